Context: an optimization exercise on an open-source flow, tuned for small area, a short achievable clock period and few clock cycles per item. The choices shown serve that exercise and are no tape-out recipe. Function was checked by simulation only, so behaviour that the tests miss may differ from the original. Order is by start time. A run may have started before the one above it ended, and the first run may already hold edits. Not every run is shown, and edits may drop behaviour that the tests do not exercise. Power and IR drop assume default switching activity.

$ cat flow/config.mk
export PLATFORM = sky130hd
export DESIGN_NAME = mod_exp
export DESIGN_NICKNAME = mod_exp
export VERILOG_FILES = /design/flow/design.v
export SDC_FILE = /design/flow/constraint.sdc
export NUM_CORES = 4
export LEC_CHECK = 0
export ABC_CLOCK_PERIOD_IN_PS = 4000
export CAP_MARGIN = 20
export CORE_MARGIN = 2
export CORE_UTILIZATION = 40
export SLEW_MARGIN = 20
$ cat flow/constraint.sdc
create_clock -name core_clock -period 11.0 [get_ports {clk}]
set_input_delay 2.2000 -clock core_clock [delete_from_list [all_inputs] [get_ports {clk}]]
set_output_delay 2.2000 -clock core_clock [all_outputs]
set_load 0.01 [all_outputs]
$ cat flow/design.v
`timescale 1ns/1ps
`default_nettype none
module csa_row #(
    parameter int W = 132
) (
    input  logic [W-1:0] x,
    input  logic [W-1:0] y,
    input  logic [W-1:0] z,
    output logic [W-1:0] s,
    output logic [W-1:0] c
);
    logic [W-1:0] maj;
    assign s   = x ^ y ^ z;
    assign maj = (x & y) | (x & z) | (y & z);
    assign c   = {maj[W-2:0], 1'b0};    
endmodule
`default_nettype wire
`timescale 1ns/1ps
`default_nettype none
module operand_store #(
    parameter int U = 4
) (
    input  logic         clk,
    input  logic         load_fire,
    input  logic [2:0]   load_idx,
    input  logic [15:0]  m_word,
    input  logic [15:0]  e_word,
    input  logic [15:0]  n_word,
    input  logic [15:0]  t_word,
    input  logic [15:0]  nprime0,
    input  logic         wr_c,
    input  logic         wr_m,
    input  logic [126:0] sum,
    input  logic [1:0]   a_src,      
    input  logic [$clog2(128/U)-1:0] a_idx,
    input  logic [U-1:0] a_const,
    output logic [U-1:0] a_digit,
    input  logic [6:0]   e_idx,
    output logic         e_bit,
    input  logic [2:0]   res_idx,
    output logic [15:0]  res_word,
    output logic [126:0] c_q,
    output logic [125:0] n_q,
    output logic [U-1:0] np_q
);
    localparam logic [1:0] A_C   = 2'd0;
    localparam logic [1:0] A_M   = 2'd1;
    localparam logic [1:0] A_SUM = 2'd2;
    logic [127:0] n_r;       
    logic [127:0] e_r;
    logic [127:0] m_r;       
    logic [127:0] c_r;
    always_ff @(posedge clk) begin
        if (load_fire) begin
            n_r[load_idx*16 +: 16] <= n_word;
            e_r[load_idx*16 +: 16] <= e_word;
            if (load_idx == 3'd0) begin
                np_q <= nprime0[U-1:0];
            end
        end
        if (load_fire) begin
            m_r[load_idx*16 +: 16] <= m_word;
        end else if (wr_m) begin
            m_r <= {1'b0, sum};
        end
        if (load_fire) begin
            c_r[load_idx*16 +: 16] <= t_word;
        end else if (wr_c) begin
            c_r <= {1'b0, sum};
        end
    end
    always_comb begin
        case (a_src)
            A_C:     a_digit = c_r[a_idx*U +: U];
            A_M:     a_digit = m_r[a_idx*U +: U];
            A_SUM:   a_digit = sum[U-1:0];
            default: a_digit = a_const;
        endcase
    end
    logic [127:0] c_q_ext;
    assign c_q      = c_r[126:0];
    assign c_q_ext  = {1'b0, c_r[126:0]};
    assign n_q      = n_r[125:0];
    assign e_bit    = e_r[e_idx];
    assign res_word = c_q_ext[res_idx*16 +: 16];
endmodule
`default_nettype wire
`timescale 1ns/1ps
`default_nettype none
module mont_mult #(
    parameter int U = 4
) (
    input  logic         clk,
    input  logic         run,       
    input  logic [U-1:0] a,         
    input  logic [126:0] b,         
    input  logic [125:0] n,         
    input  logic [U-1:0] np,        
    output logic [126:0] sum        
);
    localparam int W = 132;
    logic [127:0] ss, sc;
    logic         cin;
    logic [U-1:0] lo, q;
    always_comb begin
        lo = ss[U-1:0] + sc[U-1:0] + U'(cin) + U'(a * b[U-1:0]);
        q  = U'(lo * np);
    end
    logic [W-1:0] pa0;
    assign pa0 = W'(b & {127{a[0]}}) << 0;
    logic [W-1:0] pa1;
    assign pa1 = (W'(b & {127{a[1]}}) << 1) | W'(cin);
    logic [W-1:0] pa2;
    assign pa2 = W'(b & {127{a[2]}}) << 2;
    logic [W-1:0] pa3;
    assign pa3 = W'(b & {127{a[3]}}) << 3;
    logic [W-1:0] ts0, tc0;
    csa_row #(.W(W)) u_t0 (.x(W'(ss)), .y(W'(sc)), .z(pa0), .s(ts0), .c(tc0));
    logic [W-1:0] ts1, tc1;
    csa_row #(.W(W)) u_t1 (.x(pa1), .y(pa2), .z(pa3), .s(ts1), .c(tc1));
    logic [W-1:0] ts2, tc2;
    csa_row #(.W(W)) u_t2 (.x(ts0), .y(tc0), .z(ts1), .s(ts2), .c(tc2));
    logic [W-1:0] ts3, tc3;
    csa_row #(.W(W)) u_t3 (.x(ts2), .y(tc2), .z(tc1), .s(ts3), .c(tc3));
    logic [W-1:0] pq0;
    assign pq0 = W'(n & {126{q[0]}}) << 0;
    logic [W-1:0] pq1;
    assign pq1 = W'(n & {126{q[1]}}) << 1;
    logic [W-1:0] pq2;
    assign pq2 = W'(n & {126{q[2]}}) << 2;
    logic [W-1:0] pq3;
    assign pq3 = W'(n & {126{q[3]}}) << 3;
    logic [W-1:0] rs4, rc4;
    csa_row #(.W(W)) u_r4 (.x(ts3), .y(tc3), .z(pq0), .s(rs4), .c(rc4));
    logic [W-1:0] rs5, rc5;
    csa_row #(.W(W)) u_r5 (.x(pq1), .y(pq2), .z(pq3), .s(rs5), .c(rc5));
    logic [W-1:0] rs6, rc6;
    csa_row #(.W(W)) u_r6 (.x(rs4), .y(rc4), .z(rs5), .s(rs6), .c(rc6));
    logic [W-1:0] rs7, rc7;
    csa_row #(.W(W)) u_r7 (.x(rs6), .y(rc6), .z(rc5), .s(rs7), .c(rc7));
    wire [W-1:0] xs = rs7;
    wire [W-1:0] xc = rc7;
    always_ff @(posedge clk) begin
        if (run) begin
            ss  <= xs[U +: 128];
            sc  <= xc[U +: 128];
            cin <= |xs[U-1:0];    
        end else begin
            ss  <= '0;
            sc  <= '0;
            cin <= 1'b0;
        end
    end
    assign sum = 127'(ss + sc + 128'(cin));
endmodule
`default_nettype wire
`timescale 1ns/1ps
`default_nettype none
module mod_exp_ctrl #(
    parameter int U = 4
) (
    input  logic         clk,
    input  logic         reset,
    input  logic         load_valid,
    output logic         load_ready,
    output logic         load_fire,
    output logic [2:0]   load_idx,
    output logic         res_valid,
    input  logic         res_ready,
    output logic [2:0]   res_idx,
    output logic [6:0]   e_idx,
    input  logic         e_bit,
    output logic         run,
    output logic         wr_c,
    output logic         wr_m,
    output logic [1:0]   a_src,
    output logic [$clog2(128/U)-1:0] a_idx,
    output logic [U-1:0] a_const
);
    localparam int D   = 128 / U;
    localparam int IW  = $clog2(D);
    localparam logic [IW-1:0] LAST = IW'(D - 1);
    localparam logic [1:0] A_C   = 2'd0;
    localparam logic [1:0] A_M   = 2'd1;
    localparam logic [1:0] A_SUM = 2'd2;
    localparam logic [1:0] A_K   = 2'd3;
    localparam logic [1:0] S_LOAD = 2'd0;
    localparam logic [1:0] S_SCAN = 2'd1;
    localparam logic [1:0] S_RUN  = 2'd2;
    localparam logic [1:0] S_OUT  = 2'd3;
    localparam logic [1:0] OP_MBAR  = 2'd0;
    localparam logic [1:0] OP_SQR   = 2'd1;
    localparam logic [1:0] OP_MUL   = 2'd2;
    localparam logic [1:0] OP_FINAL = 2'd3;
    logic [1:0]    state;
    logic [1:0]    op;
    logic [IW-1:0] it;
    logic          conv;       
    logic          ezero;      
    logic [1:0]    nxt;        
    assign load_ready = (state == S_LOAD);
    assign load_fire  = load_valid && load_ready;
    assign res_valid  = (state == S_OUT);
    assign run        = (state == S_RUN) && !conv;
    assign wr_c       = (state == S_RUN) && conv;
    assign wr_m       = wr_c && (op == OP_MBAR);
    always_comb begin
        case (op)
            OP_MBAR: nxt = (e_idx == 7'd0) ? OP_FINAL : OP_SQR;
            OP_SQR:  nxt = e_bit ? OP_MUL : ((e_idx == 7'd0) ? OP_FINAL : OP_SQR);
            default: nxt = (e_idx == 7'd0) ? OP_FINAL : OP_SQR;
        endcase
    end
    always_comb begin
        a_idx   = it + 1'b1;
        a_const = '0;
        a_src   = A_K;
        if (state == S_SCAN) begin
            a_idx   = '0;
            a_src   = e_bit ? A_M : A_K;
            a_const = U'(1);
        end else if (conv) begin
            a_idx   = '0;
            a_const = U'(1);
            case (nxt)
                OP_SQR:  a_src = A_SUM;
                OP_MUL:  a_src = A_M;
                default: a_src = A_K;
            endcase
        end else begin
            case (op)
                OP_SQR:          a_src = A_C;
                OP_MUL, OP_MBAR: a_src = ezero ? A_K : A_M;
                default:         a_src = A_K;
            endcase
        end
    end
    always_ff @(posedge clk or posedge reset) begin
        if (reset) begin
            state    <= S_LOAD;
            op       <= OP_MBAR;
            it       <= '0;
            conv     <= 1'b0;
            ezero    <= 1'b0;
            load_idx <= '0;
            res_idx  <= '0;
            e_idx    <= 7'd127;
        end else begin
            case (state)
                S_LOAD: begin
                    if (load_valid) begin
                        load_idx <= load_idx + 1'b1;
                        if (load_idx == 3'd7) begin
                            e_idx <= 7'd127;
                            state <= S_SCAN;
                        end
                    end
                end
                S_SCAN: begin
                    if (e_bit || e_idx == 7'd0) begin
                        ezero <= !e_bit;
                        op    <= OP_MBAR;
                        it    <= '0;
                        conv  <= 1'b0;
                        state <= S_RUN;
                    end else begin
                        e_idx <= e_idx - 1'b1;
                    end
                end
                S_RUN: begin
                    if (!conv) begin
                        it <= it + 1'b1;
                        if (it == LAST) begin
                            conv <= 1'b1;
                        end
                    end else begin
                        conv <= 1'b0;
                        it   <= '0;
                        if (op == OP_FINAL) begin
                            state <= S_OUT;
                        end else begin
                            op <= nxt;
                            if (!(op == OP_SQR && e_bit) && e_idx != 7'd0) begin
                                e_idx <= e_idx - 1'b1;
                            end
                        end
                    end
                end
                default: begin
                    if (res_ready) begin
                        res_idx <= res_idx + 1'b1;
                        if (res_idx == 3'd7) begin
                            state <= S_LOAD;
                        end
                    end
                end
            endcase
        end
    end
endmodule
`default_nettype wire
`timescale 1ns/1ps
`default_nettype none
module mod_exp #(
    parameter int NUM_WORDS  = 8,
    parameter int WORD_WIDTH = 16
) (
    input  logic                  clk,
    input  logic                  reset,
    input  logic                  load_valid,
    output logic                  load_ready,
    input  logic [WORD_WIDTH-1:0] m_word,
    input  logic [WORD_WIDTH-1:0] e_word,
    input  logic [WORD_WIDTH-1:0] n_word,
    input  logic [WORD_WIDTH-1:0] r_word,
    input  logic [WORD_WIDTH-1:0] t_word,
    input  logic [WORD_WIDTH-1:0] nprime0,
    output logic                  res_valid,
    input  logic                  res_ready,
    output logic [WORD_WIDTH-1:0] res_word
);
    localparam int U  = 4;                  
    localparam int IW = $clog2(128 / U);
    logic         load_fire;
    logic [2:0]   load_idx;
    logic [2:0]   res_idx;
    logic [6:0]   e_idx;
    logic         e_bit;
    logic         run;
    logic         wr_c;
    logic         wr_m;
    logic [1:0]   a_src;
    logic [IW-1:0] a_idx;
    logic [U-1:0] a_const;
    logic [U-1:0] a_digit;
    logic [U-1:0] a_q;
    logic [126:0] sum;
    logic [126:0] c_q;
    logic [125:0] n_q;
    logic [U-1:0] np_q;
    logic [WORD_WIDTH-1:0] unused_r;
    assign unused_r = r_word;
    mod_exp_ctrl #(.U(U)) ctrl_i (
        .clk        (clk),
        .reset      (reset),
        .load_valid (load_valid),
        .load_ready (load_ready),
        .load_fire  (load_fire),
        .load_idx   (load_idx),
        .res_valid  (res_valid),
        .res_ready  (res_ready),
        .res_idx    (res_idx),
        .e_idx      (e_idx),
        .e_bit      (e_bit),
        .run        (run),
        .wr_c       (wr_c),
        .wr_m       (wr_m),
        .a_src      (a_src),
        .a_idx      (a_idx),
        .a_const    (a_const)
    );
    operand_store #(.U(U)) store_i (
        .clk       (clk),
        .load_fire (load_fire),
        .load_idx  (load_idx),
        .m_word    (m_word),
        .e_word    (e_word),
        .n_word    (n_word),
        .t_word    (t_word),
        .nprime0   (nprime0),
        .wr_c      (wr_c),
        .wr_m      (wr_m),
        .sum       (sum),
        .a_src     (a_src),
        .a_idx     (a_idx),
        .a_const   (a_const),
        .a_digit   (a_digit),
        .e_idx     (e_idx),
        .e_bit     (e_bit),
        .res_idx   (res_idx),
        .res_word  (res_word),
        .c_q       (c_q),
        .n_q       (n_q),
        .np_q      (np_q)
    );
    always_ff @(posedge clk) begin
        a_q <= a_digit;
    end
    mont_mult #(.U(U)) mont_mult_i (
        .clk (clk),
        .run (run),
        .a   (a_q),
        .b   (c_q),
        .n   (n_q),
        .np  (np_q),
        .sum (sum)
    );
endmodule
`default_nettype wire
$ cat flow/run.sh
#!/bin/bash
# synth_recipe.tcl (not shown) runs the flow's synth.tcl, then flattens the netlist and writes it again
# the make line also repeats each setting of config.mk as NAME=value (left out here)
make -C /OpenROAD-flow-scripts/flow DESIGN_CONFIG=/design/flow/config.mk WORK_HOME=/design/flow/orfs CLKGATE_MAP_FILE= SYNTH_SCRIPT=/design/flow/synth_recipe.tcl finish
==> flow_summary.ini, run 1 <==
[status]
outcome = timing/DRC/antenna clean

[yosys]
yosysUniqueCellTypes = 83
synthFlopType = edfxtp_1
synth.yosys.seq_area_share_pct = 29.4
avgSynthCellArea_um2 = 9.77
yosysWarnings = 4
ys_ff_latch = 799
async_flop_share_pct = 3.00
syn_nets = 8692
synth_area_um2 = 72400
synth_edf_count = 514
synth_cells = 7406

[detailed_routing]
drt_iter0_markers = 6210
antenna_left = 0
dr.pass1.iters = 6
routed_wl_mm = 254
vias_per_cell = 5.88
wl_per_cell_um = 26.1
vias = 57100
drc = 0

[layout]
syn2layout_area_growth_pct = 9.00
num-fill-cells = 17200
fin_nets = 8485
final_util_pct = 43.8
drive_above_1_share_pct = 6.39
seq_area_um2 = 21300
multi_input_area_um2 = 46600

[timing]
worst_pin_slew_ns = 1.28
finalSetupViolations = 0
final_max_slew_viol_count = 0
clock-skew-final_ns = 0.0599
relSlewSlack_pct = 14.4
rsz0062_at_grt = false
hold_viol_final = 0
period_needed_ns = 7.37
tns_ns = 0
holdWs_ns = 0.478
timing.final.crit_share_pct = 67.0
fmax_mhz = 136

[clock_tree]
h-tree-depth = 3
clockBufferDepth = 3
cts.repair.resized = 0
clk_pin_slew_worst_paths_ns = 0.06
cts_setup_buffers = 0
cts-root-buf = clkbuf_16
clk_latency_ns = 0.78
clkSinkCount = 799
cts_tree = built
cts_hold_buf = 0
cts_made_buffers = 101

[global_routing]
overflow = 0
busiest_layer = met2
grt_pass1_wl_mm = 379
use_met2_pct = 43.1
use_met3_pct = 5.33
met1_usage_pct = 36.1
antenna_found_initial = 22
grt_pass1_vias = 58000
grt_usage_pct = 27.5
grt_max_degree = 220

[worst_setup_path]
crit_fanout = 74
startpoint = a_q[0]$_DFF_P_
arrival_ns = 8.02
endpoint_kind = flip-flop
required_ns = 11.65
cp-start-kind = flip-flop
path_class = flip-flop to flip-flop
r2r-start = a_q[0]$_DFF_P_

[placement]
routabilityCongestion = 0.967
hpwl_mm = 184
io_buffers = 89

[flow_run]
maxCapViolCount = 0

[floorplan]
ios = 118
die_width_um = 429
fp.dieArea_um2 = 184000
row_count = 156
dieHeight_um = 429
start_util_pct = 40.2
core_um2 = 180000

[min_path]
hp-start = ctrl_i.it[4]$_DFFE_PP0P_
hp-class = flip-flop to flip-flop
final cells by class:
type,count,area share [%]
clock inverters,63,0.792
inverters,757,3.62
well taps,2370,3.76
flip-flops and latches,799,27.0
repair buffers,194,2.16
multi-input cells,5346,59.0
clock buffers,128,3.48
diodes,47,0.149
through the flow:
stage | setup slack (ns) | std cells | area [um^2]
floorplan | 0.466 | 7406 | 72400
global placement | 3.67 | 9465 | 75400
detailed placement | 3.61 | 9466 | 75400
CTS | 3.57 | 9657 | 78700
global route | 3.27 | 9667 | 78800
finish | 3.63 | 9704 | 78900
routing by layer:
layer  vias up  share of wire, %
met4         4               6.2
met1     29100                40
li1      24600                 -
met5         -            0.0099
met2      2746                45
met3       623               8.7
cells in the final DEF (no fill, tap or decap), types with 82 or more instances in the layout:
master | Yosys | routed
a21o_1 | 94 | 94
a21oi_1 | 269 | 268
a221oi_1 | 252 | 252
and2_1 | 166 | 165
and3_1 | 279 | 279
buf_4 | 1 | 103
clkbuf_16 | 0 | 103
clkdlybuf4s50_1 | 0 | 89
dfxtp_1 | 261 | 257
edfxtp_1 | 514 | 514
fa_1 | 1014 | 1014
ha_1 | 172 | 167
inv_1 | 755 | 754
nand2_1 | 1312 | 1304
nor2_1 | 431 | 428
o21ai_0 | 388 | 388
o22ai_1 | 91 | 91
xnor2_1 | 83 | 82
synth_stat cells (15+ instances only):
master / n / area (um^2)
nand2_1: 1312 / 4920
fa_1: 1014 / 20300
inv_1: 755 / 2830
edfxtp_1: 514 / 15400
nor2_1: 431 / 1620
clkbuf_1: 426 / 1600
o21ai_0: 388 / 1940
and3_1: 279 / 1750
a21oi_1: 269 / 1350
dfxtp_1: 261 / 5230
a221oi_1: 252 / 2210
ha_1: 172 / 2150
and2_1: 166 / 1040
a21o_1: 94 / 706
o22ai_1: 91 / 569
xnor2_1: 83 / 727
nand4_1: 72 / 450
buf_1: 63 / 236
mux2_2: 63 / 709
mux4_2: 62 / 1400
nor2b_1: 47 / 294
nand2b_1: 46 / 288
xor2_1: 45 / 394
mux2i_1: 44 / 440
a211oi_1: 42 / 315
o21bai_1: 41 / 308
nor3_1: 39 / 195
nand3_1: 37 / 185
a31oi_1: 22 / 138
o21a_1: 19 / 143
o31ai_1: 18 / 135
dfrtp_1: 17 / 425
a211o_1: 16 / 140
nor4_1: 15 / 93.8
o221ai_1: 15 / 131
flip-flops by register name, indices dropped and copies added (netlist names), 2 cells and up:
register	cells
store_i.n_r	126
ctrl_i.it	5
ctrl_i.load_idx	3
ctrl_i.state	2
store_i.m_r	128
a_q	4
mont_mult_i.ss	128
store_i.e_r	128
mont_mult_i.sc	128
store_i.np_q	4
store_i.c_r	128
ctrl_i.op	2
ctrl_i.e_idx	7
ctrl_i.res_idx	3
worst paths after layout:
path / depth (start not counted) / slack [ns] / endpoint
max: 20 / 3.63 / mont_mult_i.ss[64]$_SDFF_PN0_
min reg2reg: 2 / 0.48 / ctrl_i.it[4]$_DFFE_PP0P_
min in group asynchronous: 3 / 1.85 / ctrl_i.state[1]$_DFFE_PP0P_
max in group asynchronous: 3 / 8.78 / ctrl_i.res_idx[0]$_DFFE_PP0P_
max reg2reg: 20 / 3.63 / mont_mult_i.ss[64]$_SDFF_PN0_
min: 2 / 0.48 / ctrl_i.it[4]$_DFFE_PP0P_
logic make-up (layout without fill, tap and decap cells):
logic type / after synthesis / in the layout / share of synthesized area, %
DFF: 799 / 799 / 29.4
buffers and inverters: 1261 / 1142 / 6.57
other: 0 / 47 / 0
adders and majority gates: 1186 / 1186 / 31.0
and+or+nand+nor: 2494 / 2494 / 15.5
xor gates and xnor gates: 128 / 128 / 1.55
muxes: 169 / 169 / 3.52
AOI/OAI and AO/OA: 1369 / 1369 / 12.5
critical path, cell delays in order (launching register included):
cell and delay [ns]:
dfxtp_4 0.76, buf_4 0.69, and2_1 0.26, ha_1 0.24, inv_1 0.07, fa_1 0.49
nor2b_1 0.15, ha_1 0.23, ha_1 0.21, xor2_1 0.15, xnor2_1 0.20, xnor2_1 0.17
xnor2_1 0.14, xnor2_2 0.55, buf_4 0.76, nand2_1 0.18, fa_1 0.54, fa_1 0.55
inv_1 0.05, fa_1 0.45, and3_1 0.20
Testbench counts, summed over its fixed seeds: cycles 202,513, items 32.
Power of run 1 is not shown: default switching activity piles up to over one toggle a cycle in this logic, so the estimate is an artifact.
==> run 2: changes to the inputs <==
--- a/flow/design.v
+++ b/flow/design.v
@@ -89,5 +89,5 @@
 `default_nettype none
 module mont_mult #(
-    parameter int U = 4
+    parameter int U = 8
 ) (
     input  logic         clk,
@@ -99,5 +99,5 @@
     output logic [126:0] sum        
 );
-    localparam int W = 132;
+    localparam int W = 136;
     logic [127:0] ss, sc;
     logic         cin;
@@ -115,4 +115,12 @@
     logic [W-1:0] pa3;
     assign pa3 = W'(b & {127{a[3]}}) << 3;
+    logic [W-1:0] pa4;
+    assign pa4 = W'(b & {127{a[4]}}) << 4;
+    logic [W-1:0] pa5;
+    assign pa5 = W'(b & {127{a[5]}}) << 5;
+    logic [W-1:0] pa6;
+    assign pa6 = W'(b & {127{a[6]}}) << 6;
+    logic [W-1:0] pa7;
+    assign pa7 = W'(b & {127{a[7]}}) << 7;
     logic [W-1:0] ts0, tc0;
     csa_row #(.W(W)) u_t0 (.x(W'(ss)), .y(W'(sc)), .z(pa0), .s(ts0), .c(tc0));
@@ -120,7 +128,15 @@
     csa_row #(.W(W)) u_t1 (.x(pa1), .y(pa2), .z(pa3), .s(ts1), .c(tc1));
     logic [W-1:0] ts2, tc2;
-    csa_row #(.W(W)) u_t2 (.x(ts0), .y(tc0), .z(ts1), .s(ts2), .c(tc2));
+    csa_row #(.W(W)) u_t2 (.x(pa4), .y(pa5), .z(pa6), .s(ts2), .c(tc2));
     logic [W-1:0] ts3, tc3;
-    csa_row #(.W(W)) u_t3 (.x(ts2), .y(tc2), .z(tc1), .s(ts3), .c(tc3));
+    csa_row #(.W(W)) u_t3 (.x(ts0), .y(tc0), .z(ts1), .s(ts3), .c(tc3));
+    logic [W-1:0] ts4, tc4;
+    csa_row #(.W(W)) u_t4 (.x(tc1), .y(ts2), .z(tc2), .s(ts4), .c(tc4));
+    logic [W-1:0] ts5, tc5;
+    csa_row #(.W(W)) u_t5 (.x(ts3), .y(tc3), .z(ts4), .s(ts5), .c(tc5));
+    logic [W-1:0] ts6, tc6;
+    csa_row #(.W(W)) u_t6 (.x(ts5), .y(tc5), .z(tc4), .s(ts6), .c(tc6));
+    logic [W-1:0] ts7, tc7;
+    csa_row #(.W(W)) u_t7 (.x(ts6), .y(tc6), .z(pa7), .s(ts7), .c(tc7));
     logic [W-1:0] pq0;
     assign pq0 = W'(n & {126{q[0]}}) << 0;
@@ -131,14 +147,30 @@
     logic [W-1:0] pq3;
     assign pq3 = W'(n & {126{q[3]}}) << 3;
-    logic [W-1:0] rs4, rc4;
-    csa_row #(.W(W)) u_r4 (.x(ts3), .y(tc3), .z(pq0), .s(rs4), .c(rc4));
-    logic [W-1:0] rs5, rc5;
-    csa_row #(.W(W)) u_r5 (.x(pq1), .y(pq2), .z(pq3), .s(rs5), .c(rc5));
-    logic [W-1:0] rs6, rc6;
-    csa_row #(.W(W)) u_r6 (.x(rs4), .y(rc4), .z(rs5), .s(rs6), .c(rc6));
-    logic [W-1:0] rs7, rc7;
-    csa_row #(.W(W)) u_r7 (.x(rs6), .y(rc6), .z(rc5), .s(rs7), .c(rc7));
-    wire [W-1:0] xs = rs7;
-    wire [W-1:0] xc = rc7;
+    logic [W-1:0] pq4;
+    assign pq4 = W'(n & {126{q[4]}}) << 4;
+    logic [W-1:0] pq5;
+    assign pq5 = W'(n & {126{q[5]}}) << 5;
+    logic [W-1:0] pq6;
+    assign pq6 = W'(n & {126{q[6]}}) << 6;
+    logic [W-1:0] pq7;
+    assign pq7 = W'(n & {126{q[7]}}) << 7;
+    logic [W-1:0] rs8, rc8;
+    csa_row #(.W(W)) u_r8 (.x(ts7), .y(tc7), .z(pq0), .s(rs8), .c(rc8));
+    logic [W-1:0] rs9, rc9;
+    csa_row #(.W(W)) u_r9 (.x(pq1), .y(pq2), .z(pq3), .s(rs9), .c(rc9));
+    logic [W-1:0] rs10, rc10;
+    csa_row #(.W(W)) u_r10 (.x(pq4), .y(pq5), .z(pq6), .s(rs10), .c(rc10));
+    logic [W-1:0] rs11, rc11;
+    csa_row #(.W(W)) u_r11 (.x(rs8), .y(rc8), .z(rs9), .s(rs11), .c(rc11));
+    logic [W-1:0] rs12, rc12;
+    csa_row #(.W(W)) u_r12 (.x(rc9), .y(rs10), .z(rc10), .s(rs12), .c(rc12));
+    logic [W-1:0] rs13, rc13;
+    csa_row #(.W(W)) u_r13 (.x(rs11), .y(rc11), .z(rs12), .s(rs13), .c(rc13));
+    logic [W-1:0] rs14, rc14;
+    csa_row #(.W(W)) u_r14 (.x(rs13), .y(rc13), .z(rc12), .s(rs14), .c(rc14));
+    logic [W-1:0] rs15, rc15;
+    csa_row #(.W(W)) u_r15 (.x(rs14), .y(rc14), .z(pq7), .s(rs15), .c(rc15));
+    wire [W-1:0] xs = rs15;
+    wire [W-1:0] xc = rc15;
     always_ff @(posedge clk) begin
         if (run) begin
@@ -320,5 +352,5 @@
     output logic [WORD_WIDTH-1:0] res_word
 );
-    localparam int U  = 4;                  
+    localparam int U  = 8;                  
     localparam int IW = $clog2(128 / U);
     logic         load_fire;
--- a/flow/config.mk
+++ b/flow/config.mk
@@ -6,5 +6,5 @@
 export NUM_CORES = 4
 export LEC_CHECK = 0
-export ABC_CLOCK_PERIOD_IN_PS = 4000
+export ABC_CLOCK_PERIOD_IN_PS = 5500
 export CAP_MARGIN = 20
 export CORE_MARGIN = 2
==> run 2 against run 1 <==
Net effect: global-route usage grew 1.3 points; core utilization shrank 0.54 points; synthesized cell count grew 40%; clock skew is 0.046 ns higher; sequential share of layout area decreased by 7.5 points; fmax decreased by 29%; largest cell class unchanged; highest routed layer unchanged.
==> flow_summary.ini, run 2 <==
[status]
outcome = timing/DRC/antenna clean

[detailed_routing]
drt_iter0_markers = 8872
wl_met1_mm = 149
route.met3.wl_mm = 39.6
dr_wl_met2_mm = 161
vias_per_cell = 5.83
antenna_left = 0
drc = 0
wl_per_cell_um = 27.7
dr.pass1.iters = 8
dr.max_layer_used = met5
vias = 78100
routed_wl_mm = 371

[floorplan]
dieHeight_um = 510
start_util_pct = 40.3
row_count = 185
ios = 118
fp.dieArea_um2 = 260000
die_width_um = 510
core_um2 = 254000

[layout]
mostFrequentLayoutCells = fa_1 (2049), nand2_1 (1703), inv_1 (1208), and2_1 (831), nor2_1 (691)
drive_above_1_share_pct = 5.42
final_util_pct = 43.2
fin_nets = 12300
final_cells = 13400
layout_commonest_cell = fa_1
syn2layout_area_growth_pct = 7.31

[clock_tree]
clk_latency_ns = 0.84
h-tree-depth = 3
clockBufferDepth = 3
cts_made_buffers = 104
cts-root-buf = clkbuf_16
clkSinkCount = 806
clk_pin_slew_worst_paths_ns = 0.06
cts_setup_buffers = 0
cts_tree = built
cts.repair.resized = 0
cts_hold_buf = 0

[global_routing]
grt_pass1_wl_mm = 553
antenna_found_initial = 36
grt_usage_pct = 28.8
overflow = 0
grt_max_degree = 162
grt_pass1_vias = 81800

[worst_setup_path]
crit_fanout = 41
endpoint_kind = flip-flop
cp-start-kind = flip-flop
required_ns = 11.62
arrival_ns = 11.00
path_class = flip-flop to flip-flop

[min_path]
hp-class = flip-flop to flip-flop

[flow_run]
maxCapViolCount = 0

[timing]
final_max_slew_viol_count = 0
holdWs_ns = 0.515
tns_ns = 0
clock-skew-final_ns = 0.106
rsz0062_at_grt = false
finalSetupViolations = 0
timing.final.crit_share_pct = 94.4
relSlewSlack_pct = 9.79
fmax_mhz = 96.3
worst_pin_slew_ns = 1.35
period_needed_ns = 10.38
hold_viol_final = 0

[yosys]
async_flop_share_pct = 2.85
synth.largest_area_cell = fa_1
yosysMostFrequentCell = fa_1
synth.yosys.seq_area_share_pct = 20.9
synthFlopType = edfxtp_1
yosysTopAreaCellShare_pct = 40.0
yosysUniqueCellTypes = 87
synth_area_um2 = 103000
syn_nets = 12800
synth.top_cells.by_count = fa_1 (2050), nand2_1 (1713), inv_1 (1210)
synth_edf_count = 518
avgSynthCellArea_um2 = 9.87
ys_ff_latch = 806
yosysWarnings = 4
synth_area_leaders = fa_1 (40%), edfxtp_1 (15%), nand2_1 (6.3%)
synth_cells = 10400

[placement]
io_buffers = 93
routabilityCongestion = 0.992
dp_cells = 13200
hpwl_mm = 278
## run 2: cell count changes in the layout (fill, tap and decap cells not counted), moves of 153 or more
| cell | change |
|---|---|
| nand2_1 | +399 |
| and3_1 | -231 |
| nor2_1 | +263 |
| fa_1 | +1035 |
| o21ai_0 | -153 |
| inv_1 | +454 |
| and2_1 | +666 |
## run 2: layout make-up
class / instances / area, um^2
fill: 24100 / 144000
multi-input combinational: 7550 / 73800
sequential: 806 / 21500
inverter: 1210 / 4550
tap: 3366 / 4210
clock buffer: 131 / 2880
timing repair buffer: 238 / 2140
clock inverter: 67 / 838
antenna: 28 / 70.1
## run 2: path summary, 6_finish.rpt
kind	from	to	slack [ns]	cells after the start
hold reg to reg	ctrl_i.res_idx[0]$_DFFE_PP0P_	ctrl_i.res_idx[0]$_DFFE_PP0P_	0.52	1
min in group asynchronous	reset	ctrl_i.load_idx[1]$_DFFE_PP0P_	1.80	2
setup / recovery	store_i.c_r[0]$_DFFE_PP_	mont_mult_i.ss[5]$_SDFF_PN0_	0.62	27
max in group asynchronous	reset	ctrl_i.res_idx[0]$_DFFE_PP0P_	8.69	2
hold / removal	ctrl_i.res_idx[0]$_DFFE_PP0P_	ctrl_i.res_idx[0]$_DFFE_PP0P_	0.52	1
setup reg to reg	store_i.c_r[0]$_DFFE_PP_	mont_mult_i.ss[5]$_SDFF_PN0_	0.62	27
## run 2: cells by family (layout without fill, tap and decap cells)
family	after synthesis	in the layout	share of synthesized area, %
xor+xnor	145	145	1.24
fa+ha+maj	2288	2288	42.9
simple gates	3658	3658	16.3
compound gates	1330	1330	9.15
other cells	0	28	0
buf+inv	2028	1646	7.46
mux	129	129	1.97
flops	806	806	20.9
## run 2: metal layers
metal | global-route usage [%] | up-vias
met4 | 14.6 | 20
met1 | 39.4 | 41000
li1 | - | 32200
met3 | 7.14 | 768
met2 | 42.6 | 4123
met5 | 0 | -
## run 2: through the flow
step	worst slack (ns)	cell area, um^2
2_1_floorplan	1.31	103000
3_3_place_gp	0.686	106000
3_5_place_dp	0.685	106000
4_1_cts	0.631	110000
5_1_grt	0.193	110000
6_report	0.619	110000
## run 2: critical path, cell delays in order (launching register included)
cell and delay [ns]:
edfxtp_1 0.81, nand2_1 0.24, fa_1 0.54, fa_1 0.52, inv_1 0.04, ha_1 0.27, inv_1 0.05, fa_1 0.48
inv_1 0.05, fa_1 0.45, ha_1 0.33, xnor2_1 0.42, and2_1 0.23, fa_1 0.40, ha_1 0.28, inv_1 0.04
fa_1 0.47, inv_1 0.07, fa_4 1.22, buf_4 0.38, and2_1 0.19, fa_1 0.44, fa_1 0.51, inv_1 0.05
fa_1 0.57, fa_1 0.49, fa_1 0.52, nor2_1 0.05
Testbench counts for the RTL of run 2, summed over its fixed seeds: cycles 104,609, items 32.
Power of run 2 is left out for the same reason.
==> run 3: changes to the inputs <==
--- a/flow/design.v
+++ b/flow/design.v
@@ -89,5 +89,5 @@
 `default_nettype none
 module mont_mult #(
-    parameter int U = 8
+    parameter int U = 4
 ) (
     input  logic         clk,
@@ -99,90 +99,59 @@
     output logic [126:0] sum        
 );
-    localparam int W = 136;
-    logic [127:0] ss, sc;
-    logic         cin;
-    logic [U-1:0] lo, q;
+    localparam int VW = 132;
+    localparam int W  = 136;
+    logic [VW-1:0] vs, vc;
+    logic          cin;
+    logic [U-1:0]  lo, q;
     always_comb begin
-        lo = ss[U-1:0] + sc[U-1:0] + U'(cin) + U'(a * b[U-1:0]);
+        lo = vs[U-1:0] + vc[U-1:0] + U'(cin);
         q  = U'(lo * np);
     end
     logic [W-1:0] pa0;
-    assign pa0 = W'(b & {127{a[0]}}) << 0;
+    assign pa0 = W'(b & {127{a[0]}}) << 4;
     logic [W-1:0] pa1;
-    assign pa1 = (W'(b & {127{a[1]}}) << 1) | W'(cin);
+    assign pa1 = W'(b & {127{a[1]}}) << 5;
     logic [W-1:0] pa2;
-    assign pa2 = W'(b & {127{a[2]}}) << 2;
+    assign pa2 = W'(b & {127{a[2]}}) << 6;
     logic [W-1:0] pa3;
-    assign pa3 = W'(b & {127{a[3]}}) << 3;
-    logic [W-1:0] pa4;
-    assign pa4 = W'(b & {127{a[4]}}) << 4;
-    logic [W-1:0] pa5;
-    assign pa5 = W'(b & {127{a[5]}}) << 5;
-    logic [W-1:0] pa6;
-    assign pa6 = W'(b & {127{a[6]}}) << 6;
-    logic [W-1:0] pa7;
-    assign pa7 = W'(b & {127{a[7]}}) << 7;
+    assign pa3 = W'(b & {127{a[3]}}) << 7;
     logic [W-1:0] ts0, tc0;
-    csa_row #(.W(W)) u_t0 (.x(W'(ss)), .y(W'(sc)), .z(pa0), .s(ts0), .c(tc0));
+    csa_row #(.W(W)) u_t0 (.x(W'(vs)), .y(W'(vc)), .z(pa0), .s(ts0), .c(tc0));
     logic [W-1:0] ts1, tc1;
     csa_row #(.W(W)) u_t1 (.x(pa1), .y(pa2), .z(pa3), .s(ts1), .c(tc1));
     logic [W-1:0] ts2, tc2;
-    csa_row #(.W(W)) u_t2 (.x(pa4), .y(pa5), .z(pa6), .s(ts2), .c(tc2));
+    csa_row #(.W(W)) u_t2 (.x(ts0), .y(tc0), .z(ts1), .s(ts2), .c(tc2));
     logic [W-1:0] ts3, tc3;
-    csa_row #(.W(W)) u_t3 (.x(ts0), .y(tc0), .z(ts1), .s(ts3), .c(tc3));
-    logic [W-1:0] ts4, tc4;
-    csa_row #(.W(W)) u_t4 (.x(tc1), .y(ts2), .z(tc2), .s(ts4), .c(tc4));
-    logic [W-1:0] ts5, tc5;
-    csa_row #(.W(W)) u_t5 (.x(ts3), .y(tc3), .z(ts4), .s(ts5), .c(tc5));
-    logic [W-1:0] ts6, tc6;
-    csa_row #(.W(W)) u_t6 (.x(ts5), .y(tc5), .z(tc4), .s(ts6), .c(tc6));
-    logic [W-1:0] ts7, tc7;
-    csa_row #(.W(W)) u_t7 (.x(ts6), .y(tc6), .z(pa7), .s(ts7), .c(tc7));
+    csa_row #(.W(W)) u_t3 (.x(ts2), .y(tc2), .z(tc1), .s(ts3), .c(tc3));
     logic [W-1:0] pq0;
     assign pq0 = W'(n & {126{q[0]}}) << 0;
     logic [W-1:0] pq1;
-    assign pq1 = W'(n & {126{q[1]}}) << 1;
+    assign pq1 = (W'(n & {126{q[1]}}) << 1) | W'(cin);
     logic [W-1:0] pq2;
     assign pq2 = W'(n & {126{q[2]}}) << 2;
     logic [W-1:0] pq3;
     assign pq3 = W'(n & {126{q[3]}}) << 3;
-    logic [W-1:0] pq4;
-    assign pq4 = W'(n & {126{q[4]}}) << 4;
-    logic [W-1:0] pq5;
-    assign pq5 = W'(n & {126{q[5]}}) << 5;
-    logic [W-1:0] pq6;
-    assign pq6 = W'(n & {126{q[6]}}) << 6;
-    logic [W-1:0] pq7;
-    assign pq7 = W'(n & {126{q[7]}}) << 7;
-    logic [W-1:0] rs8, rc8;
-    csa_row #(.W(W)) u_r8 (.x(ts7), .y(tc7), .z(pq0), .s(rs8), .c(rc8));
-    logic [W-1:0] rs9, rc9;
-    csa_row #(.W(W)) u_r9 (.x(pq1), .y(pq2), .z(pq3), .s(rs9), .c(rc9));
-    logic [W-1:0] rs10, rc10;
-    csa_row #(.W(W)) u_r10 (.x(pq4), .y(pq5), .z(pq6), .s(rs10), .c(rc10));
-    logic [W-1:0] rs11, rc11;
-    csa_row #(.W(W)) u_r11 (.x(rs8), .y(rc8), .z(rs9), .s(rs11), .c(rc11));
-    logic [W-1:0] rs12, rc12;
-    csa_row #(.W(W)) u_r12 (.x(rc9), .y(rs10), .z(rc10), .s(rs12), .c(rc12));
-    logic [W-1:0] rs13, rc13;
-    csa_row #(.W(W)) u_r13 (.x(rs11), .y(rc11), .z(rs12), .s(rs13), .c(rc13));
-    logic [W-1:0] rs14, rc14;
-    csa_row #(.W(W)) u_r14 (.x(rs13), .y(rc13), .z(rc12), .s(rs14), .c(rc14));
-    logic [W-1:0] rs15, rc15;
-    csa_row #(.W(W)) u_r15 (.x(rs14), .y(rc14), .z(pq7), .s(rs15), .c(rc15));
-    wire [W-1:0] xs = rs15;
-    wire [W-1:0] xc = rc15;
+    logic [W-1:0] rs4, rc4;
+    csa_row #(.W(W)) u_r4 (.x(ts3), .y(tc3), .z(pq0), .s(rs4), .c(rc4));
+    logic [W-1:0] rs5, rc5;
+    csa_row #(.W(W)) u_r5 (.x(pq1), .y(pq2), .z(pq3), .s(rs5), .c(rc5));
+    logic [W-1:0] rs6, rc6;
+    csa_row #(.W(W)) u_r6 (.x(rs4), .y(rc4), .z(rs5), .s(rs6), .c(rc6));
+    logic [W-1:0] rs7, rc7;
+    csa_row #(.W(W)) u_r7 (.x(rs6), .y(rc6), .z(rc5), .s(rs7), .c(rc7));
+    wire [W-1:0] xs = rs7;
+    wire [W-1:0] xc = rc7;
     always_ff @(posedge clk) begin
         if (run) begin
-            ss  <= xs[U +: 128];
-            sc  <= xc[U +: 128];
+            vs  <= xs[U +: VW];
+            vc  <= xc[U +: VW];
             cin <= |xs[U-1:0];    
         end else begin
-            ss  <= '0;
-            sc  <= '0;
+            vs  <= '0;
+            vc  <= '0;
             cin <= 1'b0;
         end
     end
-    assign sum = 127'(ss + sc + 128'(cin));
+    assign sum = 127'(vs + vc + VW'(cin));
 endmodule
 `default_nettype wire
@@ -211,6 +180,8 @@
 );
     localparam int D   = 128 / U;
-    localparam int IW  = $clog2(D);
-    localparam logic [IW-1:0] LAST = IW'(D - 1);
+    localparam int AW  = $clog2(D);
+    localparam int IW  = AW + 1;
+    localparam logic [IW-1:0] LAST = IW'(D);        
+    localparam logic [IW-1:0] LDIG = IW'(D - 1);    
     localparam logic [1:0] A_C   = 2'd0;
     localparam logic [1:0] A_M   = 2'd1;
@@ -245,5 +216,5 @@
     end
     always_comb begin
-        a_idx   = it + 1'b1;
+        a_idx   = AW'(it + 1'b1);
         a_const = '0;
         a_src   = A_K;
@@ -260,4 +231,6 @@
                 default: a_src = A_K;
             endcase
+        end else if (it == LDIG) begin
+            a_src = A_K;                  
         end else begin
             case (op)
@@ -352,5 +325,5 @@
     output logic [WORD_WIDTH-1:0] res_word
 );
-    localparam int U  = 8;                  
+    localparam int U  = 4;                  
     localparam int IW = $clog2(128 / U);
     logic         load_fire;
--- a/flow/config.mk
+++ b/flow/config.mk
@@ -6,5 +6,5 @@
 export NUM_CORES = 4
 export LEC_CHECK = 0
-export ABC_CLOCK_PERIOD_IN_PS = 5500
+export ABC_CLOCK_PERIOD_IN_PS = 4000
 export CAP_MARGIN = 20
 export CORE_MARGIN = 2
==> run 3 against run 2 <==
Net effect: via count shrank 30%; synthesized area fell by 30%; global-route usage is 1.8 points lower; sequential share of layout area rose by 7.9 points; critical path depth fell by 7; first-iteration DRC count down 27%; clock skew fell by 0.065 ns; cell count down 31%; worst hold slack improved by 0.0069 ns; non-clock buffer count decreased by 69.
==> flow_summary.ini, run 3 <==
[yosys]
synth.yosys.seq_area_share_pct = 29.8
synth.top_cells.by_count = nand2_1 (1060), fa_1 (1011), inv_1 (760)
synth-compound-area-share_pct = 12.3
synth_adder_area_share_pct = 31.4
synth_xor_area_share_pct = 1.52
synth_edf_count = 514
yosysMostFrequentCell = nand2_1
yosysTopAreaCellShare_pct = 28.1
syn_nets = 8292
synth_comb_area_leader = adder cells
ys_ff_latch = 808
synth.mux.area_fraction_pct = 4.37
synth_area_um2 = 72100
synth_area_leaders = fa_1 (28%), edfxtp_1 (21%), dfxtp_1 (7.5%)
yosysWarnings = 4
synthSimpleGateAreaFrac_pct = 14.1
synthFlopType = edfxtp_1
avgSynthCellArea_um2 = 10.3
async_flop_share_pct = 3.09
yosysUniqueCellTypes = 85
synth.largest_area_cell = fa_1
synth_cells = 6993

[floorplan]
ios = 118
core_um2 = 179000
start_util_pct = 40.3
die_width_um = 428
fp.dieArea_um2 = 184000
dieHeight_um = 428
row_count = 155

[timing]
relSlewSlack_pct = 10.7
tns_ns = 0
finalSetupViolations = 0
clock-skew-final_ns = 0.0410
fmax_mhz = 146
timing.final.crit_share_pct = 62.1
final_max_slew_viol_count = 0
worst_pin_slew_ns = 1.34
hold_viol_final = 0
rsz0062_at_grt = false
period_needed_ns = 6.83

[min_path]
hp-start = ctrl_i.it[5]$_DFFE_PP0P_
hold_depth = 1
worst_hold_path.endpoint = ctrl_i.it[5]$_DFFE_PP0P_
hp-class = flip-flop to flip-flop

[worst_setup_path]
arrival_ns = 7.43
rr_worst_depth = 20
cp-start-kind = flip-flop
timing.rr.end = mont_mult_i.cin$_SDFF_PN0_
ff2ff_setup_slack_ns = 4.17
crit_fanout = 71
required_ns = 11.59
endpoint_kind = flip-flop
r2r-start = mont_mult_i.vs[0]$_SDFF_PN0_
path_class = flip-flop to flip-flop

[layout]
syn2layout_area_growth_pct = 8.63
final_cells = 9227
layout_commonest_cell = nand2_1
multi_input_area_um2 = 46200
seq_area_um2 = 21500
fin_nets = 8083
reg_top3 = mont_mult_i.vc (132), mont_mult_i.vs (132)
drive_above_1_share_pct = 6.67
num-fill-cells = 17000
mostFrequentLayoutCells = nand2_1 (1049), fa_1 (1011), inv_1 (760), edfxtp_1 (514), and2_1 (440)
final_area_um2 = 78300

[global_routing]
grt_max_degree = 171
overflow = 0
grt_usage_pct = 27.0
grt_pass1_wl_mm = 372
antenna_found_initial = 19
grt_pass1_vias = 55500

[placement]
dp_cells = 9034
hpwl_mm = 178
routabilityCongestion = 0.987
placed_area_um2 = 74900
io_buffers = 89

[detailed_routing]
drt_iter0_markers = 6455
dr.pass1.iters = 6
vias_per_cell = 5.94
vias = 54900
antenna_left = 0
wl_per_cell_um = 26.9
drc = 0
routed_wl_mm = 248

[status]
outcome = timing/DRC/antenna clean

[clock_tree]
h-tree-depth = 3
clk_latency_ns = 0.77
clkSinkCount = 808
cts_setup_buffers = 0
cts_made_buffers = 101
clockBufferDepth = 3
cts_tree = built
cts-root-buf = clkbuf_16
cts_hold_buf = 0
cts.repair.resized = 0
clk_pin_slew_worst_paths_ns = 0.06

[flow_run]
maxCapViolCount = 0
==> run 3: cell types whose count changed in the layout (fill, tap and decap cells not counted), sizes merged, moves of 91 or more <==
| cell | change |
|---|---|
| fa | -1039 |
| o21ai | -91 |
| nor2 | -281 |
| inv | -449 |
| and2 | -388 |
| a22o | +124 |
| nand2 | -652 |
==> run 3: area by class of cell <==
cell class	count	share of cell area [%]
antenna	4	0.0128
clock buffer	128	3.47
clock inverter	59	0.698
inverter	763	3.67
multi-input combinational	4941	59.0
sequential	808	27.4
tap	2355	3.76
timing repair buffer	169	1.98
==> run 3: per-layer routing <==
metal	global-route usage [%]	vias up	wire length [um]
met1	37.5	28500	102000
met5	0	-	120
met4	11.6	10	12900
li1	-	23100	-
met2	40.9	2756	109000
met3	5.77	461	24200
==> run 3: cells by family (layout without fill, tap and decap cells) <==
| family | count (synthesis) | after routing |
|---|---|---|
| buffers and inverters | 1244 | 1119 |
| xor gates and xnor gates | 125 | 125 |
| DFF | 808 | 808 |
| AOI/OAI and AO/OA | 1208 | 1208 |
| muxes | 182 | 182 |
| adders and majority gates | 1199 | 1199 |
| other | 0 | 4 |
| and+or+nand+nor | 2227 | 2227 |
==> run 3: critical path, cell delays in order (launching register included) <==
cell and delay, ns:
dfxtp_1 0.32, fa_1 0.46, inv_1 0.09, fa_1 0.57, nor2b_1 0.19, ha_1 0.25, ha_1 0.33, ha_4 0.17
xnor2_1 0.17, xnor2_1 0.10, xnor2_1 0.30, xnor2_2 0.15, buf_4 0.57, buf_4 0.91, nand2_1 0.19, fa_1 0.55
fa_1 0.54, inv_1 0.05, fa_1 0.42, nor3_1 0.17, a21oi_1 0.10
==> run 3: worst max path at each step <==
stage	startpoint	end	slack, ns	depth (start not counted)
floorplan	load_valid	store_i.m_r[93]$_DFFE_PP_	0.39	6
global placement	mont_mult_i.vs[0]$_SDFF_PN0_	mont_mult_i.cin$_SDFF_PN0_	4.25	20
detailed placement	mont_mult_i.vs[0]$_SDFF_PN0_	mont_mult_i.cin$_SDFF_PN0_	4.16	20
CTS	mont_mult_i.vs[0]$_SDFF_PN0_	mont_mult_i.cin$_SDFF_PN0_	4.15	20
global route	mont_mult_i.vs[0]$_SDFF_PN0_	mont_mult_i.cin$_SDFF_PN0_	3.85	20
finish	mont_mult_i.vs[0]$_SDFF_PN0_	mont_mult_i.cin$_SDFF_PN0_	4.17	20
==> run 3: stage by stage <==
stage | util [%] | worst slack (ns) | hold slack [ns]
finish | 43.8 | 4.17 | 0.522
global route | 43.8 | 3.85 | 0.536
CTS | 43.7 | 4.15 | 0.511
detailed placement | 41.9 | 4.16 | 0.500
global placement | 41.9 | 4.25 | 0.495
floorplan | - | 0.387 | 0.461
Testbench counts for the RTL of run 3, summed over its fixed seeds: cycles 208,632, items 32.
Power of run 3 is left out for the same reason.
==> run 4: changes to the inputs <==
--- a/flow/design.v
+++ b/flow/design.v
@@ -103,9 +103,7 @@
     logic [VW-1:0] vs, vc;
     logic          cin;
-    logic [U-1:0]  lo, q;
-    always_comb begin
-        lo = vs[U-1:0] + vc[U-1:0] + U'(cin);
-        q  = U'(lo * np);
-    end
+    logic [U-1:0]  q;               
+    logic [U-1:0]  lo_next, q_next;
+    logic          cin_next;
     logic [W-1:0] pa0;
     assign pa0 = W'(b & {127{a[0]}}) << 4;
@@ -116,12 +114,4 @@
     logic [W-1:0] pa3;
     assign pa3 = W'(b & {127{a[3]}}) << 7;
-    logic [W-1:0] ts0, tc0;
-    csa_row #(.W(W)) u_t0 (.x(W'(vs)), .y(W'(vc)), .z(pa0), .s(ts0), .c(tc0));
-    logic [W-1:0] ts1, tc1;
-    csa_row #(.W(W)) u_t1 (.x(pa1), .y(pa2), .z(pa3), .s(ts1), .c(tc1));
-    logic [W-1:0] ts2, tc2;
-    csa_row #(.W(W)) u_t2 (.x(ts0), .y(tc0), .z(ts1), .s(ts2), .c(tc2));
-    logic [W-1:0] ts3, tc3;
-    csa_row #(.W(W)) u_t3 (.x(ts2), .y(tc2), .z(tc1), .s(ts3), .c(tc3));
     logic [W-1:0] pq0;
     assign pq0 = W'(n & {126{q[0]}}) << 0;
@@ -132,20 +122,39 @@
     logic [W-1:0] pq3;
     assign pq3 = W'(n & {126{q[3]}}) << 3;
-    logic [W-1:0] rs4, rc4;
-    csa_row #(.W(W)) u_r4 (.x(ts3), .y(tc3), .z(pq0), .s(rs4), .c(rc4));
-    logic [W-1:0] rs5, rc5;
-    csa_row #(.W(W)) u_r5 (.x(pq1), .y(pq2), .z(pq3), .s(rs5), .c(rc5));
-    logic [W-1:0] rs6, rc6;
-    csa_row #(.W(W)) u_r6 (.x(rs4), .y(rc4), .z(rs5), .s(rs6), .c(rc6));
-    logic [W-1:0] rs7, rc7;
-    csa_row #(.W(W)) u_r7 (.x(rs6), .y(rc6), .z(rc5), .s(rs7), .c(rc7));
-    wire [W-1:0] xs = rs7;
-    wire [W-1:0] xc = rc7;
+    logic [W-1:0] ts0, tc0;
+    csa_row #(.W(W)) u_t0 (.x(W'(vs)), .y(W'(vc)), .z(pa0), .s(ts0), .c(tc0));
+    logic [W-1:0] ts1, tc1;
+    csa_row #(.W(W)) u_t1 (.x(pa1), .y(pa2), .z(pa3), .s(ts1), .c(tc1));
+    logic [W-1:0] ts2, tc2;
+    csa_row #(.W(W)) u_t2 (.x(pq0), .y(pq1), .z(pq2), .s(ts2), .c(tc2));
+    logic [W-1:0] ts3, tc3;
+    csa_row #(.W(W)) u_t3 (.x(ts0), .y(tc0), .z(ts1), .s(ts3), .c(tc3));
+    logic [W-1:0] ts4, tc4;
+    csa_row #(.W(W)) u_t4 (.x(tc1), .y(ts2), .z(tc2), .s(ts4), .c(tc4));
+    logic [W-1:0] ts5, tc5;
+    csa_row #(.W(W)) u_t5 (.x(ts3), .y(tc3), .z(ts4), .s(ts5), .c(tc5));
+    logic [W-1:0] ts6, tc6;
+    csa_row #(.W(W)) u_t6 (.x(ts5), .y(tc5), .z(tc4), .s(ts6), .c(tc6));
+    logic [W-1:0] ts7, tc7;
+    csa_row #(.W(W)) u_t7 (.x(ts6), .y(tc6), .z(pq3), .s(ts7), .c(tc7));
+    wire [W-1:0] xs = ts7;
+    wire [W-1:0] xc = tc7;
+    assign cin_next = |xc[U-1:1];
+    assign lo_next  = xs[U +: U] + xc[U +: U] + U'(cin_next);
+    logic [U-1:0] mul_np [2**U];
+    always_comb begin
+        for (int k = 0; k < 2**U; k++) begin
+            mul_np[k] = U'(k * np);
+        end
+    end
+    assign q_next = mul_np[lo_next];
     always_ff @(posedge clk) begin
         if (run) begin
+            q   <= q_next;
             vs  <= xs[U +: VW];
             vc  <= xc[U +: VW];
-            cin <= |xs[U-1:0];    
+            cin <= cin_next;
         end else begin
+            q   <= '0;
             vs  <= '0;
             vc  <= '0;
==> run 4 against run 3 <==
Net effect: still clean on timing, DRC and antenna; sequential cell count grew 3; worst setup slack lost 0.10 ns; die area grew 3.3%; synthesized area grew 3.3%; worst hold slack gained 0.017 ns; wire length grew 4.8%; cell count grew 5.2%; synthesized cell count grew 4.7%; clock skew grew 0.022 ns; global-route usage grew 0.33 points; core utilization shrank 0.061 points; via count grew 3.6%; largest cell class unchanged; highest routed layer unchanged.
==> flow_summary.ini, run 4 <==
[worst_setup_path]
required_ns = 11.67
critPathBufInv = 5
crit_slowest_cell = fa_1
cpPeakStageDelay_ns = 1.00
arrival_ns = 7.60
crit_chain = buf_4 > nand2_1 > fa_1 > inv_1 > ha_1 > inv_1 > fa_1 > inv_1 > fa_1 > inv_1 > fa_1 > fa_1 > fa_1 > nor2_1 > a22oi_1 > xor2_1 > nor2_1 > a21oi_1 > o221ai_1 > a31oi_1
crit_fanout = 66
crit_top_cell = fa_1
path_class = flip-flop to flip-flop
crit_family = adder cells
rr_worst_depth = 20
cp-start-kind = flip-flop
endpoint_kind = flip-flop
r2r-start = mont_mult_i.q[2]$_SDFF_PN0_
timing.rr.end = mont_mult_i.q[3]$_SDFF_PN0_
ff2ff_setup_slack_ns = 4.06

[clock_tree]
clk_latency_ns = 0.78
cts_made_buffers = 101
cts.repair.resized = 0
cts_hold_buf = 0
cts-root-buf = clkbuf_16
cts_setup_buffers = 0
clockBufferDepth = 3
cts_tree = built
h-tree-depth = 3
clkSinkCount = 811
clk_pin_slew_worst_paths_ns = 0.06

[layout]
syn2layout_area_growth_pct = 8.79
reg_top3 = mont_mult_i.vc (132), mont_mult_i.vs (131)
final_cells = 9705
final_util_pct = 43.7
regMostFlops = mont_mult_i.vc
fin_nets = 8425
largest_reg_flops = 132
mostFrequentLayoutCells = fa_1 (1016), inv_1 (875), nand2_1 (818), and2_1 (793), edfxtp_1 (514)
num-fill-cells = 17700
drive_above_1_share_pct = 6.42
layout_commonest_cell = fa_1

[yosys]
synth_edf_count = 514
yosysWarnings = 5
synth.top_cells.by_count = fa_1 (1016), inv_1 (876), nand2_1 (827)
synth_area_um2 = 74400
async_flop_share_pct = 3.08
synth_cells = 7324
avgSynthCellArea_um2 = 10.2
ys_ff_latch = 811
yosysTopAreaCellShare_pct = 27.3
synth.yosys.seq_area_share_pct = 28.9
synth_area_leaders = fa_1 (27%), edfxtp_1 (21%), dfxtp_1 (7.3%)
syn_nets = 8622
yosysUniqueCellTypes = 92
yosysMostFrequentCell = fa_1
synth.largest_area_cell = fa_1
synthFlopType = edfxtp_1

[global_routing]
antenna_found_initial = 15
grt_usage_pct = 27.4
overflow = 0
grt_pass1_wl_mm = 387
grt_pass1_vias = 58400
grt_max_degree = 185

[timing]
rsz0062_at_grt = false
hold_viol_final = 0
final_max_slew_viol_count = 0
finalSetupViolations = 0
timing.final.crit_share_pct = 63.1
relSlewSlack_pct = 12.3
worst_pin_slew_ns = 1.31
period_needed_ns = 6.94
holdWs_ns = 0.540
tns_ns = 0
fmax_mhz = 144
clock-skew-final_ns = 0.0629

[flow_run]
maxCapViolCount = 0

[placement]
dp_cells = 9504
io_buffers = 89
routabilityCongestion = 0.987
hpwl_mm = 189

[floorplan]
core_um2 = 185000
dieHeight_um = 435
die_width_um = 435
fp.dieArea_um2 = 190000
start_util_pct = 40.2
row_count = 158
ios = 118

[min_path]
worst_hold_path.endpoint = ctrl_i.it[5]$_DFFE_PP0P_
hp-class = flip-flop to flip-flop
hp-start = ctrl_i.it[5]$_DFFE_PP0P_
hold_depth = 1

[detailed_routing]
drc = 0
routed_wl_mm = 260
dr.pass1.iters = 12
wl_per_cell_um = 26.8
vias_per_cell = 5.85
drt_iter0_markers = 6337
antenna_left = 0
vias = 56800

[status]
outcome = timing/DRC/antenna clean
## run 4: cell types whose count changed in the layout (fill, tap and decap cells not counted), moves of 28 or more
cell and change:
nand2_1 -231, nand3_1 +35, nand2b_1 +38, and2_1 +353
mux4_1 +28, o21ai_0 +80, inv_1 +115, a22o_1 -98
## run 4: cells by family after synthesis
kind of cell | count (synthesis) | share of synthesized area, %
simple gates | 2451 | 16.3
buf+inv | 1361 | 7.01
compound gates | 1213 | 11.5
fa+ha+maj | 1199 | 30.4
flops | 811 | 28.9
mux | 174 | 4.51
xor+xnor | 115 | 1.35
## run 4: worst max path at each step
stage	startpoint	to	slack, ns	cells after the start
after floorplan	load_valid	store_i.c_r[102]$_DFFE_PP_	0.39	6
after global placement	mont_mult_i.q[2]$_SDFF_PN0_	mont_mult_i.q[3]$_SDFF_PN0_	3.93	20
after detailed placement	mont_mult_i.q[2]$_SDFF_PN0_	mont_mult_i.q[3]$_SDFF_PN0_	4.02	20
after CTS	mont_mult_i.q[2]$_SDFF_PN0_	mont_mult_i.q[3]$_SDFF_PN0_	3.99	20
after global routing	mont_mult_i.q[2]$_SDFF_PN0_	mont_mult_i.q[3]$_SDFF_PN0_	3.57	20
final	mont_mult_i.q[2]$_SDFF_PN0_	mont_mult_i.q[3]$_SDFF_PN0_	4.06	20
## run 4: area by class of cell
cell class	count	area, um^2	area share [%]
flip-flops and latches	811	21500	26.6
clock inverters	68	856	1.06
repair buffers	184	1600	1.97
diodes	11	27.5	0.0340
multi-input cells	5152	47900	59.1
well taps	2480	3100	3.83
clock buffers	122	2680	3.31
inverters	877	3300	4.07
## run 4: layer usage
layer / vias to the layer above / routed length [um] / GRT usage [%]
met5: - / 91 / 0
met4: 14 / 18700 / 16.1
met3: 703 / 24000 / 5.82
met2: 2842 / 118000 / 42.7
met1: 29200 / 99800 / 35.1
li1: 24100 / - / -
## run 4: through the flow
step | cell area (um^2) | setup slack, ns
CTS | 81000 | 3.99
floorplan | 74400 | 0.387
finish | 81000 | 4.06
global route | 81000 | 3.57
global placement | 77400 | 3.93
detailed placement | 77400 | 4.02
Testbench counts for the RTL of run 4, summed over its fixed seeds: cycles 208,632, items 32.
Power of run 4 is not shown: the default activity estimate is doubtful for this run.
==> run 5: changes to the inputs <==
--- a/flow/design.v
+++ b/flow/design.v
@@ -46,5 +46,4 @@
     localparam logic [1:0] A_C   = 2'd0;
     localparam logic [1:0] A_M   = 2'd1;
-    localparam logic [1:0] A_SUM = 2'd2;
     logic [127:0] n_r;       
     logic [127:0] e_r;
@@ -74,5 +73,4 @@
             A_C:     a_digit = c_r[a_idx*U +: U];
             A_M:     a_digit = m_r[a_idx*U +: U];
-            A_SUM:   a_digit = sum[U-1:0];
             default: a_digit = a_const;
         endcase
@@ -104,14 +102,23 @@
     logic          cin;
     logic [U-1:0]  q;               
+    localparam int PW = 127 + U;
+    logic [PW-1:0] pas, pac;        
     logic [U-1:0]  lo_next, q_next;
     logic          cin_next;
-    logic [W-1:0] pa0;
-    assign pa0 = W'(b & {127{a[0]}}) << 4;
-    logic [W-1:0] pa1;
-    assign pa1 = W'(b & {127{a[1]}}) << 5;
-    logic [W-1:0] pa2;
-    assign pa2 = W'(b & {127{a[2]}}) << 6;
-    logic [W-1:0] pa3;
-    assign pa3 = W'(b & {127{a[3]}}) << 7;
+    logic [PW-1:0] pa0;
+    assign pa0 = PW'(b & {127{a[0]}}) << 0;
+    logic [PW-1:0] pa1;
+    assign pa1 = PW'(b & {127{a[1]}}) << 1;
+    logic [PW-1:0] pa2;
+    assign pa2 = PW'(b & {127{a[2]}}) << 2;
+    logic [PW-1:0] pa3;
+    assign pa3 = PW'(b & {127{a[3]}}) << 3;
+    localparam int WP = PW;
+    logic [PW-1:0] ps0, pc0;
+    csa_row #(.W(PW)) u_p0 (.x(pa0), .y(pa1), .z(pa2), .s(ps0), .c(pc0));
+    logic [PW-1:0] ps1, pc1;
+    csa_row #(.W(PW)) u_p1 (.x(ps0), .y(pc0), .z(pa3), .s(ps1), .c(pc1));
+    wire [PW-1:0] pas_next = ps1;
+    wire [PW-1:0] pac_next = pc1;
     logic [W-1:0] pq0;
     assign pq0 = W'(n & {126{q[0]}}) << 0;
@@ -122,20 +129,16 @@
     logic [W-1:0] pq3;
     assign pq3 = W'(n & {126{q[3]}}) << 3;
-    logic [W-1:0] ts0, tc0;
-    csa_row #(.W(W)) u_t0 (.x(W'(vs)), .y(W'(vc)), .z(pa0), .s(ts0), .c(tc0));
-    logic [W-1:0] ts1, tc1;
-    csa_row #(.W(W)) u_t1 (.x(pa1), .y(pa2), .z(pa3), .s(ts1), .c(tc1));
     logic [W-1:0] ts2, tc2;
-    csa_row #(.W(W)) u_t2 (.x(pq0), .y(pq1), .z(pq2), .s(ts2), .c(tc2));
+    csa_row #(.W(W)) u_t2 (.x(W'(vs)), .y(W'(vc)), .z(W'(pas) << 4), .s(ts2), .c(tc2));
     logic [W-1:0] ts3, tc3;
-    csa_row #(.W(W)) u_t3 (.x(ts0), .y(tc0), .z(ts1), .s(ts3), .c(tc3));
+    csa_row #(.W(W)) u_t3 (.x(W'(pac) << 4), .y(pq0), .z(pq1), .s(ts3), .c(tc3));
     logic [W-1:0] ts4, tc4;
-    csa_row #(.W(W)) u_t4 (.x(tc1), .y(ts2), .z(tc2), .s(ts4), .c(tc4));
+    csa_row #(.W(W)) u_t4 (.x(ts2), .y(tc2), .z(ts3), .s(ts4), .c(tc4));
     logic [W-1:0] ts5, tc5;
-    csa_row #(.W(W)) u_t5 (.x(ts3), .y(tc3), .z(ts4), .s(ts5), .c(tc5));
+    csa_row #(.W(W)) u_t5 (.x(tc3), .y(pq2), .z(pq3), .s(ts5), .c(tc5));
     logic [W-1:0] ts6, tc6;
-    csa_row #(.W(W)) u_t6 (.x(ts5), .y(tc5), .z(tc4), .s(ts6), .c(tc6));
+    csa_row #(.W(W)) u_t6 (.x(ts4), .y(tc4), .z(ts5), .s(ts6), .c(tc6));
     logic [W-1:0] ts7, tc7;
-    csa_row #(.W(W)) u_t7 (.x(ts6), .y(tc6), .z(pq3), .s(ts7), .c(tc7));
+    csa_row #(.W(W)) u_t7 (.x(ts6), .y(tc6), .z(tc5), .s(ts7), .c(tc7));
     wire [W-1:0] xs = ts7;
     wire [W-1:0] xc = tc7;
@@ -150,4 +153,6 @@
     assign q_next = mul_np[lo_next];
     always_ff @(posedge clk) begin
+        pas <= pas_next;
+        pac <= pac_next;
         if (run) begin
             q   <= q_next;
@@ -191,9 +196,7 @@
     localparam int AW  = $clog2(D);
     localparam int IW  = AW + 1;
-    localparam logic [IW-1:0] LAST = IW'(D);        
-    localparam logic [IW-1:0] LDIG = IW'(D - 1);    
+    localparam logic [IW-1:0] LAST = IW'(D + 1);    
     localparam logic [1:0] A_C   = 2'd0;
     localparam logic [1:0] A_M   = 2'd1;
-    localparam logic [1:0] A_SUM = 2'd2;
     localparam logic [1:0] A_K   = 2'd3;
     localparam logic [1:0] S_LOAD = 2'd0;
@@ -214,5 +217,5 @@
     assign load_fire  = load_valid && load_ready;
     assign res_valid  = (state == S_OUT);
-    assign run        = (state == S_RUN) && !conv;
+    assign run        = (state == S_RUN) && !conv && (it != '0);
     assign wr_c       = (state == S_RUN) && conv;
     assign wr_m       = wr_c && (op == OP_MBAR);
@@ -225,20 +228,8 @@
     end
     always_comb begin
-        a_idx   = AW'(it + 1'b1);
+        a_idx   = AW'(it);
         a_const = '0;
         a_src   = A_K;
-        if (state == S_SCAN) begin
-            a_idx   = '0;
-            a_src   = e_bit ? A_M : A_K;
-            a_const = U'(1);
-        end else if (conv) begin
-            a_idx   = '0;
-            a_const = U'(1);
-            case (nxt)
-                OP_SQR:  a_src = A_SUM;
-                OP_MUL:  a_src = A_M;
-                default: a_src = A_K;
-            endcase
-        end else if (it == LDIG) begin
+        if (it >= IW'(D)) begin
             a_src = A_K;                  
         end else begin
@@ -248,4 +239,7 @@
                 default:         a_src = A_K;
             endcase
+            if (it == '0) begin
+                a_const = U'(1);          
+            end
         end
     end
@@ -348,5 +342,4 @@
     logic [U-1:0] a_const;
     logic [U-1:0] a_digit;
-    logic [U-1:0] a_q;
     logic [126:0] sum;
     logic [126:0] c_q;
@@ -398,11 +391,8 @@
         .np_q      (np_q)
     );
-    always_ff @(posedge clk) begin
-        a_q <= a_digit;
-    end
     mont_mult #(.U(U)) mont_mult_i (
         .clk (clk),
         .run (run),
-        .a   (a_q),
+        .a   (a_digit),
         .b   (c_q),
         .n   (n_q),
--- a/flow/config.mk
+++ b/flow/config.mk
@@ -6,7 +6,7 @@
 export NUM_CORES = 4
 export LEC_CHECK = 0
-export ABC_CLOCK_PERIOD_IN_PS = 4000
 export CAP_MARGIN = 20
 export CORE_MARGIN = 2
-export CORE_UTILIZATION = 40
+export CORE_UTILIZATION = 55
+export SETUP_SLACK_MARGIN = 5
 export SLEW_MARGIN = 20
==> run 5 against run 4 <==
Net effect: cell count grew 1.6%; register-to-register slack gained 1.3 ns; via count grew 6.8%; wire length grew 5.9%; worst hold slack gained 0.0068 ns; synthesized cell count grew 8.5%; critical path depth shrank 9; clock skew shrank 0.034 ns; largest cell class unchanged.
==> flow_summary.ini, run 5 <==
[status]
outcome = timing/DRC/antenna clean

[layout]
fin_nets = 9093
layout_commonest_cell = inv_1
syn2layout_area_growth_pct = 8.52
num-fill-cells = 12500
multi_input_area_um2 = 47900
final_cells = 9863
drive_above_1_share_pct = 7.11
reg_top3 = mont_mult_i.vc (132), mont_mult_i.vs (131), mont_mult_i.pas (130)
mostFrequentLayoutCells = inv_1 (1323), fa_1 (1013), nand2_1 (873), and2_1 (655), dfxtp_1 (521)
final_area_um2 = 88100
largest_reg_flops = 132
regMostFlops = mont_mult_i.vc
seq_area_um2 = 26600

[worst_setup_path]
crit_family = multiplexers
crit_slowest_cell = dfrtp_1
crit_top_cell = mux4_2
cpPeakStageDelay_ns = 0.65
timing.rr.end = mont_mult_i.pas[5]$_DFF_P_
ff2ff_setup_slack_ns = 5.33
required_ns = 11.64
rr_worst_depth = 11
r2r-start = ctrl_i.it[0]$_DFFE_PP0P_
critPathBufInv = 4
crit_fanout = 67
arrival_ns = 6.30
endpoint_kind = flip-flop
crit_chain = bufinv_8 > buf_6 > mux4_2 > mux4_2 > mux4_2 > mux2_4 > buf_4 > nand2_1 > fa_1 > inv_1 > fa_1
startpoint = ctrl_i.it[0]$_DFFE_PP0P_
cp.depth = 11
cp-start-kind = flip-flop
setup.worst_path.end = mont_mult_i.pas[5]$_DFF_P_
path_class = flip-flop to flip-flop

[floorplan]
die_width_um = 388
ios = 118
fp.dieArea_um2 = 151000
dieHeight_um = 388
row_count = 141
core_um2 = 147000
start_util_pct = 55.2

[global_routing]
overflow = 0
use_met2_pct = 56.2
busiest_layer = met2
grt_pass1_wl_mm = 407
grt_usage_pct = 36.8
grt_max_degree = 181
antenna_found_initial = 19
use_met3_pct = 10.2
grt_pass1_vias = 61000
met1_usage_pct = 48.3

[detailed_routing]
drc = 0
antenna_left = 0
routed_wl_mm = 276
drt_iter0_markers = 6343
wl_per_cell_um = 27.9
vias_per_cell = 6.15
vias = 60700
dr.pass1.iters = 8

[placement]
dp_cells = 9593
io_buffers = 89
placed_area_um2 = 83600
routabilityCongestion = 0.993
hpwl_mm = 200

[yosys]
yosysUniqueCellTypes = 94
synth_edf_count = 514
yosysMostFrequentCell = inv_1
synth_area_um2 = 81200
synthFlopType = dfxtp_1
yosysTopAreaCellShare_pct = 25.0
synth_cells = 7950
synth.largest_area_cell = fa_1
synth.top_cells.by_count = inv_1 (1323), fa_1 (1014), nand2_1 (882)
ys_ff_latch = 1064
synth.yosys.seq_area_share_pct = 32.7
yosysWarnings = 4
avgSynthCellArea_um2 = 10.2
synth_area_leaders = fa_1 (25%), edfxtp_1 (19%), dfxtp_1 (13%)
syn_nets = 9244
async_flop_share_pct = 2.35

[timing]
hold_viol_final = 0
worst_pin_slew_ns = 1.29
tns_ns = 0
rsz0062_at_grt = false
fmax_mhz = 176
finalSetupViolations = 0
clock-skew-final_ns = 0.0285
timing.final.crit_share_pct = 51.5
relSlewSlack_pct = 13.5
period_needed_ns = 5.67
final_max_slew_viol_count = 0

[clock_tree]
cts_tree = built
clk_latency_ns = 0.78
cts-root-buf = clkbuf_16
clk_pin_slew_worst_paths_ns = 0.06
h-tree-depth = 4
cts_made_buffers = 132
clockBufferDepth = 3
clkSinkCount = 1064

[power_and_ir_drop]
p_leak_nw = 36.3
ir_worst_vdd_mv = 0.413
power.density_nw_per_um2 = 249

[min_path]
hp-class = flip-flop to flip-flop

[flow_run]
maxCapViolCount = 0
-- run 5: cell count changes in the layout (fill, tap and decap cells not counted), sizes merged, moves of 22 or more --
cell    previous run  this run
inv              881      1341
a21oi            258       280
nand2            827       882
and2             793       657
a22o             157       241
dfxtp            272       525
nand2b            56        21
nor2             425       389
o21ai            229       151
nor3              43        97
mux4             118       144
clkbuf           122       171
-- run 5: power by group --
part,switching (mW),internal (mW),leakage (nW)
Combinational,7.19,3.82,24.7
Clock,1.91,2.55,2.13
Sequential,0.959,5.50,9.40
-- run 5: final cells by class --
type,instances,area share (%)
clock buffer,171,4.11
inverter,1326,5.67
antenna,28,0.0795
multi-input combinational,5080,54.4
sequential,1064,30.2
timing repair buffer,195,2.01
clock inverter,69,0.823
tap,1930,2.74
-- run 5: how the worst min path moves through the flow --
stage | from | to | slack, ns | cells after the start
2_1_floorplan | ctrl_i.state[1]$_DFFE_PP0P_ | ctrl_i.state[1]$_DFFE_PP0P_ | 0.50 | 2
6_report | ctrl_i.e_idx[6]$_DFFE_PP1P_ | ctrl_i.e_idx[6]$_DFFE_PP1P_ | 0.55 | 1
5_1_grt | ctrl_i.e_idx[6]$_DFFE_PP1P_ | ctrl_i.e_idx[6]$_DFFE_PP1P_ | 0.57 | 1
4_1_cts | ctrl_i.state[1]$_DFFE_PP0P_ | ctrl_i.state[1]$_DFFE_PP0P_ | 0.55 | 2
3_3_place_gp | ctrl_i.state[1]$_DFFE_PP0P_ | ctrl_i.state[1]$_DFFE_PP0P_ | 0.52 | 2
3_5_place_dp | ctrl_i.state[1]$_DFFE_PP0P_ | ctrl_i.state[1]$_DFFE_PP0P_ | 0.53 | 2
-- run 5: kinds of logic (layout without fill, tap and decap cells) --
logic type | after synthesis | after routing | synth area share, %
DFF | 1064 | 1064 | 32.7
buffers and inverters | 1806 | 1761 | 8.49
adders and majority gates | 1195 | 1195 | 27.8
muxes | 201 | 201 | 4.73
AOI/OAI and AO/OA | 1245 | 1245 | 11.1
xor gates and xnor gates | 102 | 102 | 1.10
other | 0 | 28 | 0
and+or+nand+nor | 2337 | 2337 | 14.0
-- run 5: what timing repair did --
action,in CTS,in global routing
pin swaps,0,0
endpoints found under the hold margin,0,0
setup buffers,1,1
hold buffers,0,0
gates resized for setup,3,7
setup endpoints to repair,51,79
-- run 5: per-stage QoR --
| step | setup slack, ns | hold WS [ns] | utilization (%) | power (mW) |
|---|---|---|---|---|
| after floorplan | 5.53 | 0.497 | - | 13.0 |
| after global placement | 4.74 | 0.522 | 56.8 | 17.1 |
| after detailed placement | 4.65 | 0.535 | 56.8 | 17.3 |
| after CTS | 4.94 | 0.548 | 59.8 | 21.8 |
| after global routing | 5.02 | 0.567 | 59.9 | 23.3 |
| final | 5.33 | 0.547 | 59.9 | 21.9 |
-- run 5: per-layer routing --
metal | wire length [um] | share of wire (%)
met4 | 15700 | 5.7
met5 | 59 | 0.021
met1 | 108000 | 39
met2 | 123000 | 45
met3 | 29000 | 11
Testbench counts for the RTL of run 5, summed over its fixed seeds: cycles 214,751, items 32.
==> run 6: changes to the inputs <==
--- a/flow/design.v
+++ b/flow/design.v
@@ -46,4 +46,5 @@
     localparam logic [1:0] A_C   = 2'd0;
     localparam logic [1:0] A_M   = 2'd1;
+    localparam logic [1:0] A_SUM = 2'd2;
     logic [127:0] n_r;       
     logic [127:0] e_r;
@@ -73,4 +74,5 @@
             A_C:     a_digit = c_r[a_idx*U +: U];
             A_M:     a_digit = m_r[a_idx*U +: U];
+            A_SUM:   a_digit = sum[U-1:0];
             default: a_digit = a_const;
         endcase
@@ -92,4 +94,5 @@
     input  logic         run,       
     input  logic [U-1:0] a,         
+    input  logic         b_sum,     
     input  logic [126:0] b,         
     input  logic [125:0] n,         
@@ -106,12 +109,13 @@
     logic [U-1:0]  lo_next, q_next;
     logic          cin_next;
+    wire [126:0] bp = b_sum ? sum : b;
     logic [PW-1:0] pa0;
-    assign pa0 = PW'(b & {127{a[0]}}) << 0;
+    assign pa0 = PW'(bp & {127{a[0]}}) << 0;
     logic [PW-1:0] pa1;
-    assign pa1 = PW'(b & {127{a[1]}}) << 1;
+    assign pa1 = PW'(bp & {127{a[1]}}) << 1;
     logic [PW-1:0] pa2;
-    assign pa2 = PW'(b & {127{a[2]}}) << 2;
+    assign pa2 = PW'(bp & {127{a[2]}}) << 2;
     logic [PW-1:0] pa3;
-    assign pa3 = PW'(b & {127{a[3]}}) << 3;
+    assign pa3 = PW'(bp & {127{a[3]}}) << 3;
     localparam int WP = PW;
     logic [PW-1:0] ps0, pc0;
@@ -199,4 +203,5 @@
     localparam logic [1:0] A_C   = 2'd0;
     localparam logic [1:0] A_M   = 2'd1;
+    localparam logic [1:0] A_SUM = 2'd2;
     localparam logic [1:0] A_K   = 2'd3;
     localparam logic [1:0] S_LOAD = 2'd0;
@@ -231,5 +236,13 @@
         a_const = '0;
         a_src   = A_K;
-        if (it >= IW'(D)) begin
+        if (conv) begin
+            a_idx   = '0;                 
+            a_const = U'(1);              
+            case (nxt)
+                OP_SQR:  a_src = A_SUM;
+                OP_MUL:  a_src = A_M;
+                default: a_src = A_K;
+            endcase
+        end else if (it >= IW'(D)) begin
             a_src = A_K;                  
         end else begin
@@ -284,5 +297,5 @@
                     end else begin
                         conv <= 1'b0;
-                        it   <= '0;
+                        it   <= IW'(1);           
                         if (op == OP_FINAL) begin
                             state <= S_OUT;
@@ -395,4 +408,5 @@
         .run (run),
         .a   (a_digit),
+        .b_sum  (wr_c),
         .b   (c_q),
         .n   (n_q),
==> run 6 against run 5 <==
Net effect: global-route usage increased by 2.1 points; largest cell class unchanged; worst setup slack worse by 0.48 ns; cell count rose by 5.1%; highest routed layer unchanged; still clean.
==> flow_summary.ini, run 6 <==
[floorplan]
row_count = 141
die_width_um = 391
core_um2 = 148000
start_util_pct = 55.5
fp.dieArea_um2 = 153000
dieHeight_um = 391
ios = 118

[yosys]
synth.largest_area_cell = fa_1
yosysUniqueCellTypes = 93
yosysMostFrequentCell = inv_1
synth.top_cells.by_count = inv_1 (1327), nand2_1 (1124), fa_1 (1015)
avgSynthCellArea_um2 = 9.82
synth.yosys.seq_area_share_pct = 32.3
yosysWarnings = 4
yosysTopAreaCellShare_pct = 24.7
async_flop_share_pct = 2.35
syn_nets = 9670
synth_area_um2 = 82300
synth_cells = 8375
ys_ff_latch = 1064
synthFlopType = dfxtp_1
synth_edf_count = 514
synth_area_leaders = fa_1 (25%), edfxtp_1 (19%), dfxtp_1 (13%)

[global_routing]
grt_usage_pct = 38.9
grt_pass1_wl_mm = 430
overflow = 0
antenna_found_initial = 19
grt_max_degree = 175
grt_pass1_vias = 63300

[worst_setup_path]
crit_fanout = 72
cpPeakStageDelay_ns = 0.64
endpoint_kind = flip-flop
required_ns = 11.64
crit_slowest_cell = dfstp_4
cp-start-kind = flip-flop
path_class = flip-flop to flip-flop
crit_chain = buf_12 > mux4_4 > mux4_2 > a32o_2 > nor4_4 > a21oi_4 > o21ai_4 > buf_6 > clkbuf_16 > buf_4 > buf_4 > mux2i_1 > nand2_1 > a32oi_1 > o2111ai_4 > a32o_4 > buf_12 > and2_1 > fa_1
arrival_ns = 6.79

[timing]
clock-skew-final_ns = 0.0294
period_needed_ns = 6.15
finalSetupViolations = 0
tns_ns = 0
worst_pin_slew_ns = 1.34
timing.final.crit_share_pct = 55.9
fmax_mhz = 163
final_max_slew_viol_count = 0
relSlewSlack_pct = 10.2
hold_viol_final = 0
rsz0062_at_grt = true

[placement]
routabilityCongestion = 0.992
io_buffers = 89
hpwl_mm = 200

[clock_tree]
cts_made_buffers = 133
h-tree-depth = 4
clkSinkCount = 1064
cts_tree = built
cts_hold_buf = 0
clk_latency_ns = 0.79
cts-root-buf = clkbuf_16
clockBufferDepth = 3
clk_pin_slew_worst_paths_ns = 0.06

[detailed_routing]
drt_iter0_markers = 8065
drc = 0
vias = 65000
antenna_left = 0
vias_per_cell = 6.27
dr.pass1.iters = 10
wl_per_cell_um = 29.8
routed_wl_mm = 308

[layout]
num-fill-cells = 12400
layout_commonest_cell = inv_1
mostFrequentLayoutCells = inv_1 (1296), fa_1 (1009), nand2_1 (1005), and2_1 (669), dfxtp_1 (521)
fin_nets = 9586
syn2layout_area_growth_pct = 12.5
drive_above_1_share_pct = 10.7
largest_reg_flops = 132
reg_top3 = mont_mult_i.vc (132), mont_mult_i.vs (131), mont_mult_i.pas (130)
regMostFlops = mont_mult_i.vc

[flow_run]
maxCapViolCount = 0

[status]
outcome = timing/DRC/antenna clean

[min_path]
hp-class = flip-flop to flip-flop
-- run 6: cell count changes in the layout (fill, tap and decap cells not counted), sizes merged, moves of 28 or more --
| cell | delta |
|---|---|
| buf | +82 |
| nand3 | +35 |
| xnor2 | +28 |
| nor2 | +86 |
| nor3 | -57 |
| clkbuf | +42 |
| nand2 | +243 |
| mux4 | -75 |
| mux2 | +41 |
| a31oi | +29 |
| a21oi | -37 |
-- run 6: kinds of logic (layout without fill, tap and decap cells) --
group / Yosys count / in the layout / synth area share, %
and+or+nand+nor: 2641 / 2641 / 15.2
DFF: 1064 / 1064 / 32.3
buffers and inverters: 1860 / 1879 / 8.81
adders and majority gates: 1196 / 1196 / 27.5
other: 0 / 35 / 0
AOI/OAI and AO/OA: 1284 / 1292 / 11.3
xor gates and xnor gates: 141 / 141 / 1.50
muxes: 189 / 189 / 3.46
-- run 6: repair_timing --
item | CTS | global route
cloned | 17 | 45
setup buffers | 32 | 31
gates resized for setup | 127 | 300
pin swaps | 12 | 122
endpoints found under the setup margin | 269 | 250
-- run 6: metal layers --
| metal | vias up | wire length (um) | part of all wire, % | track usage (%) |
|---|---|---|---|---|
| li1 | 27100 | - | - | - |
| met1 | 32800 | 117000 | 38 | 52.2 |
| met2 | 4126 | 133000 | 43 | 57.7 |
| met3 | 906 | 37300 | 12 | 9.82 |
| met4 | 18 | 20700 | 6.7 | 21.3 |
| met5 | - | 300 | 0.097 | 0.829 |
-- run 6: cell type report --
cell class	instances	area, um^2	area share, %
clock inverters	63	556	0.601
well taps	1930	2410	2.61
multi-input cells	5459	50000	54.1
inverters	1328	4990	5.40
repair buffers	305	3910	4.23
diodes	35	87.6	0.0947
clock buffers	183	3910	4.23
flip-flops and latches	1064	26600	28.8
-- run 6: per-stage QoR --
step	util [%]	setup slack [ns]	hold WS [ns]	instance area, um^2	std cells
finish	62.4	4.85	0.497	92500	10400
global route	62.4	4.85	0.519	92400	10300
CTS	60.9	4.97	0.495	90200	10300
detailed placement	57.0	3.13	0.486	84400	9961
global placement	57.0	3.17	0.473	84400	9960
floorplan	-	5.79	0.489	82300	8375
-- run 6: final timing paths --
path | to | slack [ns] | cells past startpoint | from
max reg2reg | mont_mult_i.pas[73]$_DFF_P_ | 4.85 | 19 | ctrl_i.e_idx[0]$_DFFE_PP1P_
min in group asynchronous | ctrl_i.load_idx[0]$_DFFE_PP0P_ | 1.96 | 2 | reset
min | ctrl_i.res_idx[0]$_DFFE_PP0P_ | 0.50 | 1 | ctrl_i.res_idx[0]$_DFFE_PP0P_
max | mont_mult_i.pas[73]$_DFF_P_ | 4.85 | 19 | ctrl_i.e_idx[0]$_DFFE_PP1P_
max in group asynchronous | ctrl_i.res_idx[0]$_DFFE_PP0P_ | 8.55 | 2 | reset
min reg2reg | ctrl_i.res_idx[0]$_DFFE_PP0P_ | 0.50 | 1 | ctrl_i.res_idx[0]$_DFFE_PP0P_
-- run 6: critical path: cells and delay by family, from the launching register on --
family,cells,cell delay [ns]
and+or+nand+nor,3,0.63
muxes,3,1.32
AOI/OAI and AO/OA,6,1.86
adders and majority gates,1,0.48
DFF,1,0.64
buffers and inverters,6,0.88
Testbench counts for the RTL of run 6, summed over its fixed seeds: cycles 208,664, items 32.
Power of run 6 is not shown: the default activity estimate is doubtful for this run.
==> run 7: changes to the inputs <==
==> flow/design.v: back to that of run 3 <==
==> run 7 against run 6 <==
Net effect: count of clock-buffer cells in the layout is 64 lower; wire length is 21% lower; global-route usage is 2.1 points lower; first-iteration DRC count decreased by 12%.
==> flow_summary.ini, run 7 <==
[status]
outcome = timing/DRC/antenna clean

[timing]
finalSetupViolations = 0
final_max_slew_viol_count = 0
period_needed_ns = 5.81
relSlewSlack_pct = 12.2
hold_viol_final = 0
rsz0062_at_grt = false
timing.final.crit_share_pct = 52.8
fmax_mhz = 172
worst_pin_slew_ns = 1.31
tns_ns = 0
holdWs_ns = 0.510
clock-skew-final_ns = 0.0395

[detailed_routing]
antenna_left = 0
drt_iter0_markers = 7088
vias = 55000
dr.pass1.iters = 5
routed_wl_mm = 244
wl_per_cell_um = 28.3
drc = 0
vias_per_cell = 6.37

[yosys]
synth.yosys.seq_area_share_pct = 29.8
async_flop_share_pct = 3.09
synth_cells = 6993
synthFlopType = edfxtp_1
synth.top_cells.by_count = nand2_1 (1060), fa_1 (1011), inv_1 (760)
ys_ff_latch = 808
yosysTopAreaCellShare_pct = 28.1
yosysMostFrequentCell = nand2_1
syn_nets = 8292
synth_area_leaders = fa_1 (28%), edfxtp_1 (21%), dfxtp_1 (7.5%)
yosysWarnings = 4
yosysUniqueCellTypes = 85
synth.largest_area_cell = fa_1
avgSynthCellArea_um2 = 10.3
synth_edf_count = 514
synth_area_um2 = 72100

[layout]
reg_top3 = mont_mult_i.vc (132), mont_mult_i.vs (132)
syn2layout_area_growth_pct = 7.93
drive_above_1_share_pct = 6.68
layout_commonest_cell = nand2_1
fin_nets = 8090
mostFrequentLayoutCells = nand2_1 (1049), fa_1 (1010), inv_1 (760), edfxtp_1 (514), and2_1 (440)

[placement]
routabilityCongestion = 1.02
io_buffers = 89
hpwl_mm = 176

[floorplan]
dieHeight_um = 366
fp.dieArea_um2 = 134000
start_util_pct = 55.5
core_um2 = 130000
ios = 118
die_width_um = 366
row_count = 132

[clock_tree]
h-tree-depth = 3
cts_made_buffers = 99
clk_latency_ns = 0.76
cts_tree = built
clkSinkCount = 808
cts_hold_buf = 0
clockBufferDepth = 3
clk_pin_slew_worst_paths_ns = 0.07
cts-root-buf = clkbuf_16

[global_routing]
grt_max_degree = 142
antenna_found_initial = 16
grt_pass1_vias = 55200
overflow = 0
grt_pass1_wl_mm = 366
grt_usage_pct = 36.7

[worst_setup_path]
path_class = flip-flop to flip-flop
arrival_ns = 6.29
endpoint_kind = flip-flop
crit_fanout = 4
cp-start-kind = flip-flop
required_ns = 11.48

[min_path]
hp-class = flip-flop to flip-flop

[flow_run]
maxCapViolCount = 0
## run 7: cell count changes in the layout (fill, tap and decap cells not counted), moves of 41 or more
cell       delta
and2_1      -229
clkbuf_16    -73
dfxtp_1     -256
inv_1       -536
mux2_2       -41
nand2_1      +44
nand2_2      -61
nand2_4      -47
nand3_1      -50
## run 7: logic make-up (layout without fill, tap and decap cells)
group           count (synthesis)  in the layout  synth area share (%)
compound gates               1208           1208                  12.3
xor+xnor                      125            125                  1.52
fa+ha+maj                    1199           1199                  31.4
buf+inv                      1244           1127                  6.54
flops                         808            808                  29.8
mux                           182            182                  4.37
other cells                     0              8                     0
simple gates                 2227           2227                  14.1
## run 7: layer usage
layer  up-vias  global-route usage (%)  wire, um
met4        10                    13.7     10400
met5         -                       0        54
met3       444                    10.4     30000
met2      3015                    54.3    106000
met1     28400                    51.8     97200
li1      23200                       -         -
## run 7: critical path: stages, from the launching register on
cell and delay [ns]:
dfxtp_1 0.34, ha_1 0.18, inv_1 0.06, fa_1 0.39
a21oi_1 0.26, o2111ai_1 0.27, and3_1 0.29, nor3_1 0.65
o211ai_1 0.42, a2111oi_1 0.51, buf_4 0.23, o21ai_0 0.37
o41ai_4 0.76, a21oi_1 0.13, o21ai_0 0.55, nor2_1 0.11
## run 7: stage by stage
step / setup slack, ns / util [%] / std cells / instance area, um^2
3_3_place_gp: 4.80 / 57.2 / 8430 / 74200
4_1_cts: 5.04 / 59.8 / 8616 / 77700
6_report: 5.19 / 59.9 / 8626 / 77800
5_1_grt: 5.01 / 59.9 / 8618 / 77800
2_1_floorplan: 5.62 / - / 6993 / 72100
3_5_place_dp: 4.72 / 57.2 / 8430 / 74200
## run 7: path summary, 6_finish.rpt
kind	startpoint	to	slack (ns)	depth (start not counted)
worst min-delay path	ctrl_i.res_idx[1]$_DFFE_PP0P_	ctrl_i.res_idx[1]$_DFFE_PP0P_	0.51	1
worst max-delay path	mont_mult_i.vc[1]$_SDFF_PN0_	store_i.m_r[111]$_DFFE_PP_	5.19	15
worst max register to register	mont_mult_i.vc[1]$_SDFF_PN0_	store_i.m_r[111]$_DFFE_PP_	5.19	15
max in group asynchronous	reset	ctrl_i.res_idx[0]$_DFFE_PP0P_	8.75	3
min in group asynchronous	reset	ctrl_i.op[1]$_DFFE_PP0P_	1.89	3
worst min register to register	ctrl_i.res_idx[1]$_DFFE_PP0P_	ctrl_i.res_idx[1]$_DFFE_PP0P_	0.51	1
## run 7: final cells by class
cell class                      count  area, um^2
Fill cell                       11100       52000
Multi-Input combinational cell   4941       46200
Sequential cell                   808       21500
Inverter                          763        2870
Clock buffer                      119        2580
Tap cell                         1742        2180
Timing Repair Buffer              178        1650
Clock inverter                     67         831
Antenna cell                        8        20.0
## run 7: timing repair
action | 4_1_cts | 5_1_grt
setup buffers | 0 | 0
gates cloned | 0 | 0
resized for setup | 4 | 9
endpoints found under the setup margin | 96 | 199
pin swaps | 0 | 1
Testbench counts for the RTL of run 7, summed over its fixed seeds: cycles 208,632, items 32.
Power of run 7 is not shown: default switching activity piles up to over one toggle a cycle in this logic, so the estimate is an artifact.
==> run 8: changes to the inputs <==
--- a/flow/design.v
+++ b/flow/design.v
@@ -103,25 +103,24 @@
     logic [VW-1:0] vs, vc;
     logic          cin;
-    logic [U-1:0]  lo, q;
-    always_comb begin
-        lo = vs[U-1:0] + vc[U-1:0] + U'(cin);
-        q  = U'(lo * np);
-    end
-    logic [W-1:0] pa0;
-    assign pa0 = W'(b & {127{a[0]}}) << 4;
-    logic [W-1:0] pa1;
-    assign pa1 = W'(b & {127{a[1]}}) << 5;
-    logic [W-1:0] pa2;
-    assign pa2 = W'(b & {127{a[2]}}) << 6;
-    logic [W-1:0] pa3;
-    assign pa3 = W'(b & {127{a[3]}}) << 7;
-    logic [W-1:0] ts0, tc0;
-    csa_row #(.W(W)) u_t0 (.x(W'(vs)), .y(W'(vc)), .z(pa0), .s(ts0), .c(tc0));
-    logic [W-1:0] ts1, tc1;
-    csa_row #(.W(W)) u_t1 (.x(pa1), .y(pa2), .z(pa3), .s(ts1), .c(tc1));
-    logic [W-1:0] ts2, tc2;
-    csa_row #(.W(W)) u_t2 (.x(ts0), .y(tc0), .z(ts1), .s(ts2), .c(tc2));
-    logic [W-1:0] ts3, tc3;
-    csa_row #(.W(W)) u_t3 (.x(ts2), .y(tc2), .z(tc1), .s(ts3), .c(tc3));
+    logic [U-1:0]  q;               
+    localparam int PW = 127 + U;
+    logic [PW-1:0] pas, pac;        
+    logic [U-1:0]  lo_next, q_next;
+    logic          cin_next;
+    logic [PW-1:0] pa0;
+    assign pa0 = PW'(b & {127{a[0]}}) << 0;
+    logic [PW-1:0] pa1;
+    assign pa1 = PW'(b & {127{a[1]}}) << 1;
+    logic [PW-1:0] pa2;
+    assign pa2 = PW'(b & {127{a[2]}}) << 2;
+    logic [PW-1:0] pa3;
+    assign pa3 = PW'(b & {127{a[3]}}) << 3;
+    localparam int WP = PW;
+    logic [PW-1:0] ps0, pc0;
+    csa_row #(.W(PW)) u_p0 (.x(pa0), .y(pa1), .z(pa2), .s(ps0), .c(pc0));
+    logic [PW-1:0] ps1, pc1;
+    csa_row #(.W(PW)) u_p1 (.x(ps0), .y(pc0), .z(pa3), .s(ps1), .c(pc1));
+    wire [PW-1:0] pas_next = ps1;
+    wire [PW-1:0] pac_next = pc1;
     logic [W-1:0] pq0;
     assign pq0 = W'(n & {126{q[0]}}) << 0;
@@ -132,20 +131,37 @@
     logic [W-1:0] pq3;
     assign pq3 = W'(n & {126{q[3]}}) << 3;
-    logic [W-1:0] rs4, rc4;
-    csa_row #(.W(W)) u_r4 (.x(ts3), .y(tc3), .z(pq0), .s(rs4), .c(rc4));
-    logic [W-1:0] rs5, rc5;
-    csa_row #(.W(W)) u_r5 (.x(pq1), .y(pq2), .z(pq3), .s(rs5), .c(rc5));
-    logic [W-1:0] rs6, rc6;
-    csa_row #(.W(W)) u_r6 (.x(rs4), .y(rc4), .z(rs5), .s(rs6), .c(rc6));
-    logic [W-1:0] rs7, rc7;
-    csa_row #(.W(W)) u_r7 (.x(rs6), .y(rc6), .z(rc5), .s(rs7), .c(rc7));
-    wire [W-1:0] xs = rs7;
-    wire [W-1:0] xc = rc7;
+    logic [W-1:0] ts2, tc2;
+    csa_row #(.W(W)) u_t2 (.x(W'(vs)), .y(W'(vc)), .z(W'(pas) << 4), .s(ts2), .c(tc2));
+    logic [W-1:0] ts3, tc3;
+    csa_row #(.W(W)) u_t3 (.x(W'(pac) << 4), .y(pq0), .z(pq1), .s(ts3), .c(tc3));
+    logic [W-1:0] ts4, tc4;
+    csa_row #(.W(W)) u_t4 (.x(ts2), .y(tc2), .z(ts3), .s(ts4), .c(tc4));
+    logic [W-1:0] ts5, tc5;
+    csa_row #(.W(W)) u_t5 (.x(tc3), .y(pq2), .z(pq3), .s(ts5), .c(tc5));
+    logic [W-1:0] ts6, tc6;
+    csa_row #(.W(W)) u_t6 (.x(ts4), .y(tc4), .z(ts5), .s(ts6), .c(tc6));
+    logic [W-1:0] ts7, tc7;
+    csa_row #(.W(W)) u_t7 (.x(ts6), .y(tc6), .z(tc5), .s(ts7), .c(tc7));
+    wire [W-1:0] xs = ts7;
+    wire [W-1:0] xc = tc7;
+    assign cin_next = |xc[U-1:1];
+    assign lo_next  = xs[U +: U] + xc[U +: U] + U'(cin_next);
+    logic [U-1:0] mul_np [2**U];
+    always_comb begin
+        for (int k = 0; k < 2**U; k++) begin
+            mul_np[k] = U'(k * np);
+        end
+    end
+    assign q_next = mul_np[lo_next];
     always_ff @(posedge clk) begin
+        pas <= pas_next;
+        pac <= pac_next;
         if (run) begin
+            q   <= q_next;
             vs  <= xs[U +: VW];
             vc  <= xc[U +: VW];
-            cin <= |xs[U-1:0];    
+            cin <= cin_next;
         end else begin
+            q   <= '0;
             vs  <= '0;
             vc  <= '0;
@@ -182,6 +198,5 @@
     localparam int AW  = $clog2(D);
     localparam int IW  = AW + 1;
-    localparam logic [IW-1:0] LAST = IW'(D);        
-    localparam logic [IW-1:0] LDIG = IW'(D - 1);    
+    localparam logic [IW-1:0] LAST = IW'(D + 1);    
     localparam logic [1:0] A_C   = 2'd0;
     localparam logic [1:0] A_M   = 2'd1;
@@ -202,8 +217,9 @@
     logic          ezero;      
     logic [1:0]    nxt;        
+    logic          e_bit_q;    
     assign load_ready = (state == S_LOAD);
     assign load_fire  = load_valid && load_ready;
     assign res_valid  = (state == S_OUT);
-    assign run        = (state == S_RUN) && !conv;
+    assign run        = (state == S_RUN) && !conv && (it != '0);
     assign wr_c       = (state == S_RUN) && conv;
     assign wr_m       = wr_c && (op == OP_MBAR);
@@ -211,5 +227,5 @@
         case (op)
             OP_MBAR: nxt = (e_idx == 7'd0) ? OP_FINAL : OP_SQR;
-            OP_SQR:  nxt = e_bit ? OP_MUL : ((e_idx == 7'd0) ? OP_FINAL : OP_SQR);
+            OP_SQR:  nxt = e_bit_q ? OP_MUL : ((e_idx == 7'd0) ? OP_FINAL : OP_SQR);
             default: nxt = (e_idx == 7'd0) ? OP_FINAL : OP_SQR;
         endcase
@@ -220,9 +236,9 @@
         a_src   = A_K;
         if (state == S_SCAN) begin
-            a_idx   = '0;
+            a_idx   = '0;                 
             a_src   = e_bit ? A_M : A_K;
             a_const = U'(1);
         end else if (conv) begin
-            a_idx   = '0;
+            a_idx   = '0;                 
             a_const = U'(1);
             case (nxt)
@@ -231,5 +247,5 @@
                 default: a_src = A_K;
             endcase
-        end else if (it == LDIG) begin
+        end else if (it >= IW'(D - 1)) begin
             a_src = A_K;                  
         end else begin
@@ -241,4 +257,7 @@
         end
     end
+    always_ff @(posedge clk) begin
+        e_bit_q <= e_bit;
+    end
     always_ff @(posedge clk or posedge reset) begin
         if (reset) begin
@@ -286,5 +305,5 @@
                         end else begin
                             op <= nxt;
-                            if (!(op == OP_SQR && e_bit) && e_idx != 7'd0) begin
+                            if (!(op == OP_SQR && e_bit_q) && e_idx != 7'd0) begin
                                 e_idx <= e_idx - 1'b1;
                             end
==> run 8 against run 7 <==
Net effect: worst hold slack got worse by 0.020 ns; core utilization rose by 0.15 points; first-iteration DRC count fell by 5.4%; global-route usage fell by 0.39 points; clock skew fell by 0.012 ns; wire length rose by 11%; critical endpoint is now mont_mult_i.q[3]$_SDFF_PN0_; still clean; sequential share of layout area rose by 2.9 points; via count rose by 8.5%.
==> flow_summary.ini, run 8 <==
[status]
outcome = timing/DRC/antenna clean

[yosys]
synth_edf_count = 514
synth-compound-area-share_pct = 11.2
syn_nets = 9016
synth.largest_area_cell = fa_1
synth_cells = 7721
yosysUniqueCellTypes = 84
synth_adder_area_share_pct = 28.0
synth.yosys.seq_area_share_pct = 33.1
avgSynthCellArea_um2 = 10.4
ys_ff_latch = 1069
async_flop_share_pct = 2.34
synthFlopType = dfxtp_1
synth_comb_area_leader = adder cells
synth_area_leaders = fa_1 (25%), edfxtp_1 (19%), dfxtp_1 (13%)
synthSimpleGateAreaFrac_pct = 15.1
synth.top_cells.by_count = inv_1 (1075), fa_1 (1014), and2_1 (781)
yosysMostFrequentCell = inv_1
synth_xor_area_share_pct = 1.30
synth.mux.area_fraction_pct = 3.90
yosysTopAreaCellShare_pct = 25.2
yosysWarnings = 5
synth_area_um2 = 80600

[timing]
fmax_mhz = 177
final_max_slew_viol_count = 0
timing.final.crit_share_pct = 51.5
finalSetupViolations = 0
hold_viol_final = 0
tns_ns = 0
clock-skew-final_ns = 0.0278
rsz0062_at_grt = false
worst_pin_slew_ns = 1.27
period_needed_ns = 5.66
relSlewSlack_pct = 14.5

[worst_setup_path]
crit_chain = buf_6 > and2_1 > ha_1 > inv_1 > fa_1 > fa_1 > inv_1 > fa_1 > fa_1 > inv_1 > fa_1 > mux4_2 > a211oi_1 > a211oi_1
crit_slowest_cell = fa_1
required_ns = 11.64
rr_worst_depth = 14
critPathBufInv = 4
arrival_ns = 6.30
r2r-start = mont_mult_i.q[1]$_SDFF_PN0_
endpoint_kind = flip-flop
crit_fanout = 64
path_class = flip-flop to flip-flop
cp-start-kind = flip-flop
cpPeakStageDelay_ns = 0.90
crit_top_cell = fa_1
crit_family = adder cells
ff2ff_setup_slack_ns = 5.34
timing.rr.end = mont_mult_i.q[3]$_SDFF_PN0_

[floorplan]
dieHeight_um = 387
ios = 118
row_count = 140
core_um2 = 146000
fp.dieArea_um2 = 150000
start_util_pct = 55.3
die_width_um = 387

[global_routing]
grt_pass1_wl_mm = 400
antenna_found_initial = 21
grt_max_degree = 262
grt_usage_pct = 36.4
overflow = 0
grt_pass1_vias = 59600

[power_and_ir_drop]
p_leak_nw = 36.4
ir_worst_vdd_mv = 0.276
power.density_nw_per_um2 = 284

[layout]
syn2layout_area_growth_pct = 8.53
reg_top3 = mont_mult_i.vc (132), mont_mult_i.vs (131), mont_mult_i.pas (130)
drive_above_1_share_pct = 6.72
mostFrequentLayoutCells = inv_1 (1074), fa_1 (1014), and2_1 (780), dfxtp_1 (522), edfxtp_1 (514)
largest_reg_flops = 132
final_util_pct = 60.1
fin_nets = 8840
layout_commonest_cell = inv_1
regMostFlops = mont_mult_i.vc

[clock_tree]
clk_latency_ns = 0.79
clockBufferDepth = 3
h-tree-depth = 4
cts-root-buf = clkbuf_16
cts_made_buffers = 134
clk_pin_slew_worst_paths_ns = 0.06
cts_tree = built
cts_hold_buf = 0
clkSinkCount = 1069

[detailed_routing]
vias = 59700
dr.pass1.iters = 6
vias_per_cell = 6.21
wl_per_cell_um = 28.3
drc = 0
routed_wl_mm = 272
drt_iter0_markers = 6704
antenna_left = 0

[min_path]
hold_depth = 1
worst_hold_path.endpoint = ctrl_i.res_idx[0]$_DFFE_PP0P_
hp-start = ctrl_i.res_idx[0]$_DFFE_PP0P_
hp-class = flip-flop to flip-flop

[placement]
routabilityCongestion = 1.02
hpwl_mm = 190
io_buffers = 89

[flow_run]
maxCapViolCount = 0
==> run 8: changes by cell type after synthesis, moves of 23 or more <==
cell	delta
a21o_1	+23
a21oi_1	+34
and2_1	+337
and3_1	+263
clkbuf_1	+40
dfxtp_1	+261
inv_1	+315
nand2_1	-559
nor2b_1	+25
==> run 8: how the worst max path moves through the flow <==
stage | from | end | slack (ns) | cells after the start
global route | mont_mult_i.q[1]$_SDFF_PN0_ | mont_mult_i.q[3]$_SDFF_PN0_ | 5.12 | 14
global placement | mont_mult_i.q[1]$_SDFF_PN0_ | mont_mult_i.q[3]$_SDFF_PN0_ | 5.05 | 14
finish | mont_mult_i.q[1]$_SDFF_PN0_ | mont_mult_i.q[3]$_SDFF_PN0_ | 5.34 | 14
detailed placement | mont_mult_i.q[1]$_SDFF_PN0_ | mont_mult_i.q[3]$_SDFF_PN0_ | 4.95 | 14
floorplan | load_valid | store_i.c_r[0]$_DFFE_PP_ | 5.56 | 6
CTS | mont_mult_i.vs[0]$_SDFF_PN0_ | store_i.m_r[116]$_DFFE_PP_ | 5.05 | 16
==> run 8: where the power goes <==
part	total [mW]	internal, mW	leakage [nW]	switching (mW)
clock	4.44	2.54	2.12	1.90
combinational	13.2	4.73	24.8	8.51
sequential	7.13	5.83	9.48	1.30
total	24.8	13.1	36.4	11.7
==> run 8: final cells by class <==
cell class              count  area, um^2
diodes                     27        67.6
clock buffers             188        3750
clock inverters            61         591
fillers                 12300       58100
inverters                1076        4050
multi-input cells        5065       48100
flip-flops and latches   1069       26700
well taps                1917        2400
repair buffers            199        1790
==> run 8: worst reg2reg max path: cells and delay by family (launching register included) <==
family	cells	cell delay, ns
adder cells (fa/ha/maj)	6	2.81
multiplexers	1	0.58
flip-flops	1	0.74
buffers and inverters	4	0.78
AO/OA/AOI/OAI	2	0.34
AND/OR/NAND/NOR	1	0.27
==> run 8: repair_timing <==
action                                  4_1_cts  5_1_grt
setup buffers                                 0        1
endpoints found under the setup margin        1       10
gates resized for setup                       1        2
==> run 8: layer usage <==
layer | vias to the layer above | wire (um) | global-route usage (%)
li1 | 25400 | - | -
met1 | 30700 | 111000 | 49.7
met2 | 3011 | 118000 | 53.1
met3 | 600 | 27000 | 9.61
met4 | 10 | 15500 | 19.4
met5 | - | 69 | 0
==> run 8: logic make-up (layout without fill, tap and decap cells) <==
kind of cell / Yosys count / after routing
fa+ha+maj: 1195 / 1195
flops: 1069 / 1069
other cells: 0 / 27
buf+inv: 1587 / 1524
compound gates: 1239 / 1239
simple gates: 2321 / 2321
mux: 190 / 190
xor+xnor: 120 / 120
==> run 8: stage by stage <==
stage | cells | power (mW) | hold slack (ns) | worst slack, ns | area (um^2)
after CTS | 9573 | 24.7 | 0.491 | 5.05 | 87300
after global placement | 9323 | 19.9 | 0.474 | 5.05 | 83000
after detailed placement | 9324 | 20.1 | 0.484 | 4.95 | 83000
final | 9602 | 24.8 | 0.490 | 5.34 | 87400
after floorplan | 7721 | 15.0 | 0.483 | 5.56 | 80600
after global routing | 9580 | 26.4 | 0.503 | 5.12 | 87400
Testbench counts for the RTL of run 8, summed over its fixed seeds: cycles 214,751, items 32.
==> run 9: changes to the inputs <==
==> flow/design.v: back to that of run 3 <==
==> flow/flow/run.sh (new file) <==
#!/bin/bash
set -euo pipefail
bash standard.sh SETUP_SLACK_MARGIN=6.5 finish > standard_flow.log 2>&1
==> flow/standard.sh (new file) <==
#!/bin/bash
# synth_recipe.tcl (not shown) runs the flow's synth.tcl, then flattens the netlist and writes it again
# the make line also repeats each setting of config.mk as NAME=value (left out here)
make -C /OpenROAD-flow-scripts/flow DESIGN_CONFIG=/design/flow/config.mk WORK_HOME=/design/flow/orfs CLKGATE_MAP_FILE= SYNTH_SCRIPT=/design/flow/synth_recipe.tcl "${@:-finish}"
removed: flow/run.sh
==> run 9 against run 8 <==
Net effect: still clean on timing, DRC and antenna; global-route usage grew 2.9 points; sequential share of layout area shrank 3.9 points; non-clock buffer count grew 63; clock skew grew 0.019 ns; worst setup slack gained 0.47 ns; wire length shrank 4.1%; critical path depth grew 7; core utilization grew 2.0 points; count of clock-buffer cells in the layout shrank 64; critical endpoint is now mont_mult_i.vs[86]$_SDFF_PN0_; largest cell class unchanged.
==> flow_summary.ini, run 9 <==
[yosys]
yosysUniqueCellTypes = 85
syn_nets = 8292
synth.largest_area_cell = fa_1
yosysMostFrequentCell = nand2_1
synth.yosys.seq_area_share_pct = 29.8
yosysWarnings = 4
synth_edf_count = 514
synth_cells = 6993
yosysTopAreaCellShare_pct = 28.1
ys_ff_latch = 808
avgSynthCellArea_um2 = 10.3
async_flop_share_pct = 3.09
synthFlopType = edfxtp_1
synth.top_cells.by_count = nand2_1 (1060), fa_1 (1011), inv_1 (760)
synth_area_um2 = 72100
synth_area_leaders = fa_1 (28%), edfxtp_1 (21%), dfxtp_1 (7.5%)

[timing]
timing.final.crit_share_pct = 47.2
clock-skew-final_ns = 0.0472
finalSetupViolations = 0
rsz0062_at_grt = true
hold_viol_final = 0
worst_pin_slew_ns = 1.39
setup_slack_ns = 5.81
final_max_slew_viol_count = 0
tns_ns = 0
holdWs_ns = 0.543
period_needed_ns = 5.19
fmax_mhz = 193
relSlewSlack_pct = 7.23

[clock_tree]
cts-root-buf = clkbuf_16
cts_made_buffers = 101
h-tree-depth = 3
cts_tree = built
clockBufferDepth = 3
clkSinkCount = 808
clk_latency_ns = 0.76
clk_pin_slew_worst_paths_ns = 0.06

[worst_setup_path]
required_ns = 11.69
r2r-start = mont_mult_i.vs[0]$_SDFF_PN0_
ff2ff_setup_slack_ns = 5.81
timing.rr.end = mont_mult_i.vs[86]$_SDFF_PN0_
arrival_ns = 5.88
path_class = flip-flop to flip-flop
cpPeakStageDelay_ns = 0.56
crit_fanout = 6
cp-start-kind = flip-flop
setup.worst_path.end = mont_mult_i.vs[86]$_SDFF_PN0_
endpoint_kind = flip-flop
crit_slowest_cell = fa_2
rr_worst_depth = 21
startpoint = mont_mult_i.vs[0]$_SDFF_PN0_
crit_chain = fa_2 > inv_2 > fa_2 > xnor2_2 > and2_1 > ha_4 > ha_4 > xnor2_2 > xnor2_2 > xnor2_2 > xnor2_4 > buf_12 > buf_12 > buf_12 > buf_16 > nand2_4 > fa_1 > fa_2 > inv_2 > fa_2 > and2_1

[floorplan]
row_count = 132
ios = 118
die_width_um = 366
dieHeight_um = 366
start_util_pct = 55.5
fp.dieArea_um2 = 134000
core_um2 = 130000

[layout]
reg_top3 = mont_mult_i.vc (132), mont_mult_i.vs (132)
layout_commonest_cell = nand2_1
fin_nets = 8178
mostFrequentLayoutCells = nand2_1 (983), fa_1 (942), inv_1 (726), edfxtp_1 (514), nor2_1 (424)
multi_input_area_um2 = 47400
num-fill-cells = 10800
final_util_pct = 62.1
drive_above_1_share_pct = 11.7
seq_area_um2 = 21500
syn2layout_area_growth_pct = 11.9

[global_routing]
overflow = 0
antenna_found_initial = 17
grt_usage_pct = 39.2
grt_pass1_wl_mm = 385
grt_max_degree = 271
grt_pass1_vias = 56500

[detailed_routing]
vias_per_cell = 6.46
drc = 0
antenna_left = 0
drt_iter0_markers = 6956
dr.pass1.iters = 6
wl_per_cell_um = 29.9
routed_wl_mm = 260
vias = 56400

[placement]
routabilityCongestion = 0.980
dp_slack_ns = 4.70
hpwl_mm = 180
io_buffers = 89

[status]
outcome = timing/DRC/antenna clean

[flow_run]
maxCapViolCount = 0

[min_path]
hp-class = flip-flop to flip-flop
[run 9: cell count changes after synthesis, moves of 16 or more]
cell      change
a21oi_1      -34
inv_1       -315
nand3_1      -17
nor2b_1      -25
nand2_1     +559
o221ai_1     +17
a21o_1       -23
clkbuf_1     -40
and2_1      -337
dfxtp_1     -261
and3_1      -263
a22oi_1      -16
[run 9: logic make-up (layout without fill, tap and decap cells)]
logic type | after synthesis | count (layout) | synth area share, %
AO/OA/AOI/OAI | 1208 | 1208 | 12.3
other | 0 | 17 | 0
AND/OR/NAND/NOR | 2227 | 2229 | 14.1
multiplexers | 182 | 182 | 4.37
XOR/XNOR | 125 | 125 | 1.52
buffers and inverters | 1244 | 1213 | 6.54
adder cells (fa/ha/maj) | 1199 | 1199 | 31.4
flip-flops | 808 | 808 | 29.8
[run 9: metrics by stage]
step / instance area [um^2] / std cells
floorplan: 72200 / 6993
global placement: 74200 / 8425
detailed placement: 74300 / 8428
CTS: 79700 / 8688
global route: 80600 / 8707
finish: 80600 / 8723
[run 9: area by class of cell]
type | instances | area share [%]
multi-input cells | 4943 | 58.8
clock buffers | 124 | 3.30
repair buffers | 262 | 3.91
well taps | 1742 | 2.70
flip-flops and latches | 808 | 26.7
inverters | 763 | 3.57
clock inverters | 64 | 1.03
diodes | 17 | 0.0528
[run 9: timing repair]
action | in CTS | in global routing
setup buffers | 58 | 16
resized for setup | 299 | 207
hold buffers | 0 | 0
hold endpoints to repair | 0 | 0
endpoints found under the setup margin | 705 | 385
gates cloned | 14 | 0
pin swaps | 82 | 108
[run 9: how the worst min path moves through the flow]
stage / end / startpoint / cells after the start / slack [ns]
after CTS: ctrl_i.it[5]$_DFFE_PP0P_ / ctrl_i.it[5]$_DFFE_PP0P_ / 1 / 0.52
after floorplan: ctrl_i.it[5]$_DFFE_PP0P_ / ctrl_i.it[5]$_DFFE_PP0P_ / 1 / 0.46
after global routing: ctrl_i.it[5]$_DFFE_PP0P_ / ctrl_i.it[5]$_DFFE_PP0P_ / 1 / 0.54
after detailed placement: ctrl_i.it[5]$_DFFE_PP0P_ / ctrl_i.it[5]$_DFFE_PP0P_ / 1 / 0.51
after global placement: ctrl_i.it[5]$_DFFE_PP0P_ / ctrl_i.it[5]$_DFFE_PP0P_ / 1 / 0.49
final: ctrl_i.it[5]$_DFFE_PP0P_ / ctrl_i.it[5]$_DFFE_PP0P_ / 1 / 0.54
[run 9: layer usage]
metal	GRT usage, %	vias to the layer above	wire length (um)
met3	13.2	524	34300
met2	56.4	3362	111000
met1	54.9	29100	104000
li1	-	23400	-
met5	0	-	75
met4	15.6	12	11900
[run 9: worst max-delay path, delay by kind of cell, from the launching register on]
| family | cells | cell delay (ns) |
|---|---|---|
| adder cells (fa/ha/maj) | 7 | 2.55 |
| XOR/XNOR | 5 | 1.09 |
| buffers and inverters | 6 | 0.67 |
| AND/OR/NAND/NOR | 3 | 0.41 |
| flip-flops | 1 | 0.38 |
Testbench counts for the RTL of run 9, summed over its fixed seeds: cycles 208,632, items 32.
Power of run 9 is not shown: default switching activity piles up to over one toggle a cycle in this logic, so the estimate is an artifact.
==> run 10: changes to the inputs <==
--- a/flow/design.v
+++ b/flow/design.v
@@ -89,5 +89,5 @@
 `default_nettype none
 module mont_mult #(
-    parameter int U = 4
+    parameter int U = 2
 ) (
     input  logic         clk,
@@ -99,6 +99,6 @@
     output logic [126:0] sum        
 );
-    localparam int VW = 132;
-    localparam int W  = 136;
+    localparam int VW = 130;
+    localparam int W  = 132;
     logic [VW-1:0] vs, vc;
     logic          cin;
@@ -109,37 +109,21 @@
     end
     logic [W-1:0] pa0;
-    assign pa0 = W'(b & {127{a[0]}}) << 4;
+    assign pa0 = W'(b & {127{a[0]}}) << 2;
     logic [W-1:0] pa1;
-    assign pa1 = W'(b & {127{a[1]}}) << 5;
-    logic [W-1:0] pa2;
-    assign pa2 = W'(b & {127{a[2]}}) << 6;
-    logic [W-1:0] pa3;
-    assign pa3 = W'(b & {127{a[3]}}) << 7;
+    assign pa1 = W'(b & {127{a[1]}}) << 3;
     logic [W-1:0] ts0, tc0;
     csa_row #(.W(W)) u_t0 (.x(W'(vs)), .y(W'(vc)), .z(pa0), .s(ts0), .c(tc0));
     logic [W-1:0] ts1, tc1;
-    csa_row #(.W(W)) u_t1 (.x(pa1), .y(pa2), .z(pa3), .s(ts1), .c(tc1));
-    logic [W-1:0] ts2, tc2;
-    csa_row #(.W(W)) u_t2 (.x(ts0), .y(tc0), .z(ts1), .s(ts2), .c(tc2));
-    logic [W-1:0] ts3, tc3;
-    csa_row #(.W(W)) u_t3 (.x(ts2), .y(tc2), .z(tc1), .s(ts3), .c(tc3));
+    csa_row #(.W(W)) u_t1 (.x(ts0), .y(tc0), .z(pa1), .s(ts1), .c(tc1));
     logic [W-1:0] pq0;
     assign pq0 = W'(n & {126{q[0]}}) << 0;
     logic [W-1:0] pq1;
     assign pq1 = (W'(n & {126{q[1]}}) << 1) | W'(cin);
-    logic [W-1:0] pq2;
-    assign pq2 = W'(n & {126{q[2]}}) << 2;
-    logic [W-1:0] pq3;
-    assign pq3 = W'(n & {126{q[3]}}) << 3;
-    logic [W-1:0] rs4, rc4;
-    csa_row #(.W(W)) u_r4 (.x(ts3), .y(tc3), .z(pq0), .s(rs4), .c(rc4));
-    logic [W-1:0] rs5, rc5;
-    csa_row #(.W(W)) u_r5 (.x(pq1), .y(pq2), .z(pq3), .s(rs5), .c(rc5));
-    logic [W-1:0] rs6, rc6;
-    csa_row #(.W(W)) u_r6 (.x(rs4), .y(rc4), .z(rs5), .s(rs6), .c(rc6));
-    logic [W-1:0] rs7, rc7;
-    csa_row #(.W(W)) u_r7 (.x(rs6), .y(rc6), .z(rc5), .s(rs7), .c(rc7));
-    wire [W-1:0] xs = rs7;
-    wire [W-1:0] xc = rc7;
+    logic [W-1:0] rs2, rc2;
+    csa_row #(.W(W)) u_r2 (.x(ts1), .y(tc1), .z(pq0), .s(rs2), .c(rc2));
+    logic [W-1:0] rs3, rc3;
+    csa_row #(.W(W)) u_r3 (.x(rs2), .y(rc2), .z(pq1), .s(rs3), .c(rc3));
+    wire [W-1:0] xs = rs3;
+    wire [W-1:0] xc = rc3;
     always_ff @(posedge clk) begin
         if (run) begin
@@ -325,5 +309,5 @@
     output logic [WORD_WIDTH-1:0] res_word
 );
-    localparam int U  = 4;                  
+    localparam int U  = 2;                  
     localparam int IW = $clog2(128 / U);
     logic         load_fire;
==> flow/run.sh (new file) <==
#!/bin/bash
# synth_recipe.tcl (not shown) runs the flow's synth.tcl, then flattens the netlist and writes it again
# the make line also repeats each setting of config.mk as NAME=value (left out here)
make -C /OpenROAD-flow-scripts/flow DESIGN_CONFIG=/design/flow/config.mk WORK_HOME=/design/flow/orfs CLKGATE_MAP_FILE= SYNTH_SCRIPT=/design/flow/synth_recipe.tcl finish
removed: flow/flow/run.sh
removed: flow/standard.sh
==> run 10 against run 9 <==
Net effect: synthesized area is 17% lower; global-route usage rose by 2.5 points; fmax is 9.2% lower; via count fell by 12%; final area down 19%.
==> flow_summary.ini, run 10 <==
[worst_setup_path]
cp.depth = 10
r2r-start = ctrl_i.load_idx[0]$_DFFE_PP0P_
arrival_ns = 6.28
ff2ff_setup_slack_ns = 5.28
path_class = flip-flop to flip-flop
required_ns = 11.57
setup.worst_path.end = store_i.n_r[19]$_DFFE_PP_
timing.rr.end = store_i.n_r[19]$_DFFE_PP_
crit_slowest_cell = nor2_2
critPathBufInv = 4
crit_fanout = 59
crit_chain = buf_4 > inv_1 > ha_1 > ha_1 > inv_1 > ha_2 > buf_4 > nand2b_1 > nor2_2 > a22o_1
rr_worst_depth = 10
endpoint_kind = flip-flop
cp-start-kind = flip-flop
cpPeakStageDelay_ns = 1.13
crit_family = buffers and inverters
startpoint = ctrl_i.load_idx[0]$_DFFE_PP0P_

[detailed_routing]
route.met3.wl_mm = 32.9
dr_wl_met2_mm = 93.5
dr.pass1.iters = 7
vias_per_cell = 6.71
vias = 49500
antenna_left = 0
routed_wl_mm = 233
wl_met1_mm = 92.1
drt_iter0_markers = 7756
drc = 0
dr.max_layer_used = met5
wl_per_cell_um = 31.5

[yosys]
ys_ff_latch = 801
synth_edf_count = 512
yosysMostFrequentCell = nand2_1
yosysTopAreaCellShare_pct = 25.8
avgSynthCellArea_um2 = 9.95
synth.largest_area_cell = edfxtp_1
yosysUniqueCellTypes = 83
synth_area_um2 = 59600
async_flop_share_pct = 3.25
synth_area_leaders = edfxtp_1 (26%), fa_1 (17%), dfxtp_1 (8.8%)
synth_cells = 5990
synth.yosys.seq_area_share_pct = 35.7
yosysWarnings = 4
synthFlopType = edfxtp_1
syn_nets = 6755
synth.top_cells.by_count = nand2_1 (564), inv_1 (559), edfxtp_1 (512)

[timing]
rsz0062_at_grt = false
finalSetupViolations = 0
hold_viol_final = 0
fmax_mhz = 175
tns_ns = 0
period_needed_ns = 5.72
worst_pin_slew_ns = 1.34
relSlewSlack_pct = 10.1
final_max_slew_viol_count = 0
timing.final.crit_share_pct = 52.0
clock-skew-final_ns = 0.0479

[global_routing]
grt_usage_pct = 41.7
antenna_found_initial = 16
grt_max_degree = 163
grt_pass1_wl_mm = 336
grt_pass1_vias = 47300
overflow = 0

[clock_tree]
cts-root-buf = clkbuf_16
cts_tree = built
cts_hold_buf = 0
h-tree-depth = 3
cts_setup_buffers = 0
clk_pin_slew_worst_paths_ns = 0.06
cts.repair.resized = 0
clockBufferDepth = 3
clk_latency_ns = 0.75
cts_made_buffers = 96
clkSinkCount = 801

[placement]
io_buffers = 87
routabilityCongestion = 1.08
hpwl_mm = 165

[floorplan]
start_util_pct = 55.6
row_count = 120
core_um2 = 107000
ios = 118
dieHeight_um = 333
fp.dieArea_um2 = 111000
die_width_um = 333

[layout]
num-fill-cells = 9302
fin_nets = 6638
layout_commonest_cell = inv_1
reg_top3 = mont_mult_i.vc (130), mont_mult_i.vs (130)
syn2layout_area_growth_pct = 9.03
mostFrequentLayoutCells = inv_1 (558), nand2_1 (552), edfxtp_1 (512), fa_1 (505), nor2_1 (477)
drive_above_1_share_pct = 7.24

[status]
outcome = timing/DRC/antenna clean

[flow_run]
maxCapViolCount = 0

[min_path]
hp-class = flip-flop to flip-flop
run 10: cell types whose count changed after synthesis, sizes merged, moves of 25 or more:
| cell | before | now |
|---|---|---|
| and3 | 16 | 180 |
| nand2 | 1061 | 564 |
| ha | 188 | 159 |
| buf | 100 | 66 |
| mux4 | 104 | 79 |
| and2 | 445 | 415 |
| a22o | 255 | 147 |
| inv | 760 | 559 |
| nor3 | 49 | 77 |
| nor2 | 430 | 485 |
| o21ai | 152 | 204 |
| fa | 1011 | 506 |
| a32o | 1 | 58 |
| a21oi | 237 | 263 |
run 10: routing by layer:
| metal | GRT usage (%) | up-vias |
|---|---|---|
| li1 | - | 20800 |
| met1 | 58.0 | 24700 |
| met2 | 57.1 | 3444 |
| met3 | 15.4 | 605 |
| met4 | 20.7 | 12 |
| met5 | 0 | - |
run 10: worst min path at each step:
stage,from,to,slack [ns],cells past startpoint
2_1_floorplan,ctrl_i.it[6]$_DFFE_PP0P_,ctrl_i.it[6]$_DFFE_PP0P_,0.49,2
3_3_place_gp,ctrl_i.res_idx[0]$_DFFE_PP0P_,ctrl_i.res_idx[0]$_DFFE_PP0P_,0.48,1
3_5_place_dp,ctrl_i.res_idx[0]$_DFFE_PP0P_,ctrl_i.res_idx[0]$_DFFE_PP0P_,0.49,1
4_1_cts,ctrl_i.res_idx[0]$_DFFE_PP0P_,ctrl_i.res_idx[0]$_DFFE_PP0P_,0.50,1
5_1_grt,ctrl_i.res_idx[0]$_DFFE_PP0P_,ctrl_i.res_idx[0]$_DFFE_PP0P_,0.51,1
6_report,ctrl_i.res_idx[0]$_DFFE_PP0P_,ctrl_i.res_idx[0]$_DFFE_PP0P_,0.50,1
run 10: through the flow:
stage	cell area [um^2]	cells	setup slack, ns	util, %	hold WS (ns)
floorplan	59600	5990	5.86	-	0.485
global placement	61700	7176	5.38	57.5	0.476
detailed placement	61700	7176	5.37	57.5	0.488
CTS	64900	7356	5.47	60.5	0.496
global route	64900	7361	5.25	60.6	0.511
finish	65000	7379	5.28	60.6	0.497
run 10: kinds of logic after synthesis:
group | Yosys count | share of synthesized area [%]
buf+inv | 989 | 6.33
mux | 148 | 4.18
flops | 801 | 35.7
xor+xnor | 116 | 1.70
compound gates | 1256 | 15.1
fa+ha+maj | 665 | 20.3
simple gates | 2015 | 16.6
run 10: final cells by class:
cell class | instances | area, um^2 | area share (%)
tap | 1403 | 1760 | 2.70
sequential | 801 | 21300 | 32.8
inverter | 559 | 2110 | 3.24
timing repair buffer | 215 | 1850 | 2.84
multi-input combinational | 4200 | 34700 | 53.4
antenna | 21 | 52.6 | 0.0809
clock inverter | 56 | 653 | 1.01
clock buffer | 124 | 2560 | 3.94
Testbench counts for the RTL of run 10, summed over its fixed seeds: cycles 404,440, items 32.
Power of run 10 is not shown: the default activity estimate is doubtful for this run.
==> run 11: changes to the inputs <==
--- a/flow/design.v
+++ b/flow/design.v
@@ -89,5 +89,5 @@
 `default_nettype none
 module mont_mult #(
-    parameter int U = 2
+    parameter int U = 4
 ) (
     input  logic         clk,
@@ -99,31 +99,51 @@
     output logic [126:0] sum        
 );
-    localparam int VW = 130;
-    localparam int W  = 132;
+    localparam int VW = 132;
+    localparam int W  = 136;
     logic [VW-1:0] vs, vc;
     logic          cin;
     logic [U-1:0]  lo, q;
+    logic [U-1:0] mul_np [2**U];
     always_comb begin
+        for (int k = 0; k < 2**U; k++) begin
+            mul_np[k] = U'(k * np);
+        end
         lo = vs[U-1:0] + vc[U-1:0] + U'(cin);
-        q  = U'(lo * np);
+        q  = mul_np[lo];
     end
     logic [W-1:0] pa0;
-    assign pa0 = W'(b & {127{a[0]}}) << 2;
+    assign pa0 = W'(b & {127{a[0]}}) << 4;
     logic [W-1:0] pa1;
-    assign pa1 = W'(b & {127{a[1]}}) << 3;
+    assign pa1 = W'(b & {127{a[1]}}) << 5;
+    logic [W-1:0] pa2;
+    assign pa2 = W'(b & {127{a[2]}}) << 6;
+    logic [W-1:0] pa3;
+    assign pa3 = W'(b & {127{a[3]}}) << 7;
     logic [W-1:0] ts0, tc0;
     csa_row #(.W(W)) u_t0 (.x(W'(vs)), .y(W'(vc)), .z(pa0), .s(ts0), .c(tc0));
     logic [W-1:0] ts1, tc1;
-    csa_row #(.W(W)) u_t1 (.x(ts0), .y(tc0), .z(pa1), .s(ts1), .c(tc1));
+    csa_row #(.W(W)) u_t1 (.x(pa1), .y(pa2), .z(pa3), .s(ts1), .c(tc1));
+    logic [W-1:0] ts2, tc2;
+    csa_row #(.W(W)) u_t2 (.x(ts0), .y(tc0), .z(ts1), .s(ts2), .c(tc2));
+    logic [W-1:0] ts3, tc3;
+    csa_row #(.W(W)) u_t3 (.x(ts2), .y(tc2), .z(tc1), .s(ts3), .c(tc3));
     logic [W-1:0] pq0;
     assign pq0 = W'(n & {126{q[0]}}) << 0;
     logic [W-1:0] pq1;
     assign pq1 = (W'(n & {126{q[1]}}) << 1) | W'(cin);
-    logic [W-1:0] rs2, rc2;
-    csa_row #(.W(W)) u_r2 (.x(ts1), .y(tc1), .z(pq0), .s(rs2), .c(rc2));
-    logic [W-1:0] rs3, rc3;
-    csa_row #(.W(W)) u_r3 (.x(rs2), .y(rc2), .z(pq1), .s(rs3), .c(rc3));
-    wire [W-1:0] xs = rs3;
-    wire [W-1:0] xc = rc3;
+    logic [W-1:0] pq2;
+    assign pq2 = W'(n & {126{q[2]}}) << 2;
+    logic [W-1:0] pq3;
+    assign pq3 = W'(n & {126{q[3]}}) << 3;
+    logic [W-1:0] rs4, rc4;
+    csa_row #(.W(W)) u_r4 (.x(ts3), .y(tc3), .z(pq0), .s(rs4), .c(rc4));
+    logic [W-1:0] rs5, rc5;
+    csa_row #(.W(W)) u_r5 (.x(pq1), .y(pq2), .z(pq3), .s(rs5), .c(rc5));
+    logic [W-1:0] rs6, rc6;
+    csa_row #(.W(W)) u_r6 (.x(rs4), .y(rc4), .z(rs5), .s(rs6), .c(rc6));
+    logic [W-1:0] rs7, rc7;
+    csa_row #(.W(W)) u_r7 (.x(rs6), .y(rc6), .z(rc5), .s(rs7), .c(rc7));
+    wire [W-1:0] xs = rs7;
+    wire [W-1:0] xc = rc7;
     always_ff @(posedge clk) begin
         if (run) begin
@@ -309,5 +329,5 @@
     output logic [WORD_WIDTH-1:0] res_word
 );
-    localparam int U  = 2;                  
+    localparam int U  = 4;                  
     localparam int IW = $clog2(128 / U);
     logic         load_fire;
==> flow/flow/run.sh (new file) <==
#!/bin/bash
set -euo pipefail
bash standard.sh SETUP_SLACK_MARGIN=6.5 finish > standard_flow.log 2>&1
==> flow/standard.sh (new file) <==
#!/bin/bash
# synth_recipe.tcl (not shown) runs the flow's synth.tcl, then flattens the netlist and writes it again
# the make line also repeats each setting of config.mk as NAME=value (left out here)
make -C /OpenROAD-flow-scripts/flow DESIGN_CONFIG=/design/flow/config.mk WORK_HOME=/design/flow/orfs CLKGATE_MAP_FILE= SYNTH_SCRIPT=/design/flow/synth_recipe.tcl "${@:-finish}"
removed: flow/run.sh
==> run 11 against run 10 <==
Net effect: worst setup slack improved by 0.74 ns; final area up 30%; via count is 24% higher; first-iteration DRC count is 14% higher; synthesized cell count rose by 25%; clock skew rose by 0.0022 ns; critical path depth grew 14; synthesized area increased by 26%; critical path type unchanged; critical endpoint is now mont_mult_i.vs[30]$_SDFF_PN0_.
==> flow_summary.ini, run 11 <==
[status]
outcome = timing/DRC/antenna clean

[layout]
num-fill-cells = 11400
reg_top3 = mont_mult_i.vc (132), mont_mult_i.vs (132)
final_util_pct = 62.6
fin_nets = 8861
syn2layout_area_growth_pct = 12.9
final_cells = 9450
drive_above_1_share_pct = 12.7
layout_commonest_cell = inv_1
mostFrequentLayoutCells = inv_1 (943), fa_1 (933), nand2_1 (814), and2_1 (754), edfxtp_1 (514)

[clock_tree]
h-tree-depth = 3
cts_made_buffers = 100
clockBufferDepth = 3
cts_tree = built
clkSinkCount = 808
clk_pin_slew_worst_paths_ns = 0.06
cts_hold_buf = 0
cts-root-buf = clkbuf_16
clk_latency_ns = 0.79

[yosys]
ys_ff_latch = 808
yosysMostFrequentCell = fa_1
synth.top_cells.by_count = fa_1 (1013), inv_1 (992), nand2_1 (919)
yosysTopAreaCellShare_pct = 27.1
synth_cells = 7517
synth_edf_count = 514
synth.largest_area_cell = fa_1
synth.yosys.seq_area_share_pct = 28.6
synthFlopType = edfxtp_1
yosysUniqueCellTypes = 102
synth_area_um2 = 74900
avgSynthCellArea_um2 = 9.97
synth_area_leaders = fa_1 (27%), edfxtp_1 (21%), dfxtp_1 (7.2%)
yosysWarnings = 5
syn_nets = 8819
async_flop_share_pct = 3.09

[min_path]
hold_depth = 2
hp-start = store_i.e_r[69]$_DFFE_PP_
hp-class = flip-flop to flip-flop
worst_hold_path.endpoint = store_i.e_r[69]$_DFFE_PP_

[floorplan]
die_width_um = 373
dieHeight_um = 373
fp.dieArea_um2 = 139000
ios = 118
row_count = 135
start_util_pct = 55.4
core_um2 = 135000

[timing]
timing.final.crit_share_pct = 45.3
fmax_mhz = 201
final_max_slew_viol_count = 0
period_needed_ns = 4.98
clock-skew-final_ns = 0.0501
relSlewSlack_pct = 16.5
rsz0062_at_grt = true
hold_viol_final = 0
tns_ns = 0
finalSetupViolations = 0
worst_pin_slew_ns = 1.25

[worst_setup_path]
arrival_ns = 5.66
crit_family = adder cells
cp-start-kind = flip-flop
crit_slowest_cell = fa_2
critPathBufInv = 8
timing.rr.end = mont_mult_i.vs[30]$_SDFF_PN0_
r2r-start = mont_mult_i.vc[0]$_SDFF_PN0_
path_class = flip-flop to flip-flop
endpoint_kind = flip-flop
required_ns = 11.68
crit_chain = fa_2 > inv_2 > fa_2 > nand2_4 > nor3_2 > nor2_1 > o21ai_1 > o31a_1 > a21oi_2 > a21oi_1 > o21ai_1 > o211ai_1 > buf_4 > buf_12 > buf_12 > buf_12 > buf_16 > buf_6 > nand2_4 > fa_1 > fa_2 > inv_2 > fa_2 > and2_1
rr_worst_depth = 24
cpPeakStageDelay_ns = 0.64
ff2ff_setup_slack_ns = 6.02
crit_fanout = 7
crit_top_cell = fa_2

[global_routing]
grt_max_degree = 108
overflow = 0
grt_pass1_vias = 60700
antenna_found_initial = 25
grt_pass1_wl_mm = 434
grt_usage_pct = 43.4

[detailed_routing]
antenna_left = 0
dr.pass1.iters = 8
vias_per_cell = 6.50
wl_per_cell_um = 31.9
vias = 61400
drt_iter0_markers = 8831
routed_wl_mm = 301
drc = 0

[flow_run]
maxCapViolCount = 0

[placement]
routabilityCongestion = 1.06
dp_cells = 9062
io_buffers = 89
hpwl_mm = 208
-- run 11: changes by cell type in the layout (fill, tap and decap cells not counted), sizes merged, moves of 43 or more --
cell	previous run	this run
a32o	58	15
fa	506	1013
and2	415	791
nor2	485	442
and3	180	75
inv	562	993
nand2	564	921
o21ai	204	252
buf	128	292
-- run 11: logic make-up (layout without fill, tap and decap cells) --
group                    Yosys count  in the layout  share of synthesized area [%]
buffers and inverters           1428           1552                           7.57
multiplexers                     170            170                           3.79
XOR/XNOR                         124            124                           1.45
AO/OA/AOI/OAI                   1209           1211                           11.4
adder cells (fa/ha/maj)         1202           1202                           30.2
flip-flops                       808            808                           28.6
AND/OR/NAND/NOR                 2576           2579                           17.0
other                              0             23                              0
-- run 11: worst max-delay path by stage --
stage | from | endpoint | slack (ns) | cells after the start
5_1_grt | mont_mult_i.vc[0]$_SDFF_PN0_ | mont_mult_i.vs[77]$_SDFF_PN0_ | 5.81 | 24
4_1_cts | mont_mult_i.cin$_SDFF_PN0_ | mont_mult_i.vs[47]$_SDFF_PN0_ | 6.09 | 25
3_5_place_dp | mont_mult_i.vs[0]$_SDFF_PN0_ | store_i.c_r[116]$_DFFE_PP_ | 4.91 | 15
3_3_place_gp | mont_mult_i.vs[0]$_SDFF_PN0_ | store_i.c_r[116]$_DFFE_PP_ | 4.96 | 15
6_report | mont_mult_i.vc[0]$_SDFF_PN0_ | mont_mult_i.vs[30]$_SDFF_PN0_ | 6.02 | 24
2_1_floorplan | mont_mult_i.vs[0]$_SDFF_PN0_ | mont_mult_i.vs[10]$_SDFF_PN0_ | 6.45 | 18
-- run 11: worst register-to-register path: cells and delay by family, from the launching register on --
kind,cells,cell delay (ns)
adder cells (fa/ha/maj),5,2.40
AND/OR/NAND/NOR,5,0.41
AO/OA/AOI/OAI,6,0.77
buffers and inverters,8,0.97
flip-flops,1,0.35
-- run 11: what timing repair did --
item	CTS	global route
cloned	25	4
resized for setup	470	140
setup endpoints to repair	686	420
setup buffers	98	47
pin swaps	174	112
-- run 11: layer usage --
metal | global-route usage [%] | vias to the layer above | share of wire, %
met5 | 0 | - | 0.081
met4 | 25.0 | 26 | 7.4
met3 | 16.0 | 937 | 14
met2 | 60.4 | 4108 | 41
met1 | 58.1 | 31200 | 38
li1 | - | 25100 | -
-- run 11: layout make-up --
cell class	instances	area, um^2	share of cell area, %
Sequential cell	808	21500	25.4
Timing Repair Buffer	370	4380	5.18
Clock buffer	141	2800	3.31
Clock inverter	48	468	0.553
Tap cell	1781	2230	2.63
Antenna cell	23	57.6	0.0680
Inverter	993	3760	4.44
Multi-Input combinational cell	5286	49500	58.4
-- run 11: through the flow --
stage	hold slack [ns]	instance area (um^2)	setup slack (ns)
2_1_floorplan	0.495	75100	6.45
3_3_place_gp	0.519	77300	4.96
4_1_cts	0.550	83600	6.09
5_1_grt	0.563	84600	5.81
6_report	0.547	84600	6.02
3_5_place_dp	0.532	77300	4.91
Testbench counts for the RTL of run 11, summed over its fixed seeds: cycles 208,632, items 32.
Power of run 11 is not shown: default switching activity piles up to over one toggle a cycle in this logic, so the estimate is an artifact.
==> run 12: changes to the inputs <==
==> flow/flow/run.sh (replaced) <==
#!/bin/bash
set -euo pipefail
bash standard.sh SETUP_SLACK_MARGIN=7.5 finish > standard_flow.log 2>&1
==> run 12 against run 11 <==
Net effect: cell count grew 2.2%; die area is the same; count of clock-buffer cells in the layout grew 7; non-clock buffer count grew 193; wire length grew 7.6%; final area grew 6.6%; synthesized cell count is the same; worst hold slack lost 0.014 ns; critical path depth shrank 5; register-to-register slack lost 0.02 ns.
==> flow_summary.ini, run 12 <==
[worst_setup_path]
crit_fanout = 7
cpPeakStageDelay_ns = 0.67
endpoint_kind = flip-flop
required_ns = 11.70
critPathBufInv = 6
crit_chain = ha_4 > fa_2 > a31oi_4 > xor2_4 > buf_4 > buf_6 > buf_4 > and2_1 > mux4_2 > nand2_2 > o221ai_4 > buf_12 > buf_16 > nand2_2 > fa_1 > fa_2 > inv_4 > fa_2 > and2_1
crit_family = adder cells
path_class = flip-flop to flip-flop
cp-start-kind = flip-flop
crit_top_cell = fa_2
crit_slowest_cell = fa_2
r2r-start = mont_mult_i.vs[1]$_SDFF_PN0_
startpoint = mont_mult_i.vs[1]$_SDFF_PN0_
arrival_ns = 5.70

[global_routing]
grt_max_degree = 107
grt_pass1_wl_mm = 453
overflow = 0
grt_usage_pct = 45.6
grt_pass1_vias = 62500
antenna_found_initial = 43

[layout]
reg_top3 = mont_mult_i.vc (132), mont_mult_i.vs (132)
mostFrequentLayoutCells = inv_1 (933), fa_1 (894), nand2_1 (768), and2_1 (744), edfxtp_1 (514)
drive_above_1_share_pct = 20.0
layout_commonest_cell = inv_1
syn2layout_area_growth_pct = 20.4
fin_nets = 9063

[yosys]
synth.mux.area_fraction_pct = 3.79
synth.top_cells.by_count = fa_1 (1013), inv_1 (992), nand2_1 (919)
yosysUniqueCellTypes = 102
synthSimpleGateAreaFrac_pct = 17.0
avgSynthCellArea_um2 = 9.97
synth_area_um2 = 74900
synth_cells = 7517
ys_ff_latch = 808
yosysMostFrequentCell = fa_1
synth_comb_area_leader = adder cells
async_flop_share_pct = 3.09
yosysTopAreaCellShare_pct = 27.1
synthFlopType = edfxtp_1
syn_nets = 8819
synth_adder_area_share_pct = 30.2
synth.largest_area_cell = fa_1
synth_xor_area_share_pct = 1.45
synth-compound-area-share_pct = 11.4
synth_area_leaders = fa_1 (27%), edfxtp_1 (21%), dfxtp_1 (7.2%)
yosysWarnings = 5
synth_edf_count = 514
synth.yosys.seq_area_share_pct = 28.6

[placement]
io_buffers = 89
hpwl_mm = 214
routabilityCongestion = 1.04

[min_path]
hp-class = flip-flop to flip-flop
hp-start = ctrl_i.e_idx[5]$_DFFE_PP1P_

[clock_tree]
clk_latency_ns = 0.82
clockBufferDepth = 3
cts_made_buffers = 102
cts-root-buf = clkbuf_16
cts_hold_buf = 0
cts_tree = built
clk_pin_slew_worst_paths_ns = 0.06
clkSinkCount = 808
h-tree-depth = 3

[timing]
tns_ns = 0
rsz0062_at_grt = true
hold_viol_final = 0
fmax_mhz = 200
worst_pin_slew_ns = 1.16
holdWs_ns = 0.533
finalSetupViolations = 0
period_needed_ns = 5.00
clock-skew-final_ns = 0.0694
relSlewSlack_pct = 22.2
timing.final.crit_share_pct = 45.5
final_max_slew_viol_count = 0

[detailed_routing]
wl_per_cell_um = 33.6
vias_per_cell = 6.62
antenna_left = 0
vias = 63900
dr.pass1.iters = 7
routed_wl_mm = 324
drc = 0
drt_iter0_markers = 9539

[floorplan]
ios = 118
dieHeight_um = 373
die_width_um = 373
fp.dieArea_um2 = 139000
row_count = 135
core_um2 = 135000
start_util_pct = 55.4

[flow_run]
maxCapViolCount = 0

[status]
outcome = timing/DRC/antenna clean
==> run 12: logic make-up after synthesis <==
logic type,after synthesis
adders and majority gates,1202
buffers and inverters,1428
DFF,808
and+or+nand+nor,2576
AOI/OAI and AO/OA,1209
muxes,170
xor gates and xnor gates,124
==> run 12: stage by stage <==
step	util [%]	area [um^2]	worst slack (ns)	std cells
after floorplan	-	75400	6.46	7517
after global placement	57.3	77600	4.78	9074
after detailed placement	57.3	77600	4.75	9074
after CTS	64.7	87500	6.13	9512
after global routing	66.7	90200	5.82	9631
final	66.7	90200	6.00	9654
==> run 12: metal layers <==
metal	track usage [%]	share of wire, %
met1	58.3	36
met2	65.9	42
met3	15.2	14
met4	30.9	8.9
met5	0	0.060
==> run 12: worst reg2reg max path, stage by stage (launching register included) <==
cell	delay [ns]
dfxtp_2	0.34
ha_4	0.17
fa_2	0.39
a31oi_4	0.24
xor2_4	0.17
buf_4	0.17
buf_6	0.11
buf_4	0.12
and2_1	0.14
mux4_2	0.46
nand2_2	0.10
o221ai_4	0.18
buf_12	0.23
buf_16	0.18
nand2_2	0.08
fa_1	0.45
fa_2	0.67
inv_4	0.08
fa_2	0.51
and2_1	0.12
==> run 12: final timing paths <==
check / slack (ns) / cells after the start / endpoint
setup reg to reg: 6.00 / 19 / mont_mult_i.vs[78]$_SDFF_PN0_
hold reg to reg: 0.53 / 2 / ctrl_i.e_idx[5]$_DFFE_PP1P_
max in group asynchronous: 8.77 / 3 / ctrl_i.e_idx[0]$_DFFE_PP1P_
setup / recovery: 6.00 / 19 / mont_mult_i.vs[78]$_SDFF_PN0_
min in group asynchronous: 1.76 / 2 / ctrl_i.state[1]$_DFFE_PP0P_
hold / removal: 0.53 / 2 / ctrl_i.e_idx[5]$_DFFE_PP1P_
==> run 12: what timing repair did <==
| action | 4_1_cts | 5_1_grt |
|---|---|---|
| setup buffers | 211 | 100 |
| gates resized for setup | 939 | 394 |
| endpoints found under the setup margin | 1309 | 677 |
| hold endpoints to repair | 0 | 0 |
| cloned | 36 | 16 |
| pin swaps | 247 | 260 |
==> run 12: area by class of cell <==
cell class              instances  area (um^2)
well taps                    1781         2230
repair buffers                563         6820
clock inverters                43          673
fillers                     10700        45100
flip-flops and latches        808        21500
clock buffers                 148         2930
repair inverters                1         8.76
multi-input cells            5292        52300
inverters                     993         3750
diodes                         25         62.6
Power of run 12 is not shown: the default activity estimate is doubtful for this run.
==> run 13: changes to the inputs <==
--- a/flow/design.v
+++ b/flow/design.v
@@ -104,11 +104,7 @@
     logic          cin;
     logic [U-1:0]  lo, q;
-    logic [U-1:0] mul_np [2**U];
     always_comb begin
-        for (int k = 0; k < 2**U; k++) begin
-            mul_np[k] = U'(k * np);
-        end
         lo = vs[U-1:0] + vc[U-1:0] + U'(cin);
-        q  = mul_np[lo];
+        q  = U'(lo * np);
     end
     logic [W-1:0] pa0;
==> flow/flow/run.sh (replaced) <==
#!/bin/bash
set -euo pipefail
bash standard.sh SETUP_SLACK_MARGIN=6.5 finish > standard_flow.log 2>&1
--- a/flow/config.mk
+++ b/flow/config.mk
@@ -8,5 +8,5 @@
 export CAP_MARGIN = 20
 export CORE_MARGIN = 2
-export CORE_UTILIZATION = 55
+export CORE_UTILIZATION = 65
 export SETUP_SLACK_MARGIN = 5
 export SLEW_MARGIN = 20
==> run 13 against run 12 <==
Net effect: clock skew shrank 0.015 ns; worst setup slack got worse by 0.28 ns; final area shrank 11%; sequential cell count did not move; synthesized cell count is 7.0% lower; fmax decreased by 5.3%; core utilization rose by 5.8 points; sequential share of layout area is 3.0 points higher; largest cell class unchanged; first-iteration DRC count fell by 17%; global-route usage shrank 1.1 points; still clean on timing, DRC and antenna; non-clock buffer count fell by 301; cell count shrank 12%.
==> flow_summary.ini, run 13 <==
[timing]
timing.final.crit_share_pct = 48.0
rsz0062_at_grt = true
hold_viol_final = 0
final_max_slew_viol_count = 0
holdWs_ns = 0.537
tns_ns = 0
clock-skew-final_ns = 0.0548
fmax_mhz = 189
worst_pin_slew_ns = 1.29
relSlewSlack_pct = 13.7
finalSetupViolations = 0
period_needed_ns = 5.28

[min_path]
hp-class = flip-flop to flip-flop
hp-start = ctrl_i.it[5]$_DFFE_PP0P_

[layout]
final_util_pct = 72.5
final_area_um2 = 80000
layout_commonest_cell = nand2_1
syn2layout_area_growth_pct = 11.0
reg_top3 = mont_mult_i.vc (132), mont_mult_i.vs (132)
drive_above_1_share_pct = 11.6
fin_nets = 8170
mostFrequentLayoutCells = nand2_1 (972), fa_1 (937), inv_1 (726), edfxtp_1 (514), nor2_1 (426)

[detailed_routing]
dr.pass1.iters = 9
routed_wl_mm = 251
vias_per_cell = 6.75
wl_per_cell_um = 29.7
drc = 0
vias = 57100
antenna_left = 0
drt_iter0_markers = 7940

[clock_tree]
clk_latency_ns = 0.77
cts_made_buffers = 94
h-tree-depth = 3
clockBufferDepth = 3
clk_pin_slew_worst_paths_ns = 0.06
cts_tree = built
cts-root-buf = clkbuf_16
clkSinkCount = 808

[worst_setup_path]
startpoint = mont_mult_i.cin$_SDFF_PN0_
required_ns = 11.71
arrival_ns = 5.99
r2r-start = mont_mult_i.cin$_SDFF_PN0_
ff2ff_setup_slack_ns = 5.72
crit_fanout = 7
cp-start-kind = flip-flop
endpoint_kind = flip-flop
path_class = flip-flop to flip-flop

[placement]
routabilityCongestion = 1.01
io_buffers = 89
placed_area_um2 = 73900
hpwl_mm = 170

[flow_run]
maxCapViolCount = 0

[global_routing]
grt_pass1_vias = 56400
antenna_found_initial = 8
grt_max_degree = 129
overflow = 0
met1_usage_pct = 61.1
grt_usage_pct = 44.5
busiest_layer = met2
use_met2_pct = 63.4
grt_pass1_wl_mm = 368
use_met3_pct = 15.2

[yosys]
synth_area_um2 = 72100
avgSynthCellArea_um2 = 10.3
yosysTopAreaCellShare_pct = 28.1
yosysUniqueCellTypes = 85
yosysWarnings = 4
ys_ff_latch = 808
synth.yosys.seq_area_share_pct = 29.8
synth_area_leaders = fa_1 (28%), edfxtp_1 (21%), dfxtp_1 (7.5%)
synth.largest_area_cell = fa_1
syn_nets = 8292
synth_cells = 6993
synth_edf_count = 514
async_flop_share_pct = 3.09
synthFlopType = edfxtp_1
yosysMostFrequentCell = nand2_1
synth.top_cells.by_count = nand2_1 (1060), fa_1 (1011), inv_1 (760)

[floorplan]
start_util_pct = 65.3
core_um2 = 110000
ios = 118
die_width_um = 337
dieHeight_um = 337
row_count = 122
fp.dieArea_um2 = 114000

[status]
outcome = timing/DRC/antenna clean
-- run 13: cell type report --
class | count | area (um^2)
sequential | 808 | 21500
multi-input combinational | 4941 | 47300
timing repair buffer | 262 | 3170
timing repair inverter | 1 | 8.76
clock inverter | 43 | 549
tap | 1488 | 1860
fill | 7901 | 30400
antenna | 13 | 32.5
clock buffer | 134 | 2660
inverter | 763 | 2880
-- run 13: layer usage --
layer  vias to the layer above  wire [um]
met2                      3957     106000
met5                         -        105
met1                     29000      93400
met4                        12      15400
li1                      23300          -
met3                       777      35500
-- run 13: cells by family after synthesis --
logic type | after synthesis | share of synthesized area (%)
AND/OR/NAND/NOR | 2227 | 14.1
flip-flops | 808 | 29.8
adder cells (fa/ha/maj) | 1199 | 31.4
XOR/XNOR | 125 | 1.52
buffers and inverters | 1244 | 6.54
AO/OA/AOI/OAI | 1208 | 12.3
multiplexers | 182 | 4.37
-- run 13: path summary, 6_finish.rpt --
kind	end	cells after the start
setup / recovery	mont_mult_i.vs[56]$_SDFF_PN0_	22
hold / removal	ctrl_i.it[5]$_DFFE_PP0P_	1
setup reg to reg	mont_mult_i.vs[56]$_SDFF_PN0_	22
hold reg to reg	ctrl_i.it[5]$_DFFE_PP0P_	1
max in group asynchronous	ctrl_i.res_idx[2]$_DFFE_PP0P_	3
min in group asynchronous	ctrl_i.load_idx[2]$_DFFE_PP0P_	3
-- run 13: critical path, cell delays in order (launching register included) --
cell,delay (ns)
dfxtp_2,0.34
fa_2,0.41
inv_2,0.08
fa_2,0.47
nor2b_4,0.14
ha_4,0.21
ha_4,0.22
ha_4,0.17
xnor2_4,0.13
xnor2_2,0.15
xnor2_2,0.24
xnor2_4,0.18
buf_12,0.20
buf_16,0.17
buf_12,0.13
buf_16,0.14
buf_12,0.11
nand2_4,0.04
fa_1,0.47
fa_2,0.56
inv_2,0.04
fa_2,0.51
and2_1,0.11
-- run 13: through the flow --
step / setup WS, ns / cells
finish: 5.72 / 8453
global route: 5.61 / 8442
CTS: 5.78 / 8404
detailed placement: 4.36 / 8156
global placement: 4.50 / 8156
floorplan: 6.06 / 6993
-- run 13: timing repair --
item	4_1_cts	5_1_grt
setup endpoints to repair	632	312
hold buffers	0	0
gates cloned	13	4
gates resized for setup	274	218
pin swaps	165	108
setup buffers	58	27
Testbench counts for the RTL of run 13, summed over its fixed seeds: cycles 208,632, items 32.
Power of run 13 is left out: the tool's default activity adds up to more than one toggle a clock period on the data nets, which glitch-free logic cannot reach.

afterwards: timing with drivers on the ports:
How much do the figures lean on ideal ports? The routed layouts below were timed once more, with nothing changed but the port constraints.
Step 1 assumes that a clkbuf_16 drives the clock port and a buf_2 every other input.
Step 2 adds t to the input delays and takes it off the output delays; t is the mean of the earliest and latest rising clock arrival at the registers after step 1. Input paths then give back, and output paths get back, about the clock's delay inside the block.
Three values: ideal ports, drivers, drivers and shift; two values: the first two.
run	shift t [ns]	setup slack, ns	latest minus earliest clock arrival (ns)	worst slew at a driven data input, ns
run 1	0.833	3.625 / 3.625 / 3.625	0.060 / 0.060	0.08
run 2	0.896	0.619 / 0.619 / 0.619	0.107 / 0.107	0.08
run 3	0.833	4.165 / 4.165 / 4.165	0.041 / 0.042	0.17
run 4	0.826	4.062 / 4.062 / 4.062	0.068 / 0.068	0.12
run 5	0.847	5.334 / 5.299 / 4.649	0.029 / 0.029	0.06
run 6	0.863	4.851 / 4.851 / 4.851	0.029 / 0.029	0.10
run 7	0.823	5.195 / 5.195 / 5.166	0.043 / 0.043	0.04
run 8	0.863	5.337 / 5.302 / 5.265	0.030 / 0.030	0.06
run 9	0.817	5.810 / 5.810 / 5.804	0.048 / 0.048	0.04
run 10	0.802	5.284 / 5.284 / 5.247	0.048 / 0.048	0.05
run 11	0.843	6.022 / 5.955 / 5.920	0.051 / 0.051	0.04
run 12	0.861	5.997 / 5.997 / 5.997	0.072 / 0.072	0.06
run 13	0.821	5.718 / 5.718 / 5.718	0.058 / 0.058	0.04
After both steps setup and hold are still met in every run listed. The setup slack of run 5, which loses most, moves by -0.035 ns with the drivers and by -0.685 ns with both steps.
